Source: an optimization exercise on an open RTL-to-GDS flow (aim: small area, a short achievable clock period and few clock cycles per item). Production flows keep margins and buffers that such runs may drop. Where RTL was checked, it was by simulation tests only, not by an equivalence proof against the original. The runs stand in the order in which they began. Some may have run side by side, so a run need not build on the results above it, and the first need not be the original design. The series may have gaps, and a smaller design here may also do less where the tests do not look. The RTL of runs 2 to 7, 10 to 19, 22, 23 and 26 was laid out without a check of its function. Power figures rest on the tool's default switching activity, not on a simulated workload. No driver is modelled on the clock port, so clocking that relies on it looks cheaper here than on a real chip.

$ cat flow/run.sh
#!/bin/bash
# synth_recipe.tcl (not shown) runs the flow's synth.tcl, then flattens the netlist and writes it again
# the make line also repeats each setting of config.mk as NAME=value (left out here)
make -C /OpenROAD-flow-scripts/flow DESIGN_CONFIG=/design/flow/config.mk WORK_HOME=/design/flow/orfs CLKGATE_MAP_FILE= SYNTH_SCRIPT=/design/flow/synth_recipe.tcl finish
$ cat flow/config.mk
export PLATFORM = sky130hd
export DESIGN_NAME = delayed_event_flag_table_unit
export DESIGN_NICKNAME = delayed_event_flag_table_unit
export VERILOG_FILES = /design/flow/design.v
export SDC_FILE = /design/flow/constraint.sdc
export NUM_CORES = 4
export LEC_CHECK = 0
export CAP_MARGIN = 20
export CORE_MARGIN = 2
export CORE_UTILIZATION = 40
export SLEW_MARGIN = 20
$ cat flow/constraint.sdc
create_clock -name core_clock -period 7.0 [get_ports {i_clk}]
set_input_delay 1.4000 -clock core_clock [delete_from_list [all_inputs] [get_ports {i_clk}]]
set_output_delay 1.4000 -clock core_clock [all_outputs]
set_load 0.01 [all_outputs]
$ cat flow/design.v
package defet_pkg;
    localparam int EVENT_COUNT = 256;
    localparam int EVT_IDX_W   = $clog2(EVENT_COUNT);
    localparam int ID_W        = 16;
    localparam int TIME_W      = 32;
    localparam int BND_W       = 9;
    localparam int CFG_IDX_W   = 2;
    localparam int CFG_DATA_W  = 32;
    typedef enum logic [1:0] {
        FUNC_SET   = 2'd0,
        FUNC_CLEAR = 2'd1,
        FUNC_DSET  = 2'd2,
        FUNC_GET   = 2'd3
    } t_func;
    typedef enum logic [CFG_IDX_W-1:0] {
        CFG_LONG_DELAY  = 2'd0,
        CFG_SHORT_DELAY = 2'd1,
        CFG_SHORT_START = 2'd2,
        CFG_NODLY_START = 2'd3
    } t_cfg_reg;
    typedef struct packed {
        logic [TIME_W-1:0] long_delay;
        logic [TIME_W-1:0] short_delay;
        logic [BND_W-1:0]  short_start;
        logic [BND_W-1:0]  nodly_start;
    } t_cfg;
    typedef struct packed {
        logic              valid;
        logic [1:0]        func;
        logic [ID_W-1:0]   id;
        logic [TIME_W-1:0] now;
    } t_op;
    typedef struct packed {
        logic delivered;
        logic in_range;
    } t_res;
    localparam logic [TIME_W-1:0] LONG_DELAY_RST  = TIME_W'(60000);
    localparam logic [TIME_W-1:0] SHORT_DELAY_RST = TIME_W'(10000);
    localparam logic [BND_W-1:0]  SHORT_START_RST = BND_W'(64);
    localparam logic [BND_W-1:0]  NODLY_START_RST = BND_W'(128);
endpackage
module defet_cfg_regs (
    input  logic                                i_clk,
    input  logic                                i_rst_n,
    input  logic                                i_cfg_we,
    input  logic [defet_pkg::CFG_IDX_W-1:0]     i_cfg_idx,
    input  logic [defet_pkg::CFG_DATA_W-1:0]    i_cfg_data,
    output defet_pkg::t_cfg                     o_cfg
);
    defet_pkg::t_cfg r_cfg;
    defet_pkg::t_cfg n_cfg;
    always_comb begin
        n_cfg = r_cfg;
        if (i_cfg_we) begin
            case (i_cfg_idx)
                defet_pkg::CFG_LONG_DELAY:  n_cfg.long_delay  = i_cfg_data[defet_pkg::TIME_W-1:0];
                defet_pkg::CFG_SHORT_DELAY: n_cfg.short_delay = i_cfg_data[defet_pkg::TIME_W-1:0];
                defet_pkg::CFG_SHORT_START: n_cfg.short_start = i_cfg_data[defet_pkg::BND_W-1:0];
                defet_pkg::CFG_NODLY_START: n_cfg.nodly_start = i_cfg_data[defet_pkg::BND_W-1:0];
                default:                    n_cfg = r_cfg;
            endcase
        end
    end
    always_ff @(posedge i_clk) begin
        if (!i_rst_n) begin
            r_cfg.long_delay  <= defet_pkg::LONG_DELAY_RST;
            r_cfg.short_delay <= defet_pkg::SHORT_DELAY_RST;
            r_cfg.short_start <= defet_pkg::SHORT_START_RST;
            r_cfg.nodly_start <= defet_pkg::NODLY_START_RST;
        end else begin
            r_cfg <= n_cfg;
        end
    end
    assign o_cfg = r_cfg;
endmodule
import defet_pkg::*;
module defet_flag_table (
    input  logic              i_clk,
    input  logic              i_rst_n,
    input  defet_pkg::t_cfg   i_cfg,
    input  defet_pkg::t_op    i_op,
    output defet_pkg::t_res   o_res
);
    logic [EVENT_COUNT-1:0] r_pending;
    logic [EVENT_COUNT-1:0] r_holdoff;
    logic [TIME_W-1:0]      r_stamp;
    logic [EVT_IDX_W-1:0]   idx;
    logic                   in_range;
    logic                   hit;
    logic                   ready;
    logic                   deliver;
    logic [TIME_W-1:0]      elapsed;
    logic                   below_short;
    logic                   below_nodly;
    assign in_range    = ({1'b0, i_op.id} < (ID_W + 1)'(EVENT_COUNT));
    assign idx         = i_op.id[EVT_IDX_W-1:0];
    assign hit         = i_op.valid && in_range;
    assign elapsed     = i_op.now - r_stamp;
    assign below_short = (i_op.id < ID_W'(i_cfg.short_start));
    assign below_nodly = (i_op.id < ID_W'(i_cfg.nodly_start));
    always_comb begin
        if (!r_pending[idx]) begin
            ready = 1'b0;
        end else if (!r_holdoff[idx]) begin
            ready = 1'b1;
        end else if (below_short) begin
            ready = (elapsed > i_cfg.long_delay);
        end else if (below_nodly) begin
            ready = (elapsed > i_cfg.short_delay);
        end else begin
            ready = 1'b1;
        end
    end
    assign deliver = hit && (i_op.func == FUNC_GET) && ready;
    always_ff @(posedge i_clk) begin
        if (!i_rst_n) begin
            r_pending <= '0;
            r_holdoff <= '0;
            r_stamp   <= '0;
        end else if (hit) begin
            case (i_op.func)
                FUNC_SET: begin
                    r_pending[idx] <= 1'b1;
                end
                FUNC_CLEAR: begin
                    r_pending[idx] <= 1'b0;
                end
                FUNC_DSET: begin
                    r_pending[idx] <= 1'b1;
                    r_stamp        <= i_op.now;
                    if (below_nodly) begin
                        r_holdoff[idx] <= 1'b1;
                    end
                end
                default: begin
                    if (deliver) begin
                        r_pending[idx] <= 1'b0;
                        r_holdoff[idx] <= 1'b0;
                    end
                end
            endcase
        end
    end
    assign o_res.delivered = deliver;
    assign o_res.in_range  = in_range;
endmodule
import defet_pkg::*;
module delayed_event_flag_table_unit (
    input  logic                              i_clk,
    input  logic                              i_rst_n,
    input  logic                              i_cfg_we,
    input  logic [defet_pkg::CFG_IDX_W-1:0]   i_cfg_idx,
    input  logic [defet_pkg::CFG_DATA_W-1:0]  i_cfg_data,
    input  logic                              i_in_valid,
    output logic                              o_in_stall,
    input  logic [1:0]                        i_func,
    input  logic [defet_pkg::ID_W-1:0]        i_event_id,
    input  logic [defet_pkg::TIME_W-1:0]      i_now_time,
    output logic                              o_out_valid,
    input  logic                              i_out_stall,
    output logic                              o_delivered,
    output logic                              o_in_range
);
    defet_pkg::t_cfg cfg;
    defet_pkg::t_op  op;
    defet_pkg::t_res res;
    logic              r_in_valid;
    logic [1:0]        r_func;
    logic [ID_W-1:0]   r_id;
    logic [TIME_W-1:0] r_now;
    logic              r_out_valid;
    logic              r_delivered;
    logic              r_in_range;
    logic              out_free;
    logic              advance;
    logic              in_xfer;
    assign out_free   = !r_out_valid || !i_out_stall;
    assign advance    = r_in_valid && out_free;
    assign o_in_stall = r_in_valid && !out_free;
    assign in_xfer    = i_in_valid && !o_in_stall;
    defet_cfg_regs u_cfg (
        .i_clk      (i_clk),
        .i_rst_n    (i_rst_n),
        .i_cfg_we   (i_cfg_we),
        .i_cfg_idx  (i_cfg_idx),
        .i_cfg_data (i_cfg_data),
        .o_cfg      (cfg)
    );
    assign op.valid = advance;
    assign op.func  = r_func;
    assign op.id    = r_id;
    assign op.now   = r_now;
    defet_flag_table u_table (
        .i_clk   (i_clk),
        .i_rst_n (i_rst_n),
        .i_cfg   (cfg),
        .i_op    (op),
        .o_res   (res)
    );
    always_ff @(posedge i_clk) begin
        if (!i_rst_n) begin
            r_in_valid  <= 1'b0;
            r_out_valid <= 1'b0;
        end else begin
            if (!o_in_stall) begin
                r_in_valid <= i_in_valid;
            end
            if (advance) begin
                r_out_valid <= 1'b1;
            end else if (!i_out_stall) begin
                r_out_valid <= 1'b0;
            end
        end
    end
    always_ff @(posedge i_clk) begin
        if (in_xfer) begin
            r_func <= i_func;
            r_id   <= i_event_id;
            r_now  <= i_now_time;
        end
        if (advance) begin
            r_delivered <= res.delivered;
            r_in_range  <= res.in_range;
        end
    end
    assign o_out_valid = r_out_valid;
    assign o_delivered = r_delivered;
    assign o_in_range  = r_in_range;
endmodule
==> results of run 1 <==
power breakdown:
| group | leakage (nW) | internal [mW] | switching [mW] | total [mW] |
|---|---|---|---|---|
| Clock | 1.24 | 2.41 | 1.68 | 4.08 |
| Sequential | 5.57 | 3.96 | 0.0221 | 3.98 |
| Combinational | 6.24 | 0.293 | 0.582 | 0.875 |
| Total | 13.0 | 6.65 | 2.28 | 8.94 |
cells by family after synthesis:
| group | share of synthesized area [%] |
|---|---|
| AO/OA/AOI/OAI | 23.74 |
| adder cells (fa/ha/maj) | 4.189 |
| AND/OR/NAND/NOR | 15.52 |
| buffers and inverters | 5.838 |
| flip-flops | 40.58 |
| XOR/XNOR | 0.8802 |
| multiplexers | 9.255 |
critical path: cells and delay by family, from the launching register on:
family | cells | cell delay [ns]
AO/OA/AOI/OAI | 13 | 2.46
flip-flops | 1 | 0.39
XOR/XNOR | 1 | 0.11
buffers and inverters | 7 | 1.06
AND/OR/NAND/NOR | 5 | 1.62
adder cells (fa/ha/maj) | 3 | 0.86
layout make-up:
type	count	area, um^2
timing repair buffer	199	2132
sequential	680	14130
tap	1155	1445
multi-input combinational	2665	18810
clock inverter	20	256.5
antenna	1	2.502
clock buffer	117	2257
fill	8163	46980
inverter	126	474.2
routing by layer:
layer  track usage [%]  vias up  part of all wire, %
met1             33.46    14730                   45
met3             3.725      191                  7.0
met4             7.298        0                  2.7
met2             38.07     1142                   45
li1                  -    13970                    -
met5                 0        -                    0
worst paths after layout:
path / startpoint / slack [ns] / cells past startpoint / endpoint
setup / recovery: r_now[0] / 0.38 / 29 / flop
hold / removal: u_cfg.r_cfg[9] / 0.45 / 2 / u_cfg.r_cfg[9]
setup reg to reg: r_now[0] / 0.38 / 29 / flop
hold reg to reg: u_cfg.r_cfg[9] / 0.45 / 2 / u_cfg.r_cfg[9]
what timing repair did:
item,4_1_cts,5_1_grt
setup endpoints to repair,0,512
setup buffers,0,1
resized for setup,0,10
hold buffers,0,0
placed cells by master (no fill, tap or decap), types with 6 or more instances in the layout:
| cell type | instances |
|---|---|
| a211oi_1 | 12 |
| a21o_1 | 12 |
| a21oi_1 | 408 |
| a22oi_1 | 26 |
| a31oi_1 | 8 |
| and2_1 | 13 |
| and3_1 | 16 |
| buf_12 | 25 |
| buf_4 | 74 |
| clkbuf_1 | 22 |
| clkbuf_16 | 79 |
| clkbuf_8 | 18 |
| clkdlybuf4s50_1 | 91 |
| clkinv_2 | 9 |
| dfxtp_1 | 628 |
| edfxtp_1 | 52 |
| ha_1 | 115 |
| inv_1 | 124 |
| mux2i_1 | 25 |
| mux4_2 | 130 |
| nand2_1 | 624 |
| nand2b_1 | 6 |
| nand3_1 | 194 |
| nand4_1 | 15 |
| nor2_1 | 305 |
| nor2b_1 | 12 |
| nor3_1 | 39 |
| nor4_1 | 8 |
| o211ai_1 | 19 |
| o21ai_0 | 34 |
| o221a_1 | 100 |
| o221a_2 | 154 |
| o22ai_1 | 7 |
| o2bb2ai_1 | 237 |
| or3_1 | 7 |
| xnor2_1 | 26 |
| xor2_1 | 9 |
==> flow_summary.ini, run 1 <==
[sta]
setup_viol = 0
finClkSkew_ns = 0.03260
maxClockFrequency_mhz = 151.0
fin_setup_tns_ns = 0
slew_viol_final = 0
worst_pin_slew_ns = 1.113
finalHoldViolations = 0
min_period_ns = 6.622
hold-worst-slack_ns = 0.4509
layout_setup_ws_ns = 0.3776
period_share_pct = 94.61
slew_headroom_pct = 25.26

[cts]
clk_latency_ns = 0.64
cts_buffer_depth = 3
cts.clk_slew.worst_paths_ns = 0.06
cts_htree_levels = 3
cts_buffers = 75
root_buffer = clkbuf_16
cts.sinks = 680
cts_tree = done

[logic_synthesis]
ys_top_cells_by_count = dfxtp_1, nand2_1, a21oi_1
synth_edf_count = 52
avgSynthCellArea_um2 = 9.103
synth_top_area_share_pct = 36.10
yosysWarnings = 3
synth.largest_area_cell = dfxtp_1
async_reset_ff_share_pct = 0
seq_area_frac_synth_pct = 40.58
post-synth-top-count-cell = dfxtp_1
ys_top_cells_by_area = dfxtp_1, mux4_2, nand2_1
synth-main-ff-cell = dfxtp_1
ys_types = 75
syn_nets = 4031
ys_seq_elements = 680
synth_area_mm2 = 0.03483
syn_inst = 3826

[finish]
instances_no_fill = 4963
fin_util_pct = 45.68
nets = 3952
final_area_mm2 = 0.03951
drive_gt1_share_pct = 14.26
area_delta_synth_final_pct = 13.44

[worst_setup_path]
crit_path_top_delay_cell = or4_4
start_kind = flop
cpPeakStageDelay_ns = 0.53
criticalPathCategory = reg2reg
cp-end-kind = flop
cp_data_required_time_ns = 7.50
cp.arrival_ns = 7.12
crit_path_max_fanout = 34
cpMostUsedCell = buf_4

[job]
cap_violations = 0

[power]
ir_drop_mv = 0.1943
p_leak_nw = 13.05
power_density_mw_per_mm2 = 226.2
p_total_mw = 8.937

[global_routing]
track_usage_pct = 23.92
globalRouteOverflowTotal = 0
grt_max_degree = 109
antenna_found_initial = 0
grt_pass1_vias = 28410
grt_pass1_wl_um = 171400

[routing]
num_vias = 30030
wl_per_cell_um = 22.29
routed_wl_um = 110600
ant_nets = 0
remaining_drc_errors = 0
post_drt_via_cell_ratio = 6.051
drt_iter0_drc = 2859
drt-pass1-iter-count = 6

[placement]
gp_congestion = 0.8521
dpl_cell_area_mm2 = 0.03685
hpwlAfterDp_um = 66820
port-buffer-count = 92
place_ws_ns = 0.2884
dp.cells = 4820

[floorplanning]
die-area_mm2 = 0.08944
die_h_um = 299.1
ioPinCount = 93
start_util_pct = 40.27
num_rows = 108
die_x_um = 299.1
core_area_mm2 = 0.08648

[status]
status = timing/DRC/antenna clean

[hold_path]
hold_class = reg2reg
Testbench counts, summed over its fixed seeds: cycles 25,496, items 24,000.
==> run 2: changes to the inputs <==
==> flow/design.v (replaced) <==
package defet_pkg;
    localparam int EVENT_COUNT = 256;
    localparam int EVT_IDX_W   = $clog2(EVENT_COUNT);
    localparam int ID_W        = 16;
    localparam int TIME_W      = 32;
    localparam int BND_W       = 9;
    localparam int CFG_IDX_W   = 2;
    localparam int CFG_DATA_W  = 32;
    typedef enum logic [1:0] {
        FUNC_SET   = 2'd0,
        FUNC_CLEAR = 2'd1,
        FUNC_DSET  = 2'd2,
        FUNC_GET   = 2'd3
    } t_func;
    typedef enum logic [CFG_IDX_W-1:0] {
        CFG_LONG_DELAY  = 2'd0,
        CFG_SHORT_DELAY = 2'd1,
        CFG_SHORT_START = 2'd2,
        CFG_NODLY_START = 2'd3
    } t_cfg_reg;
    typedef struct packed {
        logic [TIME_W-1:0] long_delay;
        logic [TIME_W-1:0] short_delay;
        logic [BND_W-1:0]  short_start;
        logic [BND_W-1:0]  nodly_start;
    } t_cfg;
    typedef struct packed {
        logic              valid;
        logic [1:0]        func;
        logic [ID_W-1:0]   id;
        logic [TIME_W-1:0] now;
    } t_op;
    typedef struct packed {
        logic delivered;
        logic in_range;
    } t_res;
    localparam logic [TIME_W-1:0] LONG_DELAY_RST  = TIME_W'(60000);
    localparam logic [TIME_W-1:0] SHORT_DELAY_RST = TIME_W'(10000);
    localparam logic [BND_W-1:0]  SHORT_START_RST = BND_W'(64);
    localparam logic [BND_W-1:0]  NODLY_START_RST = BND_W'(128);
endpackage
module defet_cfg_regs (
    input  logic                                i_clk,
    input  logic                                i_rst_n,
    input  logic                                i_cfg_we,
    input  logic [defet_pkg::CFG_IDX_W-1:0]     i_cfg_idx,
    input  logic [defet_pkg::CFG_DATA_W-1:0]    i_cfg_data,
    output defet_pkg::t_cfg                     o_cfg
);
    defet_pkg::t_cfg r_cfg;
    defet_pkg::t_cfg n_cfg;
    always_comb begin
        n_cfg = r_cfg;
        if (i_cfg_we) begin
            case (i_cfg_idx)
                defet_pkg::CFG_LONG_DELAY:  n_cfg.long_delay  = i_cfg_data[defet_pkg::TIME_W-1:0];
                defet_pkg::CFG_SHORT_DELAY: n_cfg.short_delay = i_cfg_data[defet_pkg::TIME_W-1:0];
                defet_pkg::CFG_SHORT_START: n_cfg.short_start = i_cfg_data[defet_pkg::BND_W-1:0];
                defet_pkg::CFG_NODLY_START: n_cfg.nodly_start = i_cfg_data[defet_pkg::BND_W-1:0];
                default:                    n_cfg = r_cfg;
            endcase
        end
    end
    always_ff @(posedge i_clk) begin
        if (!i_rst_n) begin
            r_cfg.long_delay  <= defet_pkg::LONG_DELAY_RST;
            r_cfg.short_delay <= defet_pkg::SHORT_DELAY_RST;
            r_cfg.short_start <= defet_pkg::SHORT_START_RST;
            r_cfg.nodly_start <= defet_pkg::NODLY_START_RST;
        end else begin
            r_cfg <= n_cfg;
        end
    end
    assign o_cfg = r_cfg;
endmodule
module defet_flag_table (
    input  logic        i_clk,
    input  logic [7:0]  i_idx,
    input  logic        i_en,
    input  logic        i_all,
    input  logic        i_set,
    input  logic        i_getn,
    input  logic        i_hset,
    input  logic        i_geto,
    output logic        o_fell
);
    logic [255:0] r_pending;
    logic [255:0] r_holdoff;
    logic [255:0] n_pending;
    logic [255:0] n_holdoff;
    logic [15:0]  hi;
    logic [15:0]  lo;
    always_comb begin
        for (int g = 0; g < 16; g++) begin
            hi[g] = (i_en && i_idx[7:4] == 4'(g)) || i_all;
            lo[g] = (i_idx[3:0] == 4'(g)) || i_all;
        end
    end
    always_comb begin
        for (int r = 0; r < 256; r++) begin
            if (hi[r / 16] && lo[r % 16]) begin
                n_pending[r] = i_set || (i_getn && r_pending[r] && r_holdoff[r]);
                n_holdoff[r] = i_hset || (r_holdoff[r] && !(i_geto && r_pending[r]));
            end else begin
                n_pending[r] = r_pending[r];
                n_holdoff[r] = r_holdoff[r];
            end
        end
    end
    always_ff @(posedge i_clk) begin
        r_pending <= n_pending;
        r_holdoff <= n_holdoff;
    end
    assign o_fell = |(r_pending & ~n_pending);
endmodule
import defet_pkg::*;
module delayed_event_flag_table_unit (
    input  logic                              i_clk,
    input  logic                              i_rst_n,
    input  logic                              i_cfg_we,
    input  logic [defet_pkg::CFG_IDX_W-1:0]   i_cfg_idx,
    input  logic [defet_pkg::CFG_DATA_W-1:0]  i_cfg_data,
    input  logic                              i_in_valid,
    output logic                              o_in_stall,
    input  logic [1:0]                        i_func,
    input  logic [defet_pkg::ID_W-1:0]        i_event_id,
    input  logic [defet_pkg::TIME_W-1:0]      i_now_time,
    output logic                              o_out_valid,
    input  logic                              i_out_stall,
    output logic                              o_delivered,
    output logic                              o_in_range
);
    localparam int QD  = 8;        
    localparam int CAP = QD + 1;   
    defet_pkg::t_cfg cfg;
    defet_cfg_regs u_cfg (
        .i_clk      (i_clk),
        .i_rst_n    (i_rst_n),
        .i_cfg_we   (i_cfg_we),
        .i_cfg_idx  (i_cfg_idx),
        .i_cfg_data (i_cfg_data),
        .o_cfg      (cfg)
    );
    logic       r_stall;
    logic [3:0] r_owed;
    logic       r_ov;
    logic       acc;
    logic       take;
    logic [3:0] n_owed;
    assign acc    = i_in_valid && !r_stall;
    assign take   = r_ov && !i_out_stall;
    assign n_owed = r_owed + 4'(acc) - 4'(take);
    always_ff @(posedge i_clk) begin
        if (!i_rst_n) begin
            r_owed  <= '0;
            r_stall <= 1'b0;
        end else begin
            r_owed  <= n_owed;
            r_stall <= (n_owed >= 4'(CAP));
        end
    end
    logic              s0_v;
    logic [1:0]        s0_func;
    logic [7:0]        s0_id;
    logic              s0_inr;
    logic [TIME_W-1:0] s0_now;
    logic [TIME_W-1:0] r_stamp;
    always_ff @(posedge i_clk) begin
        s0_v    <= i_rst_n && acc;
        s0_func <= i_func;
        s0_id   <= i_event_id[7:0];
        s0_inr  <= (i_event_id[15:8] == 8'd0);
        s0_now  <= i_now_time;
    end
    always_ff @(posedge i_clk) begin
        if (!i_rst_n) begin
            r_stamp <= '0;
        end else if (s0_v && s0_inr && s0_func == FUNC_DSET) begin
            r_stamp <= s0_now;
        end
    end
    logic              s1_v;
    logic [1:0]        s1_func;
    logic [7:0]        s1_id;
    logic              s1_inr;
    logic              s1_bs;
    logic              s1_bn;
    logic [TIME_W-1:0] s1_el;
    always_ff @(posedge i_clk) begin
        s1_v    <= i_rst_n && s0_v;
        s1_func <= s0_func;
        s1_id   <= s0_id;
        s1_inr  <= s0_inr;
        s1_bs   <= ({1'b0, s0_id} < cfg.short_start);
        s1_bn   <= ({1'b0, s0_id} < cfg.nodly_start);
        s1_el   <= s0_now - r_stamp;
    end
    logic       ok;
    logic       hit;
    logic       r_rst;
    logic       s2_v;
    logic       s2_inr;
    logic       s2_get;
    logic [7:0] s2_id;
    logic       s2_en;
    logic       s2_all;
    logic       s2_set;
    logic       s2_getn;
    logic       s2_hset;
    logic       s2_geto;
    always_comb begin
        if (s1_bs)      ok = (s1_el > cfg.long_delay);
        else if (s1_bn) ok = (s1_el > cfg.short_delay);
        else            ok = 1'b1;
    end
    assign hit = s1_v && s1_inr;
    always_ff @(posedge i_clk) begin
        r_rst   <= !i_rst_n;
        s2_v    <= i_rst_n && s1_v;
        s2_inr  <= s1_inr;
        s2_get  <= hit && s1_func == FUNC_GET;
        s2_id   <= s1_id;
        if (!i_rst_n) begin
            s2_en   <= 1'b0;
            s2_all  <= 1'b1;
            s2_set  <= 1'b1;
            s2_getn <= 1'b0;
            s2_hset <= 1'b0;
            s2_geto <= 1'b0;
        end else if (r_rst) begin
            s2_en   <= 1'b0;
            s2_all  <= 1'b1;
            s2_set  <= 1'b0;
            s2_getn <= 1'b0;
            s2_hset <= 1'b0;
            s2_geto <= 1'b1;
        end else begin
            s2_en   <= hit;
            s2_all  <= 1'b0;
            s2_set  <= s1_func == FUNC_SET || s1_func == FUNC_DSET;
            s2_getn <= s1_func == FUNC_GET && !ok;
            s2_hset <= s1_func == FUNC_DSET && s1_bn;
            s2_geto <= s1_func == FUNC_GET && ok;
        end
    end
    logic fell;
    defet_flag_table u_table (
        .i_clk  (i_clk),
        .i_idx  (s2_id),
        .i_en   (s2_en),
        .i_all  (s2_all),
        .i_set  (s2_set),
        .i_getn (s2_getn),
        .i_hset (s2_hset),
        .i_geto (s2_geto),
        .o_fell (fell)
    );
    logic s3_v;
    logic s3_del;
    logic s3_inr;
    always_ff @(posedge i_clk) begin
        s3_v   <= i_rst_n && s2_v;
        s3_del <= s2_get && fell;
        s3_inr <= s2_inr;
    end
    logic [1:0] q_mem [QD];
    logic [3:0] q_wr;
    logic [3:0] q_rd;
    logic       q_empty;
    logic       r_del;
    logic       r_inr;
    assign q_empty = (q_wr == q_rd);
    always_ff @(posedge i_clk) begin
        if (s3_v) begin
            q_mem[q_wr[2:0]] <= {s3_del, s3_inr};
        end
        if (!r_ov || !i_out_stall) begin
            {r_del, r_inr} <= q_mem[q_rd[2:0]];
        end
    end
    always_ff @(posedge i_clk) begin
        if (!i_rst_n) begin
            q_wr <= '0;
            q_rd <= '0;
            r_ov <= 1'b0;
        end else begin
            if (s3_v) begin
                q_wr <= q_wr + 4'd1;
            end
            if (!r_ov || !i_out_stall) begin
                r_ov <= !q_empty;
                if (!q_empty) begin
                    q_rd <= q_rd + 4'd1;
                end
            end
        end
    end
    assign o_in_stall  = r_stall;
    assign o_out_valid = r_ov;
    assign o_delivered = r_del;
    assign o_in_range  = r_inr;
endmodule
==> flow_summary.ini, run 2 <==
[status]
status = timing/DRC/antenna clean

[logic_synthesis]
seq_area_frac_synth_pct = 51.05
synth_edf_count = 274
synth_top_area_share_pct = 27.89
yosysWarnings = 3
ys_types = 67
synth-main-ff-cell = dfxtp_1
synth_area_mm2 = 0.03553
ys_seq_elements = 769
synth.largest_area_cell = dfxtp_1
ys_top_cells_by_area = dfxtp_1, edfxtp_1, nand2_1
avgSynthCellArea_um2 = 9.020
syn_nets = 4145
async_reset_ff_share_pct = 0
post-synth-top-count-cell = nand2_1
ys_top_cells_by_count = nand2_1, dfxtp_1, nor2_1
syn_inst = 3939

[sta]
hold-worst-slack_ns = 0.3299
setup_viol = 0
min_period_ns = 4.075
period_share_pct = 58.21
rsz0062_at_grt = false
finClkSkew_ns = 0.03009
layout_setup_ws_ns = 2.925
slew_viol_final = 0
slew_headroom_pct = 18.31
maxClockFrequency_mhz = 245.4
fin_setup_tns_ns = 0
worst_pin_slew_ns = 1.194
finalHoldViolations = 0

[power]
power.share.clock_pct = 38.5
p_leak_nw = 17.15
combPwrFrac_pct = 13.8
ir_drop_mv = 0.1971
switching_share_pct = 26.70
switchingPower_mw = 3.131
pwr-share-seq_pct = 47.7
internal_power_mw = 8.598
power_density_mw_per_mm2 = 290.4

[cts]
cts_buffers = 84
hold_buffers = 0
cts_buffer_depth = 3
cts_setup_buffers = 0
ctsResizeCount = 0
cts.clk_slew.worst_paths_ns = 0.06
clk_latency_ns = 0.64
cts.sinks = 769
cts_tree = done
root_buffer = clkbuf_16
cts_htree_levels = 3

[global_routing]
globalRouteOverflowTotal = 0
antenna_found_initial = 4
grt_max_degree = 178
track_usage_pct = 23.14
grt_pass1_vias = 27500
grt_pass1_wl_um = 164400

[finish]
nets = 4152
final_area_mm2 = 0.04038
top_regs = u_table.r_holdoff x256, u_table.r_pending x256, u_cfg.r_cfg x82
final_cell_mix = nand2_1, dfxtp_1, nor2_1
diodes = 0
fin_util_pct = 45.77
area_delta_synth_final_pct = 13.65
mostFrequentLayoutCell = nand2_1
drive_gt1_share_pct = 6.231
fill_cells = 8383

[placement]
gp_congestion = 0.8344
port-buffer-count = 92
hpwlAfterDp_um = 69220
place_ws_ns = 3.043
dpl_cell_area_mm2 = 0.03760

[worst_setup_path]
criticalPathCategory = reg2reg
cp_data_required_time_ns = 7.52
cp-end-kind = flop
r2r-end = s3_del
r2r-start = s2_id[1]
crit_path_max_fanout = 17
cp.arrival_ns = 4.59
r2r_cells = 10
r2r_slack_ns = 2.93
start_kind = flop

[routing]
num_vias = 29250
wl_per_cell_um = 20.65
drt-pass1-iter-count = 6
routed_wl_um = 106900
ant_nets = 0
drt_iter0_drc = 3001
remaining_drc_errors = 0
post_drt_via_cell_ratio = 5.650

[floorplanning]
die_h_um = 302.0
num_rows = 109
start_util_pct = 40.27
core_area_mm2 = 0.08824
die-area_mm2 = 0.09123
die_x_um = 302.0
ioPinCount = 93

[hold_path]
whs_endpoint = s3_inr
holdPathStages = 0
hold_class = reg2reg
hp-start = s2_inr

[job]
cap_violations = 0
## run 2: cell count changes in the layout (fill, tap and decap cells not counted), sizes merged, moves of 27 or more
| cell | before | now |
|---|---|---|
| dfxtp | 628 | 495 |
| a31oi | 8 | 42 |
| nand3 | 195 | 163 |
| a21o | 12 | 307 |
| edfxtp | 52 | 274 |
| nor3 | 40 | 13 |
| a21oi | 409 | 182 |
| mux4 | 130 | 4 |
| a22o | 3 | 256 |
| nand4 | 15 | 84 |
| o2bb2ai | 237 | 0 |
| o221a | 254 | 0 |
| buf | 106 | 64 |
| nand2 | 624 | 1039 |
## run 2: final cells by class
type / instances / area (um^2) / share of cell area [%]
Clock buffer: 122 / 2439 / 6.039
Clock inverter: 30 / 342.8 / 0.8490
Inverter: 127 / 478.0 / 1.184
Multi-Input combinational cell: 2808 / 16060 / 39.77
Sequential cell: 769 / 18150 / 44.95
Tap cell: 1165 / 1458 / 3.610
Timing Repair Buffer: 156 / 1451 / 3.594
## run 2: routing by layer
layer	GRT usage (%)	wire length, um	part of all wire, %	vias to the layer above
li1	-	-	-	13860
met3	3.742	7723	7.2	185
met5	0	24	0.022	-
met1	31.26	45990	43	14120
met2	37.91	49930	47	1086
met4	7.461	3253	3.0	4
## run 2: cells by family (layout without fill, tap and decap cells)
group | count (synthesis) | after routing | share of synthesized area, %
and+or+nand+nor | 1730 | 1730 | 20.35
AOI/OAI and AO/OA | 915 | 915 | 19.14
DFF | 769 | 769 | 51.05
buffers and inverters | 362 | 435 | 3.993
adders and majority gates | 117 | 117 | 4.162
xor gates and xnor gates | 38 | 38 | 0.9367
muxes | 8 | 8 | 0.3733
## run 2: critical path, cell delays in order, from the launching register on
cell and delay [ns]:
dfxtp_1 0.58, nor2_2 0.18, a21oi_2 0.77, nor2_1 0.12, buf_4 0.26, nand3_1 0.10
nand3_1 0.13, o31a_1 0.35, nor4_1 0.82, nand4_1 0.28, o31a_1 0.36
## run 2: worst max-delay path by stage
stage	start	endpoint	depth (start not counted)	slack (ns)
6_report	s2_id[1]	s3_del	10	2.93
5_1_grt	s2_id[1]	s3_del	10	2.89
4_1_cts	s2_id[1]	s3_del	10	3.03
3_5_place_dp	s2_id[1]	s3_del	10	3.04
3_3_place_gp	s2_id[1]	s3_del	10	3.05
2_1_floorplan	i_out_stall	r_stall	8	4.13
## run 2: power groups by stage
stage	registers, mW	clock network (mW)	logic, mW
2_1_floorplan	5.53	0	1.16
3_5_place_dp	5.67	0	1.60
6_report	5.59	4.52	1.62
3_3_place_gp	5.67	0	1.57
5_1_grt	5.65	4.78	1.78
4_1_cts	5.58	4.60	1.61
## run 2: stage by stage
stage	total power, mW	cells
after floorplan	6.684	3939
after global placement	7.240	5025
after detailed placement	7.276	5025
after CTS	11.80	5177
after global routing	12.22	5177
final	11.73	5177
==> run 3: changes to the inputs <==
--- a/flow/design.v
+++ b/flow/design.v
@@ -75,43 +75,35 @@
 endmodule
 module defet_flag_table (
     input  logic        i_clk,
-    input  logic [7:0]  i_idx,
-    input  logic        i_en,
-    input  logic        i_all,
-    input  logic        i_set,
-    input  logic        i_getn,
-    input  logic        i_hset,
-    input  logic        i_geto,
-    output logic        o_fell
+    input  logic [7:0]  i_rd_idx,
+    output logic        o_rd_pending,
+    output logic        o_rd_holdoff,
+    input  logic [7:0]  i_wr_idx,
+    input  logic        i_wr_en,
+    input  logic        i_wr_all,
+    input  logic        i_wr_pending,
+    input  logic        i_wr_holdoff
 );
     logic [255:0] r_pending;
     logic [255:0] r_holdoff;
-    logic [255:0] n_pending;
-    logic [255:0] n_holdoff;
     logic [15:0]  hi;
     logic [15:0]  lo;
     always_comb begin
         for (int g = 0; g < 16; g++) begin
-            hi[g] = (i_en && i_idx[7:4] == 4'(g)) || i_all;
-            lo[g] = (i_idx[3:0] == 4'(g)) || i_all;
+            hi[g] = (i_wr_en && i_wr_idx[7:4] == 4'(g)) || i_wr_all;
+            lo[g] = (i_wr_idx[3:0] == 4'(g)) || i_wr_all;
         end
     end
-    always_comb begin
+    always_ff @(posedge i_clk) begin
         for (int r = 0; r < 256; r++) begin
             if (hi[r / 16] && lo[r % 16]) begin
-                n_pending[r] = i_set || (i_getn && r_pending[r] && r_holdoff[r]);
-                n_holdoff[r] = i_hset || (r_holdoff[r] && !(i_geto && r_pending[r]));
-            end else begin
-                n_pending[r] = r_pending[r];
-                n_holdoff[r] = r_holdoff[r];
+                r_pending[r] <= i_wr_pending;
+                r_holdoff[r] <= i_wr_holdoff;
             end
         end
     end
-    always_ff @(posedge i_clk) begin
-        r_pending <= n_pending;
-        r_holdoff <= n_holdoff;
-    end
-    assign o_fell = |(r_pending & ~n_pending);
+    assign o_rd_pending = r_pending[i_rd_idx];
+    assign o_rd_holdoff = r_holdoff[i_rd_idx];
 endmodule
 import defet_pkg::*;
 module delayed_event_flag_table_unit (
@@ -196,71 +188,83 @@
         s1_el   <= s0_now - r_stamp;
     end
     logic       ok;
-    logic       hit;
-    logic       r_rst;
+    logic       tb_p;
+    logic       tb_h;
     logic       s2_v;
-    logic       s2_inr;
-    logic       s2_get;
+    logic       s2_hit;
+    logic       s2_clr;
+    logic [1:0] s2_func;
     logic [7:0] s2_id;
-    logic       s2_en;
-    logic       s2_all;
-    logic       s2_set;
-    logic       s2_getn;
-    logic       s2_hset;
-    logic       s2_geto;
+    logic       s2_inr;
+    logic       s2_bn;
+    logic       s2_ok;
+    logic       s2_p;
+    logic       s2_h;
+    logic       ready;
+    logic       wr_p;
+    logic       wr_h;
     always_comb begin
         if (s1_bs)      ok = (s1_el > cfg.long_delay);
         else if (s1_bn) ok = (s1_el > cfg.short_delay);
         else            ok = 1'b1;
     end
-    assign hit = s1_v && s1_inr;
+    assign ready = s2_p && (!s2_h || s2_ok);
+    always_comb begin
+        wr_p = s2_p;
+        wr_h = s2_h;
+        case (s2_func)
+            FUNC_SET:   wr_p = 1'b1;
+            FUNC_CLEAR: wr_p = 1'b0;
+            FUNC_DSET: begin
+                wr_p = 1'b1;
+                wr_h = s2_h || s2_bn;
+            end
+            default: begin
+                if (ready) begin
+                    wr_p = 1'b0;
+                    wr_h = 1'b0;
+                end
+            end
+        endcase
+        if (s2_clr) begin
+            wr_p = 1'b0;
+            wr_h = 1'b0;
+        end
+    end
+    defet_flag_table u_table (
+        .i_clk        (i_clk),
+        .i_rd_idx     (s1_id),
+        .o_rd_pending (tb_p),
+        .o_rd_holdoff (tb_h),
+        .i_wr_idx     (s2_id),
+        .i_wr_en      (s2_hit),
+        .i_wr_all     (s2_clr),
+        .i_wr_pending (wr_p),
+        .i_wr_holdoff (wr_h)
+    );
     always_ff @(posedge i_clk) begin
-        r_rst   <= !i_rst_n;
         s2_v    <= i_rst_n && s1_v;
-        s2_inr  <= s1_inr;
-        s2_get  <= hit && s1_func == FUNC_GET;
+        s2_hit  <= i_rst_n && s1_v && s1_inr;
+        s2_clr  <= !i_rst_n;
+        s2_func <= s1_func;
         s2_id   <= s1_id;
-        if (!i_rst_n) begin
-            s2_en   <= 1'b0;
-            s2_all  <= 1'b1;
-            s2_set  <= 1'b1;
-            s2_getn <= 1'b0;
-            s2_hset <= 1'b0;
-            s2_geto <= 1'b0;
-        end else if (r_rst) begin
-            s2_en   <= 1'b0;
-            s2_all  <= 1'b1;
-            s2_set  <= 1'b0;
-            s2_getn <= 1'b0;
-            s2_hset <= 1'b0;
-            s2_geto <= 1'b1;
+        s2_inr  <= s1_inr;
+        s2_bn   <= s1_bn;
+        s2_ok   <= ok;
+        if ((s2_hit || s2_clr) && s1_id == s2_id) begin
+            s2_p <= wr_p;
+            s2_h <= wr_h;
         end else begin
-            s2_en   <= hit;
-            s2_all  <= 1'b0;
-            s2_set  <= s1_func == FUNC_SET || s1_func == FUNC_DSET;
-            s2_getn <= s1_func == FUNC_GET && !ok;
-            s2_hset <= s1_func == FUNC_DSET && s1_bn;
-            s2_geto <= s1_func == FUNC_GET && ok;
+            s2_p <= tb_p;
+            s2_h <= tb_h;
         end
     end
-    logic fell;
-    defet_flag_table u_table (
-        .i_clk  (i_clk),
-        .i_idx  (s2_id),
-        .i_en   (s2_en),
-        .i_all  (s2_all),
-        .i_set  (s2_set),
-        .i_getn (s2_getn),
-        .i_hset (s2_hset),
-        .i_geto (s2_geto),
-        .o_fell (fell)
-    );
     logic s3_v;
     logic s3_del;
     logic s3_inr;
     always_ff @(posedge i_clk) begin
         s3_v   <= i_rst_n && s2_v;
-        s3_del <= s2_get && fell;
+        s3_del <= s2_hit && s2_func == FUNC_GET && ready;
         s3_inr <= s2_inr;
     end
     logic [1:0] q_mem [QD];
==> flow_summary.ini, run 3 <==
[status]
status = timing/DRC/antenna clean

[floorplanning]
die-area_mm2 = 0.08233
core_area_mm2 = 0.07913
start_util_pct = 40.47
ioPinCount = 93
die_h_um = 286.9
num_rows = 103
die_x_um = 286.9

[global_routing]
grt_pass1_vias = 19870
grt_max_degree = 258
antenna_found_initial = 1
globalRouteOverflowTotal = 0
track_usage_pct = 17.37
grt_pass1_wl_um = 111100

[routing]
remaining_drc_errors = 0
ant_nets = 0
drt-pass1-iter-count = 5
post_drt_via_cell_ratio = 5.309
routed_wl_um = 71180
num_vias = 19150
wl_per_cell_um = 19.74
drt_iter0_drc = 1349

[cts]
cts_tree = done
cts_setup_buffers = 0
cts_htree_levels = 3
cts.sinks = 769
cts.clk_slew.worst_paths_ns = 0.06
clk_latency_ns = 0.61
ctsResizeCount = 0
root_buffer = clkbuf_16
cts_buffer_depth = 3
hold_buffers = 0
cts_buffers = 79

[logic_synthesis]
ys_seq_elements = 769
ys_top_cells_by_area = edfxtp_1, dfxtp_1, mux4_2
ys_top_cells_by_count = edfxtp_1, nor2_1, nand2_1
synth_edf_count = 530
async_reset_ff_share_pct = 0
seq_area_frac_synth_pct = 64.64
avgSynthCellArea_um2 = 13.37
synth_top_area_share_pct = 49.70
post-synth-top-count-cell = edfxtp_1
syn_inst = 2395
yosysWarnings = 3
synth.largest_area_cell = edfxtp_1
synth-main-ff-cell = edfxtp_1
synth_area_mm2 = 0.03202
syn_nets = 2601
ys_types = 60

[worst_setup_path]
crit_path_max_fanout = 66
cp.arrival_ns = 4.26
crit_start = s1_id[1]
r2r-end = s2_p
r2r-start = s1_id[1]
cp_data_required_time_ns = 7.51
criticalPathCategory = reg2reg
cp-end-kind = flop
r2r_slack_ns = 3.25
start_kind = flop
r2r_cells = 8

[power]
ir_drop_mv = 0.1709
power_density_mw_per_mm2 = 289.4
p_leak_nw = 13.03
p_total_mw = 10.70

[sta]
worst_pin_slew_ns = 1.109
period_share_pct = 53.60
finClkSkew_ns = 0.02560
setup_viol = 0
min_period_ns = 3.752
finalHoldViolations = 0
rsz0062_at_grt = false
slew_viol_final = 0
fin_setup_tns_ns = 0
layout_setup_ws_ns = 3.248
slew_headroom_pct = 25.70
hold-worst-slack_ns = 0.3290
maxClockFrequency_mhz = 266.5

[job]
cap_violations = 0

[placement]
port-buffer-count = 92
hpwlAfterDp_um = 45270
dpl_cell_area_mm2 = 0.03425
gp_congestion = 0.8022
place_ws_ns = 2.807

[finish]
fill_cells = 7031
diodes = 0
nets = 2698
final_area_mm2 = 0.03699
top_regs = u_table.r_holdoff x256, u_table.r_pending x256, u_cfg.r_cfg x82
final_cell_mix = edfxtp_1, nor2_1, nand2_1
area_delta_synth_final_pct = 15.50
drive_gt1_share_pct = 13.42
mostFrequentLayoutCell = edfxtp_1

[hold_path]
hold_class = reg2reg
hp-start = s1_func[1]
whs_endpoint = s2_func[1]
holdPathStages = 0
==> run 3: where the power goes <==
part	switching (mW)	internal (mW)	total [mW]
Sequential	0.138	5.22	5.36
Combinational	0.579	0.444	1.02
Clock	1.73	2.59	4.32
==> run 3: how the worst max path moves through the flow <==
stage,to,cells past startpoint,slack [ns]
floorplan,u_table.r_pending[0],3,1.51
global placement,r_stall,5,2.86
detailed placement,r_stall,5,2.81
CTS,s2_h,8,3.21
global route,s2_p,8,3.03
finish,s2_p,8,3.25
==> run 3: worst max-delay path: stages, from the launching register on <==
cell and delay (ns):
dfxtp_4 0.97, buf_12 0.44, mux4_2 0.37, a22o_1 0.26, a221oi_1 0.29, o21ai_0 0.22
mux4_2 0.50, mux2_2 0.27, mux2_2 0.25
==> run 3: layout make-up <==
cell class | instances | area (um^2) | share of cell area (%)
clock buffers | 103 | 2233 | 6.039
clock inverters | 42 | 474.2 | 1.282
inverters | 127 | 478.0 | 1.292
multi-input cells | 1368 | 10370 | 28.04
flip-flops and latches | 769 | 20710 | 55.99
well taps | 1050 | 1314 | 3.552
repair buffers | 147 | 1408 | 3.806
==> run 3: metrics by stage <==
| step | cells | utilization (%) |
|---|---|---|
| 2_1_floorplan | 2395 | - |
| 3_3_place_gp | 3460 | 43.27 |
| 3_5_place_dp | 3460 | 43.28 |
| 4_1_cts | 3605 | 46.70 |
| 5_1_grt | 3606 | 46.74 |
| 6_report | 3606 | 46.74 |
==> run 3: metal layers <==
layer | global-route usage, % | share of wire [%] | up-vias
met5 | 0 | 0.018 | -
met4 | 5.508 | 2.6 | 2
met3 | 2.921 | 5.4 | 113
met2 | 29.79 | 50 | 491
met1 | 22.49 | 42 | 9580
li1 | - | - | 8960
==> run 3: kinds of logic (layout without fill, tap and decap cells) <==
family                     Yosys count  in the layout  synth area share, %
and+or+nand+nor                    679            679                8.870
AOI/OAI and AO/OA                  379            379                7.463
DFF                                769            769                64.64
xor gates and xnor gates            47             47                1.285
buffers and inverters              258            419                3.216
muxes                              146            146                9.905
adders and majority gates          117            117                4.618
==> run 4: changes to the inputs <==
--- a/flow/config.mk
+++ b/flow/config.mk
@@ -8,4 +8,5 @@
 export CAP_MARGIN = 20
 export CORE_MARGIN = 2
 export CORE_UTILIZATION = 40
+export SETUP_SLACK_MARGIN = 4.4
 export SLEW_MARGIN = 20
==> flow_summary.ini, run 4 <==
[status]
status = timing/DRC/antenna clean

[logic_synthesis]
avgSynthCellArea_um2 = 13.37
synth_top_area_share_pct = 49.70
yosysWarnings = 3
ys_top_cells_by_count = edfxtp_1, nor2_1, nand2_1
post-synth-top-count-cell = edfxtp_1
synth.largest_area_cell = edfxtp_1
ys_types = 60
ys_seq_elements = 769
syn_nets = 2601
syn_inst = 2395
synth_area_mm2 = 0.03202
ys_top_cells_by_area = edfxtp_1, dfxtp_1, mux4_2
synth_edf_count = 530
synth-main-ff-cell = edfxtp_1
seq_area_frac_synth_pct = 64.64
async_reset_ff_share_pct = 0

[global_routing]
grt_pass1_vias = 20030
grt_max_degree = 109
track_usage_pct = 18.17
antenna_found_initial = 7
globalRouteOverflowTotal = 0
grt_pass1_wl_um = 115000

[floorplanning]
start_util_pct = 40.47
die-area_mm2 = 0.08233
core_area_mm2 = 0.07913
ioPinCount = 93
die_h_um = 286.9
die_x_um = 286.9
num_rows = 103

[power]
combPwrFrac_pct = 10.8
power_density_mw_per_mm2 = 281.7
power.share.clock_pct = 39.3
ir_drop_mv = 0.1670
switchingPower_mw = 2.494
pwr-share-seq_pct = 49.9
internal_power_mw = 8.233
p_leak_nw = 13.49
switching_share_pct = 23.25

[finish]
area_delta_synth_final_pct = 18.94
nets = 2754
drive_gt1_share_pct = 18.42
mostFrequentLayoutCell = edfxtp_1
final_area_mm2 = 0.03809
final_cell_mix = edfxtp_1, nor2_1, nand2_1
top_regs = u_table.r_holdoff x256, u_table.r_pending x256, u_cfg.r_cfg x82

[cts]
hold_buffers = 0
cts_htree_levels = 3
root_buffer = clkbuf_16
cts_buffers = 80
cts.sinks = 769
cts_tree = done
cts.clk_slew.worst_paths_ns = 0.06
cts_buffer_depth = 3
clk_latency_ns = 0.63

[worst_setup_path]
cpPeakStageDelay_ns = 0.53
crit_path_top_delay_cell = mux4_2
cp_num_buf_inv = 2
cp_cell_sequence = buf_12 -> buf_16 -> mux4_2 -> a22o_1 -> a221oi_2 -> o21ai_1 -> mux4_2 -> mux2_2 -> mux2_2
cp_top_family = multiplexers
cp-end-kind = flop
crit_path_max_fanout = 18
cp.arrival_ns = 3.56
cp_data_required_time_ns = 7.51
start_kind = flop
criticalPathCategory = reg2reg

[routing]
ant_nets = 0
drt_iter0_drc = 1520
post_drt_via_cell_ratio = 5.350
drt-pass1-iter-count = 5
routed_wl_um = 74800
remaining_drc_errors = 0
wl_per_cell_um = 20.42
num_vias = 19600

[sta]
slew_headroom_pct = 23.13
maxClockFrequency_mhz = 327.7
worst_pin_slew_ns = 1.153
setup_viol = 0
min_period_ns = 3.052
finalHoldViolations = 0
fin_setup_tns_ns = 0
period_share_pct = 43.60
slew_viol_final = 0
rsz0062_at_grt = true
finClkSkew_ns = 0.02730

[placement]
port-buffer-count = 92
hpwlAfterDp_um = 46600
gp_congestion = 0.8562
dpl_cell_area_mm2 = 0.03431

[hold_path]
hold_class = reg2reg

[job]
cap_violations = 0
run 4: cell counts after synthesis:
No cell type changed its count.
run 4: path summary, 6_finish.rpt:
check             startpoint  endpoint  slack (ns)  depth (start not counted)
setup / recovery    s1_id[0]      s2_p        3.95                          9
hold / removal        s2_inr    s3_inr        0.35                          0
setup reg to reg    s1_id[0]      s2_p        3.95                          9
hold reg to reg       s2_inr    s3_inr        0.35                          0
run 4: timing repair:
item | 4_1_cts | 5_1_grt
resized for setup | 107 | 39
setup buffers | 35 | 13
pin swaps | 31 | 28
setup endpoints to repair | 342 | 202
cloned | 8 | 0
run 4: cells by family (layout without fill, tap and decap cells):
kind of cell	after synthesis	count (layout)	synth area share (%)
multiplexers	146	146	9.905
other	0	1	0
flip-flops	769	769	64.64
buffers and inverters	258	475	3.216
AO/OA/AOI/OAI	379	379	7.463
XOR/XNOR	47	47	1.285
adder cells (fa/ha/maj)	117	117	4.618
AND/OR/NAND/NOR	679	679	8.870
run 4: metrics by stage:
stage | total power, mW | utilization, % | setup slack [ns] | cells | hold WS [ns]
2_1_floorplan | 6.118 | - | 2.229 | 2395 | 0.3096
3_3_place_gp | 6.453 | 43.30 | 2.992 | 3458 | 0.3330
3_5_place_dp | 6.501 | 43.36 | 2.924 | 3459 | 0.3355
4_1_cts | 10.81 | 47.81 | 3.949 | 3648 | 0.3493
5_1_grt | 11.12 | 48.13 | 3.895 | 3662 | 0.3518
6_report | 10.73 | 48.13 | 3.948 | 3663 | 0.3530
run 4: power groups by stage:
stage	clock network [mW]	logic, mW	registers, mW
floorplan	0	0.727	5.39
global placement	0	1.01	5.45
detailed placement	0	1.04	5.46
CTS	4.31	1.14	5.36
global route	4.48	1.26	5.38
finish	4.22	1.16	5.36
run 4: cell type report:
class                           instances  area [um^2]
Antenna cell                            1        2.502
Sequential cell                       769        20710
Clock buffer                          102         2177
Multi-Input combinational cell       1368        10860
Inverter                              127        481.7
Fill cell                            6815        41040
Tap cell                             1050         1314
Clock inverter                         44        430.4
Timing Repair Buffer                  202         2105
run 4: worst reg2reg max path, stage by stage, from the launching register on:
cell and delay, ns:
dfxtp_4 0.38, buf_12 0.13, buf_16 0.17, mux4_2 0.56, a22o_1 0.27, a221oi_2 0.21, o21ai_1 0.17, mux4_2 0.52
mux2_2 0.28, mux2_2 0.26
run 4: layer usage:
metal,track usage [%],up-vias,part of all wire [%]
met5,0,-,0.10
met4,6.094,12,3.0
met3,3.183,150,5.9
met2,31.60,629,50
met1,22.92,9701,41
li1,-,9106,-
==> run 5: changes to the inputs <==
--- a/flow/design.v
+++ b/flow/design.v
@@ -24,21 +24,60 @@
         logic [BND_W-1:0]  short_start;
         logic [BND_W-1:0]  nodly_start;
     } t_cfg;
-    typedef struct packed {
-        logic              valid;
-        logic [1:0]        func;
-        logic [ID_W-1:0]   id;
-        logic [TIME_W-1:0] now;
-    } t_op;
-    typedef struct packed {
-        logic delivered;
-        logic in_range;
-    } t_res;
     localparam logic [TIME_W-1:0] LONG_DELAY_RST  = TIME_W'(60000);
     localparam logic [TIME_W-1:0] SHORT_DELAY_RST = TIME_W'(10000);
     localparam logic [BND_W-1:0]  SHORT_START_RST = BND_W'(64);
     localparam logic [BND_W-1:0]  NODLY_START_RST = BND_W'(128);
 endpackage
+module defet_sub_time (
+    input  logic [31:0] i_a,
+    input  logic [31:0] i_b,
+    output logic [31:0] o_diff
+);
+    logic [31:0] g [6];
+    logic [31:0] p [6];
+    always_comb begin
+        g[0] = i_a & ~i_b;
+        p[0] = i_a | ~i_b;
+        g[0][0] = p[0][0];   
+        for (int l = 0; l < 5; l++) begin
+            for (int i = 0; i < 32; i++) begin
+                if (((i >> l) & 1) == 1) begin
+                    g[l+1][i] = g[l][i] | (p[l][i] & g[l][((i >> l) << l) - 1]);
+                    p[l+1][i] = p[l][i] & p[l][((i >> l) << l) - 1];
+                end else begin
+                    g[l+1][i] = g[l][i];
+                    p[l+1][i] = p[l][i];
+                end
+            end
+        end
+        o_diff = i_a ^ ~i_b ^ {g[5][30:0], 1'b1};
+    end
+endmodule
+module defet_gt_time (
+    input  logic [31:0] i_a,
+    input  logic [31:0] i_b,
+    output logic        o_gt
+);
+    logic [31:0] g [6];
+    logic [31:0] p [6];
+    always_comb begin
+        g[0] = i_a & ~i_b;
+        p[0] = i_a | ~i_b;
+        for (int l = 0; l < 5; l++) begin
+            for (int i = 0; i < 32; i++) begin
+                if (i % (2 << l) == (2 << l) - 1) begin
+                    g[l+1][i] = g[l][i] | (p[l][i] & g[l][i - (1 << l)]);
+                    p[l+1][i] = p[l][i] & p[l][i - (1 << l)];
+                end else begin
+                    g[l+1][i] = g[l][i];
+                    p[l+1][i] = p[l][i];
+                end
+            end
+        end
+        o_gt = g[5][31];
+    end
+endmodule
 module defet_cfg_regs (
     input  logic                                i_clk,
     input  logic                                i_rst_n,
@@ -75,7 +114,8 @@
 endmodule
 module defet_flag_table (
     input  logic        i_clk,
-    input  logic [7:0]  i_rd_idx,
+    input  logic [3:0]  i_rd_hi,
+    input  logic [15:0] i_rd_lo,
     output logic        o_rd_pending,
     output logic        o_rd_holdoff,
     input  logic [7:0]  i_wr_idx,
@@ -88,6 +128,8 @@
     logic [255:0] r_holdoff;
     logic [15:0]  hi;
     logic [15:0]  lo;
+    logic [15:0]  grp_pending;
+    logic [15:0]  grp_holdoff;
     always_comb begin
         for (int g = 0; g < 16; g++) begin
             hi[g] = (i_wr_en && i_wr_idx[7:4] == 4'(g)) || i_wr_all;
@@ -102,8 +144,14 @@
             end
         end
     end
-    assign o_rd_pending = r_pending[i_rd_idx];
-    assign o_rd_holdoff = r_holdoff[i_rd_idx];
+    always_comb begin
+        for (int g = 0; g < 16; g++) begin
+            grp_pending[g] = |(i_rd_lo & r_pending[g*16 +: 16]);
+            grp_holdoff[g] = |(i_rd_lo & r_holdoff[g*16 +: 16]);
+        end
+    end
+    assign o_rd_pending = grp_pending[i_rd_hi];
+    assign o_rd_holdoff = grp_holdoff[i_rd_hi];
 endmodule
 import defet_pkg::*;
 module delayed_event_flag_table_unit (
@@ -151,73 +199,92 @@
             r_stall <= (n_owed >= 4'(CAP));
         end
     end
+    logic              in_range;
     logic              s0_v;
     logic [1:0]        s0_func;
     logic [7:0]        s0_id;
+    logic [15:0]       s0_lo;
     logic              s0_inr;
-    logic [TIME_W-1:0] s0_now;
+    logic              s0_bs;
+    logic              s0_bn;
+    logic [TIME_W-1:0] s0_el;
     logic [TIME_W-1:0] r_stamp;
+    logic [TIME_W-1:0] el;
+    assign in_range = (i_event_id[15:8] == 8'd0);
+    defet_sub_time u_el (
+        .i_a    (i_now_time),
+        .i_b    (r_stamp),
+        .o_diff (el)
+    );
     always_ff @(posedge i_clk) begin
         s0_v    <= i_rst_n && acc;
         s0_func <= i_func;
         s0_id   <= i_event_id[7:0];
-        s0_inr  <= (i_event_id[15:8] == 8'd0);
-        s0_now  <= i_now_time;
+        for (int l = 0; l < 16; l++) begin
+            s0_lo[l] <= (i_event_id[3:0] == 4'(l));
+        end
+        s0_inr  <= in_range;
+        s0_bs   <= ({1'b0, i_event_id[7:0]} < cfg.short_start);
+        s0_bn   <= ({1'b0, i_event_id[7:0]} < cfg.nodly_start);
+        s0_el   <= el;
     end
     always_ff @(posedge i_clk) begin
         if (!i_rst_n) begin
             r_stamp <= '0;
-        end else if (s0_v && s0_inr && s0_func == FUNC_DSET) begin
-            r_stamp <= s0_now;
+        end else if (acc && in_range && i_func == FUNC_DSET) begin
+            r_stamp <= i_now_time;
         end
     end
-    logic              s1_v;
-    logic [1:0]        s1_func;
-    logic [7:0]        s1_id;
-    logic              s1_inr;
-    logic              s1_bs;
-    logic              s1_bn;
-    logic [TIME_W-1:0] s1_el;
-    always_ff @(posedge i_clk) begin
-        s1_v    <= i_rst_n && s0_v;
-        s1_func <= s0_func;
-        s1_id   <= s0_id;
-        s1_inr  <= s0_inr;
-        s1_bs   <= ({1'b0, s0_id} < cfg.short_start);
-        s1_bn   <= ({1'b0, s0_id} < cfg.nodly_start);
-        s1_el   <= s0_now - r_stamp;
-    end
     logic       ok;
     logic       tb_p;
     logic       tb_h;
-    logic       s2_v;
-    logic       s2_hit;
-    logic       s2_clr;
-    logic [1:0] s2_func;
-    logic [7:0] s2_id;
-    logic       s2_inr;
-    logic       s2_bn;
-    logic       s2_ok;
-    logic       s2_p;
-    logic       s2_h;
+    logic       s1_v;
+    logic       s1_hit;
+    logic       s1_clr;
+    logic [1:0] s1_func;
+    logic [7:0] s1_id;
+    logic       s1_inr;
+    logic       s1_bn;
+    logic       s1_ok;
+    logic       s1_tbp;
+    logic       s1_tbh;
+    logic       s1_fwd;
+    logic       s1_fwp;
+    logic       s1_fwh;
+    logic       cur_p;
+    logic       cur_h;
     logic       ready;
     logic       wr_p;
     logic       wr_h;
+    logic       gt_long;
+    logic       gt_short;
+    defet_gt_time u_gt_long (
+        .i_a  (s0_el),
+        .i_b  (cfg.long_delay),
+        .o_gt (gt_long)
+    );
+    defet_gt_time u_gt_short (
+        .i_a  (s0_el),
+        .i_b  (cfg.short_delay),
+        .o_gt (gt_short)
+    );
     always_comb begin
-        if (s1_bs)      ok = (s1_el > cfg.long_delay);
-        else if (s1_bn) ok = (s1_el > cfg.short_delay);
+        if (s0_bs)      ok = gt_long;
+        else if (s0_bn) ok = gt_short;
         else            ok = 1'b1;
     end
-    assign ready = s2_p && (!s2_h || s2_ok);
+    assign cur_p = s1_fwd ? s1_fwp : s1_tbp;
+    assign cur_h = s1_fwd ? s1_fwh : s1_tbh;
+    assign ready = cur_p && (!cur_h || s1_ok);
     always_comb begin
-        wr_p = s2_p;
-        wr_h = s2_h;
-        case (s2_func)
+        wr_p = cur_p;
+        wr_h = cur_h;
+        case (s1_func)
             FUNC_SET:   wr_p = 1'b1;
             FUNC_CLEAR: wr_p = 1'b0;
             FUNC_DSET: begin
                 wr_p = 1'b1;
-                wr_h = s2_h || s2_bn;
+                wr_h = cur_h || s1_bn;
             end
             default: begin
                 if (ready) begin
@@ -226,46 +293,37 @@
                 end
             end
         endcase
-        if (s2_clr) begin
+        if (s1_clr) begin
             wr_p = 1'b0;
             wr_h = 1'b0;
         end
     end
     defet_flag_table u_table (
         .i_clk        (i_clk),
-        .i_rd_idx     (s1_id),
+        .i_rd_hi      (s0_id[7:4]),
+        .i_rd_lo      (s0_lo),
         .o_rd_pending (tb_p),
         .o_rd_holdoff (tb_h),
-        .i_wr_idx     (s2_id),
-        .i_wr_en      (s2_hit),
-        .i_wr_all     (s2_clr),
+        .i_wr_idx     (s1_id),
+        .i_wr_en      (s1_hit),
+        .i_wr_all     (s1_clr),
         .i_wr_pending (wr_p),
         .i_wr_holdoff (wr_h)
     );
     always_ff @(posedge i_clk) begin
-        s2_v    <= i_rst_n && s1_v;
-        s2_hit  <= i_rst_n && s1_v && s1_inr;
-        s2_clr  <= !i_rst_n;
-        s2_func <= s1_func;
-        s2_id   <= s1_id;
-        s2_inr  <= s1_inr;
-        s2_bn   <= s1_bn;
-        s2_ok   <= ok;
-        if ((s2_hit || s2_clr) && s1_id == s2_id) begin
-            s2_p <= wr_p;
-            s2_h <= wr_h;
-        end else begin
-            s2_p <= tb_p;
-            s2_h <= tb_h;
-        end
-    end
-    logic s3_v;
-    logic s3_del;
-    logic s3_inr;
-    always_ff @(posedge i_clk) begin
-        s3_v   <= i_rst_n && s2_v;
-        s3_del <= s2_hit && s2_func == FUNC_GET && ready;
-        s3_inr <= s2_inr;
+        s1_v    <= i_rst_n && s0_v;
+        s1_hit  <= i_rst_n && s0_v && s0_inr;
+        s1_clr  <= !i_rst_n;
+        s1_func <= s0_func;
+        s1_id   <= s0_id;
+        s1_inr  <= s0_inr;
+        s1_bn   <= s0_bn;
+        s1_ok   <= ok;
+        s1_tbp  <= tb_p;
+        s1_tbh  <= tb_h;
+        s1_fwd  <= s1_clr || (s1_hit && s0_id == s1_id);
+        s1_fwp  <= wr_p;
+        s1_fwh  <= wr_h;
     end
     logic [1:0] q_mem [QD];
     logic [3:0] q_wr;
@@ -275,8 +333,8 @@
     logic       r_inr;
     assign q_empty = (q_wr == q_rd);
     always_ff @(posedge i_clk) begin
-        if (s3_v) begin
-            q_mem[q_wr[2:0]] <= {s3_del, s3_inr};
+        if (s1_v) begin
+            q_mem[q_wr[2:0]] <= {s1_hit && s1_func == FUNC_GET && ready, s1_inr};
         end
         if (!r_ov || !i_out_stall) begin
             {r_del, r_inr} <= q_mem[q_rd[2:0]];
@@ -288,7 +346,7 @@
             q_rd <= '0;
             r_ov <= 1'b0;
         end else begin
-            if (s3_v) begin
+            if (s1_v) begin
                 q_wr <= q_wr + 4'd1;
             end
             if (!r_ov || !i_out_stall) begin
--- a/flow/config.mk
+++ b/flow/config.mk
@@ -8,5 +8,5 @@
 export CAP_MARGIN = 20
 export CORE_MARGIN = 2
 export CORE_UTILIZATION = 40
-export SETUP_SLACK_MARGIN = 4.4
+export SETUP_SLACK_MARGIN = 4.5
 export SLEW_MARGIN = 20
==> flow_summary.ini, run 5 <==
[status]
status = timing/DRC/antenna clean

[sta]
worst_pin_slew_ns = 1.265
period_share_pct = 44.49
finalHoldViolations = 0
slew_viol_final = 0
layout_setup_ws_ns = 3.886
slew_headroom_pct = 15.65
maxClockFrequency_mhz = 321.1
min_period_ns = 3.114
finClkSkew_ns = 0.02997
setup_viol = 0
fin_setup_tns_ns = 0
rsz0062_at_grt = true

[logic_synthesis]
synth_top_area_share_pct = 52.90
synth.largest_area_cell = edfxtp_1
ys_seq_elements = 741
ys_top_cells_by_count = edfxtp_1, nor2_1, dfxtp_1
post-synth-top-count-cell = edfxtp_1
yosysWarnings = 9
syn_inst = 2465
syn_nets = 2639
ys_types = 73
avgSynthCellArea_um2 = 12.20
synth_edf_count = 530
async_reset_ff_share_pct = 0
ys_top_cells_by_area = edfxtp_1, dfxtp_1, nor2_1
synth-main-ff-cell = edfxtp_1
seq_area_frac_synth_pct = 66.94
synth_area_mm2 = 0.03008

[routing]
post_drt_via_cell_ratio = 5.669
num_vias = 20500
drt_iter0_drc = 2280
wl_per_cell_um = 23.28
routed_wl_um = 84160
ant_nets = 0
remaining_drc_errors = 0
drt-pass1-iter-count = 6

[finish]
top_regs = u_table.r_holdoff x256, u_table.r_pending x256, u_cfg.r_cfg x82
area_delta_synth_final_pct = 20.16
final_cell_mix = edfxtp_1, nor2_1, dfxtp_1
drive_gt1_share_pct = 15.84
seq_area_mm2 = 0.02015
mostFrequentLayoutCell = edfxtp_1
multi_input_area_mm2 = 0.01007
fill_cells = 6429
nets = 2765
instances_no_fill = 3615

[floorplanning]
die_x_um = 278.2
die-area_mm2 = 0.07742
ioPinCount = 93
core_area_mm2 = 0.07445
die_h_um = 278.2
num_rows = 100
start_util_pct = 40.41

[cts]
cts.sinks = 741
root_buffer = clkbuf_16
cts_buffers = 77
cts_htree_levels = 3
clk_latency_ns = 0.63
cts_buffer_depth = 3
hold_buffers = 0
cts.clk_slew.worst_paths_ns = 0.06
cts_tree = done

[worst_setup_path]
r2r_cells = 10
r2r_slack_ns = 4.42
cpPeakStageDelay_ns = 0.41
start_kind = input pin
crit_path_max_fanout = 3
r2r-end = s0_el[16]
cp-end-kind = flop
cp.arrival_ns = 3.61
crit_start = i_now_time[0]
crit_path_top_delay_cell = fa_2
criticalPathCategory = in2reg
cp_data_required_time_ns = 7.49
cp_cell_sequence = buf_6 -> inv_4 -> ha_4 -> fa_2 -> o21ba_4 -> nor4_4 -> o31a_1 -> o21a_1 -> nor2_4 -> o21ba_4 -> inv_2 -> fa_2
r2r-start = r_stamp[0]

[global_routing]
grt_use_met1_pct = 26.70
antenna_found_initial = 9
busiest_layer = met2
grt_max_degree = 258
globalRouteOverflowTotal = 0
grt_pass1_wl_um = 124200
grt_util_met3_pct = 5.012
track_usage_pct = 21.21
grt_pass1_vias = 20710
grt_use_met2_pct = 35.76

[placement]
gp_congestion = 0.8430
dp.cells = 3430
port-buffer-count = 92
place_ws_ns = 2.524
hpwlAfterDp_um = 45930

[hold_path]
hold_class = reg2reg
hp-start = s0_func[0]
whs_endpoint = s1_func[0]
holdPathStages = 0

[power]
ir_drop_mv = 0.1553
p_leak_nw = 12.81
power_density_mw_per_mm2 = 271.4

[job]
cap_violations = 0
==> run 5: cell count changes after synthesis, sizes merged, moves of 20 or more <==
cell | before | now
mux4 | 136 | 4
a22oi | 16 | 129
nor2 | 302 | 389
nand2 | 254 | 185
ha | 115 | 79
a221oi | 10 | 43
a222oi | 0 | 32
dfxtp | 239 | 211
nand3 | 12 | 37
nand4 | 15 | 38
inv | 127 | 148
a21o | 33 | 13
a21oi | 166 | 146
==> run 5: worst max path at each step <==
stage | endpoint | slack (ns)
CTS | s0_el[28] | 3.75
floorplan | u_table.r_holdoff[0] | 1.89
detailed placement | s0_el[28] | 2.52
global route | s0_el[27] | 3.84
finish | s0_el[16] | 3.89
global placement | s0_el[28] | 2.53
==> run 5: critical path: cells and delay by family <==
family	cells	cell delay (ns)
AOI/OAI and AO/OA	4	0.94
adders and majority gates	3	0.91
and+or+nand+nor	2	0.20
buffers and inverters	3	0.16
==> run 5: repair_timing <==
item                       CTS  global route
resized for setup          225           115
setup endpoints to repair  352           245
cloned                       5             0
setup buffers               28            18
pin swaps                   55            55
==> run 5: layout make-up <==
cell class / instances / area share (%)
Sequential cell: 741 / 55.73
Inverter: 150 / 1.606
Timing Repair Buffer: 180 / 5.026
Tap cell: 969 / 3.354
Multi-Input combinational cell: 1441 / 27.86
Clock inverter: 29 / 0.6923
Clock buffer: 104 / 5.721
Antenna cell: 1 / 0.006923
==> run 5: cell families (layout without fill, tap and decap cells) <==
family,after synthesis,count (layout),share of synthesized area [%]
AND/OR/NAND/NOR,752,755,10.74
other,0,1,0
adder cells (fa/ha/maj),100,100,4.205
AO/OA/AOI/OAI,521,521,12.35
multiplexers,19,19,0.8068
buffers and inverters,286,463,3.614
XOR/XNOR,46,46,1.339
flip-flops,741,741,66.94
==> run 5: power breakdown <==
part           switching, mW  internal (mW)
Sequential             0.112           4.99
Combinational          0.543          0.302
Clock                   1.68           2.18
==> run 5: per-stage QoR <==
stage / util, % / hold slack, ns / cell area (um^2) / power (mW)
2_1_floorplan: - / 0.3096 / 30120 / 5.620
3_3_place_gp: 43.37 / 0.3195 / 32290 / 5.937
3_5_place_dp: 43.41 / 0.3179 / 32310 / 5.970
4_1_cts: 47.76 / 0.3209 / 35560 / 9.822
5_1_grt: 48.55 / 0.3240 / 36150 / 10.11
6_report: 48.56 / 0.3096 / 36150 / 9.809
==> run 5: metal layers <==
metal | share of wire [%] | up-vias
met5 | 0.13 | -
met3 | 8.0 | 190
met2 | 49 | 762
li1 | - | 9305
met1 | 40 | 10220
met4 | 3.2 | 18
==> run 6: changes to the inputs <==
--- a/flow/config.mk
+++ b/flow/config.mk
@@ -8,5 +8,5 @@
 export CAP_MARGIN = 20
 export CORE_MARGIN = 2
 export CORE_UTILIZATION = 40
-export SETUP_SLACK_MARGIN = 4.5
+export SETUP_SLACK_MARGIN = 4.0
 export SLEW_MARGIN = 20
==> flow_summary.ini, run 6 <==
[status]
status = timing/DRC/antenna clean

[power]
p_total_mw = 9.761
p_leak_nw = 12.57
ir_drop_mv = 0.1558
power_density_mw_per_mm2 = 275.6

[logic_synthesis]
ys_top_cells_by_area = edfxtp_1, dfxtp_1, nor2_1
seq_area_frac_synth_pct = 66.94
syn_inst = 2465
avgSynthCellArea_um2 = 12.20
ys_seq_elements = 741
synth-main-ff-cell = edfxtp_1
synth.largest_area_cell = edfxtp_1
post-synth-top-count-cell = edfxtp_1
yosysWarnings = 9
synth_top_area_share_pct = 52.90
synth_area_mm2 = 0.03008
syn_nets = 2639
ys_types = 73
ys_top_cells_by_count = edfxtp_1, nor2_1, dfxtp_1
async_reset_ff_share_pct = 0
synth_edf_count = 530

[sta]
fin_setup_tns_ns = 0
setup_viol = 0
slew_viol_final = 0
rsz0062_at_grt = true
slew_headroom_pct = 19.26
maxClockFrequency_mhz = 323.8
min_period_ns = 3.088
worst_pin_slew_ns = 1.211
finClkSkew_ns = 0.03033
period_share_pct = 44.12
finalHoldViolations = 0

[hold_path]
hold_class = reg2reg

[worst_setup_path]
cp.arrival_ns = 3.58
start_kind = input pin
cp_data_required_time_ns = 7.49
crit_path_max_fanout = 3
cp-end-kind = flop
criticalPathCategory = in2reg

[routing]
ant_nets = 0
routed_wl_um = 82910
drt_iter0_drc = 2360
wl_per_cell_um = 23.04
drt-pass1-iter-count = 8
remaining_drc_errors = 0
num_vias = 20370
post_drt_via_cell_ratio = 5.663

[cts]
root_buffer = clkbuf_16
cts_buffer_depth = 3
cts_tree = done
clk_latency_ns = 0.63
cts_buffers = 77
cts.clk_slew.worst_paths_ns = 0.06
cts_htree_levels = 3
cts.sinks = 741

[placement]
hpwlAfterDp_um = 45930
dp.cells = 3430
port-buffer-count = 92
gp_congestion = 0.8430

[floorplanning]
die-area_mm2 = 0.07742
core_area_mm2 = 0.07445
ioPinCount = 93
start_util_pct = 40.41
num_rows = 100
die_h_um = 278.2
die_x_um = 278.2

[finish]
nets = 2747
area_delta_synth_final_pct = 17.73
final_cell_mix = edfxtp_1, nor2_1, dfxtp_1
top_regs = u_table.r_holdoff x256, u_table.r_pending x256, u_cfg.r_cfg x82
drive_gt1_share_pct = 11.91
instances_no_fill = 3598
mostFrequentLayoutCell = edfxtp_1

[global_routing]
grt_max_degree = 258
antenna_found_initial = 9
grt_pass1_wl_um = 122700
grt_pass1_vias = 20510
track_usage_pct = 20.95
globalRouteOverflowTotal = 0

[job]
cap_violations = 0
## run 6: power breakdown
| group | leakage, nW | internal [mW] | switching (mW) | total [mW] |
|---|---|---|---|---|
| sequential | 6.87 | 4.99 | 0.110 | 5.10 |
| combinational | 4.55 | 0.279 | 0.527 | 0.807 |
| clock | 1.14 | 2.18 | 1.67 | 3.85 |
| total | 12.6 | 7.45 | 2.31 | 9.76 |
## run 6: final cells by class
type | instances | area [um^2]
inverters | 150 | 580.6
diodes | 2 | 5.005
flip-flops and latches | 741 | 20140
clock buffers | 104 | 2068
repair buffers | 162 | 1513
multi-input cells | 1441 | 9649
clock inverters | 29 | 250.2
well taps | 969 | 1212
fillers | 6503 | 39030
## run 6: repair_timing
action	4_1_cts	5_1_grt
endpoints found under the setup margin	60	22
setup buffers	21	9
gates cloned	3	0
resized for setup	81	60
hold buffers	0	0
pin swaps	28	29
## run 6: path summary, 6_finish.rpt
kind	startpoint	to	slack, ns	cells past startpoint
max	i_now_time[0]	s0_el[16]	3.91	12
min	s0_func[0]	s1_func[0]	0.31	0
max reg2reg	s0_lo[0]	s1_tbh	4.18	9
min reg2reg	s0_func[0]	s1_func[0]	0.31	0
## run 6: stage by stage
step	area, um^2	setup WS (ns)	hold slack [ns]	utilization [%]
floorplan	30120	1.891	0.3096	-
CTS	35120	3.753	0.3209	47.17
global route	35410	3.879	0.3248	47.57
detailed placement	32310	2.524	0.3179	43.41
global placement	32290	2.527	0.3195	43.37
finish	35420	3.912	0.3100	47.58
## run 6: logic make-up (layout without fill, tap and decap cells)
group | Yosys count | count (layout) | synth area share, %
other cells | 0 | 2 | 0
fa+ha+maj | 100 | 100 | 4.205
mux | 19 | 19 | 0.8068
simple gates | 752 | 755 | 10.74
buf+inv | 286 | 445 | 3.614
xor+xnor | 46 | 46 | 1.339
flops | 741 | 741 | 66.94
compound gates | 521 | 521 | 12.35
## run 6: metal layers
metal / track usage (%) / vias to the layer above / part of all wire (%)
met5: 0 / - / 0.13
met4: 7.360 / 16 / 3.5
met3: 5.003 / 193 / 8.5
met2: 35.17 / 839 / 48
met1: 26.47 / 10070 / 39
li1: - / 9253 / -
## run 6: critical path, cell delays in order
cell and delay (ns):
buf_6 0.08, inv_4 0.03, ha_4 0.15, fa_2 0.34
o21ba_4 0.22, nor4_4 0.15, o31a_1 0.30, o21a_1 0.22
nor2_4 0.04, o21ba_4 0.19, inv_2 0.05, fa_2 0.41
==> run 7: changes to the inputs <==
--- a/flow/design.v
+++ b/flow/design.v
@@ -87,27 +87,18 @@
     output defet_pkg::t_cfg                     o_cfg
 );
     defet_pkg::t_cfg r_cfg;
-    defet_pkg::t_cfg n_cfg;
-    always_comb begin
-        n_cfg = r_cfg;
-        if (i_cfg_we) begin
-            case (i_cfg_idx)
-                defet_pkg::CFG_LONG_DELAY:  n_cfg.long_delay  = i_cfg_data[defet_pkg::TIME_W-1:0];
-                defet_pkg::CFG_SHORT_DELAY: n_cfg.short_delay = i_cfg_data[defet_pkg::TIME_W-1:0];
-                defet_pkg::CFG_SHORT_START: n_cfg.short_start = i_cfg_data[defet_pkg::BND_W-1:0];
-                defet_pkg::CFG_NODLY_START: n_cfg.nodly_start = i_cfg_data[defet_pkg::BND_W-1:0];
-                default:                    n_cfg = r_cfg;
-            endcase
-        end
-    end
     always_ff @(posedge i_clk) begin
-        if (!i_rst_n) begin
-            r_cfg.long_delay  <= defet_pkg::LONG_DELAY_RST;
-            r_cfg.short_delay <= defet_pkg::SHORT_DELAY_RST;
-            r_cfg.short_start <= defet_pkg::SHORT_START_RST;
-            r_cfg.nodly_start <= defet_pkg::NODLY_START_RST;
-        end else begin
-            r_cfg <= n_cfg;
+        if (!i_rst_n || (i_cfg_we && i_cfg_idx == defet_pkg::CFG_LONG_DELAY)) begin
+            r_cfg.long_delay  <= i_rst_n ? i_cfg_data[defet_pkg::TIME_W-1:0] : defet_pkg::LONG_DELAY_RST;
+        end
+        if (!i_rst_n || (i_cfg_we && i_cfg_idx == defet_pkg::CFG_SHORT_DELAY)) begin
+            r_cfg.short_delay <= i_rst_n ? i_cfg_data[defet_pkg::TIME_W-1:0] : defet_pkg::SHORT_DELAY_RST;
+        end
+        if (!i_rst_n || (i_cfg_we && i_cfg_idx == defet_pkg::CFG_SHORT_START)) begin
+            r_cfg.short_start <= i_rst_n ? i_cfg_data[defet_pkg::BND_W-1:0] : defet_pkg::SHORT_START_RST;
+        end
+        if (!i_rst_n || (i_cfg_we && i_cfg_idx == defet_pkg::CFG_NODLY_START)) begin
+            r_cfg.nodly_start <= i_rst_n ? i_cfg_data[defet_pkg::BND_W-1:0] : defet_pkg::NODLY_START_RST;
         end
     end
     assign o_cfg = r_cfg;
==> flow/flow/run.sh (new file) <==
#!/bin/bash
# The standard layout (standard.sh: ORFS from the standard synthesis to
# the final layout), with two changes:
#  - the port buffers are sky130_fd_sc_hd__buf_2 cells instead of the delay
#    buffers that buffer_ports picks by default;
#  - clock tree synthesis adds no dummy loads.
# ORFS's own logs stay under orfs/logs; make's output goes to flow.log.
set -euo pipefail
export BUFFER_PORTS_ARGS="-buffer_cell sky130_fd_sc_hd__buf_2"
export CTS_ARGS="-sink_clustering_enable -repair_clock_nets -dont_use_dummy_load"
bash standard.sh > flow.log 2>&1
==> flow/standard.sh (new file) <==
#!/bin/bash
# synth_recipe.tcl (not shown) runs the flow's synth.tcl, then flattens the netlist and writes it again
# the make line also repeats each setting of config.mk as NAME=value (left out here)
make -C /OpenROAD-flow-scripts/flow DESIGN_CONFIG=/design/flow/config.mk WORK_HOME=/design/flow/orfs CLKGATE_MAP_FILE= SYNTH_SCRIPT=/design/flow/synth_recipe.tcl "${@:-finish}"
--- a/flow/config.mk
+++ b/flow/config.mk
@@ -8,5 +8,5 @@
 export CAP_MARGIN = 20
 export CORE_MARGIN = 2
 export CORE_UTILIZATION = 40
-export SETUP_SLACK_MARGIN = 4.0
+export SETUP_SLACK_MARGIN = 4.5
 export SLEW_MARGIN = 20
removed: flow/run.sh
==> flow_summary.ini, run 7 <==
[finish]
fill_cells = 6556
multi_input_area_mm2 = 0.009181
seq_area_mm2 = 0.02098
mostFrequentLayoutCell = edfxtp_1
drive_gt1_share_pct = 16.62
nets = 2601
area_delta_synth_final_pct = 17.34
top_regs = u_table.r_holdoff x256, u_table.r_pending x256, u_cfg.r_cfg x82
final_cell_mix = edfxtp_1, nor2_1, inv_1

[sta]
rsz0062_at_grt = true
worst_pin_slew_ns = 1.407
slew_headroom_pct = 6.231
finClkSkew_ns = 0.03717
slew_viol_final = 0
fin_setup_tns_ns = 0
setup_viol = 0
period_share_pct = 45.64
maxClockFrequency_mhz = 313.0
finalHoldViolations = 0
min_period_ns = 3.195
layout_setup_ws_ns = 3.805

[worst_setup_path]
cp.arrival_ns = 3.66
cp_top_family = simple AND/OR/NAND/NOR gates
crit_path_max_fanout = 4
crit_path_top_delay_cell = or4_4
cpPeakStageDelay_ns = 0.53
cp_data_required_time_ns = 7.47
cp-end-kind = flop
start_kind = input pin
cp.depth = 12
cp_num_buf_inv = 3
cp_cell_sequence = buf_8 -> inv_6 -> ha_4 -> or4_4 -> or2_4 -> nor4_4 -> o21ai_1 -> a311oi_2 -> buf_4 -> a21oi_2 -> a221oi_2 -> xnor2_1
criticalPathCategory = in2reg
r2r_cells = 10

[placement]
gp_congestion = 0.8726
port-buffer-count = 92
hpwlAfterDp_um = 47280
place_ws_ns = 2.742

[logic_synthesis]
synth_top_area_share_pct = 60.81
seq_area_frac_synth_pct = 69.36
yosysWarnings = 9
synth_edf_count = 612
async_reset_ff_share_pct = 0
synth.largest_area_cell = edfxtp_1
syn_inst = 2272
synth_area_mm2 = 0.03022
ys_seq_elements = 741
ys_top_cells_by_area = edfxtp_1, dfxtp_1, nor2_1
avgSynthCellArea_um2 = 13.30
post-synth-top-count-cell = edfxtp_1
ys_top_cells_by_count = edfxtp_1, nor2_1, inv_1
syn_nets = 2446
synth-main-ff-cell = edfxtp_1
ys_types = 67

[cts]
clk_latency_ns = 0.61
cts_htree_levels = 3
cts.clk_slew.worst_paths_ns = 0.06
cts_buffer_depth = 3
cts_buffers = 76
root_buffer = clkbuf_16
cts_tree = done
cts.sinks = 741

[floorplanning]
core_area_mm2 = 0.07457
num_rows = 100
start_util_pct = 40.53
ioPinCount = 93
die-area_mm2 = 0.07777
die_x_um = 278.9
die_h_um = 278.9

[routing]
remaining_drc_errors = 0
wl_per_cell_um = 24.31
drt-pass1-iter-count = 6
ant_nets = 0
drt_iter0_drc = 2080
post_drt_via_cell_ratio = 5.781
routed_wl_um = 82540
num_vias = 19630

[global_routing]
grt_max_degree = 258
grt_pass1_wl_um = 121700
grt_pass1_vias = 20030
track_usage_pct = 20.82
globalRouteOverflowTotal = 0
antenna_found_initial = 1

[power]
ir_drop_mv = 0.1710
power_density_mw_per_mm2 = 269.5
p_leak_nw = 12.70

[hold_path]
hold_class = reg2reg
holdPathStages = 0

[job]
cap_violations = 0

[status]
status = timing/DRC/antenna clean
-- run 7: layer usage --
layer / vias to the layer above / global-route usage [%] / routed length [um]
met5: - / 0 / 0
met4: 0 / 7.375 / 2430
met3: 160 / 3.790 / 6419
met2: 852 / 35.22 / 40680
met1: 9856 / 26.89 / 33010
li1: 8760 / - / -
-- run 7: cells by family after synthesis --
group           Yosys count  share of synthesized area [%]
flops                   741                          69.36
simple gates            654                          9.895
compound gates          455                          11.23
buf+inv                 259                          3.217
fa+ha+maj               107                          4.409
xor+xnor                 44                          1.275
mux                      12                         0.6128
-- run 7: worst paths after layout --
path / startpoint / endpoint / slack [ns]
hold reg to reg: s0_func[0] / s1_func[0] / 0.33
hold / removal: s0_func[0] / s1_func[0] / 0.33
setup / recovery: i_now_time[21] / s0_el[31] / 3.80
setup reg to reg: r_stamp[21] / s0_el[31] / 4.36
-- run 7: per-stage QoR --
stage | cell area [um^2] | hold WS [ns] | total power, mW | utilization [%] | std cells
global placement | 32110 | 0.3147 | 6.125 | 43.06 | 3265
finish | 35460 | 0.3264 | 9.558 | 47.55 | 3395
CTS | 34880 | 0.3265 | 9.575 | 46.78 | 3375
global route | 35460 | 0.3312 | 9.882 | 47.55 | 3395
detailed placement | 32160 | 0.3135 | 6.159 | 43.13 | 3267
floorplan | 30260 | 0.3096 | 5.808 | - | 2272
-- run 7: worst register-to-register path, stage by stage, from the launching register on --
cell	delay, ns
dfxtp_1	0.35
ha_4	0.18
or4_4	0.53
or2_4	0.29
nor4_4	0.16
o21ai_1	0.14
a311oi_2	0.28
buf_4	0.19
a21oi_2	0.06
a221oi_2	0.25
xnor2_1	0.10
-- run 7: what timing repair did --
item                                    in CTS  in global routing
endpoints found under the hold margin        0                  0
setup buffers                               29                 16
endpoints found under the setup margin     208                313
gates resized for setup                    120                 85
hold buffers                                 0                  0
pin swaps                                   45                 45
gates cloned                                 3                  2
-- run 7: layout make-up --
cell class,instances,area share [%]
inverters,144,1.549
well taps,969,3.419
repair buffers,189,4.615
flip-flops and latches,741,59.16
diodes,1,0.007057
multi-input cells,1275,25.89
clock buffers,76,5.363
-- run 7: where the power goes --
group / switching [mW] / internal, mW
clock network: 1.50 / 1.90
registers: 0.128 / 5.14
logic: 0.575 / 0.315
==> run 8: changes to the inputs <==
--- a/flow/design.v
+++ b/flow/design.v
@@ -190,58 +190,68 @@
             r_stall <= (n_owed >= 4'(CAP));
         end
     end
-    logic              in_range;
     logic              s0_v;
     logic [1:0]        s0_func;
     logic [7:0]        s0_id;
-    logic [15:0]       s0_lo;
     logic              s0_inr;
-    logic              s0_bs;
-    logic              s0_bn;
-    logic [TIME_W-1:0] s0_el;
+    logic [TIME_W-1:0] s0_now;
     logic [TIME_W-1:0] r_stamp;
-    logic [TIME_W-1:0] el;
-    assign in_range = (i_event_id[15:8] == 8'd0);
-    defet_sub_time u_el (
-        .i_a    (i_now_time),
-        .i_b    (r_stamp),
-        .o_diff (el)
-    );
     always_ff @(posedge i_clk) begin
         s0_v    <= i_rst_n && acc;
         s0_func <= i_func;
         s0_id   <= i_event_id[7:0];
-        for (int l = 0; l < 16; l++) begin
-            s0_lo[l] <= (i_event_id[3:0] == 4'(l));
-        end
-        s0_inr  <= in_range;
-        s0_bs   <= ({1'b0, i_event_id[7:0]} < cfg.short_start);
-        s0_bn   <= ({1'b0, i_event_id[7:0]} < cfg.nodly_start);
-        s0_el   <= el;
+        s0_inr  <= (i_event_id[15:8] == 8'd0);
+        s0_now  <= i_now_time;
     end
     always_ff @(posedge i_clk) begin
         if (!i_rst_n) begin
             r_stamp <= '0;
-        end else if (acc && in_range && i_func == FUNC_DSET) begin
-            r_stamp <= i_now_time;
+        end else if (s0_v && s0_inr && s0_func == FUNC_DSET) begin
+            r_stamp <= s0_now;
+        end
+    end
+    logic [TIME_W-1:0] el;
+    logic              s1_v;
+    logic [1:0]        s1_func;
+    logic [7:0]        s1_id;
+    logic [15:0]       s1_lo;
+    logic              s1_inr;
+    logic              s1_bs;
+    logic              s1_bn;
+    logic [TIME_W-1:0] s1_el;
+    defet_sub_time u_el (
+        .i_a    (s0_now),
+        .i_b    (r_stamp),
+        .o_diff (el)
+    );
+    always_ff @(posedge i_clk) begin
+        s1_v    <= i_rst_n && s0_v;
+        s1_func <= s0_func;
+        s1_id   <= s0_id;
+        for (int l = 0; l < 16; l++) begin
+            s1_lo[l] <= (s0_id[3:0] == 4'(l));
         end
+        s1_inr  <= s0_inr;
+        s1_bs   <= ({1'b0, s0_id} < cfg.short_start);
+        s1_bn   <= ({1'b0, s0_id} < cfg.nodly_start);
+        s1_el   <= el;
     end
     logic       ok;
     logic       tb_p;
     logic       tb_h;
-    logic       s1_v;
-    logic       s1_hit;
-    logic       s1_clr;
-    logic [1:0] s1_func;
-    logic [7:0] s1_id;
-    logic       s1_inr;
-    logic       s1_bn;
-    logic       s1_ok;
-    logic       s1_tbp;
-    logic       s1_tbh;
-    logic       s1_fwd;
-    logic       s1_fwp;
-    logic       s1_fwh;
+    logic       s2_v;
+    logic       s2_hit;
+    logic       s2_clr;
+    logic [1:0] s2_func;
+    logic [7:0] s2_id;
+    logic       s2_inr;
+    logic       s2_bn;
+    logic       s2_ok;
+    logic       s2_tbp;
+    logic       s2_tbh;
+    logic       s2_fwd;
+    logic       s2_fwp;
+    logic       s2_fwh;
     logic       cur_p;
     logic       cur_h;
     logic       ready;
@@ -250,32 +260,32 @@
     logic       gt_long;
     logic       gt_short;
     defet_gt_time u_gt_long (
-        .i_a  (s0_el),
+        .i_a  (s1_el),
         .i_b  (cfg.long_delay),
         .o_gt (gt_long)
     );
     defet_gt_time u_gt_short (
-        .i_a  (s0_el),
+        .i_a  (s1_el),
         .i_b  (cfg.short_delay),
         .o_gt (gt_short)
     );
     always_comb begin
-        if (s0_bs)      ok = gt_long;
-        else if (s0_bn) ok = gt_short;
+        if (s1_bs)      ok = gt_long;
+        else if (s1_bn) ok = gt_short;
         else            ok = 1'b1;
     end
-    assign cur_p = s1_fwd ? s1_fwp : s1_tbp;
-    assign cur_h = s1_fwd ? s1_fwh : s1_tbh;
-    assign ready = cur_p && (!cur_h || s1_ok);
+    assign cur_p = s2_fwd ? s2_fwp : s2_tbp;
+    assign cur_h = s2_fwd ? s2_fwh : s2_tbh;
+    assign ready = cur_p && (!cur_h || s2_ok);
     always_comb begin
         wr_p = cur_p;
         wr_h = cur_h;
-        case (s1_func)
+        case (s2_func)
             FUNC_SET:   wr_p = 1'b1;
             FUNC_CLEAR: wr_p = 1'b0;
             FUNC_DSET: begin
                 wr_p = 1'b1;
-                wr_h = cur_h || s1_bn;
+                wr_h = cur_h || s2_bn;
             end
             default: begin
                 if (ready) begin
@@ -284,37 +294,37 @@
                 end
             end
         endcase
-        if (s1_clr) begin
+        if (s2_clr) begin
             wr_p = 1'b0;
             wr_h = 1'b0;
         end
     end
     defet_flag_table u_table (
         .i_clk        (i_clk),
-        .i_rd_hi      (s0_id[7:4]),
-        .i_rd_lo      (s0_lo),
+        .i_rd_hi      (s1_id[7:4]),
+        .i_rd_lo      (s1_lo),
         .o_rd_pending (tb_p),
         .o_rd_holdoff (tb_h),
-        .i_wr_idx     (s1_id),
-        .i_wr_en      (s1_hit),
-        .i_wr_all     (s1_clr),
+        .i_wr_idx     (s2_id),
+        .i_wr_en      (s2_hit),
+        .i_wr_all     (s2_clr),
         .i_wr_pending (wr_p),
         .i_wr_holdoff (wr_h)
     );
     always_ff @(posedge i_clk) begin
-        s1_v    <= i_rst_n && s0_v;
-        s1_hit  <= i_rst_n && s0_v && s0_inr;
-        s1_clr  <= !i_rst_n;
-        s1_func <= s0_func;
-        s1_id   <= s0_id;
-        s1_inr  <= s0_inr;
-        s1_bn   <= s0_bn;
-        s1_ok   <= ok;
-        s1_tbp  <= tb_p;
-        s1_tbh  <= tb_h;
-        s1_fwd  <= s1_clr || (s1_hit && s0_id == s1_id);
-        s1_fwp  <= wr_p;
-        s1_fwh  <= wr_h;
+        s2_v    <= i_rst_n && s1_v;
+        s2_hit  <= i_rst_n && s1_v && s1_inr;
+        s2_clr  <= !i_rst_n;
+        s2_func <= s1_func;
+        s2_id   <= s1_id;
+        s2_inr  <= s1_inr;
+        s2_bn   <= s1_bn;
+        s2_ok   <= ok;
+        s2_tbp  <= tb_p;
+        s2_tbh  <= tb_h;
+        s2_fwd  <= s2_clr || (s2_hit && s1_id == s2_id);
+        s2_fwp  <= wr_p;
+        s2_fwh  <= wr_h;
     end
     logic [1:0] q_mem [QD];
     logic [3:0] q_wr;
@@ -324,8 +334,8 @@
     logic       r_inr;
     assign q_empty = (q_wr == q_rd);
     always_ff @(posedge i_clk) begin
-        if (s1_v) begin
-            q_mem[q_wr[2:0]] <= {s1_hit && s1_func == FUNC_GET && ready, s1_inr};
+        if (s2_v) begin
+            q_mem[q_wr[2:0]] <= {s2_hit && s2_func == FUNC_GET && ready, s2_inr};
         end
         if (!r_ov || !i_out_stall) begin
             {r_del, r_inr} <= q_mem[q_rd[2:0]];
@@ -337,7 +347,7 @@
             q_rd <= '0;
             r_ov <= 1'b0;
         end else begin
-            if (s1_v) begin
+            if (s2_v) begin
                 q_wr <= q_wr + 4'd1;
             end
             if (!r_ov || !i_out_stall) begin
==> flow/run.sh (new file) <==
#!/bin/bash
# synth_recipe.tcl (not shown) runs the flow's synth.tcl, then flattens the netlist and writes it again
# the make line also repeats each setting of config.mk as NAME=value (left out here)
make -C /OpenROAD-flow-scripts/flow DESIGN_CONFIG=/design/flow/config.mk WORK_HOME=/design/flow/orfs CLKGATE_MAP_FILE= SYNTH_SCRIPT=/design/flow/synth_recipe.tcl finish
removed: flow/flow/run.sh
removed: flow/standard.sh
==> flow_summary.ini, run 8 <==
[status]
status = timing/DRC/antenna clean

[cts]
cts.clk_slew.worst_paths_ns = 0.06
cts.sinks = 785
hold_buffers = 0
cts_htree_levels = 3
cts_buffer_depth = 3
cts_tree = done
clk_latency_ns = 0.63
cts_buffers = 81
root_buffer = clkbuf_16

[sta]
worst_pin_slew_ns = 1.262
slew_headroom_pct = 15.86
rsz0062_at_grt = true
min_period_ns = 2.546
slew_viol_final = 0
layout_setup_ws_ns = 4.454
maxClockFrequency_mhz = 392.8
setup_viol = 0
finClkSkew_ns = 0.02769
finalHoldViolations = 0
period_share_pct = 36.37
fin_setup_tns_ns = 0

[hold_path]
whs_endpoint = s2_func[1]
hold_class = reg2reg
hp-start = s1_func[1]
holdPathStages = 0

[finish]
top_regs = u_table.r_holdoff x256, u_table.r_pending x256, u_cfg.r_cfg x82
drive_gt1_share_pct = 11.20
nets = 2584
fin_util_pct = 47.30
diodes = 0
mostFrequentLayoutCell = edfxtp_1
final_cell_mix = edfxtp_1, nor2_1, dfxtp_1
final_area_mm2 = 0.03659
area_delta_synth_final_pct = 17.32

[logic_synthesis]
ys_top_cells_by_area = edfxtp_1, dfxtp_1, nor2_1
syn_inst = 2298
yosysWarnings = 9
synth_edf_count = 612
synth_area_mm2 = 0.03118
synth_top_area_share_pct = 58.93
post-synth-top-count-cell = edfxtp_1
ys_seq_elements = 785
avgSynthCellArea_um2 = 13.57
ys_top_cells_by_count = edfxtp_1, nor2_1, dfxtp_1
ys_types = 78
seq_area_frac_synth_pct = 70.04
async_reset_ff_share_pct = 0
syn_nets = 2472
synth.largest_area_cell = edfxtp_1
synth-main-ff-cell = edfxtp_1

[worst_setup_path]
crit_start = r_inr
cp.arrival_ns = 1.15
start_kind = flop
cp_cell_sequence = buf_2
crit_path_top_delay_cell = edfxtp_1
r2r-end = s1_el[22]
cp-end-kind = output port
cpPeakStageDelay_ns = 0.37
r2r_slack_ns = 4.50
r2r_cells = 11
cp_top_family = flip-flops
crit_path_max_fanout = 1
cp_data_required_time_ns = 5.60
cp_num_buf_inv = 1
criticalPathCategory = reg2out
r2r-start = s0_now[0]

[floorplanning]
start_util_pct = 40.32
core_area_mm2 = 0.07734
die_x_um = 283.2
num_rows = 102
die-area_mm2 = 0.08021
die_h_um = 283.2
ioPinCount = 93

[job]
cap_violations = 0

[routing]
post_drt_via_cell_ratio = 5.598
drt_iter0_drc = 2124
wl_per_cell_um = 22.92
drt-pass1-iter-count = 7
ant_nets = 0
routed_wl_um = 80540
num_vias = 19670
remaining_drc_errors = 0

[power]
p_leak_nw = 12.94
ir_drop_mv = 0.2213
p_total_mw = 10.71
power_density_mw_per_mm2 = 292.7

[placement]
gp_congestion = 0.8634
place_ws_ns = 3.495
port-buffer-count = 92
dpl_cell_area_mm2 = 0.03349
hpwlAfterDp_um = 46250

[global_routing]
antenna_found_initial = 2
grt_pass1_vias = 20050
grt_pass1_wl_um = 121800
grt_max_degree = 258
globalRouteOverflowTotal = 0
track_usage_pct = 19.85
## run 8: power breakdown
part | switching, mW | internal, mW | total, mW
sequential | 0.152 | 5.40 | 5.55
clock | 1.76 | 2.54 | 4.30
combinational | 0.538 | 0.318 | 0.856
total | 2.45 | 8.26 | 10.7
## run 8: worst max path at each step
stage | endpoint | slack (ns) | cells past startpoint
4_1_cts | o_out_valid | 4.40 | 1
3_5_place_dp | r_stall | 3.49 | 10
5_1_grt | s1_el[22] | 4.37 | 11
6_report | o_in_range | 4.45 | 1
3_3_place_gp | r_stall | 3.47 | 10
2_1_floorplan | u_table.r_holdoff[0] | 1.89 | 4
## run 8: kinds of logic after synthesis
family | count (synthesis) | synth area share, %
AOI/OAI and AO/OA | 449 | 11.03
xor gates and xnor gates | 47 | 1.320
adders and majority gates | 108 | 4.301
buffers and inverters | 257 | 3.262
DFF | 785 | 70.04
muxes | 12 | 0.6340
and+or+nand+nor | 640 | 9.409
## run 8: stage by stage
| stage | std cells | hold WS (ns) |
|---|---|---|
| final | 3514 | 0.3323 |
| after detailed placement | 3354 | 0.3204 |
| after global routing | 3514 | 0.3425 |
| after CTS | 3506 | 0.3345 |
| after global placement | 3354 | 0.3200 |
| after floorplan | 2298 | 0.3096 |
## run 8: layout make-up
| cell class | instances | area [um^2] |
|---|---|---|
| inverter | 141 | 531.8 |
| fill | 6813 | 40750 |
| tap | 1040 | 1301 |
| sequential | 785 | 21860 |
| multi-input combinational | 1256 | 8801 |
| clock inverter | 39 | 402.9 |
| clock buffer | 108 | 2242 |
| timing repair buffer | 145 | 1443 |
## run 8: per-layer routing
metal / routed length, um / global-route usage [%] / share of wire, % / vias to the layer above
met4: 1941 / 5.397 / 2.4 / 4
met3: 5907 / 3.623 / 7.3 / 129
li1: - / - / - / 8826
met1: 33200 / 26.49 / 41 / 9862
met2: 39470 / 33.30 / 49 / 851
met5: 23 / 0 / 0.029 / -
## run 8: timing repair
item / 4_1_cts / 5_1_grt
setup buffers: 5 / 8
endpoints found under the setup margin: 105 / 71
pin swaps: 15 / 14
resized for setup: 62 / 47
Testbench counts for the RTL of run 8, summed over its fixed seeds: cycles 25,683, items 24,000.
==> run 9: changes to the inputs <==
--- a/flow/config.mk
+++ b/flow/config.mk
@@ -8,5 +8,7 @@
 export CAP_MARGIN = 20
 export CORE_MARGIN = 2
 export CORE_UTILIZATION = 40
+export CTS_CLUSTER_DIAMETER = 100
+export CTS_CLUSTER_SIZE = 30
 export SETUP_SLACK_MARGIN = 4.5
 export SLEW_MARGIN = 20
==> flow_summary.ini, run 9 <==
[cts]
clk_latency_ns = 0.64
cts_buffers = 30
cts.clk_slew.worst_paths_ns = 0.11
cts_tree = done
cts_buffer_depth = 3
cts_htree_levels = 1
root_buffer = clkbuf_16
cts.sinks = 785

[finish]
diodes = 0
area_delta_synth_final_pct = 12.12
top_regs = u_table.r_holdoff x256, u_table.r_pending x256, u_cfg.r_cfg x82
nets = 2540
instances_no_fill = 3428
mostFrequentLayoutCell = edfxtp_1
drive_gt1_share_pct = 8.961
final_cell_mix = edfxtp_1, nor2_1, dfxtp_1

[routing]
routed_wl_um = 79580
post_drt_via_cell_ratio = 5.654
remaining_drc_errors = 0
drt-pass1-iter-count = 8
num_vias = 19380
wl_per_cell_um = 23.21
ant_nets = 0
drt_iter0_drc = 2366

[logic_synthesis]
ys_top_cells_by_count = edfxtp_1, nor2_1, dfxtp_1
synth.largest_area_cell = edfxtp_1
synth-main-ff-cell = edfxtp_1
ys_seq_elements = 785
ys_types = 78
syn_inst = 2298
syn_nets = 2472
seq_area_frac_synth_pct = 70.04
yosysWarnings = 9
ys_top_cells_by_area = edfxtp_1, dfxtp_1, nor2_1
post-synth-top-count-cell = edfxtp_1
synth_area_mm2 = 0.03118
synth_top_area_share_pct = 58.93
synth_edf_count = 612
avgSynthCellArea_um2 = 13.57
async_reset_ff_share_pct = 0

[floorplanning]
die-area_mm2 = 0.08021
num_rows = 102
core_area_mm2 = 0.07734
die_h_um = 283.2
ioPinCount = 93
start_util_pct = 40.32
die_x_um = 283.2

[hold_path]
holdPathStages = 0
hp-start = s1_func[0]
whs_endpoint = s2_func[0]
hold_class = reg2reg

[sta]
fin_setup_tns_ns = 0
rsz0062_at_grt = true
maxClockFrequency_mhz = 389.5
slew_viol_final = 0
setup_viol = 0
min_period_ns = 2.567
worst_pin_slew_ns = 1.239
period_share_pct = 36.68
finClkSkew_ns = 0.02658
slew_headroom_pct = 17.40
finalHoldViolations = 0

[placement]
port-buffer-count = 92
dp.cells = 3354
hpwlAfterDp_um = 46250
gp_congestion = 0.8634

[worst_setup_path]
cp-end-kind = output port
cp.arrival_ns = 1.17
r2r_cells = 11
cp_cell_sequence = buf_2
crit_path_max_fanout = 1
cp.depth = 1
cp_data_required_time_ns = 5.60
cpPeakStageDelay_ns = 0.39
cp_num_buf_inv = 1
criticalPathCategory = reg2out
r2r_slack_ns = 4.46
r2r-start = s0_now[0]
start_kind = flop
cp_top_family = flip-flops
crit_path_top_delay_cell = edfxtp_1
r2r-end = s1_el[22]

[global_routing]
track_usage_pct = 19.37
antenna_found_initial = 2
grt_pass1_wl_um = 120100
grt_pass1_vias = 19590
globalRouteOverflowTotal = 0
grt_max_degree = 258

[power]
ir_drop_mv = 0.1931
p_leak_nw = 12.14
power_density_mw_per_mm2 = 246.8

[status]
status = timing/DRC/antenna clean

[job]
cap_violations = 0
-- run 9: cell counts after synthesis --
No cell type changed its count.
-- run 9: cell families (layout without fill, tap and decap cells) --
group                    count (synthesis)  in the layout  share of synthesized area (%)
AO/OA/AOI/OAI                          449            449                          11.03
XOR/XNOR                                47             47                          1.320
adder cells (fa/ha/maj)                108            108                          4.301
buffers and inverters                  257            347                          3.262
flip-flops                             785            785                          70.04
multiplexers                            12             12                         0.6340
AND/OR/NAND/NOR                        640            640                          9.409
-- run 9: metal layers --
metal  GRT usage (%)  routed length, um
met1           26.34              32740
met2           33.44              39190
met3           2.440               5857
met4           3.836               1768
met5               0                 24
-- run 9: area by class of cell --
class,instances,area [um^2]
Clock inverter,3,28.78
Sequential cell,785,21870
Clock buffer,51,860.8
Tap cell,1040,1301
Timing Repair Buffer,152,1520
Fill cell,6969,42380
Multi-Input combinational cell,1256,8853
Inverter,141,531.8
-- run 9: worst max path at each step --
stage                 from                   end
3_5_place_dp   i_out_stall               r_stall
2_1_floorplan       s2_fwd  u_table.r_holdoff[0]
5_1_grt          s0_now[0]             s1_el[22]
6_report             r_inr            o_in_range
3_3_place_gp   i_out_stall               r_stall
4_1_cts          s0_now[0]             s1_el[22]
-- run 9: where the power goes --
| part | internal (mW) | switching [mW] | total (mW) |
|---|---|---|---|
| logic | 0.321 | 0.540 | 0.861 |
| clock network | 0.859 | 1.37 | 2.23 |
| registers | 5.39 | 0.150 | 5.54 |
| total | 6.57 | 2.06 | 8.63 |
-- run 9: timing repair --
action,CTS,global route
setup endpoints to repair,111,74
hold buffers,0,0
setup buffers,11,8
pin swaps,24,23
resized for setup,74,50
gates cloned,1,0
-- run 9: worst register-to-register path, cell delays in order, from the launching register on --
cell and delay [ns]:
dfxtp_2 0.34, inv_2 0.06, ha_4 0.12, fa_2 0.23, nor2_4 0.04, o311a_1 0.32
a21o_1 0.23, a21oi_4 0.26, a31oi_4 0.15, a2111o_1 0.44, a21oi_2 0.16, xnor2_1 0.12
-- run 9: metrics by stage --
step / hold WS [ns] / worst slack, ns / area, um^2 / util (%) / total power, mW
after floorplan: 0.3096 / 1.891 / 31220 / - / 6.096
after global placement: 0.3200 / 3.471 / 33490 / 43.30 / 6.438
after detailed placement: 0.3204 / 3.495 / 33490 / 43.30 / 6.466
after CTS: 0.3407 / 4.360 / 34670 / 44.83 / 8.661
after global routing: 0.3493 / 4.350 / 34960 / 45.21 / 8.936
final: 0.3380 / 4.433 / 34960 / 45.21 / 8.628
==> run 10: changes to the inputs <==
--- a/flow/design.v
+++ b/flow/design.v
@@ -29,41 +29,18 @@
     localparam logic [BND_W-1:0]  SHORT_START_RST = BND_W'(64);
     localparam logic [BND_W-1:0]  NODLY_START_RST = BND_W'(128);
 endpackage
-module defet_sub_time (
+module defet_carry32 (
     input  logic [31:0] i_a,
     input  logic [31:0] i_b,
-    output logic [31:0] o_diff
+    input  logic        i_ci,
+    output logic        o_co
 );
     logic [31:0] g [6];
     logic [31:0] p [6];
     always_comb begin
-        g[0] = i_a & ~i_b;
-        p[0] = i_a | ~i_b;
-        g[0][0] = p[0][0];   
-        for (int l = 0; l < 5; l++) begin
-            for (int i = 0; i < 32; i++) begin
-                if (((i >> l) & 1) == 1) begin
-                    g[l+1][i] = g[l][i] | (p[l][i] & g[l][((i >> l) << l) - 1]);
-                    p[l+1][i] = p[l][i] & p[l][((i >> l) << l) - 1];
-                end else begin
-                    g[l+1][i] = g[l][i];
-                    p[l+1][i] = p[l][i];
-                end
-            end
-        end
-        o_diff = i_a ^ ~i_b ^ {g[5][30:0], 1'b1};
-    end
-endmodule
-module defet_gt_time (
-    input  logic [31:0] i_a,
-    input  logic [31:0] i_b,
-    output logic        o_gt
-);
-    logic [31:0] g [6];
-    logic [31:0] p [6];
-    always_comb begin
-        g[0] = i_a & ~i_b;
-        p[0] = i_a | ~i_b;
+        g[0] = i_a & i_b;
+        p[0] = i_a | i_b;
+        g[0][0] = g[0][0] | (p[0][0] & i_ci);
         for (int l = 0; l < 5; l++) begin
             for (int i = 0; i < 32; i++) begin
                 if (i % (2 << l) == (2 << l) - 1) begin
@@ -75,9 +52,29 @@
                 end
             end
         end
-        o_gt = g[5][31];
+        o_co = g[5][31];
     end
 endmodule
+module defet_delay_cmp (
+    input  logic [31:0] i_now,
+    input  logic [31:0] i_stamp,
+    input  logic        i_now_ge_stamp,
+    input  logic [31:0] i_delay,
+    output logic        o_gt
+);
+    logic [31:0] sv;
+    logic [31:0] cv;
+    logic        co;
+    assign sv = i_now ^ ~i_stamp ^ ~i_delay;
+    assign cv = (i_now & ~i_stamp) | (i_now & ~i_delay) | (~i_stamp & ~i_delay);
+    defet_carry32 u_co (
+        .i_a  (sv),
+        .i_b  ({cv[30:0], 1'b0}),
+        .i_ci (1'b1),
+        .o_co (co)
+    );
+    assign o_gt = i_now_ge_stamp ? (co && cv[31]) : (co ^ cv[31]);
+endmodule
 module defet_cfg_regs (
     input  logic                                i_clk,
     input  logic                                i_rst_n,
@@ -193,6 +190,7 @@
     logic              s0_v;
     logic [1:0]        s0_func;
     logic [7:0]        s0_id;
+    logic [15:0]       s0_lo;
     logic              s0_inr;
     logic [TIME_W-1:0] s0_now;
     logic [TIME_W-1:0] r_stamp;
@@ -200,6 +198,9 @@
         s0_v    <= i_rst_n && acc;
         s0_func <= i_func;
         s0_id   <= i_event_id[7:0];
+        for (int l = 0; l < 16; l++) begin
+            s0_lo[l] <= (i_event_id[3:0] == 4'(l));
+        end
         s0_inr  <= (i_event_id[15:8] == 8'd0);
         s0_now  <= i_now_time;
     end
@@ -210,82 +211,71 @@
             r_stamp <= s0_now;
         end
     end
-    logic [TIME_W-1:0] el;
-    logic              s1_v;
-    logic [1:0]        s1_func;
-    logic [7:0]        s1_id;
-    logic [15:0]       s1_lo;
-    logic              s1_inr;
-    logic              s1_bs;
-    logic              s1_bn;
-    logic [TIME_W-1:0] s1_el;
-    defet_sub_time u_el (
-        .i_a    (s0_now),
-        .i_b    (r_stamp),
-        .o_diff (el)
-    );
-    always_ff @(posedge i_clk) begin
-        s1_v    <= i_rst_n && s0_v;
-        s1_func <= s0_func;
-        s1_id   <= s0_id;
-        for (int l = 0; l < 16; l++) begin
-            s1_lo[l] <= (s0_id[3:0] == 4'(l));
-        end
-        s1_inr  <= s0_inr;
-        s1_bs   <= ({1'b0, s0_id} < cfg.short_start);
-        s1_bn   <= ({1'b0, s0_id} < cfg.nodly_start);
-        s1_el   <= el;
-    end
     logic       ok;
     logic       tb_p;
     logic       tb_h;
-    logic       s2_v;
-    logic       s2_hit;
-    logic       s2_clr;
-    logic [1:0] s2_func;
-    logic [7:0] s2_id;
-    logic       s2_inr;
-    logic       s2_bn;
-    logic       s2_ok;
-    logic       s2_tbp;
-    logic       s2_tbh;
-    logic       s2_fwd;
-    logic       s2_fwp;
-    logic       s2_fwh;
+    logic       s1_v;
+    logic       s1_hit;
+    logic       s1_clr;
+    logic [1:0] s1_func;
+    logic [7:0] s1_id;
+    logic       s1_inr;
+    logic       s1_bn;
+    logic       s1_ok;
+    logic       s1_tbp;
+    logic       s1_tbh;
+    logic       s1_fwd;
+    logic       s1_fwp;
+    logic       s1_fwh;
     logic       cur_p;
     logic       cur_h;
     logic       ready;
     logic       wr_p;
     logic       wr_h;
+    logic       now_ge_stamp;
     logic       gt_long;
     logic       gt_short;
-    defet_gt_time u_gt_long (
-        .i_a  (s1_el),
-        .i_b  (cfg.long_delay),
-        .o_gt (gt_long)
+    logic       below_short;
+    logic       below_nodly;
+    defet_carry32 u_ge (
+        .i_a  (s0_now),
+        .i_b  (~r_stamp),
+        .i_ci (1'b1),
+        .o_co (now_ge_stamp)
+    );
+    defet_delay_cmp u_gt_long (
+        .i_now          (s0_now),
+        .i_stamp        (r_stamp),
+        .i_now_ge_stamp (now_ge_stamp),
+        .i_delay        (cfg.long_delay),
+        .o_gt           (gt_long)
     );
-    defet_gt_time u_gt_short (
-        .i_a  (s1_el),
-        .i_b  (cfg.short_delay),
-        .o_gt (gt_short)
+    defet_delay_cmp u_gt_short (
+        .i_now          (s0_now),
+        .i_stamp        (r_stamp),
+        .i_now_ge_stamp (now_ge_stamp),
+        .i_delay        (cfg.short_delay),
+        .o_gt           (gt_short)
     );
+    assign below_short = ({1'b0, s0_id} < cfg.short_start);
+    assign below_nodly = ({1'b0, s0_id} < cfg.nodly_start);
     always_comb begin
-        if (s1_bs)      ok = gt_long;
-        else if (s1_bn) ok = gt_short;
-        else            ok = 1'b1;
-    end
-    assign cur_p = s2_fwd ? s2_fwp : s2_tbp;
-    assign cur_h = s2_fwd ? s2_fwh : s2_tbh;
-    assign ready = cur_p && (!cur_h || s2_ok);
+        if (below_short)      ok = gt_long;
+        else if (below_nodly) ok = gt_short;
+        else                  ok = 1'b1;
+    end
+    assign cur_p = s1_fwd ? s1_fwp : s1_tbp;
+    assign cur_h = s1_fwd ? s1_fwh : s1_tbh;
+    assign ready = cur_p && (!cur_h || s1_ok);
     always_comb begin
         wr_p = cur_p;
         wr_h = cur_h;
-        case (s2_func)
+        case (s1_func)
             FUNC_SET:   wr_p = 1'b1;
             FUNC_CLEAR: wr_p = 1'b0;
             FUNC_DSET: begin
                 wr_p = 1'b1;
-                wr_h = cur_h || s2_bn;
+                wr_h = cur_h || s1_bn;
             end
             default: begin
                 if (ready) begin
@@ -294,37 +284,37 @@
                 end
             end
         endcase
-        if (s2_clr) begin
+        if (s1_clr) begin
             wr_p = 1'b0;
             wr_h = 1'b0;
         end
     end
     defet_flag_table u_table (
         .i_clk        (i_clk),
-        .i_rd_hi      (s1_id[7:4]),
-        .i_rd_lo      (s1_lo),
+        .i_rd_hi      (s0_id[7:4]),
+        .i_rd_lo      (s0_lo),
         .o_rd_pending (tb_p),
         .o_rd_holdoff (tb_h),
-        .i_wr_idx     (s2_id),
-        .i_wr_en      (s2_hit),
-        .i_wr_all     (s2_clr),
+        .i_wr_idx     (s1_id),
+        .i_wr_en      (s1_hit),
+        .i_wr_all     (s1_clr),
         .i_wr_pending (wr_p),
         .i_wr_holdoff (wr_h)
     );
     always_ff @(posedge i_clk) begin
-        s2_v    <= i_rst_n && s1_v;
-        s2_hit  <= i_rst_n && s1_v && s1_inr;
-        s2_clr  <= !i_rst_n;
-        s2_func <= s1_func;
-        s2_id   <= s1_id;
-        s2_inr  <= s1_inr;
-        s2_bn   <= s1_bn;
-        s2_ok   <= ok;
-        s2_tbp  <= tb_p;
-        s2_tbh  <= tb_h;
-        s2_fwd  <= s2_clr || (s2_hit && s1_id == s2_id);
-        s2_fwp  <= wr_p;
-        s2_fwh  <= wr_h;
+        s1_v    <= i_rst_n && s0_v;
+        s1_hit  <= i_rst_n && s0_v && s0_inr;
+        s1_clr  <= !i_rst_n;
+        s1_func <= s0_func;
+        s1_id   <= s0_id;
+        s1_inr  <= s0_inr;
+        s1_bn   <= below_nodly;
+        s1_ok   <= ok;
+        s1_tbp  <= tb_p;
+        s1_tbh  <= tb_h;
+        s1_fwd  <= s1_clr || (s1_hit && s0_id == s1_id);
+        s1_fwp  <= wr_p;
+        s1_fwh  <= wr_h;
     end
     logic [1:0] q_mem [QD];
     logic [3:0] q_wr;
@@ -334,8 +324,8 @@
     logic       r_inr;
     assign q_empty = (q_wr == q_rd);
     always_ff @(posedge i_clk) begin
-        if (s2_v) begin
-            q_mem[q_wr[2:0]] <= {s2_hit && s2_func == FUNC_GET && ready, s2_inr};
+        if (s1_v) begin
+            q_mem[q_wr[2:0]] <= {s1_hit && s1_func == FUNC_GET && ready, s1_inr};
         end
         if (!r_ov || !i_out_stall) begin
             {r_del, r_inr} <= q_mem[q_rd[2:0]];
@@ -347,7 +337,7 @@
             q_rd <= '0;
             r_ov <= 1'b0;
         end else begin
-            if (s2_v) begin
+            if (s1_v) begin
                 q_wr <= q_wr + 4'd1;
             end
             if (!r_ov || !i_out_stall) begin
==> flow/flow/run.sh (new file) <==
#!/bin/bash
# The standard layout (standard.sh: ORFS from the standard synthesis to
# the final layout), with two changes:
#  - the port buffers are sky130_fd_sc_hd__buf_2 cells instead of the delay
#    buffers that buffer_ports picks by default;
#  - clock tree synthesis adds no dummy loads.
# ORFS's own logs stay under orfs/logs; make's output goes to flow.log.
set -euo pipefail
export BUFFER_PORTS_ARGS="-buffer_cell sky130_fd_sc_hd__buf_2"
export CTS_ARGS="-sink_clustering_enable -repair_clock_nets -dont_use_dummy_load"
bash standard.sh > flow.log 2>&1
==> flow/standard.sh (new file) <==
#!/bin/bash
# synth_recipe.tcl (not shown) runs the flow's synth.tcl, then flattens the netlist and writes it again
# the make line also repeats each setting of config.mk as NAME=value (left out here)
make -C /OpenROAD-flow-scripts/flow DESIGN_CONFIG=/design/flow/config.mk WORK_HOME=/design/flow/orfs CLKGATE_MAP_FILE= SYNTH_SCRIPT=/design/flow/synth_recipe.tcl "${@:-finish}"
--- a/flow/config.mk
+++ b/flow/config.mk
@@ -8,7 +8,7 @@
 export CAP_MARGIN = 20
 export CORE_MARGIN = 2
 export CORE_UTILIZATION = 40
-export CTS_CLUSTER_DIAMETER = 100
-export CTS_CLUSTER_SIZE = 30
+export CTS_CLUSTER_DIAMETER = 80
+export CTS_CLUSTER_SIZE = 24
 export SETUP_SLACK_MARGIN = 4.5
 export SLEW_MARGIN = 20
removed: flow/run.sh
==> flow_summary.ini, run 10 <==
[cts]
cts.clk_slew.worst_paths_ns = 0.06
cts_buffer_depth = 3
cts_htree_levels = 3
cts_buffers = 78
cts_tree = done
root_buffer = clkbuf_16
cts.sinks = 739
clk_latency_ns = 0.63

[logic_synthesis]
synth_area_mm2 = 0.03076
syn_nets = 2473
synth-compound-area-share_pct = 10.91
yosysWarnings = 6
synth.largest_area_cell = edfxtp_1
post-synth-top-count-cell = edfxtp_1
seq_area_frac_synth_pct = 68.01
ys_top_cells_by_count = edfxtp_1, nor2_1, inv_1
muxShareOfSynthArea_pct = 0.6346
ys_seq_elements = 739
synth_top_area_share_pct = 59.75
async_reset_ff_share_pct = 0
synth_comb_area_leader = compound AO/OA/AOI/OAI gates
synth_edf_count = 612
synth_fa_ha_area_share_pct = 8.013
ys_top_cells_by_area = edfxtp_1, dfxtp_1, fa_1
syn_inst = 2234
synthSimpleGateAreaFrac_pct = 8.847
synth-main-ff-cell = edfxtp_1
synth_xor_area_share_pct = 0.5410
avgSynthCellArea_um2 = 13.77
ys_types = 68

[worst_setup_path]
r2r_cells = 10
crit_path_top_delay_cell = o41ai_2
r2r-end = s1_ok
cp-end-kind = flop
r2r_slack_ns = 3.76
start_kind = flop
crit_path_max_fanout = 3
cp_cell_sequence = inv_1 -> fa_1 -> a222oi_1 -> nand2_1 -> o41ai_2 -> a32o_1 -> a211o_1 -> ha_1 -> mux2i_1 -> a22oi_1
cp_data_required_time_ns = 7.47
cp.arrival_ns = 3.71
r2r-start = s0_now[12]
criticalPathCategory = reg2reg
cpPeakStageDelay_ns = 0.56

[global_routing]
track_usage_pct = 20.97
grt_max_degree = 258
grt_pass1_wl_um = 123200
antenna_found_initial = 2
grt_pass1_vias = 19940
globalRouteOverflowTotal = 0

[sta]
slew_viol_final = 170
slew_headroom_pct = -13.11
finalHoldViolations = 0
period_share_pct = 46.35
setup_viol = 0
worst_pin_slew_ns = 1.697
finClkSkew_ns = 0.07376
rsz0062_at_grt = true
min_period_ns = 3.245
maxClockFrequency_mhz = 308.2
fin_setup_tns_ns = 0

[routing]
ant_nets = 0
num_vias = 19230
drt_iter0_drc = 2289
routed_wl_um = 82050
remaining_drc_errors = 0
post_drt_via_cell_ratio = 5.668
drt-pass1-iter-count = 6
wl_per_cell_um = 24.19

[placement]
hpwlAfterDp_um = 47600
dp.cells = 3292
port-buffer-count = 92
dpl_cell_area_mm2 = 0.03274
gp_congestion = 0.8332

[finish]
instances_no_fill = 3392
mostFrequentLayoutCell = edfxtp_1
top_regs = u_table.r_holdoff x256, u_table.r_pending x256, u_cfg.r_cfg x82
area_delta_synth_final_pct = 14.79
diodes = 0
final_area_mm2 = 0.03531
fill_cells = 6775
nets = 2603
drive_gt1_share_pct = 13.80
final_cell_mix = edfxtp_1, nor2_1, inv_1

[floorplanning]
core_area_mm2 = 0.07608
die-area_mm2 = 0.07913
start_util_pct = 40.43
die_h_um = 281.3
num_rows = 101
die_x_um = 281.3
ioPinCount = 93

[hold_path]
whs_endpoint = s1_func[1]
holdPathStages = 0
hold_class = reg2reg
hp-start = s0_func[1]

[power]
p_leak_nw = 12.65
ir_drop_mv = 0.1785
power_density_mw_per_mm2 = 275.0
p_total_mw = 9.710

[status]
status = failed layout checks
checkFailReasons = slew limit

[job]
cap_violations = 0
==> run 10: cell count changes after synthesis, sizes merged, moves of 13 or more <==
| cell | change |
|---|---|
| dfxtp | -46 |
| maj3 | -13 |
| nor2 | -17 |
| clkbuf | +14 |
| nand2b | -16 |
| xnor2 | -17 |
| buf | -17 |
| fa | +59 |
==> run 10: worst max-delay path: cells and delay by family, from the launching register on <==
kind | cells | cell delay (ns)
simple gates | 1 | 0.15
compound gates | 5 | 1.58
fa+ha+maj | 2 | 0.74
mux | 1 | 0.17
buf+inv | 1 | 0.12
flops | 1 | 0.36
==> run 10: worst max path at each step <==
stage	from	endpoint	slack, ns	cells after the start
2_1_floorplan	s1_fwd	u_table.r_holdoff[0]	1.89	4
3_3_place_gp	i_rst_n	r_stall	3.08	5
3_5_place_dp	i_rst_n	r_stall	2.97	5
4_1_cts	s0_now[28]	s1_ok	3.85	12
5_1_grt	u_cfg.r_cfg[46]	s1_ok	3.63	16
6_report	s0_now[12]	s1_ok	3.76	10
==> run 10: cell families (layout without fill, tap and decap cells) <==
| logic type | after synthesis | in the layout |
|---|---|---|
| buffers and inverters | 249 | 377 |
| XOR/XNOR | 19 | 19 |
| flip-flops | 739 | 739 |
| AND/OR/NAND/NOR | 606 | 606 |
| multiplexers | 13 | 13 |
| AO/OA/AOI/OAI | 448 | 448 |
| adder cells (fa/ha/maj) | 160 | 160 |
==> run 10: report_power, final <==
part / switching (mW) / internal, mW / total [mW]
Clock: 1.52 / 1.95 / 3.47
Combinational: 0.631 / 0.354 / 0.986
Sequential: 0.131 / 5.12 / 5.26
Total: 2.28 / 7.43 / 9.71
==> run 10: metal layers <==
metal / GRT usage (%) / wire (um) / part of all wire [%]
met5: 0 / 21 / 0.026
met4: 6.683 / 1926 / 2.3
met3: 4.115 / 7063 / 8.6
met2: 34.40 / 39330 / 48
met1: 28.13 / 33710 / 41
==> run 10: final cells by class <==
cell class	count	area, um^2	area share, %
Clock buffer	78	1952	5.528
Timing Repair Buffer	163	1212	3.434
Tap cell	1030	1289	3.650
Inverter	136	515.5	1.460
Multi-Input combinational cell	1246	9403	26.63
Sequential cell	739	20940	59.30
==> run 10: per-stage QoR <==
step / hold WS (ns) / utilization [%] / setup slack [ns]
3_5_place_dp: 0.3516 / 43.03 / 2.969
2_1_floorplan: 0.3366 / - / 1.891
4_1_cts: 0.3622 / 45.99 / 3.850
6_report: 0.3586 / 46.41 / 3.755
3_3_place_gp: 0.3471 / 43.03 / 3.080
5_1_grt: 0.3734 / 46.41 / 3.634
==> run 10: timing repair <==
action	4_1_cts	5_1_grt
setup endpoints to repair	104	65
pin swaps	18	14
hold buffers	0	0
gates resized for setup	63	27
setup buffers	11	11
==> run 11: changes to the inputs <==
==> flow/run.sh (new file) <==
#!/bin/bash
# synth_recipe.tcl (not shown) runs the flow's synth.tcl, then flattens the netlist and writes it again
# the make line also repeats each setting of config.mk as NAME=value (left out here)
make -C /OpenROAD-flow-scripts/flow DESIGN_CONFIG=/design/flow/config.mk WORK_HOME=/design/flow/orfs CLKGATE_MAP_FILE= SYNTH_SCRIPT=/design/flow/synth_recipe.tcl finish
removed: flow/flow/run.sh
removed: flow/standard.sh
==> flow_summary.ini, run 11 <==
[status]
status = timing/DRC/antenna clean

[cts]
cts_buffer_depth = 3
cts.clk_slew.worst_paths_ns = 0.10
clk_latency_ns = 0.62
cts.sinks = 739
hold_buffers = 0
cts_htree_levels = 2
root_buffer = clkbuf_16
cts_buffers = 40
cts_tree = done

[floorplanning]
ioPinCount = 93
core_area_mm2 = 0.07608
die-area_mm2 = 0.07913
die_h_um = 281.3
start_util_pct = 40.43
die_x_um = 281.3
num_rows = 101

[logic_synthesis]
seq_area_frac_synth_pct = 68.01
post-synth-top-count-cell = edfxtp_1
synth_area_mm2 = 0.03076
synth_edf_count = 612
avgSynthCellArea_um2 = 13.77
ys_seq_elements = 739
synth-main-ff-cell = edfxtp_1
synth.largest_area_cell = edfxtp_1
syn_inst = 2234
async_reset_ff_share_pct = 0
yosysWarnings = 6
ys_top_cells_by_area = edfxtp_1, dfxtp_1, fa_1
ys_top_cells_by_count = edfxtp_1, nor2_1, inv_1
synth_top_area_share_pct = 59.75
ys_types = 68
syn_nets = 2473

[global_routing]
grt_max_degree = 258
antenna_found_initial = 5
grt_pass1_vias = 19390
track_usage_pct = 20.46
globalRouteOverflowTotal = 0
grt_pass1_wl_um = 120600

[hold_path]
hp-start = s0_func[0]
whs_endpoint = s1_func[0]
holdPathStages = 0
hold_class = reg2reg

[worst_setup_path]
crit_path_top_delay_cell = fa_1
crit_path_max_fanout = 2
r2r_cells = 11
cpMostUsedCell = maj3_2
r2r-start = u_cfg.r_cfg[46]
cp_top_family = adder cells
start_kind = flop
cp_data_required_time_ns = 7.50
r2r-end = s1_ok
cp.arrival_ns = 3.78
cp_cell_sequence = fa_1 -> a222oi_1 -> a21oi_1 -> a21o_1 -> maj3_2 -> maj3_2 -> o221a_4 -> o31ai_4 -> ha_1 -> mux2i_1 -> a22oi_1
criticalPathCategory = reg2reg
cp_num_buf_inv = 0
r2r_slack_ns = 3.72
cpPeakStageDelay_ns = 0.55
cp-end-kind = flop

[finish]
fill_cells = 6759
multi_input_area_mm2 = 0.009407
mostFrequentLayoutCell = edfxtp_1
top_regs = u_table.r_holdoff x256, u_table.r_pending x256, u_cfg.r_cfg x82
final_cell_mix = edfxtp_1, nor2_1, inv_1
nets = 2567
final_area_mm2 = 0.03497
area_delta_synth_final_pct = 13.69
seq_area_mm2 = 0.02093
diodes = 0
drive_gt1_share_pct = 9.461

[power]
p_leak_nw = 12.27
power.share.clock_pct = 29.5
switching_share_pct = 25.14
p_total_mw = 8.902
switchingPower_mw = 2.238
internal_power_mw = 6.664
power_density_mw_per_mm2 = 254.6
pwr-share-seq_pct = 58.8
ir_drop_mv = 0.1807
combPwrFrac_pct = 11.7

[routing]
drt-met1-wl_um = 33550
wl_per_cell_um = 23.82
top_layer_used = met5
drt-pass1-iter-count = 6
drt_iter0_drc = 2339
ant_nets = 0
num_vias = 19150
post_drt_via_cell_ratio = 5.653
routed-wl-met3_um = 6612
remaining_drc_errors = 0
routed_wl_um = 80670
wl_met2_um = 38590

[placement]
hpwlAfterDp_um = 46440
gp_congestion = 0.8415
dpl_cell_area_mm2 = 0.03315
port-buffer-count = 92

[sta]
finClkSkew_ns = 0.04119
fin_setup_tns_ns = 0
period_share_pct = 46.79
rsz0062_at_grt = true
maxClockFrequency_mhz = 305.3
min_period_ns = 3.275
finalHoldViolations = 0
hold-worst-slack_ns = 0.3749
worst_pin_slew_ns = 1.158
slew_headroom_pct = 22.81
slew_viol_final = 0
setup_viol = 0

[job]
cap_violations = 0
[run 11: power groups by stage]
stage | clock network (mW) | registers, mW | logic (mW)
after floorplan | 0 | 5.30 | 0.572
after global placement | 0 | 5.33 | 0.919
after detailed placement | 0 | 5.33 | 0.936
after CTS | 2.68 | 5.24 | 0.997
after global routing | 2.83 | 5.27 | 1.13
final | 2.63 | 5.24 | 1.04
[run 11: worst max path at each step]
stage	from	end	slack, ns	depth (start not counted)
detailed placement	i_rst_n	r_stall	2.94	5
global placement	i_rst_n	r_stall	2.98	5
global route	u_cfg.r_cfg[46]	s1_ok	3.61	11
finish	u_cfg.r_cfg[46]	s1_ok	3.72	11
CTS	u_cfg.r_cfg[46]	s1_ok	3.84	16
floorplan	s1_fwd	u_table.r_holdoff[0]	1.89	4
[run 11: logic make-up after synthesis]
kind of cell	share of synthesized area, %
mux	0.6346
compound gates	10.91
fa+ha+maj	8.013
buf+inv	3.039
xor+xnor	0.5410
simple gates	8.847
flops	68.01
[run 11: timing repair]
action                     CTS  global route
setup endpoints to repair   77           160
gates resized for setup     84            38
setup buffers               24             2
pin swaps                   19            15
[run 11: layer usage]
metal | global-route usage [%] | vias to the layer above
li1 | - | 8507
met1 | 28.11 | 9707
met2 | 33.92 | 800
met3 | 3.433 | 122
met4 | 5.060 | 10
met5 | 0 | -
[run 11: area by class of cell]
cell class	instances	area share (%)
Timing Repair Buffer	165	4.451
Multi-Input combinational cell	1246	26.90
Tap cell	1030	3.685
Clock inverter	17	0.5868
Clock buffer	54	3.041
Sequential cell	739	59.86
Inverter	136	1.474
[run 11: metrics by stage]
stage / setup slack, ns / utilization, % / instances
2_1_floorplan: 1.891 / - / 2234
3_3_place_gp: 2.979 / 43.58 / 3290
3_5_place_dp: 2.936 / 43.58 / 3290
4_1_cts: 3.841 / 45.72 / 3385
5_1_grt: 3.611 / 45.97 / 3387
6_report: 3.725 / 45.97 / 3387
[run 11: worst register-to-register path, stage by stage (launching register included)]
cell	delay, ns
edfxtp_1	0.41
fa_1	0.55
a222oi_1	0.49
a21oi_1	0.16
a21o_1	0.19
maj3_2	0.29
maj3_2	0.30
o221a_4	0.23
o31ai_4	0.05
ha_1	0.26
mux2i_1	0.15
a22oi_1	0.10
==> run 12: changes to the inputs <==
--- a/flow/design.v
+++ b/flow/design.v
@@ -29,51 +29,54 @@
     localparam logic [BND_W-1:0]  SHORT_START_RST = BND_W'(64);
     localparam logic [BND_W-1:0]  NODLY_START_RST = BND_W'(128);
 endpackage
-module defet_carry32 (
+module defet_sub_time (
     input  logic [31:0] i_a,
     input  logic [31:0] i_b,
-    input  logic        i_ci,
-    output logic        o_co
+    output logic [31:0] o_diff
 );
     logic [31:0] g [6];
     logic [31:0] p [6];
     always_comb begin
-        g[0] = i_a & i_b;
-        p[0] = i_a | i_b;
-        g[0][0] = g[0][0] | (p[0][0] & i_ci);
+        g[0] = i_a & ~i_b;
+        p[0] = i_a | ~i_b;
+        g[0][0] = p[0][0];   
         for (int l = 0; l < 5; l++) begin
             for (int i = 0; i < 32; i++) begin
-                if (i % (2 << l) == (2 << l) - 1) begin
-                    g[l+1][i] = g[l][i] | (p[l][i] & g[l][i - (1 << l)]);
-                    p[l+1][i] = p[l][i] & p[l][i - (1 << l)];
+                if (((i >> l) & 1) == 1) begin
+                    g[l+1][i] = g[l][i] | (p[l][i] & g[l][((i >> l) << l) - 1]);
+                    p[l+1][i] = p[l][i] & p[l][((i >> l) << l) - 1];
                 end else begin
                     g[l+1][i] = g[l][i];
                     p[l+1][i] = p[l][i];
                 end
             end
         end
-        o_co = g[5][31];
+        o_diff = i_a ^ ~i_b ^ {g[5][30:0], 1'b1};
     end
 endmodule
-module defet_delay_cmp (
-    input  logic [31:0] i_now,
-    input  logic [31:0] i_stamp,
-    input  logic        i_now_ge_stamp,
-    input  logic [31:0] i_delay,
+module defet_gt_time (
+    input  logic [31:0] i_a,
+    input  logic [31:0] i_b,
     output logic        o_gt
 );
-    logic [31:0] sv;
-    logic [31:0] cv;
-    logic        co;
-    assign sv = i_now ^ ~i_stamp ^ ~i_delay;
-    assign cv = (i_now & ~i_stamp) | (i_now & ~i_delay) | (~i_stamp & ~i_delay);
-    defet_carry32 u_co (
-        .i_a  (sv),
-        .i_b  ({cv[30:0], 1'b0}),
-        .i_ci (1'b1),
-        .o_co (co)
-    );
-    assign o_gt = i_now_ge_stamp ? (co && cv[31]) : (co ^ cv[31]);
+    logic [31:0] g [6];
+    logic [31:0] p [6];
+    always_comb begin
+        g[0] = i_a & ~i_b;
+        p[0] = i_a | ~i_b;
+        for (int l = 0; l < 5; l++) begin
+            for (int i = 0; i < 32; i++) begin
+                if (i % (2 << l) == (2 << l) - 1) begin
+                    g[l+1][i] = g[l][i] | (p[l][i] & g[l][i - (1 << l)]);
+                    p[l+1][i] = p[l][i] & p[l][i - (1 << l)];
+                end else begin
+                    g[l+1][i] = g[l][i];
+                    p[l+1][i] = p[l][i];
+                end
+            end
+        end
+        o_gt = g[5][31];
+    end
 endmodule
 module defet_cfg_regs (
     input  logic                                i_clk,
@@ -190,7 +193,6 @@
     logic              s0_v;
     logic [1:0]        s0_func;
     logic [7:0]        s0_id;
-    logic [15:0]       s0_lo;
     logic              s0_inr;
     logic [TIME_W-1:0] s0_now;
     logic [TIME_W-1:0] r_stamp;
@@ -198,84 +200,90 @@
         s0_v    <= i_rst_n && acc;
         s0_func <= i_func;
         s0_id   <= i_event_id[7:0];
-        for (int l = 0; l < 16; l++) begin
-            s0_lo[l] <= (i_event_id[3:0] == 4'(l));
-        end
         s0_inr  <= (i_event_id[15:8] == 8'd0);
         s0_now  <= i_now_time;
     end
     always_ff @(posedge i_clk) begin
-        if (!i_rst_n) begin
-            r_stamp <= '0;
-        end else if (s0_v && s0_inr && s0_func == FUNC_DSET) begin
+        if (s0_v && s0_inr && s0_func == FUNC_DSET) begin
             r_stamp <= s0_now;
         end
     end
+    logic [TIME_W-1:0] el;
+    logic              s1_v;
+    logic [1:0]        s1_func;
+    logic [7:0]        s1_id;
+    logic [15:0]       s1_lo;
+    logic              s1_inr;
+    logic              s1_bs;
+    logic              s1_bn;
+    logic [TIME_W-1:0] s1_el;
+    defet_sub_time u_el (
+        .i_a    (s0_now),
+        .i_b    (r_stamp),
+        .o_diff (el)
+    );
+    always_ff @(posedge i_clk) begin
+        s1_v    <= i_rst_n && s0_v;
+        s1_func <= s0_func;
+        s1_id   <= s0_id;
+        for (int l = 0; l < 16; l++) begin
+            s1_lo[l] <= (s0_id[3:0] == 4'(l));
+        end
+        s1_inr  <= s0_inr;
+        s1_bs   <= ({1'b0, s0_id} < cfg.short_start);
+        s1_bn   <= ({1'b0, s0_id} < cfg.nodly_start);
+        s1_el   <= el;
+    end
     logic       ok;
     logic       tb_p;
     logic       tb_h;
-    logic       s1_v;
-    logic       s1_hit;
-    logic       s1_clr;
-    logic [1:0] s1_func;
-    logic [7:0] s1_id;
-    logic       s1_inr;
-    logic       s1_bn;
-    logic       s1_ok;
-    logic       s1_tbp;
-    logic       s1_tbh;
-    logic       s1_fwd;
-    logic       s1_fwp;
-    logic       s1_fwh;
+    logic       s2_v;
+    logic       s2_hit;
+    logic       s2_clr;
+    logic [1:0] s2_func;
+    logic [7:0] s2_id;
+    logic       s2_inr;
+    logic       s2_bn;
+    logic       s2_ok;
+    logic       s2_tbp;
+    logic       s2_tbh;
+    logic       s2_fwd;
+    logic       s2_fwp;
+    logic       s2_fwh;
     logic       cur_p;
     logic       cur_h;
     logic       ready;
     logic       wr_p;
     logic       wr_h;
-    logic       now_ge_stamp;
     logic       gt_long;
     logic       gt_short;
-    logic       below_short;
-    logic       below_nodly;
-    defet_carry32 u_ge (
-        .i_a  (s0_now),
-        .i_b  (~r_stamp),
-        .i_ci (1'b1),
-        .o_co (now_ge_stamp)
-    );
-    defet_delay_cmp u_gt_long (
-        .i_now          (s0_now),
-        .i_stamp        (r_stamp),
-        .i_now_ge_stamp (now_ge_stamp),
-        .i_delay        (cfg.long_delay),
-        .o_gt           (gt_long)
+    defet_gt_time u_gt_long (
+        .i_a  (s1_el),
+        .i_b  (cfg.long_delay),
+        .o_gt (gt_long)
     );
-    defet_delay_cmp u_gt_short (
-        .i_now          (s0_now),
-        .i_stamp        (r_stamp),
-        .i_now_ge_stamp (now_ge_stamp),
-        .i_delay        (cfg.short_delay),
-        .o_gt           (gt_short)
+    defet_gt_time u_gt_short (
+        .i_a  (s1_el),
+        .i_b  (cfg.short_delay),
+        .o_gt (gt_short)
     );
-    assign below_short = ({1'b0, s0_id} < cfg.short_start);
-    assign below_nodly = ({1'b0, s0_id} < cfg.nodly_start);
     always_comb begin
-        if (below_short)      ok = gt_long;
-        else if (below_nodly) ok = gt_short;
-        else                  ok = 1'b1;
-    end
-    assign cur_p = s1_fwd ? s1_fwp : s1_tbp;
-    assign cur_h = s1_fwd ? s1_fwh : s1_tbh;
-    assign ready = cur_p && (!cur_h || s1_ok);
+        if (s1_bs)      ok = gt_long;
+        else if (s1_bn) ok = gt_short;
+        else            ok = 1'b1;
+    end
+    assign cur_p = s2_fwd ? s2_fwp : s2_tbp;
+    assign cur_h = s2_fwd ? s2_fwh : s2_tbh;
+    assign ready = cur_p && (!cur_h || s2_ok);
     always_comb begin
         wr_p = cur_p;
         wr_h = cur_h;
-        case (s1_func)
+        case (s2_func)
             FUNC_SET:   wr_p = 1'b1;
             FUNC_CLEAR: wr_p = 1'b0;
             FUNC_DSET: begin
                 wr_p = 1'b1;
-                wr_h = cur_h || s1_bn;
+                wr_h = cur_h || s2_bn;
             end
             default: begin
                 if (ready) begin
@@ -284,37 +292,37 @@
                 end
             end
         endcase
-        if (s1_clr) begin
+        if (s2_clr) begin
             wr_p = 1'b0;
             wr_h = 1'b0;
         end
     end
     defet_flag_table u_table (
         .i_clk        (i_clk),
-        .i_rd_hi      (s0_id[7:4]),
-        .i_rd_lo      (s0_lo),
+        .i_rd_hi      (s1_id[7:4]),
+        .i_rd_lo      (s1_lo),
         .o_rd_pending (tb_p),
         .o_rd_holdoff (tb_h),
-        .i_wr_idx     (s1_id),
-        .i_wr_en      (s1_hit),
-        .i_wr_all     (s1_clr),
+        .i_wr_idx     (s2_id),
+        .i_wr_en      (s2_hit),
+        .i_wr_all     (s2_clr),
         .i_wr_pending (wr_p),
         .i_wr_holdoff (wr_h)
     );
     always_ff @(posedge i_clk) begin
-        s1_v    <= i_rst_n && s0_v;
-        s1_hit  <= i_rst_n && s0_v && s0_inr;
-        s1_clr  <= !i_rst_n;
-        s1_func <= s0_func;
-        s1_id   <= s0_id;
-        s1_inr  <= s0_inr;
-        s1_bn   <= below_nodly;
-        s1_ok   <= ok;
-        s1_tbp  <= tb_p;
-        s1_tbh  <= tb_h;
-        s1_fwd  <= s1_clr || (s1_hit && s0_id == s1_id);
-        s1_fwp  <= wr_p;
-        s1_fwh  <= wr_h;
+        s2_v    <= i_rst_n && s1_v;
+        s2_hit  <= i_rst_n && s1_v && s1_inr;
+        s2_clr  <= !i_rst_n;
+        s2_func <= s1_func;
+        s2_id   <= s1_id;
+        s2_inr  <= s1_inr;
+        s2_bn   <= s1_bn;
+        s2_ok   <= ok;
+        s2_tbp  <= tb_p;
+        s2_tbh  <= tb_h;
+        s2_fwd  <= s2_clr || (s2_hit && s1_id == s2_id);
+        s2_fwp  <= wr_p;
+        s2_fwh  <= wr_h;
     end
     logic [1:0] q_mem [QD];
     logic [3:0] q_wr;
@@ -324,10 +332,14 @@
     logic       r_inr;
     assign q_empty = (q_wr == q_rd);
     always_ff @(posedge i_clk) begin
-        if (s1_v) begin
-            q_mem[q_wr[2:0]] <= {s1_hit && s1_func == FUNC_GET && ready, s1_inr};
+        if (s2_v) begin
+            q_mem[q_wr[2:0]] <= {s2_hit && s2_func == FUNC_GET && ready, s2_inr};
         end
-        if (!r_ov || !i_out_stall) begin
+    end
+    always_ff @(posedge i_clk) begin
+        if (!i_rst_n) begin
+            {r_del, r_inr} <= '0;
+        end else if (!r_ov || !i_out_stall) begin
             {r_del, r_inr} <= q_mem[q_rd[2:0]];
         end
     end
@@ -337,7 +349,7 @@
             q_rd <= '0;
             r_ov <= 1'b0;
         end else begin
-            if (s1_v) begin
+            if (s2_v) begin
                 q_wr <= q_wr + 4'd1;
             end
             if (!r_ov || !i_out_stall) begin
--- a/flow/config.mk
+++ b/flow/config.mk
@@ -8,7 +8,7 @@
 export CAP_MARGIN = 20
 export CORE_MARGIN = 2
 export CORE_UTILIZATION = 40
-export CTS_CLUSTER_DIAMETER = 80
-export CTS_CLUSTER_SIZE = 24
+export CTS_CLUSTER_DIAMETER = 100
+export CTS_CLUSTER_SIZE = 30
 export SETUP_SLACK_MARGIN = 4.5
 export SLEW_MARGIN = 20
==> flow_summary.ini, run 12 <==
[status]
status = timing/DRC/antenna clean

[cts]
cts_tree = done
cts.sinks = 785
clk_latency_ns = 0.65
cts_htree_levels = 1
cts_buffer_depth = 3
cts_buffers = 31
root_buffer = clkbuf_16
cts.clk_slew.worst_paths_ns = 0.11

[sta]
maxClockFrequency_mhz = 375.6
finClkSkew_ns = 0.02901
setup_viol = 0
finalHoldViolations = 0
slew_viol_final = 0
rsz0062_at_grt = true
worst_pin_slew_ns = 1.218
period_share_pct = 38.04
slew_headroom_pct = 18.63
min_period_ns = 2.663
fin_setup_tns_ns = 0

[floorplanning]
num_rows = 101
start_util_pct = 40.59
die-area_mm2 = 0.07957
die_x_um = 282.1
core_area_mm2 = 0.07620
die_h_um = 282.1
ioPinCount = 93

[logic_synthesis]
ys_types = 65
avgSynthCellArea_um2 = 14.03
post-synth-top-count-cell = edfxtp_1
synth_edf_count = 642
synth_area_mm2 = 0.03093
yosysWarnings = 9
synth.largest_area_cell = edfxtp_1
syn_inst = 2204
seq_area_frac_synth_pct = 71.58
synth_top_area_share_pct = 62.33
syn_nets = 2378
async_reset_ff_share_pct = 0
ys_top_cells_by_count = edfxtp_1, nor2_1, dfxtp_1, inv_1, a22oi_1
ys_seq_elements = 785
ys_top_cells_by_area = edfxtp_1, dfxtp_1, nor2_1
synth-main-ff-cell = edfxtp_1

[worst_setup_path]
r2r-end = s1_el[16]
crit_path_max_fanout = 3
cp.arrival_ns = 3.18
cp-end-kind = flop
r2r_slack_ns = 4.34
r2r-start = r_stamp[0]
r2r_cells = 11
cp_data_required_time_ns = 7.52
criticalPathCategory = reg2reg
crit_start = r_stamp[0]
start_kind = flop

[placement]
hpwlAfterDp_um = 45420
dpl_cell_area_mm2 = 0.03334
port-buffer-count = 92
gp_congestion = 0.8123
dp.cells = 3260

[power]
ir_drop_mv = 0.2262
p_leak_nw = 12.32
power_density_mw_per_mm2 = 250.9

[finish]
top_regs = u_table.r_holdoff x256, u_table.r_pending x256, u_cfg.r_cfg x82
final_area_mm2 = 0.03503
nets = 2462
mostFrequentLayoutCell = edfxtp_1
diodes = 0
area_delta_synth_final_pct = 13.26
fill_cells = 6655
final_cell_mix = edfxtp_1, nor2_1, inv_1
fin_util_pct = 45.97
seq_area_mm2 = 0.02217
drive_gt1_share_pct = 9.575
instances_no_fill = 3338
multi_input_area_mm2 = 0.008487

[hold_path]
whs_endpoint = s2_func[1]
hold_class = reg2reg
holdPathStages = 0
hp-start = s1_func[1]

[routing]
wl_per_cell_um = 23.28
drt-pass1-iter-count = 6
post_drt_via_cell_ratio = 5.616
remaining_drc_errors = 0
ant_nets = 0
num_vias = 18750
routed-wl-met3_um = 6723
routed_wl_um = 77700
top_layer_used = met4
drt_iter0_drc = 2360
wl_met2_um = 36690
drt-met1-wl_um = 32440

[global_routing]
grt_pass1_vias = 19050
grt_pass1_wl_um = 116700
grt_max_degree = 258
track_usage_pct = 19.43
globalRouteOverflowTotal = 0
antenna_found_initial = 1

[job]
cap_violations = 0
## run 12: cell types whose count changed in the layout (fill, tap and decap cells not counted), moves of 14 or more
cell,before,now
fa_1,65,3
nand2_1,111,49
a21oi_1,72,30
edfxtp_1,612,642
dfxtp_1,116,130
nor2b_1,11,25
## run 12: worst max-delay path, stage by stage, from the launching register on
cell	delay, ns
edfxtp_1	0.39
ha_2	0.18
fa_2	0.37
o21bai_4	0.19
a31oi_4	0.14
a31oi_4	0.28
o21ai_2	0.10
buf_4	0.18
a21oi_2	0.12
nor2_2	0.06
inv_1	0.09
fa_2	0.44
## run 12: cells by family (layout without fill, tap and decap cells)
| group | count (synthesis) | count (layout) | synth area share [%] |
|---|---|---|---|
| fa+ha+maj | 109 | 109 | 4.393 |
| mux | 11 | 11 | 0.5582 |
| compound gates | 414 | 414 | 10.32 |
| buf+inv | 249 | 353 | 3.022 |
| xor+xnor | 45 | 45 | 1.274 |
| flops | 785 | 785 | 71.58 |
| simple gates | 591 | 591 | 8.855 |
## run 12: worst max-delay path by stage
stage                           endpoint  slack (ns)  cells past startpoint
finish                         s1_el[16]        4.34                     11
CTS                      u_cfg.r_cfg[24]        4.27                      3
global placement                 r_stall        3.63                      8
global route                   s1_el[16]        4.22                     11
detailed placement       u_cfg.r_cfg[44]        3.59                      3
floorplan           u_table.r_holdoff[0]        1.89                      4
## run 12: repair_timing
| item | in CTS | in global routing |
|---|---|---|
| setup buffers | 7 | 16 |
| setup endpoints to repair | 189 | 337 |
| pin swaps | 17 | 26 |
| resized for setup | 81 | 59 |
| hold buffers | 0 | 0 |
## run 12: layout make-up
cell class | instances | share of cell area (%)
inverters | 143 | 1.532
flip-flops and latches | 785 | 63.27
multi-input cells | 1170 | 24.23
clock inverters | 6 | 0.1750
clock buffers | 47 | 2.475
well taps | 1030 | 3.679
repair buffers | 157 | 4.639
## run 12: routing by layer
metal	vias to the layer above	global-route usage, %
li1	8415	-
met1	9438	27.32
met2	800	31.47
met3	92	3.279
met4	0	4.746
met5	-	0
## run 12: metrics by stage
step	worst slack, ns	hold WS (ns)	power, mW
floorplan	1.891	0.3096	6.166
global placement	3.628	0.3196	6.526
detailed placement	3.587	0.3135	6.552
CTS	4.265	0.3414	8.795
global route	4.219	0.3452	9.097
finish	4.337	0.3388	8.790
## run 12: report_power, final
part           total, mW  internal [mW]  switching, mW
Combinational      0.934          0.355          0.579
Sequential          5.58           5.43          0.156
Clock               2.27          0.881           1.39
Total               8.79           6.66           2.13
==> run 13: changes to the inputs <==
==> flow/flow/run.sh (new file) <==
#!/bin/bash
# The standard layout (standard.sh: ORFS from the standard synthesis to
# the final layout), with two changes:
#  - the port buffers are sky130_fd_sc_hd__buf_2 cells instead of the delay
#    buffers that buffer_ports picks by default;
#  - clock tree synthesis adds no dummy loads.
# ORFS's own logs stay under orfs/logs; make's output goes to flow.log.
set -euo pipefail
export BUFFER_PORTS_ARGS="-buffer_cell sky130_fd_sc_hd__buf_2"
export CTS_ARGS="-sink_clustering_enable -repair_clock_nets -dont_use_dummy_load"
bash standard.sh > flow.log 2>&1
==> flow/standard.sh (new file) <==
#!/bin/bash
# synth_recipe.tcl (not shown) runs the flow's synth.tcl, then flattens the netlist and writes it again
# the make line also repeats each setting of config.mk as NAME=value (left out here)
make -C /OpenROAD-flow-scripts/flow DESIGN_CONFIG=/design/flow/config.mk WORK_HOME=/design/flow/orfs CLKGATE_MAP_FILE= SYNTH_SCRIPT=/design/flow/synth_recipe.tcl "${@:-finish}"
removed: flow/run.sh
==> flow_summary.ini, run 13 <==
[logic_synthesis]
seq_area_frac_synth_pct = 71.58
synth-main-ff-cell = edfxtp_1
ys_top_cells_by_area = edfxtp_1, dfxtp_1, nor2_1
synth_area_mm2 = 0.03093
post-synth-top-count-cell = edfxtp_1
ys_top_cells_by_count = edfxtp_1, nor2_1, dfxtp_1, inv_1, a22oi_1
ys_types = 65
syn_inst = 2204
synth_edf_count = 642
avgSynthCellArea_um2 = 14.03
async_reset_ff_share_pct = 0
synth_top_area_share_pct = 62.33
syn_nets = 2378
ys_seq_elements = 785
yosysWarnings = 9
synth.largest_area_cell = edfxtp_1

[sta]
fin_setup_tns_ns = 0
min_period_ns = 2.609
setup_viol = 0
finClkSkew_ns = 0.07368
rsz0062_at_grt = true
worst_pin_slew_ns = 1.170
finalHoldViolations = 0
maxClockFrequency_mhz = 383.3
slew_headroom_pct = 21.80
period_share_pct = 37.27
slew_viol_final = 0

[placement]
dpl_cell_area_mm2 = 0.03288
dp.cells = 3260
port-buffer-count = 92
hpwlAfterDp_um = 44320
gp_congestion = 0.8047

[worst_setup_path]
crit_path_max_fanout = 4
r2r-start = r_stamp[0]
cp.arrival_ns = 3.13
cp_data_required_time_ns = 7.52
cp-end-kind = flop
r2r_slack_ns = 4.39
r2r-end = s1_el[23]
criticalPathCategory = reg2reg
cp_cell_sequence = ha_2 -> fa_2 -> o21bai_4 -> a31oi_4 -> a31oi_4 -> o21ai_2 -> nand4b_1 -> a311oi_4 -> o2111ai_1 -> or3b_1
cpPeakStageDelay_ns = 0.37
cpMostUsedCell = a31oi_4
r2r_cells = 10
start_kind = flop
crit_path_top_delay_cell = edfxtp_1

[status]
status = timing/DRC/antenna clean

[cts]
cts_buffer_depth = 3
cts.clk_slew.worst_paths_ns = 0.06
cts.sinks = 785
clk_latency_ns = 0.64
root_buffer = clkbuf_16
cts_htree_levels = 3
cts_buffers = 84
cts_tree = done

[finish]
mostFrequentLayoutCell = edfxtp_1
final_area_mm2 = 0.03583
fin_util_pct = 47.02
nets = 2523
final_cell_mix = edfxtp_1, nor2_1, inv_1
area_delta_synth_final_pct = 15.84
diodes = 0
instances_no_fill = 3377
top_regs = u_table.r_holdoff x256, u_table.r_pending x256, u_cfg.r_cfg x82
drive_gt1_share_pct = 15.00

[power]
ir_drop_mv = 0.2102
p_total_mw = 10.21
power_density_mw_per_mm2 = 285.1
internal_power_mw = 7.854
switchingPower_mw = 2.360
combPwrFrac_pct = 8.9
power.share.clock_pct = 36.4
p_leak_nw = 12.97
switching_share_pct = 23.11
pwr-share-seq_pct = 54.7

[floorplanning]
die-area_mm2 = 0.07957
start_util_pct = 40.59
num_rows = 101
core_area_mm2 = 0.07620
die_h_um = 282.1
die_x_um = 282.1
ioPinCount = 93

[global_routing]
antenna_found_initial = 3
grt_pass1_vias = 19020
globalRouteOverflowTotal = 0
grt_pass1_wl_um = 116400
grt_max_degree = 258
track_usage_pct = 19.59

[hold_path]
holdPathStages = 0
whs_endpoint = s2_func[0]
hp-start = s1_func[0]
hold_class = reg2reg

[routing]
num_vias = 19080
drt-pass1-iter-count = 7
remaining_drc_errors = 0
drt_iter0_drc = 2450
ant_nets = 0
post_drt_via_cell_ratio = 5.649
wl_per_cell_um = 23.69
routed_wl_um = 80010

[job]
cap_violations = 0
==> run 13: layer usage <==
layer	global-route usage (%)	up-vias	wire length, um	share of wire [%]
li1	-	8559	-	-
met1	26.54	9536	33290	42
met2	31.96	852	37770	47
met3	4.245	125	7121	8.9
met4	5.265	4	1801	2.3
met5	0	-	27	0.034
==> run 13: worst max-delay path, delay by kind of cell (launching register included) <==
family,cells,cell delay (ns)
compound gates,6,1.04
simple gates,2,0.54
flops,1,0.37
fa+ha+maj,2,0.54
==> run 13: area by class of cell <==
| cell class | instances | area (um^2) |
|---|---|---|
| fill | 6636 | 40370 |
| sequential | 785 | 22160 |
| multi-input combinational | 1170 | 8431 |
| clock buffer | 84 | 2102 |
| timing repair buffer | 165 | 1308 |
| tap | 1030 | 1289 |
| inverter | 143 | 536.8 |
==> run 13: power by group through the flow <==
stage | registers (mW) | logic (mW) | clock network, mW
CTS | 5.59 | 0.865 | 3.77
global route | 5.61 | 0.990 | 3.94
global placement | 5.67 | 0.824 | 0
floorplan | 5.62 | 0.544 | 0
finish | 5.59 | 0.910 | 3.72
detailed placement | 5.68 | 0.845 | 0
==> run 13: timing repair <==
action	CTS	global route
setup endpoints to repair	53	673
setup buffers	5	21
hold buffers	0	0
gates resized for setup	47	74
pin swaps	16	40
gates cloned	0	5
==> run 13: worst max path at each step <==
stage                          startpoint                    to  cells past startpoint  slack, ns
after floorplan                    s2_fwd  u_table.r_holdoff[0]                      4       1.89
after global placement    u_cfg.r_cfg[81]                 s2_ok                      8       3.76
after detailed placement     i_cfg_idx[1]       u_cfg.r_cfg[75]                      3       3.92
after CTS                      r_stamp[0]             s1_el[31]                     11       4.35
after global routing           r_stamp[0]             s1_el[23]                     10       4.27
final                          r_stamp[0]             s1_el[23]                     10       4.39
==> run 13: cell families (layout without fill, tap and decap cells) <==
| kind of cell | count (synthesis) | count (layout) | share of synthesized area (%) |
|---|---|---|---|
| fa+ha+maj | 109 | 109 | 4.393 |
| simple gates | 591 | 591 | 8.855 |
| xor+xnor | 45 | 45 | 1.274 |
| buf+inv | 249 | 392 | 3.022 |
| compound gates | 414 | 414 | 10.32 |
| flops | 785 | 785 | 71.58 |
| mux | 11 | 11 | 0.5582 |
==> run 13: per-stage QoR <==
stage	hold WS, ns	setup slack (ns)
finish	0.3204	4.391
global route	0.3318	4.272
CTS	0.3293	4.351
detailed placement	0.3246	3.920
global placement	0.3193	3.760
floorplan	0.3096	1.891
==> run 14: changes to the inputs <==
--- a/flow/design.v
+++ b/flow/design.v
@@ -29,19 +29,21 @@
     localparam logic [BND_W-1:0]  SHORT_START_RST = BND_W'(64);
     localparam logic [BND_W-1:0]  NODLY_START_RST = BND_W'(128);
 endpackage
-module defet_sub_time (
-    input  logic [31:0] i_a,
-    input  logic [31:0] i_b,
-    output logic [31:0] o_diff
+module defet_add16 (
+    input  logic [15:0] i_a,
+    input  logic [15:0] i_b,
+    input  logic        i_ci,
+    output logic [15:0] o_sum,
+    output logic        o_co
 );
-    logic [31:0] g [6];
-    logic [31:0] p [6];
+    logic [15:0] g [5];
+    logic [15:0] p [5];
     always_comb begin
-        g[0] = i_a & ~i_b;
-        p[0] = i_a | ~i_b;
-        g[0][0] = p[0][0];   
-        for (int l = 0; l < 5; l++) begin
-            for (int i = 0; i < 32; i++) begin
+        g[0] = i_a & i_b;
+        p[0] = i_a | i_b;
+        g[0][0] = g[0][0] | (p[0][0] & i_ci);
+        for (int l = 0; l < 4; l++) begin
+            for (int i = 0; i < 16; i++) begin
                 if (((i >> l) & 1) == 1) begin
                     g[l+1][i] = g[l][i] | (p[l][i] & g[l][((i >> l) << l) - 1]);
                     p[l+1][i] = p[l][i] & p[l][((i >> l) << l) - 1];
@@ -51,7 +53,8 @@
                 end
             end
         end
-        o_diff = i_a ^ ~i_b ^ {g[5][30:0], 1'b1};
+        o_sum = i_a ^ i_b ^ {g[4][14:0], i_ci};
+        o_co  = g[4][15];
     end
 endmodule
 module defet_gt_time (
@@ -190,25 +193,40 @@
             r_stall <= (n_owed >= 4'(CAP));
         end
     end
+    logic              in_range;
+    logic [15:0]       el_lo;
+    logic              el_c16;
     logic              s0_v;
     logic [1:0]        s0_func;
     logic [7:0]        s0_id;
     logic              s0_inr;
-    logic [TIME_W-1:0] s0_now;
+    logic [15:0]       s0_el_lo;
+    logic              s0_c16;
+    logic [15:0]       s0_now_hi;
     logic [TIME_W-1:0] r_stamp;
+    assign in_range = (i_event_id[15:8] == 8'd0);
+    defet_add16 u_el_lo (
+        .i_a   (i_now_time[15:0]),
+        .i_b   (~r_stamp[15:0]),
+        .i_ci  (1'b1),
+        .o_sum (el_lo),
+        .o_co  (el_c16)
+    );
     always_ff @(posedge i_clk) begin
-        s0_v    <= i_rst_n && acc;
-        s0_func <= i_func;
-        s0_id   <= i_event_id[7:0];
-        s0_inr  <= (i_event_id[15:8] == 8'd0);
-        s0_now  <= i_now_time;
+        s0_v      <= i_rst_n && acc;
+        s0_func   <= i_func;
+        s0_id     <= i_event_id[7:0];
+        s0_inr    <= in_range;
+        s0_el_lo  <= el_lo;
+        s0_c16    <= el_c16;
+        s0_now_hi <= i_now_time[31:16];
     end
     always_ff @(posedge i_clk) begin
-        if (s0_v && s0_inr && s0_func == FUNC_DSET) begin
-            r_stamp <= s0_now;
+        if (i_rst_n && acc && in_range && i_func == FUNC_DSET) begin
+            r_stamp <= i_now_time;
         end
     end
-    logic [TIME_W-1:0] el;
+    logic [15:0]       el_hi;
     logic              s1_v;
     logic [1:0]        s1_func;
     logic [7:0]        s1_id;
@@ -217,10 +235,12 @@
     logic              s1_bs;
     logic              s1_bn;
     logic [TIME_W-1:0] s1_el;
-    defet_sub_time u_el (
-        .i_a    (s0_now),
-        .i_b    (r_stamp),
-        .o_diff (el)
+    defet_add16 u_el_hi (
+        .i_a   (s0_now_hi),
+        .i_b   (~r_stamp[31:16]),
+        .i_ci  (s0_c16),
+        .o_sum (el_hi),
+        .o_co  ()
     );
     always_ff @(posedge i_clk) begin
         s1_v    <= i_rst_n && s0_v;
@@ -232,7 +252,7 @@
         s1_inr  <= s0_inr;
         s1_bs   <= ({1'b0, s0_id} < cfg.short_start);
         s1_bn   <= ({1'b0, s0_id} < cfg.nodly_start);
-        s1_el   <= el;
+        s1_el   <= {el_hi, s0_el_lo};
     end
     logic       ok;
     logic       tb_p;
==> flow/run.sh (new file) <==
#!/bin/bash
# synth_recipe.tcl (not shown) runs the flow's synth.tcl, then flattens the netlist and writes it again
# the make line also repeats each setting of config.mk as NAME=value (left out here)
make -C /OpenROAD-flow-scripts/flow DESIGN_CONFIG=/design/flow/config.mk WORK_HOME=/design/flow/orfs CLKGATE_MAP_FILE= SYNTH_SCRIPT=/design/flow/synth_recipe.tcl finish
removed: flow/flow/run.sh
removed: flow/standard.sh
==> flow_summary.ini, run 14 <==
[status]
status = timing/DRC/antenna clean

[logic_synthesis]
async_reset_ff_share_pct = 0
avgSynthCellArea_um2 = 14.13
ys_top_cells_by_count = edfxtp_1, nor2_1, dfxtp_1
ys_top_cells_by_area = edfxtp_1, dfxtp_1, nor2_1
synth_edf_count = 642
syn_nets = 2353
post-synth-top-count-cell = edfxtp_1
synth-main-ff-cell = edfxtp_1
synth_area_mm2 = 0.03079
synth.largest_area_cell = edfxtp_1
seq_area_frac_synth_pct = 71.98
ys_types = 61
ys_seq_elements = 786
yosysWarnings = 9
syn_inst = 2179
synth_top_area_share_pct = 62.62

[cts]
cts_tree = done
cts.clk_slew.worst_paths_ns = 0.11
cts_buffer_depth = 3
cts_htree_levels = 1
cts.sinks = 786
hold_buffers = 0
cts_buffers = 31
root_buffer = clkbuf_16
clk_latency_ns = 0.63

[global_routing]
grt_max_degree = 258
grt_pass1_vias = 18720
globalRouteOverflowTotal = 0
track_usage_pct = 19.51
antenna_found_initial = 4
grt_pass1_wl_um = 116100

[worst_setup_path]
crit_path_max_fanout = 3
cp.arrival_ns = 3.42
start_kind = input pin
criticalPathCategory = in2reg
cp_data_required_time_ns = 7.55
cp-end-kind = flop

[finish]
final_area_mm2 = 0.03538
drive_gt1_share_pct = 12.16
final_cell_mix = edfxtp_1, nor2_1, dfxtp_1
top_regs = u_table.r_holdoff x256, u_table.r_pending x256, u_cfg.r_cfg x82
nets = 2471
fill_cells = 6710
mostFrequentLayoutCell = edfxtp_1
diodes = 0
area_delta_synth_final_pct = 14.90

[routing]
drt-met1-wl_um = 31990
ant_nets = 0
post_drt_via_cell_ratio = 5.574
top_layer_used = met5
drt-pass1-iter-count = 6
remaining_drc_errors = 0
routed-wl-met3_um = 4879
drt_iter0_drc = 1910
routed_wl_um = 78580
wl_per_cell_um = 23.46
num_vias = 18670
wl_met2_um = 40190

[floorplanning]
core_area_mm2 = 0.07608
die_h_um = 281.4
num_rows = 101
die_x_um = 281.4
die-area_mm2 = 0.07921
ioPinCount = 93
start_util_pct = 40.47

[power]
ir_drop_mv = 0.2063
p_leak_nw = 12.49
p_total_mw = 8.812
power_density_mw_per_mm2 = 249.1

[sta]
rsz0062_at_grt = true
slew_headroom_pct = 22.33
finalHoldViolations = 0
maxClockFrequency_mhz = 348.5
min_period_ns = 2.869
slew_viol_final = 0
setup_viol = 0
fin_setup_tns_ns = 0
period_share_pct = 40.99
finClkSkew_ns = 0.02024
worst_pin_slew_ns = 1.165

[placement]
dpl_cell_area_mm2 = 0.03315
hpwlAfterDp_um = 43230
gp_congestion = 0.8134
port-buffer-count = 92

[job]
cap_violations = 0

[hold_path]
hold_class = reg2reg
## run 14: worst max-delay path, stage by stage
cell	delay (ns)
buf_8	0.07
inv_4	0.03
ha_4	0.14
fa_2	0.36
o21bai_4	0.15
a21oi_4	0.08
o21bai_1	0.17
a21oi_2	0.09
nor2_2	0.15
nor2_2	0.06
nor2_1	0.09
nor2_1	0.06
fa_2	0.52
inv_2	0.03
## run 14: cell families after synthesis
family / Yosys count / synth area share [%]
and+or+nand+nor: 573 / 8.587
AOI/OAI and AO/OA: 409 / 10.01
DFF: 786 / 71.98
buffers and inverters: 248 / 3.072
xor gates and xnor gates: 42 / 1.195
adders and majority gates: 109 / 4.519
muxes: 12 / 0.6340
## run 14: what timing repair did
item,4_1_cts,5_1_grt
pin swaps,52,46
gates cloned,6,0
setup endpoints to repair,194,111
setup buffers,44,13
gates resized for setup,177,60
## run 14: routing by layer
metal,GRT usage (%),up-vias
met5,0,-
met4,3.451,6
met3,2.478,89
met2,35.08,679
met1,25.50,9513
li1,-,8386
## run 14: layout make-up
cell class	count	area, um^2	area share [%]
sequential	786	22190	62.71
multi-input combinational	1147	8393	23.73
timing repair buffer	190	2062	5.829
tap	1030	1289	3.643
clock buffer	51	850.8	2.405
inverter	141	535.5	1.514
clock inverter	5	60.06	0.1698
## run 14: final timing paths
check	slack, ns	from	end	depth (start not counted)
min	0.33	s1_inr	s2_inr	0
min reg2reg	0.33	s1_inr	s2_inr	0
max reg2reg	4.40	r_stamp[16]	s1_el[24]	14
max	4.13	i_now_time[0]	s0_el_lo[8]	14
## run 14: where the power goes
part / internal (mW) / switching, mW / total [mW] / leakage [nW]
logic: 0.376 / 0.598 / 0.975 / 4.64
registers: 5.44 / 0.143 / 5.58 / 7.40
clock network: 0.862 / 1.39 / 2.26 / 0.436
total: 6.68 / 2.14 / 8.81 / 12.5
## run 14: per-stage QoR
stage,hold WS [ns],util [%],setup slack [ns],cells
CTS,0.3382,46.00,4.056,3337
detailed placement,0.3132,43.58,2.703,3231
floorplan,0.3096,-,1.891,2179
global placement,0.3122,43.57,2.780,3231
finish,0.3341,46.50,4.131,3350
global route,0.3323,46.50,4.071,3350
==> run 15: changes to the inputs <==
==> flow/flow/run.sh (new file) <==
#!/bin/bash
# The standard layout (standard.sh: ORFS from the standard synthesis to
# the final layout), with two changes:
#  - the port buffers are sky130_fd_sc_hd__buf_2 cells instead of the delay
#    buffers that buffer_ports picks by default;
#  - clock tree synthesis adds no dummy loads (CTS_ARGS replaces ORFS's
#    argument list, so it repeats the clustering settings of config.mk).
# ORFS's own logs stay under orfs/logs; make's output goes to flow.log.
set -euo pipefail
export BUFFER_PORTS_ARGS="-buffer_cell sky130_fd_sc_hd__buf_2"
export CTS_ARGS="-sink_clustering_enable -repair_clock_nets -dont_use_dummy_load -sink_clustering_size 30 -sink_clustering_max_diameter 100"
bash standard.sh > flow.log 2>&1
==> flow/standard.sh (new file) <==
#!/bin/bash
# synth_recipe.tcl (not shown) runs the flow's synth.tcl, then flattens the netlist and writes it again
# the make line also repeats each setting of config.mk as NAME=value (left out here)
make -C /OpenROAD-flow-scripts/flow DESIGN_CONFIG=/design/flow/config.mk WORK_HOME=/design/flow/orfs CLKGATE_MAP_FILE= SYNTH_SCRIPT=/design/flow/synth_recipe.tcl "${@:-finish}"
removed: flow/run.sh
==> flow_summary.ini, run 15 <==
[status]
status = timing/DRC/antenna clean

[cts]
cts.sinks = 786
hold_buffers = 0
cts_tree = done
cts_buffers = 31
cts_buffer_depth = 3
cts_htree_levels = 1
root_buffer = clkbuf_16
cts.clk_slew.worst_paths_ns = 0.11
clk_latency_ns = 0.63

[job]
cap_violations = 0

[floorplanning]
die_x_um = 281.4
die-area_mm2 = 0.07921
ioPinCount = 93
num_rows = 101
die_h_um = 281.4
core_area_mm2 = 0.07608
start_util_pct = 40.47

[global_routing]
grt_pass1_vias = 18610
grt_max_degree = 258
globalRouteOverflowTotal = 0
antenna_found_initial = 3
grt_pass1_wl_um = 113300
track_usage_pct = 19.00

[power]
power_density_mw_per_mm2 = 251.4
p_total_mw = 8.608
ir_drop_mv = 0.2114
p_leak_nw = 12.20

[finish]
top_regs = u_table.r_holdoff x256, u_table.r_pending x256, u_cfg.r_cfg x82
diodes = 0
fin_util_pct = 45.00
mostFrequentLayoutCell = edfxtp_1
nets = 2442
final_cell_mix = edfxtp_1, nor2_1, inv_1
area_delta_synth_final_pct = 11.20
final_area_mm2 = 0.03424
drive_gt1_share_pct = 13.06

[logic_synthesis]
synth-main-ff-cell = edfxtp_1
async_reset_ff_share_pct = 0
syn_inst = 2179
avgSynthCellArea_um2 = 14.13
ys_types = 61
seq_area_frac_synth_pct = 71.98
ys_top_cells_by_area = edfxtp_1, dfxtp_1, nor2_1
syn_nets = 2353
synth_edf_count = 642
synth.largest_area_cell = edfxtp_1
yosysWarnings = 9
ys_top_cells_by_count = edfxtp_1, nor2_1, dfxtp_1
ys_seq_elements = 786
post-synth-top-count-cell = edfxtp_1
synth_top_area_share_pct = 62.62
synth_area_mm2 = 0.03079

[sta]
worst_pin_slew_ns = 1.218
rsz0062_at_grt = true
finalHoldViolations = 0
setup_viol = 0
layout_setup_ws_ns = 4.147
fin_setup_tns_ns = 0
slew_headroom_pct = 18.82
slew_viol_final = 0
maxClockFrequency_mhz = 350.5
finClkSkew_ns = 0.06220
period_share_pct = 40.76
min_period_ns = 2.853

[worst_setup_path]
cp_data_required_time_ns = 7.53
r2r-end = s1_el[24]
criticalPathCategory = in2reg
cp-end-kind = flop
start_kind = input pin
r2r_cells = 14
r2r-start = r_stamp[16]
crit_path_max_fanout = 3
r2r_slack_ns = 4.39
cp.arrival_ns = 3.39

[routing]
drt_iter0_drc = 1776
drt-pass1-iter-count = 6
wl_per_cell_um = 23.19
remaining_drc_errors = 0
num_vias = 18350
routed_wl_um = 76420
post_drt_via_cell_ratio = 5.569
ant_nets = 0

[placement]
hpwlAfterDp_um = 43310
port-buffer-count = 92
dpl_cell_area_mm2 = 0.03270
gp_congestion = 0.8215
place_ws_ns = 3.108

[hold_path]
hp-start = s0_el_lo[12]
holdPathStages = 0
whs_endpoint = s1_el[12]
hold_class = reg2reg
==> run 15: cell counts after synthesis <==
No cell type changed its count.
==> run 15: layout make-up <==
class,instances,area [um^2]
flip-flops and latches,786,22180
inverters,141,535.5
fillers,6821,41840
multi-input cells,1145,8210
clock buffers,31,775.7
well taps,1030,1289
repair buffers,163,1250
==> run 15: worst max-delay path by stage <==
stage	start	end	slack (ns)
final	i_now_time[0]	s0_el_lo[8]	4.15
after global routing	i_now_time[0]	s0_el_lo[8]	4.06
after CTS	i_now_time[0]	s0_el_lo[15]	4.15
after detailed placement	i_now_time[0]	s0_el_lo[15]	3.11
after global placement	i_now_time[0]	s0_el_lo[15]	3.16
after floorplan	s2_fwd	u_table.r_holdoff[0]	1.89
==> run 15: cell families after synthesis <==
logic type               after synthesis  share of synthesized area [%]
AND/OR/NAND/NOR                      573                          8.587
multiplexers                          12                         0.6340
AO/OA/AOI/OAI                        409                          10.01
flip-flops                           786                          71.98
adder cells (fa/ha/maj)              109                          4.519
XOR/XNOR                              42                          1.195
buffers and inverters                248                          3.072
==> run 15: stage by stage <==
stage,hold WS (ns),cells
after floorplan,0.3096,2179
after global placement,0.3182,3232
after detailed placement,0.3121,3232
after CTS,0.3344,3281
after global routing,0.3404,3296
final,0.3331,3296
==> run 15: worst max-delay path: stages <==
cell and delay (ns):
buf_8 0.08, inv_4 0.03, ha_4 0.14, fa_2 0.34, o21bai_1 0.17, a21oi_2 0.10
o21bai_2 0.14, a21oi_2 0.09, nor2_2 0.14, nor2_2 0.06, nor2_1 0.08, nor2_1 0.06
fa_2 0.51, inv_1 0.03
==> run 15: per-layer routing <==
metal  share of wire (%)  GRT usage [%]
met3                 6.9          2.892
met2                  50          33.58
met1                  40          24.56
met5               0.044              0
met4                 2.3          4.487
==> run 15: where the power goes <==
part / leakage [nW] / internal [mW] / switching (mW) / total, mW
Combinational: 4.41 / 0.329 / 0.574 / 0.903
Clock: 0.382 / 0.794 / 1.32 / 2.12
Sequential: 7.40 / 5.44 / 0.148 / 5.59
Total: 12.2 / 6.56 / 2.04 / 8.61
==> run 15: repair_timing <==
action | in CTS | in global routing
gates resized for setup | 76 | 46
pin swaps | 22 | 24
setup buffers | 18 | 13
endpoints found under the setup margin | 179 | 47
==> run 16: changes to the inputs <==
==> flow/design.v: back to that of run 12 <==
--- a/flow/config.mk
+++ b/flow/config.mk
@@ -5,6 +5,7 @@
 export SDC_FILE = /design/flow/constraint.sdc
 export NUM_CORES = 4
 export LEC_CHECK = 0
+export ABC_CLOCK_PERIOD_IN_PS = 2500
 export CAP_MARGIN = 20
 export CORE_MARGIN = 2
 export CORE_UTILIZATION = 40
==> flow_summary.ini, run 16 <==
[status]
status = timing/DRC/antenna clean

[logic_synthesis]
ys_seq_elements = 785
synth_area_mm2 = 0.03093
ys_top_cells_by_area = edfxtp_1, dfxtp_1, nor2_1
avgSynthCellArea_um2 = 14.03
synth.largest_area_cell = edfxtp_1
syn_inst = 2204
synth_edf_count = 642
async_reset_ff_share_pct = 0
ys_top_cells_by_count = edfxtp_1, nor2_1, dfxtp_1, inv_1, a22oi_1
ys_types = 65
seq_area_frac_synth_pct = 71.58
synth-main-ff-cell = edfxtp_1
syn_nets = 2378
synth_top_area_share_pct = 62.33
yosysWarnings = 9
post-synth-top-count-cell = edfxtp_1

[worst_setup_path]
crit_path_max_fanout = 6
cp-end-kind = flop
cp_data_required_time_ns = 7.55
criticalPathCategory = reg2reg
r2r_slack_ns = 4.39
r2r-start = r_stamp[21]
r2r-end = s1_el[31]
start_kind = flop
r2r_cells = 11
cpPeakStageDelay_ns = 0.51
crit_path_top_delay_cell = or4b_1
cp.arrival_ns = 3.16
cp_cell_sequence = ha_4 -> or4b_1 -> a31o_2 -> a21oi_2 -> o31ai_2 -> buf_4 -> a31oi_4 -> buf_6 -> nor3_4 -> a221oi_2 -> xnor2_1

[cts]
hold_buffers = 0
cts.sinks = 785
cts_htree_levels = 1
root_buffer = clkbuf_16
cts_buffer_depth = 3
cts.clk_slew.worst_paths_ns = 0.11
cts_buffers = 30
cts_tree = done
clk_latency_ns = 0.66

[global_routing]
globalRouteOverflowTotal = 0
grt_util_met3_pct = 3.238
grt_max_degree = 258
grt_pass1_vias = 18610
busiest_layer = met2
track_usage_pct = 19.04
grt_use_met1_pct = 26.49
grt_use_met2_pct = 31.61
grt_pass1_wl_um = 114200
antenna_found_initial = 4

[finish]
mostFrequentLayoutCell = edfxtp_1
final_cell_mix = edfxtp_1, nor2_1, inv_1
nets = 2467
drive_gt1_share_pct = 13.09
top_regs = u_table.r_holdoff x256, u_table.r_pending x256, u_cfg.r_cfg x82
fin_util_pct = 45.25
diodes = 0
final_area_mm2 = 0.03448
instances_no_fill = 3321
area_delta_synth_final_pct = 11.47
fill_cells = 6790

[sta]
setup_viol = 0
period_share_pct = 37.32
finalHoldViolations = 0
finClkSkew_ns = 0.05148
min_period_ns = 2.612
maxClockFrequency_mhz = 382.8
slew_viol_final = 0
fin_setup_tns_ns = 0
worst_pin_slew_ns = 1.217
hold-worst-slack_ns = 0.3030
rsz0062_at_grt = true
slew_headroom_pct = 18.90

[placement]
port-buffer-count = 92
gp_congestion = 0.8047
dpl_cell_area_mm2 = 0.03288
hpwlAfterDp_um = 44320
dp.cells = 3260

[routing]
drt-pass1-iter-count = 7
remaining_drc_errors = 0
ant_nets = 0
routed_wl_um = 77670
wl_per_cell_um = 23.39
num_vias = 18750
drt_iter0_drc = 2391
post_drt_via_cell_ratio = 5.644

[floorplanning]
core_area_mm2 = 0.07620
ioPinCount = 93
die-area_mm2 = 0.07957
start_util_pct = 40.59
die_h_um = 282.1
num_rows = 101
die_x_um = 282.1

[power]
power_density_mw_per_mm2 = 248.9
p_leak_nw = 12.28
ir_drop_mv = 0.2254

[hold_path]
hp-start = s1_func[0]
whs_endpoint = s2_func[0]
hold_class = reg2reg
holdPathStages = 0

[job]
cap_violations = 0
run 16: cell types whose count changed after synthesis, moves of 7 or more:
cell      delta
o211ai_1     +7
clkbuf_1    +10
a221oi_1     +9
buf_2       -12
nand2_1     +13
a21oi_1     -10
a22oi_1     -13
nor2_1       -8
run 16: stage by stage:
stage                     total power, mW  worst slack, ns
after floorplan                     6.166            1.891
after global placement              6.491            3.760
after detailed placement            6.520            3.920
after CTS                           8.574            4.386
after global routing                8.876            4.282
final                               8.582            4.388
run 16: cell families (layout without fill, tap and decap cells):
kind of cell | Yosys count | count (layout) | share of synthesized area (%)
flip-flops | 785 | 785 | 71.58
XOR/XNOR | 45 | 45 | 1.274
AND/OR/NAND/NOR | 591 | 591 | 8.855
AO/OA/AOI/OAI | 414 | 414 | 10.32
buffers and inverters | 249 | 336 | 3.022
adder cells (fa/ha/maj) | 109 | 109 | 4.393
multiplexers | 11 | 11 | 0.5582
run 16: how the worst max path moves through the flow:
stage / from / to / slack, ns / depth (start not counted)
2_1_floorplan: s2_fwd / u_table.r_holdoff[0] / 1.89 / 4
3_3_place_gp: u_cfg.r_cfg[81] / s2_ok / 3.76 / 8
3_5_place_dp: i_cfg_idx[1] / u_cfg.r_cfg[75] / 3.92 / 3
4_1_cts: r_stamp[3] / s1_el[23] / 4.39 / 11
5_1_grt: r_stamp[21] / s1_el[31] / 4.28 / 11
6_report: r_stamp[21] / s1_el[31] / 4.39 / 11
run 16: critical path, delay by kind of cell (launching register included):
kind            cells  cell delay [ns]
xor+xnor            1             0.14
flops               1             0.44
fa+ha+maj           1             0.21
buf+inv             2             0.29
simple gates        2             0.54
compound gates      5             0.94
run 16: layer usage:
layer | vias up | wire (um)
li1 | 8426 | -
met1 | 9458 | 32730
met2 | 760 | 36980
met3 | 95 | 6418
met4 | 6 | 1496
met5 | - | 44
run 16: repair_timing:
action	in CTS	in global routing
pin swaps	10	37
endpoints found under the setup margin	58	637
gates resized for setup	49	87
setup buffers	8	19
gates cloned	0	2
run 16: area by class of cell:
cell class	instances	area, um^2	share of cell area (%)
clock buffer	30	750.7	2.177
inverter	143	536.8	1.557
multi-input combinational	1170	8483	24.60
sequential	785	22160	64.27
tap	1030	1289	3.738
timing repair buffer	163	1261	3.658
run 16: where the power goes:
group | leakage [nW] | switching [mW] | total, mW | internal [mW]
Combinational | 4.51 | 0.584 | 0.915 | 0.330
Clock | 0.370 | 1.32 | 2.09 | 0.770
Sequential | 7.39 | 0.150 | 5.57 | 5.42
==> run 17: changes to the inputs <==
==> flow/design.v: back to that of run 14 <==
==> flow_summary.ini, run 17 <==
[status]
status = timing/DRC/antenna clean

[hold_path]
hp-start = s0_el_lo[12]
whs_endpoint = s1_el[12]
holdPathStages = 0
hold_class = reg2reg

[placement]
hpwlAfterDp_um = 43310
gp_congestion = 0.8215
port-buffer-count = 92
dpl_cell_area_mm2 = 0.03270

[sta]
min_period_ns = 2.853
worst_pin_slew_ns = 1.218
period_share_pct = 40.76
fin_setup_tns_ns = 0
finalHoldViolations = 0
slew_headroom_pct = 18.82
maxClockFrequency_mhz = 350.5
finClkSkew_ns = 0.06220
rsz0062_at_grt = true
slew_viol_final = 0
setup_viol = 0

[floorplanning]
die_x_um = 281.4
num_rows = 101
ioPinCount = 93
die_h_um = 281.4
start_util_pct = 40.47
core_area_mm2 = 0.07608
die-area_mm2 = 0.07921

[worst_setup_path]
cp_data_required_time_ns = 7.53
cp_num_buf_inv = 3
r2r-end = s1_el[24]
r2r_cells = 14
crit_path_max_fanout = 3
start_kind = input pin
crit_path_top_delay_cell = fa_2
cp-end-kind = flop
r2r-start = r_stamp[16]
cp_cell_sequence = buf_8 -> inv_4 -> ha_4 -> fa_2 -> o21bai_1 -> a21oi_2 -> o21bai_2 -> a21oi_2 -> nor2_2 -> nor2_2 -> nor2_1 -> nor2_1 -> fa_2 -> inv_1
cp.arrival_ns = 3.39
cpPeakStageDelay_ns = 0.51
criticalPathCategory = in2reg
crit_start = i_now_time[0]
cp_top_family = adder cells
r2r_slack_ns = 4.39

[logic_synthesis]
ys_types = 61
yosysWarnings = 9
synth-main-ff-cell = edfxtp_1
post-synth-top-count-cell = edfxtp_1
synth.largest_area_cell = edfxtp_1
ys_seq_elements = 786
syn_inst = 2179
syn_nets = 2353
ys_top_cells_by_area = edfxtp_1, dfxtp_1, nor2_1
synth_area_mm2 = 0.03079
synth_edf_count = 642
async_reset_ff_share_pct = 0
ys_top_cells_by_count = edfxtp_1, nor2_1, dfxtp_1
seq_area_frac_synth_pct = 71.98
synth_top_area_share_pct = 62.62
avgSynthCellArea_um2 = 14.13

[routing]
wl_per_cell_um = 23.19
ant_nets = 0
drt_iter0_drc = 1776
num_vias = 18350
drt-pass1-iter-count = 6
post_drt_via_cell_ratio = 5.569
routed_wl_um = 76420
remaining_drc_errors = 0

[global_routing]
grt_max_degree = 258
grt_util_met3_pct = 2.892
antenna_found_initial = 3
grt_use_met2_pct = 33.58
grt_pass1_wl_um = 113300
globalRouteOverflowTotal = 0
grt_pass1_vias = 18610
busiest_layer = met2
track_usage_pct = 19.00
grt_use_met1_pct = 24.56

[power]
p_leak_nw = 12.20
power_density_mw_per_mm2 = 251.4
ir_drop_mv = 0.2114

[finish]
final_area_mm2 = 0.03424
top_regs = u_table.r_holdoff x256, u_table.r_pending x256, u_cfg.r_cfg x82
nets = 2442
area_delta_synth_final_pct = 11.20
drive_gt1_share_pct = 13.06
fill_cells = 6821
mostFrequentLayoutCell = edfxtp_1
final_cell_mix = edfxtp_1, nor2_1, inv_1
diodes = 0

[cts]
cts_buffer_depth = 3
cts_buffers = 31
cts.clk_slew.worst_paths_ns = 0.11
cts_tree = done
cts_htree_levels = 1
root_buffer = clkbuf_16
cts.sinks = 786
clk_latency_ns = 0.63
hold_buffers = 0

[job]
cap_violations = 0
==> run 17: cell count changes in the layout (fill, tap and decap cells not counted), sizes merged, moves of 7 or more <==
cell	change
nand2	-13
a221oi	-9
a22oi	+13
nor2	+8
a21oi	+10
o211ai	-7
==> run 17: how the worst max path moves through the flow <==
| stage | endpoint | depth (start not counted) | slack [ns] |
|---|---|---|---|
| after floorplan | u_table.r_holdoff[0] | 4 | 1.89 |
| after global placement | s0_el_lo[15] | 12 | 3.16 |
| after detailed placement | s0_el_lo[15] | 12 | 3.11 |
| after CTS | s0_el_lo[15] | 13 | 4.15 |
| after global routing | s0_el_lo[8] | 14 | 4.06 |
| final | s0_el_lo[8] | 14 | 4.15 |
==> run 17: per-layer routing <==
| layer | routed length [um] | up-vias |
|---|---|---|
| li1 | - | 8283 |
| met1 | 30850 | 9311 |
| met3 | 5289 | 91 |
| met2 | 38520 | 663 |
| met4 | 1723 | 6 |
| met5 | 34 | - |
==> run 17: cells by family after synthesis <==
family | Yosys count | synth area share (%)
compound gates | 409 | 10.01
xor+xnor | 42 | 1.195
buf+inv | 248 | 3.072
mux | 12 | 0.6340
flops | 786 | 71.98
fa+ha+maj | 109 | 4.519
simple gates | 573 | 8.587
==> run 17: area by class of cell <==
| type | count | area (um^2) | area share [%] |
|---|---|---|---|
| Timing Repair Buffer | 163 | 1250 | 3.651 |
| Sequential cell | 786 | 22180 | 64.77 |
| Clock buffer | 31 | 775.7 | 2.266 |
| Inverter | 141 | 535.5 | 1.564 |
| Multi-Input combinational cell | 1145 | 8210 | 23.98 |
| Tap cell | 1030 | 1289 | 3.764 |
==> run 17: repair_timing <==
item / CTS / global route
resized for setup: 76 / 46
pin swaps: 22 / 24
setup buffers: 18 / 13
setup endpoints to repair: 179 / 47
==> run 17: stage by stage <==
step	setup slack [ns]	total power, mW	std cells	hold slack (ns)	utilization, %
finish	4.147	8.608	3296	0.3331	45.00
global route	4.061	8.917	3296	0.3404	45.00
CTS	4.150	8.635	3281	0.3344	44.52
detailed placement	3.108	6.534	3232	0.3121	42.99
global placement	3.156	6.504	3232	0.3182	42.99
floorplan	1.891	6.178	2179	0.3096	-
==> run 17: report_power, final <==
group	total [mW]	internal, mW	switching [mW]
logic	0.903	0.329	0.574
clock network	2.12	0.794	1.32
registers	5.59	5.44	0.148
==> run 18: changes to the inputs <==
==> flow/design.v: back to that of run 12 <==
--- a/flow/config.mk
+++ b/flow/config.mk
@@ -5,10 +5,9 @@
 export SDC_FILE = /design/flow/constraint.sdc
 export NUM_CORES = 4
 export LEC_CHECK = 0
-export ABC_CLOCK_PERIOD_IN_PS = 2500
 export CAP_MARGIN = 20
 export CORE_MARGIN = 2
-export CORE_UTILIZATION = 40
+export CORE_UTILIZATION = 55
 export CTS_CLUSTER_DIAMETER = 100
 export CTS_CLUSTER_SIZE = 30
 export SETUP_SLACK_MARGIN = 4.5
==> flow_summary.ini, run 18 <==
[global_routing]
globalRouteOverflowTotal = 0
track_usage_pct = 26.21
grt_pass1_wl_um = 112600
grt_pass1_vias = 18820
antenna_found_initial = 1
grt_max_degree = 96

[placement]
gp_congestion = 0.8264
port-buffer-count = 92
dpl_cell_area_mm2 = 0.03251
hpwlAfterDp_um = 44970
dp.cells = 2981

[logic_synthesis]
syn_inst = 2204
yosysWarnings = 9
synth_top_area_share_pct = 62.33
synth_edf_count = 642
async_reset_ff_share_pct = 0
synth_fa_ha_area_share_pct = 4.393
ys_seq_elements = 785
syn_nets = 2378
ys_top_cells_by_area = edfxtp_1, dfxtp_1, nor2_1
synth_xor_area_share_pct = 1.274
synth_comb_area_leader = compound AO/OA/AOI/OAI gates
muxShareOfSynthArea_pct = 0.5582
synth-compound-area-share_pct = 10.32
synth_area_mm2 = 0.03093
avgSynthCellArea_um2 = 14.03
ys_top_cells_by_count = edfxtp_1, nor2_1, dfxtp_1, inv_1, a22oi_1
synthSimpleGateAreaFrac_pct = 8.855
post-synth-top-count-cell = edfxtp_1
synth.largest_area_cell = edfxtp_1
seq_area_frac_synth_pct = 71.58
ys_types = 65
synth-main-ff-cell = edfxtp_1

[routing]
post_drt_via_cell_ratio = 6.114
remaining_drc_errors = 0
ant_nets = 0
wl_per_cell_um = 25.02
num_vias = 18570
routed_wl_um = 75970
drt_iter0_drc = 2002
drt-pass1-iter-count = 6

[cts]
cts_buffer_depth = 3
cts_buffers = 30
root_buffer = clkbuf_16
hold_buffers = 0
cts.sinks = 785
clk_latency_ns = 0.62
cts_htree_levels = 1
cts.clk_slew.worst_paths_ns = 0.11
cts_tree = done

[power]
pwr-share-seq_pct = 65.3
power_density_mw_per_mm2 = 251.5
internal_power_mw = 6.518
switchingPower_mw = 2.021
switching_share_pct = 23.67
combPwrFrac_pct = 10.5
p_leak_nw = 12.23
power.share.clock_pct = 24.3
ir_drop_mv = 0.1957

[worst_setup_path]
crit_path_max_fanout = 4
crit_path_top_delay_cell = edfxtp_1
cpPeakStageDelay_ns = 0.41
cp_cell_sequence = inv_1 -> ha_2 -> nor2b_4 -> o31ai_4 -> a31oi_2 -> buf_6 -> o21ai_4 -> nand4b_1 -> a311oi_4 -> nor4_2 -> or3b_1
criticalPathCategory = reg2reg
cp_data_required_time_ns = 7.51
cp.arrival_ns = 3.06
cp-end-kind = flop
r2r_cells = 11
start_kind = flop

[job]
cap_violations = 0

[floorplanning]
core_area_mm2 = 0.05531
start_util_pct = 55.92
die_h_um = 241.1
die_x_um = 241.1
ioPinCount = 93
die-area_mm2 = 0.05815
num_rows = 86

[hold_path]
hold_class = reg2reg
holdPathStages = 0

[sta]
fin_setup_tns_ns = 0
finClkSkew_ns = 0.02604
hold-worst-slack_ns = 0.3390
period_share_pct = 36.44
finalHoldViolations = 0
maxClockFrequency_mhz = 392.0
slew_viol_final = 0
setup_viol = 0
min_period_ns = 2.551
slew_headroom_pct = 20.76
worst_pin_slew_ns = 1.189
rsz0062_at_grt = true

[finish]
final_cell_mix = edfxtp_1, nor2_1, inv_1
mostFrequentLayoutCell = edfxtp_1
nets = 2465
drive_gt1_share_pct = 12.80
area_delta_synth_final_pct = 9.785
final_area_mm2 = 0.03396
diodes = 0
instances_no_fill = 3037
top_regs = u_table.r_holdoff x256, u_table.r_pending x256, u_cfg.r_cfg x82

[status]
status = timing/DRC/antenna clean
run 18: cell count changes in the layout (fill, tap and decap cells not counted), moves of 6 or more:
cell / delta
a22oi_1: -14
nand2_1: +13
nor2b_1: +6
a221oi_1: +11
a22o_1: +6
a21oi_1: -6
xor2_1: +6
nor2_1: -6
o211ai_1: +7
run 18: layout make-up:
cell class | count | area [um^2]
Multi-Input combinational cell | 1170 | 8399
Fill cell | 4337 | 21350
Timing Repair Buffer | 161 | 1174
Inverter | 143 | 536.8
Sequential cell | 785 | 22160
Clock buffer | 30 | 750.7
Tap cell | 748 | 935.9
run 18: final timing paths:
path	startpoint	end	slack, ns
setup / recovery	r_stamp[4]	s1_el[23]	4.45
hold / removal	s1_func[0]	s2_func[0]	0.34
setup reg to reg	r_stamp[4]	s1_el[23]	4.45
hold reg to reg	s1_func[0]	s2_func[0]	0.34
run 18: logic make-up after synthesis:
family	count (synthesis)
AOI/OAI and AO/OA	414
xor gates and xnor gates	45
adders and majority gates	109
buffers and inverters	249
DFF	785
muxes	11
and+or+nand+nor	591
run 18: per-layer routing:
layer	part of all wire (%)	routed length (um)	global-route usage, %
met1	41	30920	35.79
met2	49	37090	44.14
met3	7.4	5625	3.569
met4	3.1	2337	7.744
met5	0	0	0
run 18: through the flow:
step                utilization, %  total power [mW]  worst slack [ns]
detailed placement           58.79             6.512             3.951
floorplan                        -             6.166             1.891
finish                       61.40             8.539             4.449
CTS                          60.63             8.557             4.353
global route                 61.40             8.833             4.296
global placement             58.79             6.486             3.967
run 18: power by group through the flow:
stage | clock network, mW | logic, mW | registers (mW)
2_1_floorplan | 0 | 0.544 | 5.62
3_3_place_gp | 0 | 0.818 | 5.67
3_5_place_dp | 0 | 0.838 | 5.67
4_1_cts | 2.12 | 0.868 | 5.57
5_1_grt | 2.26 | 0.975 | 5.60
6_report | 2.07 | 0.895 | 5.57
run 18: what timing repair did:
item                                    in CTS  in global routing
pin swaps                                   17                 24
endpoints found under the hold margin        0                  0
endpoints found under the setup margin     195                244
setup buffers                                8                 16
cloned                                       0                  0
resized for setup                           55                 45
run 18: critical path, delay by kind of cell (launching register included):
family,cells,cell delay [ns]
adders and majority gates,1,0.16
DFF,1,0.41
and+or+nand+nor,4,0.78
buffers and inverters,2,0.21
AOI/OAI and AO/OA,4,0.89
==> run 19: changes to the inputs <==
--- a/flow/config.mk
+++ b/flow/config.mk
@@ -7,7 +7,7 @@
 export LEC_CHECK = 0
 export CAP_MARGIN = 20
 export CORE_MARGIN = 2
-export CORE_UTILIZATION = 55
+export CORE_UTILIZATION = 70
 export CTS_CLUSTER_DIAMETER = 100
 export CTS_CLUSTER_SIZE = 30
 export SETUP_SLACK_MARGIN = 4.5
==> flow_summary.ini, run 19 <==
[sta]
fin_setup_tns_ns = 0
slew_headroom_pct = 20.55
min_period_ns = 2.619
maxClockFrequency_mhz = 381.9
worst_pin_slew_ns = 1.190
rsz0062_at_grt = true
finClkSkew_ns = 0.06372
finalHoldViolations = 0
setup_viol = 0
period_share_pct = 37.41
slew_viol_final = 0

[routing]
post_drt_via_cell_ratio = 6.555
num_vias = 18930
routed_wl_um = 73150
wl_per_cell_um = 25.33
drt_iter0_drc = 2689
drt-pass1-iter-count = 8
ant_nets = 0
remaining_drc_errors = 0

[worst_setup_path]
start_kind = flop
cp-end-kind = flop
cp_cell_sequence = ha_4 -> or4b_1 -> a31o_2 -> a21oi_4 -> o31ai_4 -> a31oi_4 -> buf_4 -> nor3_2 -> a221oi_2 -> xnor2_1
cp_num_buf_inv = 1
crit_path_max_fanout = 3
crit_start = r_stamp[23]
criticalPathCategory = reg2reg
cpPeakStageDelay_ns = 0.54
cp_top_family = compound AO/OA/AOI/OAI gates
cp.arrival_ns = 3.17
crit_path_top_delay_cell = or4b_1
cp_data_required_time_ns = 7.56
r2r-start = r_stamp[23]

[cts]
cts_tree = done
cts.clk_slew.worst_paths_ns = 0.11
cts_htree_levels = 1
cts.sinks = 785
cts_buffer_depth = 3
clk_latency_ns = 0.62
root_buffer = clkbuf_16
cts_buffers = 30

[logic_synthesis]
ys_top_cells_by_count = edfxtp_1, nor2_1, dfxtp_1, inv_1, a22oi_1
synth_edf_count = 642
synth_area_mm2 = 0.03093
avgSynthCellArea_um2 = 14.03
async_reset_ff_share_pct = 0
ys_top_cells_by_area = edfxtp_1, dfxtp_1, nor2_1
synth.largest_area_cell = edfxtp_1
ys_types = 65
ys_seq_elements = 785
seq_area_frac_synth_pct = 71.58
synth-main-ff-cell = edfxtp_1
post-synth-top-count-cell = edfxtp_1
yosysWarnings = 9
syn_nets = 2378
syn_inst = 2204
synth_top_area_share_pct = 62.33

[finish]
drive_gt1_share_pct = 12.98
final_cell_mix = edfxtp_1, nor2_1, inv_1
fin_util_pct = 77.06
nets = 2472
top_regs = u_table.r_holdoff x256, u_table.r_pending x256, u_cfg.r_cfg x82
area_delta_synth_final_pct = 9.454
mostFrequentLayoutCell = edfxtp_1
fill_cells = 2689
diodes = 0

[floorplanning]
die_h_um = 214.2
die_x_um = 214.2
start_util_pct = 70.41
ioPinCount = 93
num_rows = 77
die-area_mm2 = 0.04588
core_area_mm2 = 0.04393

[global_routing]
grt_max_degree = 257
globalRouteOverflowTotal = 0
grt_pass1_wl_um = 108400
antenna_found_initial = 0
grt_pass1_vias = 19070
track_usage_pct = 31.16

[status]
status = timing/DRC/antenna clean

[power]
ir_drop_mv = 0.2016
power_density_mw_per_mm2 = 250.9
p_leak_nw = 12.28

[job]
cap_violations = 0

[placement]
port-buffer-count = 92
gp_congestion = 0.8554
hpwlAfterDp_um = 41770

[hold_path]
hold_class = reg2reg
hp-start = s1_func[0]
==> run 19: cells by family (layout without fill, tap and decap cells) <==
logic type               after synthesis  count (layout)  share of synthesized area [%]
buffers and inverters                249             341                          3.022
XOR/XNOR                              45              45                          1.274
AND/OR/NAND/NOR                      591             591                          8.855
flip-flops                           785             785                          71.58
adder cells (fa/ha/maj)              109             109                          4.393
AO/OA/AOI/OAI                        414             414                          10.32
multiplexers                          11              11                         0.5582
==> run 19: through the flow <==
stage	power (mW)	std cells	hold WS [ns]	setup slack, ns	cell area (um^2)
after CTS	8.462	2866	0.3450	4.311	33350
final	8.493	2888	0.3455	4.381	33860
after global routing	8.759	2888	0.3530	4.259	33860
after floorplan	6.166	2204	0.3096	1.891	30970
after global placement	6.453	2824	0.3164	3.988	32310
after detailed placement	6.491	2824	0.3184	3.881	32320
==> run 19: cell type report <==
class / instances / area (um^2) / share of cell area, %
timing repair buffer: 168 / 1269 / 3.748
sequential: 785 / 22160 / 65.46
inverter: 143 / 536.8 / 1.585
multi-input combinational: 1170 / 8397 / 24.80
tap: 592 / 740.7 / 2.188
clock buffer: 30 / 750.7 / 2.217
==> run 19: worst paths after layout <==
path	end	slack, ns	cells past startpoint
worst max-delay path	s1_el[31]	4.38	10
worst min-delay path	s2_func[0]	0.35	0
worst max register to register	s1_el[31]	4.38	10
worst min register to register	s2_func[0]	0.35	0
==> run 19: repair_timing <==
| action | CTS | global route |
|---|---|---|
| hold buffers | 0 | 0 |
| gates resized for setup | 48 | 69 |
| cloned | 0 | 2 |
| setup endpoints to repair | 183 | 170 |
| pin swaps | 16 | 29 |
| setup buffers | 12 | 20 |
==> run 19: per-layer routing <==
layer	vias to the layer above	global-route usage, %	share of wire, %
li1	8418	-	-
met1	9278	40.96	36
met4	0	11.37	4.4
met5	-	0	0
met3	193	4.567	9.9
met2	1043	53.56	49
==> run 19: power by group <==
part	total (mW)	leakage (nW)	switching [mW]	internal, mW
clock network	2.04	0.370	1.27	0.770
logic	0.884	4.51	0.563	0.321
registers	5.57	7.39	0.147	5.42
==> run 20: changes to the inputs <==
--- a/flow/design.v
+++ b/flow/design.v
@@ -30,15 +30,15 @@
     localparam logic [BND_W-1:0]  NODLY_START_RST = BND_W'(128);
 endpackage
 module defet_sub_time (
-    input  logic [31:0] i_a,
+    input  logic [31:0] i_x,
     input  logic [31:0] i_b,
     output logic [31:0] o_diff
 );
     logic [31:0] g [6];
     logic [31:0] p [6];
     always_comb begin
-        g[0] = i_a & ~i_b;
-        p[0] = i_a | ~i_b;
+        g[0] = ~i_x & ~i_b;
+        p[0] = i_x | ~i_b;
         g[0][0] = p[0][0];   
         for (int l = 0; l < 5; l++) begin
             for (int i = 0; i < 32; i++) begin
@@ -51,7 +51,7 @@
                 end
             end
         end
-        o_diff = i_a ^ ~i_b ^ {g[5][30:0], 1'b1};
+        o_diff = i_x ^ {g[5][30:0], 1'b1};
     end
 endmodule
 module defet_gt_time (
@@ -190,22 +190,24 @@
             r_stall <= (n_owed >= 4'(CAP));
         end
     end
+    logic              in_range;
     logic              s0_v;
     logic [1:0]        s0_func;
     logic [7:0]        s0_id;
     logic              s0_inr;
-    logic [TIME_W-1:0] s0_now;
+    logic [TIME_W-1:0] s0_x;
     logic [TIME_W-1:0] r_stamp;
+    assign in_range = (i_event_id[15:8] == 8'd0);
     always_ff @(posedge i_clk) begin
         s0_v    <= i_rst_n && acc;
         s0_func <= i_func;
         s0_id   <= i_event_id[7:0];
-        s0_inr  <= (i_event_id[15:8] == 8'd0);
-        s0_now  <= i_now_time;
+        s0_inr  <= in_range;
+        s0_x    <= i_now_time ^ ~r_stamp;
     end
     always_ff @(posedge i_clk) begin
-        if (s0_v && s0_inr && s0_func == FUNC_DSET) begin
-            r_stamp <= s0_now;
+        if (i_rst_n && acc && in_range && i_func == FUNC_DSET) begin
+            r_stamp <= i_now_time;
         end
     end
     logic [TIME_W-1:0] el;
@@ -218,7 +220,7 @@
     logic              s1_bn;
     logic [TIME_W-1:0] s1_el;
     defet_sub_time u_el (
-        .i_a    (s0_now),
+        .i_x    (s0_x),
         .i_b    (r_stamp),
         .o_diff (el)
     );
--- a/flow/config.mk
+++ b/flow/config.mk
@@ -7,8 +7,8 @@
 export LEC_CHECK = 0
 export CAP_MARGIN = 20
 export CORE_MARGIN = 2
-export CORE_UTILIZATION = 70
+export CORE_UTILIZATION = 55
 export CTS_CLUSTER_DIAMETER = 100
 export CTS_CLUSTER_SIZE = 30
-export SETUP_SLACK_MARGIN = 4.5
+export SETUP_SLACK_MARGIN = 4.7
 export SLEW_MARGIN = 20
==> flow_summary.ini, run 20 <==
[finish]
final_cell_mix = edfxtp_1, nor2_1, dfxtp_1
final_area_mm2 = 0.03381
diodes = 0
fin_util_pct = 61.61
mostFrequentLayoutCell = edfxtp_1
fill_cells = 4161
drive_gt1_share_pct = 15.27
area_delta_synth_final_pct = 11.37
top_regs = u_table.r_holdoff x256, u_table.r_pending x256, u_cfg.r_cfg x82
nets = 2325

[floorplanning]
core_area_mm2 = 0.05488
num_rows = 86
start_util_pct = 55.32
die_h_um = 238.9
die-area_mm2 = 0.05709
die_x_um = 238.9
ioPinCount = 93

[logic_synthesis]
synth_edf_count = 642
ys_seq_elements = 785
synth_top_area_share_pct = 63.50
muxShareOfSynthArea_pct = 0.6718
post-synth-top-count-cell = edfxtp_1
synth_area_mm2 = 0.03036
yosysWarnings = 9
avgSynthCellArea_um2 = 14.35
ys_top_cells_by_count = edfxtp_1, nor2_1, dfxtp_1
syn_nets = 2226
ys_types = 79
synth-main-ff-cell = edfxtp_1
synthSimpleGateAreaFrac_pct = 9.030
synth.largest_area_cell = edfxtp_1
seq_area_frac_synth_pct = 72.93
async_reset_ff_share_pct = 0
synth_fa_ha_area_share_pct = 1.933
synth_comb_area_leader = compound AO/OA/AOI/OAI gates
ys_top_cells_by_area = edfxtp_1, dfxtp_1, nor2_1
syn_inst = 2116
synth-compound-area-share_pct = 10.84
synth_xor_area_share_pct = 2.366

[worst_setup_path]
cp_top_family = flip-flops
start_kind = flop
cp-end-kind = output port
cp_cell_sequence = buf_6
r2r-start = s1_lo[4]
cp.arrival_ns = 1.10
cp_num_buf_inv = 1
r2r_cells = 7
crit_path_max_fanout = 4
cpPeakStageDelay_ns = 0.37
criticalPathCategory = reg2out
cp_data_required_time_ns = 5.60
crit_path_top_delay_cell = dfxtp_4
r2r-end = s2_tbh
r2r_slack_ns = 4.55

[sta]
finClkSkew_ns = 0.03678
maxClockFrequency_mhz = 400.0
period_share_pct = 35.72
hold-worst-slack_ns = 0.3627
slew_headroom_pct = 27.93
setup_viol = 0
slew_viol_final = 0
fin_setup_tns_ns = 0
min_period_ns = 2.500
rsz0062_at_grt = true
worst_pin_slew_ns = 1.079
finalHoldViolations = 0

[routing]
post_drt_via_cell_ratio = 6.274
drt_iter0_drc = 2081
remaining_drc_errors = 0
routed_wl_um = 76440
drt-pass1-iter-count = 6
wl_per_cell_um = 26.20
num_vias = 18300
ant_nets = 0

[cts]
cts_tree = done
cts_buffer_depth = 3
cts.clk_slew.worst_paths_ns = 0.11
cts.sinks = 785
clk_latency_ns = 0.65
root_buffer = clkbuf_16
cts_buffers = 30
cts_htree_levels = 1

[hold_path]
holdPathStages = 0
hp-start = s0_inr
whs_endpoint = s1_inr
hold_class = reg2reg

[global_routing]
antenna_found_initial = 0
grt_pass1_wl_um = 111400
track_usage_pct = 26.33
grt_max_degree = 258
grt_pass1_vias = 18320
globalRouteOverflowTotal = 0

[placement]
port-buffer-count = 92
gp_congestion = 0.8258
hpwlAfterDp_um = 44800
dpl_cell_area_mm2 = 0.03192

[power]
ir_drop_mv = 0.2296
p_leak_nw = 11.76
p_total_mw = 8.590
power_density_mw_per_mm2 = 254.1

[job]
cap_violations = 0

[status]
status = timing/DRC/antenna clean
run 20: cell types whose count changed after synthesis, sizes merged, moves of 6 or more:
cell / change
a22oi: -7
maj3: +7
xnor2: +37
o211ai: -8
o21ai: +6
ha: -59
o22ai: +6
inv: -69
run 20: final cells by class:
| class | instances | area [um^2] | share of cell area [%] |
|---|---|---|---|
| sequential | 785 | 22170 | 65.58 |
| multi-input combinational | 1151 | 8244 | 24.38 |
| timing repair buffer | 173 | 1480 | 4.378 |
| tap | 704 | 880.8 | 2.605 |
| clock buffer | 30 | 750.7 | 2.220 |
| inverter | 74 | 281.5 | 0.8326 |
run 20: what timing repair did:
item | CTS | global route
pin swaps | 16 | 35
gates cloned | 0 | 3
gates resized for setup | 76 | 79
setup buffers | 18 | 13
hold buffers | 0 | 0
endpoints found under the setup margin | 613 | 597
run 20: per-stage QoR:
step	setup slack [ns]	cells
6_report	4.500	2917
5_1_grt	4.457	2917
4_1_cts	4.481	2898
3_5_place_dp	3.537	2850
3_3_place_gp	3.596	2850
2_1_floorplan	1.891	2116
run 20: logic make-up after synthesis:
logic type,Yosys count
flops,785
simple gates,585
compound gates,418
buf+inv,180
xor+xnor,82
fa+ha+maj,52
mux,14
run 20: worst max-delay path by stage:
| stage | depth (start not counted) | startpoint | endpoint | slack [ns] |
|---|---|---|---|---|
| after floorplan | 4 | s2_fwd | u_table.r_holdoff[0] | 1.89 |
| after global placement | 6 | i_rst_n | r_stamp[0] | 3.60 |
| after CTS | 1 | r_ov | o_out_valid | 4.48 |
| after detailed placement | 6 | i_rst_n | r_stamp[0] | 3.54 |
| after global routing | 1 | r_ov | o_out_valid | 4.46 |
| final | 1 | r_ov | o_out_valid | 4.50 |
run 20: metal layers:
layer  vias to the layer above  GRT usage [%]  routed length, um
met5                         -              0                  0
met1                      9211          36.07              31070
met4                         0          8.011               2122
met2                       767          43.79              37190
li1                       8215              -                  -
met3                       108          4.007               6059
run 20: where the power goes:
group | internal [mW] | leakage (nW) | switching, mW | total [mW]
Clock | 0.770 | 0.370 | 1.31 | 2.08
Sequential | 5.42 | 7.40 | 0.166 | 5.59
Combinational | 0.346 | 3.99 | 0.574 | 0.920
Total | 6.54 | 11.8 | 2.05 | 8.59
Testbench counts for the RTL of run 20, summed over its fixed seeds: cycles 25,683, items 24,000.
==> run 21: changes to the inputs <==
--- a/flow/config.mk
+++ b/flow/config.mk
@@ -10,5 +10,5 @@
 export CORE_UTILIZATION = 55
 export CTS_CLUSTER_DIAMETER = 100
 export CTS_CLUSTER_SIZE = 30
-export SETUP_SLACK_MARGIN = 4.7
+export SETUP_SLACK_MARGIN = 4.5
 export SLEW_MARGIN = 20
==> flow_summary.ini, run 21 <==
[status]
status = timing/DRC/antenna clean

[power]
ir_drop_mv = 0.2271
switching_share_pct = 23.67
pwr-share-seq_pct = 65.6
power.share.clock_pct = 24.3
p_leak_nw = 11.45
switchingPower_mw = 2.015
power_density_mw_per_mm2 = 258.1
internal_power_mw = 6.500
combPwrFrac_pct = 10.0

[sta]
min_period_ns = 2.518
layout_setup_ws_ns = 4.482
finClkSkew_ns = 0.03198
setup_viol = 0
fin_setup_tns_ns = 0
worst_pin_slew_ns = 1.180
maxClockFrequency_mhz = 397.1
finalHoldViolations = 0
slew_viol_final = 0
period_share_pct = 35.97
slew_headroom_pct = 21.31
rsz0062_at_grt = true

[finish]
final_cell_mix = edfxtp_1, nor2_1, dfxtp_1
fill_cells = 4282
top_regs = u_table.r_holdoff x256, u_table.r_pending x256, u_cfg.r_cfg x82
final_area_mm2 = 0.03299
diodes = 0
drive_gt1_share_pct = 11.86
multi_input_area_mm2 = 0.007946
instances_no_fill = 2888
seq_area_mm2 = 0.02216
area_delta_synth_final_pct = 8.667
fin_util_pct = 60.12
nets = 2296
mostFrequentLayoutCell = edfxtp_1

[worst_setup_path]
cp_top_family = compound AO/OA/AOI/OAI gates
cpMostUsedCell = buf_4
criticalPathCategory = reg2reg
cp.depth = 7
cp_cell_sequence = buf_4 -> buf_4 -> a222oi_1 -> nand3_1 -> a2111oi_4 -> o31ai_1 -> mux4_2
cp_data_required_time_ns = 7.53
start_kind = flop
crit_path_top_delay_cell = mux4_2
r2r_cells = 7
cp-end-kind = flop
crit_path_max_fanout = 12
cp.arrival_ns = 3.04
cp_num_buf_inv = 2
cpPeakStageDelay_ns = 0.46

[global_routing]
grt_pass1_wl_um = 110700
track_usage_pct = 26.17
globalRouteOverflowTotal = 0
grt_max_degree = 258
grt_pass1_vias = 18170
antenna_found_initial = 0

[cts]
cts_buffer_depth = 3
cts.sinks = 785
cts_htree_levels = 1
cts.clk_slew.worst_paths_ns = 0.11
cts_buffers = 30
hold_buffers = 0
clk_latency_ns = 0.64
cts_tree = done
root_buffer = clkbuf_16

[logic_synthesis]
synth_fa_ha_area_share_pct = 1.933
seq_area_frac_synth_pct = 72.93
synth_comb_area_leader = compound AO/OA/AOI/OAI gates
synth.largest_area_cell = edfxtp_1
synth_area_mm2 = 0.03036
post-synth-top-count-cell = edfxtp_1
yosysWarnings = 9
async_reset_ff_share_pct = 0
ys_top_cells_by_count = edfxtp_1, nor2_1, dfxtp_1
synth-compound-area-share_pct = 10.84
ys_top_cells_by_area = edfxtp_1, dfxtp_1, nor2_1
synth-main-ff-cell = edfxtp_1
ys_seq_elements = 785
syn_inst = 2116
muxShareOfSynthArea_pct = 0.6718
synth_edf_count = 642
synth_xor_area_share_pct = 2.366
ys_types = 79
avgSynthCellArea_um2 = 14.35
synthSimpleGateAreaFrac_pct = 9.030
synth_top_area_share_pct = 63.50
syn_nets = 2226

[floorplanning]
die_h_um = 238.9
core_area_mm2 = 0.05488
ioPinCount = 93
start_util_pct = 55.32
die-area_mm2 = 0.05709
num_rows = 86
die_x_um = 238.9

[placement]
dpl_cell_area_mm2 = 0.03192
port-buffer-count = 92
place_ws_ns = 3.537
hpwlAfterDp_um = 44800
gp_congestion = 0.8258
dp.cells = 2850

[routing]
num_vias = 18090
routed_wl_um = 74830
drt-pass1-iter-count = 8
ant_nets = 0
post_drt_via_cell_ratio = 6.262
drt_iter0_drc = 2188
remaining_drc_errors = 0
wl_per_cell_um = 25.91

[hold_path]
holdPathStages = 0
hold_class = reg2reg

[job]
cap_violations = 0
-- run 21: cell counts after synthesis --
No cell type changed its count.
-- run 21: stage by stage --
step | hold slack, ns | power, mW
4_1_cts | 0.3659 | 8.549
3_5_place_dp | 0.3451 | 6.517
6_report | 0.3616 | 8.515
5_1_grt | 0.3698 | 8.799
3_3_place_gp | 0.3410 | 6.496
2_1_floorplan | 0.3096 | 6.172
-- run 21: power by group through the flow --
stage                     Clock (mW)  Sequential, mW  Combinational, mW
after floorplan                    0            5.62              0.548
after CTS                       2.12            5.59              0.845
after global routing            2.24            5.62              0.941
after detailed placement           0            5.69              0.831
final                           2.07            5.59              0.856
after global placement             0            5.68              0.811
-- run 21: cell type report --
type | instances | area share, %
multi-input cells | 1151 | 24.09
repair buffers | 144 | 2.943
flip-flops and latches | 785 | 67.17
inverters | 74 | 0.8533
well taps | 704 | 2.670
clock buffers | 30 | 2.276
-- run 21: cells by family after synthesis --
logic type / after synthesis
DFF: 785
and+or+nand+nor: 585
adders and majority gates: 52
muxes: 14
buffers and inverters: 180
xor gates and xnor gates: 82
AOI/OAI and AO/OA: 418
-- run 21: metal layers --
| layer | wire (um) | GRT usage [%] | share of wire (%) | up-vias |
|---|---|---|---|---|
| met3 | 5793 | 3.637 | 7.7 | 89 |
| met4 | 1972 | 6.761 | 2.6 | 0 |
| li1 | - | - | - | 8168 |
| met2 | 36150 | 44.12 | 48 | 751 |
| met5 | 0 | 0 | 0 | - |
| met1 | 30920 | 36.06 | 41 | 9077 |
-- run 21: repair_timing --
action                                  CTS  global route
resized for setup                        30            21
pin swaps                                 0             5
setup buffers                             1             5
endpoints found under the setup margin  191           146
endpoints found under the hold margin     0             0
-- run 21: path summary, 6_finish.rpt --
check / startpoint / slack, ns / endpoint
max: s1_lo[14] / 4.48 / s2_tbh
min: s0_inr / 0.36 / s1_inr
max reg2reg: s1_lo[14] / 4.48 / s2_tbh
min reg2reg: s0_inr / 0.36 / s1_inr
==> run 22: changes to the inputs <==
--- a/flow/design.v
+++ b/flow/design.v
@@ -29,41 +29,18 @@
     localparam logic [BND_W-1:0]  SHORT_START_RST = BND_W'(64);
     localparam logic [BND_W-1:0]  NODLY_START_RST = BND_W'(128);
 endpackage
-module defet_sub_time (
-    input  logic [31:0] i_x,
-    input  logic [31:0] i_b,
-    output logic [31:0] o_diff
+module defet_carry32 (
+    input  logic [31:0] i_g,
+    input  logic [31:0] i_p,
+    input  logic        i_ci,
+    output logic        o_co
 );
     logic [31:0] g [6];
     logic [31:0] p [6];
     always_comb begin
-        g[0] = ~i_x & ~i_b;
-        p[0] = i_x | ~i_b;
-        g[0][0] = p[0][0];   
-        for (int l = 0; l < 5; l++) begin
-            for (int i = 0; i < 32; i++) begin
-                if (((i >> l) & 1) == 1) begin
-                    g[l+1][i] = g[l][i] | (p[l][i] & g[l][((i >> l) << l) - 1]);
-                    p[l+1][i] = p[l][i] & p[l][((i >> l) << l) - 1];
-                end else begin
-                    g[l+1][i] = g[l][i];
-                    p[l+1][i] = p[l][i];
-                end
-            end
-        end
-        o_diff = i_x ^ {g[5][30:0], 1'b1};
-    end
-endmodule
-module defet_gt_time (
-    input  logic [31:0] i_a,
-    input  logic [31:0] i_b,
-    output logic        o_gt
-);
-    logic [31:0] g [6];
-    logic [31:0] p [6];
-    always_comb begin
-        g[0] = i_a & ~i_b;
-        p[0] = i_a | ~i_b;
+        g[0] = i_g;
+        p[0] = i_p;
+        g[0][0] = i_g[0] | (i_p[0] & i_ci);
         for (int l = 0; l < 5; l++) begin
             for (int i = 0; i < 32; i++) begin
                 if (i % (2 << l) == (2 << l) - 1) begin
@@ -75,9 +52,31 @@
                 end
             end
         end
-        o_gt = g[5][31];
+        o_co = g[5][31];
     end
 endmodule
+module defet_delay_cmp (
+    input  logic [31:0] i_x,
+    input  logic [31:0] i_stamp,
+    input  logic        i_ge,
+    input  logic [31:0] i_delay,
+    output logic        o_gt
+);
+    logic [31:0] sv;
+    logic [31:0] cv;
+    logic [31:0] cs;
+    logic        co;
+    assign sv = i_x ^ ~i_delay;
+    assign cv = (i_x & ~i_delay) | (~i_x & ~i_stamp);
+    assign cs = {cv[30:0], 1'b0};
+    defet_carry32 u_co (
+        .i_g  (sv & cs),
+        .i_p  (sv | cs),
+        .i_ci (1'b1),
+        .o_co (co)
+    );
+    assign o_gt = i_ge ? (co && cv[31]) : (co ^ cv[31]);
+endmodule
 module defet_cfg_regs (
     input  logic                                i_clk,
     input  logic                                i_rst_n,
@@ -194,6 +193,7 @@
     logic              s0_v;
     logic [1:0]        s0_func;
     logic [7:0]        s0_id;
+    logic [15:0]       s0_lo;
     logic              s0_inr;
     logic [TIME_W-1:0] s0_x;
     logic [TIME_W-1:0] r_stamp;
@@ -202,6 +202,9 @@
         s0_v    <= i_rst_n && acc;
         s0_func <= i_func;
         s0_id   <= i_event_id[7:0];
+        for (int l = 0; l < 16; l++) begin
+            s0_lo[l] <= (i_event_id[3:0] == 4'(l));
+        end
         s0_inr  <= in_range;
         s0_x    <= i_now_time ^ ~r_stamp;
     end
@@ -210,82 +213,71 @@
             r_stamp <= i_now_time;
         end
     end
-    logic [TIME_W-1:0] el;
-    logic              s1_v;
-    logic [1:0]        s1_func;
-    logic [7:0]        s1_id;
-    logic [15:0]       s1_lo;
-    logic              s1_inr;
-    logic              s1_bs;
-    logic              s1_bn;
-    logic [TIME_W-1:0] s1_el;
-    defet_sub_time u_el (
-        .i_x    (s0_x),
-        .i_b    (r_stamp),
-        .o_diff (el)
-    );
-    always_ff @(posedge i_clk) begin
-        s1_v    <= i_rst_n && s0_v;
-        s1_func <= s0_func;
-        s1_id   <= s0_id;
-        for (int l = 0; l < 16; l++) begin
-            s1_lo[l] <= (s0_id[3:0] == 4'(l));
-        end
-        s1_inr  <= s0_inr;
-        s1_bs   <= ({1'b0, s0_id} < cfg.short_start);
-        s1_bn   <= ({1'b0, s0_id} < cfg.nodly_start);
-        s1_el   <= el;
-    end
     logic       ok;
     logic       tb_p;
     logic       tb_h;
-    logic       s2_v;
-    logic       s2_hit;
-    logic       s2_clr;
-    logic [1:0] s2_func;
-    logic [7:0] s2_id;
-    logic       s2_inr;
-    logic       s2_bn;
-    logic       s2_ok;
-    logic       s2_tbp;
-    logic       s2_tbh;
-    logic       s2_fwd;
-    logic       s2_fwp;
-    logic       s2_fwh;
+    logic       s1_v;
+    logic       s1_hit;
+    logic       s1_clr;
+    logic [1:0] s1_func;
+    logic [7:0] s1_id;
+    logic       s1_inr;
+    logic       s1_bn;
+    logic       s1_ok;
+    logic       s1_tbp;
+    logic       s1_tbh;
+    logic       s1_fwd;
+    logic       s1_fwp;
+    logic       s1_fwh;
     logic       cur_p;
     logic       cur_h;
     logic       ready;
     logic       wr_p;
     logic       wr_h;
+    logic       now_ge_stamp;
     logic       gt_long;
     logic       gt_short;
-    defet_gt_time u_gt_long (
-        .i_a  (s1_el),
-        .i_b  (cfg.long_delay),
-        .o_gt (gt_long)
+    logic       below_short;
+    logic       below_nodly;
+    defet_carry32 u_ge (
+        .i_g  (~s0_x & ~r_stamp),
+        .i_p  (s0_x | ~r_stamp),
+        .i_ci (1'b1),
+        .o_co (now_ge_stamp)
+    );
+    defet_delay_cmp u_gt_long (
+        .i_x     (s0_x),
+        .i_stamp (r_stamp),
+        .i_ge    (now_ge_stamp),
+        .i_delay (cfg.long_delay),
+        .o_gt    (gt_long)
     );
-    defet_gt_time u_gt_short (
-        .i_a  (s1_el),
-        .i_b  (cfg.short_delay),
-        .o_gt (gt_short)
+    defet_delay_cmp u_gt_short (
+        .i_x     (s0_x),
+        .i_stamp (r_stamp),
+        .i_ge    (now_ge_stamp),
+        .i_delay (cfg.short_delay),
+        .o_gt    (gt_short)
     );
+    assign below_short = ({1'b0, s0_id} < cfg.short_start);
+    assign below_nodly = ({1'b0, s0_id} < cfg.nodly_start);
     always_comb begin
-        if (s1_bs)      ok = gt_long;
-        else if (s1_bn) ok = gt_short;
-        else            ok = 1'b1;
-    end
-    assign cur_p = s2_fwd ? s2_fwp : s2_tbp;
-    assign cur_h = s2_fwd ? s2_fwh : s2_tbh;
-    assign ready = cur_p && (!cur_h || s2_ok);
+        if (below_short)      ok = gt_long;
+        else if (below_nodly) ok = gt_short;
+        else                  ok = 1'b1;
+    end
+    assign cur_p = s1_fwd ? s1_fwp : s1_tbp;
+    assign cur_h = s1_fwd ? s1_fwh : s1_tbh;
+    assign ready = cur_p && (!cur_h || s1_ok);
     always_comb begin
         wr_p = cur_p;
         wr_h = cur_h;
-        case (s2_func)
+        case (s1_func)
             FUNC_SET:   wr_p = 1'b1;
             FUNC_CLEAR: wr_p = 1'b0;
             FUNC_DSET: begin
                 wr_p = 1'b1;
-                wr_h = cur_h || s2_bn;
+                wr_h = cur_h || s1_bn;
             end
             default: begin
                 if (ready) begin
@@ -294,37 +286,37 @@
                 end
             end
         endcase
-        if (s2_clr) begin
+        if (s1_clr) begin
             wr_p = 1'b0;
             wr_h = 1'b0;
         end
     end
     defet_flag_table u_table (
         .i_clk        (i_clk),
-        .i_rd_hi      (s1_id[7:4]),
-        .i_rd_lo      (s1_lo),
+        .i_rd_hi      (s0_id[7:4]),
+        .i_rd_lo      (s0_lo),
         .o_rd_pending (tb_p),
         .o_rd_holdoff (tb_h),
-        .i_wr_idx     (s2_id),
-        .i_wr_en      (s2_hit),
-        .i_wr_all     (s2_clr),
+        .i_wr_idx     (s1_id),
+        .i_wr_en      (s1_hit),
+        .i_wr_all     (s1_clr),
         .i_wr_pending (wr_p),
         .i_wr_holdoff (wr_h)
     );
     always_ff @(posedge i_clk) begin
-        s2_v    <= i_rst_n && s1_v;
-        s2_hit  <= i_rst_n && s1_v && s1_inr;
-        s2_clr  <= !i_rst_n;
-        s2_func <= s1_func;
-        s2_id   <= s1_id;
-        s2_inr  <= s1_inr;
-        s2_bn   <= s1_bn;
-        s2_ok   <= ok;
-        s2_tbp  <= tb_p;
-        s2_tbh  <= tb_h;
-        s2_fwd  <= s2_clr || (s2_hit && s1_id == s2_id);
-        s2_fwp  <= wr_p;
-        s2_fwh  <= wr_h;
+        s1_v    <= i_rst_n && s0_v;
+        s1_hit  <= i_rst_n && s0_v && s0_inr;
+        s1_clr  <= !i_rst_n;
+        s1_func <= s0_func;
+        s1_id   <= s0_id;
+        s1_inr  <= s0_inr;
+        s1_bn   <= below_nodly;
+        s1_ok   <= ok;
+        s1_tbp  <= tb_p;
+        s1_tbh  <= tb_h;
+        s1_fwd  <= s1_clr || (s1_hit && s0_id == s1_id);
+        s1_fwp  <= wr_p;
+        s1_fwh  <= wr_h;
     end
     logic [1:0] q_mem [QD];
     logic [3:0] q_wr;
@@ -334,8 +326,8 @@
     logic       r_inr;
     assign q_empty = (q_wr == q_rd);
     always_ff @(posedge i_clk) begin
-        if (s2_v) begin
-            q_mem[q_wr[2:0]] <= {s2_hit && s2_func == FUNC_GET && ready, s2_inr};
+        if (s1_v) begin
+            q_mem[q_wr[2:0]] <= {s1_hit && s1_func == FUNC_GET && ready, s1_inr};
         end
     end
     always_ff @(posedge i_clk) begin
@@ -351,7 +343,7 @@
             q_rd <= '0;
             r_ov <= 1'b0;
         end else begin
-            if (s2_v) begin
+            if (s1_v) begin
                 q_wr <= q_wr + 4'd1;
             end
             if (!r_ov || !i_out_stall) begin
==> flow_summary.ini, run 22 <==
[cts]
cts.clk_slew.worst_paths_ns = 0.11
cts.sinks = 739
cts_buffers = 30
cts_tree = done
cts_buffer_depth = 3
root_buffer = clkbuf_16
cts_htree_levels = 1
clk_latency_ns = 0.64
hold_buffers = 0

[sta]
worst_pin_slew_ns = 1.202
hold-worst-slack_ns = 0.3441
layout_setup_ws_ns = 3.869
finClkSkew_ns = 0.04420
setup_viol = 0
fin_setup_tns_ns = 0
rsz0062_at_grt = true
slew_viol_final = 0
min_period_ns = 3.131
finalHoldViolations = 0
period_share_pct = 44.73
slew_headroom_pct = 19.62
maxClockFrequency_mhz = 319.4

[worst_setup_path]
cp_data_required_time_ns = 7.49
cp-end-kind = flop
criticalPathCategory = reg2reg
crit_path_max_fanout = 5
cp_cell_sequence = mux2_2 -> a222oi_1 -> o21ai_1 -> a2111oi_2 -> o2111ai_1 -> o211ai_1 -> a21bo_1 -> ha_1 -> nor3_1 -> a21oi_1 -> mux2_4
cp_top_family = compound AO/OA/AOI/OAI gates
crit_path_top_delay_cell = edfxtp_1
r2r_slack_ns = 3.87
cpPeakStageDelay_ns = 0.48
r2r_cells = 11
r2r-start = u_cfg.r_cfg[32]
r2r-end = s1_ok
cp_num_buf_inv = 0
start_kind = flop
cp.arrival_ns = 3.63

[status]
status = timing/DRC/antenna clean

[logic_synthesis]
seq_area_frac_synth_pct = 70.24
async_reset_ff_share_pct = 0
syn_inst = 2181
synth_top_area_share_pct = 63.81
avgSynthCellArea_um2 = 13.85
synth_area_mm2 = 0.03021
synth_edf_count = 642
syn_nets = 2293
synth-main-ff-cell = edfxtp_1
ys_seq_elements = 739
ys_types = 80
ys_top_cells_by_count = edfxtp_1, nor2_1, clkbuf_1
post-synth-top-count-cell = edfxtp_1
yosysWarnings = 6
synth.largest_area_cell = edfxtp_1
ys_top_cells_by_area = edfxtp_1, dfxtp_1, nor2_1

[routing]
num_vias = 18720
drt_iter0_drc = 2009
post_drt_via_cell_ratio = 6.394
routed_wl_um = 76850
remaining_drc_errors = 0
ant_nets = 0
drt-pass1-iter-count = 8
wl_per_cell_um = 26.25

[finish]
multi_input_area_mm2 = 0.008725
final_cell_mix = edfxtp_1, nor2_1, a22oi_1
area_delta_synth_final_pct = 8.767
drive_gt1_share_pct = 12.73
nets = 2345
fill_cells = 4239
mostFrequentLayoutCell = edfxtp_1
top_regs = u_table.r_holdoff x256, u_table.r_pending x256, u_cfg.r_cfg x82
seq_area_mm2 = 0.02125

[floorplanning]
core_area_mm2 = 0.05403
num_rows = 85
die_h_um = 238.4
die-area_mm2 = 0.05682
ioPinCount = 93
die_x_um = 238.4
start_util_pct = 55.92

[placement]
port-buffer-count = 92
gp_congestion = 0.8440
place_ws_ns = 3.446
hpwlAfterDp_um = 44240

[global_routing]
grt_pass1_wl_um = 114500
grt_pass1_vias = 18590
grt_max_degree = 258
globalRouteOverflowTotal = 0
antenna_found_initial = 2
track_usage_pct = 26.90

[power]
power_density_mw_per_mm2 = 252.3
ir_drop_mv = 0.2075
switchingPower_mw = 2.029
p_total_mw = 8.292
p_leak_nw = 11.28
combPwrFrac_pct = 11.6
switching_share_pct = 24.47
internal_power_mw = 6.263
pwr-share-seq_pct = 63.8
power.share.clock_pct = 24.6

[hold_path]
whs_endpoint = s1_func[0]
hp-start = s0_func[0]
holdPathStages = 0
hold_class = reg2reg

[job]
cap_violations = 0
-- run 22: changes by cell type in the layout (fill, tap and decap cells not counted), moves of 17 or more --
cell     previous run  this run
a21oi_1            31        66
dfxtp_1           132        83
inv_1              73        40
maj3_1             26         7
mux2_2              1        18
o21ai_0            25        45
-- run 22: worst max path at each step --
stage | cells after the start | endpoint | from | slack [ns]
after floorplan | 4 | u_table.r_holdoff[0] | s1_fwd | 1.89
after global placement | 4 | r_stamp[0] | i_event_id[13] | 3.45
after detailed placement | 4 | r_stamp[3] | i_event_id[13] | 3.45
after CTS | 11 | s1_ok | r_stamp[13] | 3.86
after global routing | 11 | s1_ok | r_stamp[13] | 3.67
final | 11 | s1_ok | u_cfg.r_cfg[32] | 3.87
-- run 22: cell families after synthesis --
logic type,after synthesis,share of synthesized area [%]
compound gates,489,12.04
xor+xnor,105,3.044
fa+ha+maj,31,1.247
buf+inv,173,2.261
flops,739,70.24
mux,51,2.033
simple gates,593,9.140
-- run 22: what timing repair did --
action | CTS | global route
pin swaps | 12 | 7
endpoints found under the setup margin | 71 | 131
setup buffers | 9 | 5
cloned | 1 | 1
gates resized for setup | 56 | 29
-- run 22: power groups by stage --
stage | Clock (mW) | Sequential [mW] | Combinational (mW)
after global placement | 0 | 5.38 | 0.897
after CTS | 2.08 | 5.29 | 0.943
after floorplan | 0 | 5.33 | 0.615
after detailed placement | 0 | 5.39 | 0.915
final | 2.04 | 5.29 | 0.963
after global routing | 2.22 | 5.32 | 1.05
-- run 22: cell type report --
class | instances | share of cell area [%]
multi-input combinational | 1270 | 26.55
sequential | 739 | 64.65
antenna | 1 | 0.007615
timing repair buffer | 152 | 3.400
inverter | 40 | 0.4569
clock buffer | 30 | 2.284
tap | 696 | 2.650
-- run 22: per-stage QoR --
step	instances	util [%]	cell area, um^2
global route	2927	60.82	32860
detailed placement	2880	58.50	31600
finish	2928	60.82	32860
CTS	2920	60.45	32660
global placement	2880	58.50	31600
floorplan	2181	-	30250
-- run 22: metal layers --
metal | vias to the layer above | track usage [%] | part of all wire (%)
met4 | 2 | 5.795 | 2.1
met1 | 9484 | 37.29 | 42
met5 | - | 0 | 0.017
met3 | 98 | 2.742 | 6.1
met2 | 658 | 46.44 | 50
li1 | 8481 | - | -
==> run 23: changes to the inputs <==
--- a/flow/design.v
+++ b/flow/design.v
@@ -29,53 +29,54 @@
     localparam logic [BND_W-1:0]  SHORT_START_RST = BND_W'(64);
     localparam logic [BND_W-1:0]  NODLY_START_RST = BND_W'(128);
 endpackage
-module defet_carry32 (
-    input  logic [31:0] i_g,
-    input  logic [31:0] i_p,
-    input  logic        i_ci,
-    output logic        o_co
+module defet_sub_time (
+    input  logic [31:0] i_x,
+    input  logic [31:0] i_b,
+    output logic [31:0] o_diff
 );
     logic [31:0] g [6];
     logic [31:0] p [6];
     always_comb begin
-        g[0] = i_g;
-        p[0] = i_p;
-        g[0][0] = i_g[0] | (i_p[0] & i_ci);
+        g[0] = ~i_x & ~i_b;
+        p[0] = i_x | ~i_b;
+        g[0][0] = p[0][0];   
         for (int l = 0; l < 5; l++) begin
             for (int i = 0; i < 32; i++) begin
-                if (i % (2 << l) == (2 << l) - 1) begin
-                    g[l+1][i] = g[l][i] | (p[l][i] & g[l][i - (1 << l)]);
-                    p[l+1][i] = p[l][i] & p[l][i - (1 << l)];
+                if (((i >> l) & 1) == 1) begin
+                    g[l+1][i] = g[l][i] | (p[l][i] & g[l][((i >> l) << l) - 1]);
+                    p[l+1][i] = p[l][i] & p[l][((i >> l) << l) - 1];
                 end else begin
                     g[l+1][i] = g[l][i];
                     p[l+1][i] = p[l][i];
                 end
             end
         end
-        o_co = g[5][31];
+        o_diff = i_x ^ {g[5][30:0], 1'b1};
     end
 endmodule
-module defet_delay_cmp (
-    input  logic [31:0] i_x,
-    input  logic [31:0] i_stamp,
-    input  logic        i_ge,
-    input  logic [31:0] i_delay,
+module defet_gt_time (
+    input  logic [31:0] i_a,
+    input  logic [31:0] i_b,
     output logic        o_gt
 );
-    logic [31:0] sv;
-    logic [31:0] cv;
-    logic [31:0] cs;
-    logic        co;
-    assign sv = i_x ^ ~i_delay;
-    assign cv = (i_x & ~i_delay) | (~i_x & ~i_stamp);
-    assign cs = {cv[30:0], 1'b0};
-    defet_carry32 u_co (
-        .i_g  (sv & cs),
-        .i_p  (sv | cs),
-        .i_ci (1'b1),
-        .o_co (co)
-    );
-    assign o_gt = i_ge ? (co && cv[31]) : (co ^ cv[31]);
+    logic [31:0] g [6];
+    logic [31:0] p [6];
+    always_comb begin
+        g[0] = i_a & ~i_b;
+        p[0] = i_a | ~i_b;
+        for (int l = 0; l < 5; l++) begin
+            for (int i = 0; i < 32; i++) begin
+                if (i % (2 << l) == (2 << l) - 1) begin
+                    g[l+1][i] = g[l][i] | (p[l][i] & g[l][i - (1 << l)]);
+                    p[l+1][i] = p[l][i] & p[l][i - (1 << l)];
+                end else begin
+                    g[l+1][i] = g[l][i];
+                    p[l+1][i] = p[l][i];
+                end
+            end
+        end
+        o_gt = g[5][31];
+    end
 endmodule
 module defet_cfg_regs (
     input  logic                                i_clk,
@@ -160,7 +161,7 @@
     output logic                              o_delivered,
     output logic                              o_in_range
 );
-    localparam int QD  = 8;        
+    localparam int QD  = 4;        
     localparam int CAP = QD + 1;   
     defet_pkg::t_cfg cfg;
     defet_cfg_regs u_cfg (
@@ -193,7 +194,6 @@
     logic              s0_v;
     logic [1:0]        s0_func;
     logic [7:0]        s0_id;
-    logic [15:0]       s0_lo;
     logic              s0_inr;
     logic [TIME_W-1:0] s0_x;
     logic [TIME_W-1:0] r_stamp;
@@ -202,9 +202,6 @@
         s0_v    <= i_rst_n && acc;
         s0_func <= i_func;
         s0_id   <= i_event_id[7:0];
-        for (int l = 0; l < 16; l++) begin
-            s0_lo[l] <= (i_event_id[3:0] == 4'(l));
-        end
         s0_inr  <= in_range;
         s0_x    <= i_now_time ^ ~r_stamp;
     end
@@ -213,71 +210,82 @@
             r_stamp <= i_now_time;
         end
     end
+    logic [TIME_W-1:0] el;
+    logic              s1_v;
+    logic [1:0]        s1_func;
+    logic [7:0]        s1_id;
+    logic [15:0]       s1_lo;
+    logic              s1_inr;
+    logic              s1_bs;
+    logic              s1_bn;
+    logic [TIME_W-1:0] s1_el;
+    defet_sub_time u_el (
+        .i_x    (s0_x),
+        .i_b    (r_stamp),
+        .o_diff (el)
+    );
+    always_ff @(posedge i_clk) begin
+        s1_v    <= i_rst_n && s0_v;
+        s1_func <= s0_func;
+        s1_id   <= s0_id;
+        for (int l = 0; l < 16; l++) begin
+            s1_lo[l] <= (s0_id[3:0] == 4'(l));
+        end
+        s1_inr  <= s0_inr;
+        s1_bs   <= ({1'b0, s0_id} < cfg.short_start);
+        s1_bn   <= ({1'b0, s0_id} < cfg.nodly_start);
+        s1_el   <= el;
+    end
     logic       ok;
     logic       tb_p;
     logic       tb_h;
-    logic       s1_v;
-    logic       s1_hit;
-    logic       s1_clr;
-    logic [1:0] s1_func;
-    logic [7:0] s1_id;
-    logic       s1_inr;
-    logic       s1_bn;
-    logic       s1_ok;
-    logic       s1_tbp;
-    logic       s1_tbh;
-    logic       s1_fwd;
-    logic       s1_fwp;
-    logic       s1_fwh;
+    logic       s2_v;
+    logic       s2_hit;
+    logic       s2_clr;
+    logic [1:0] s2_func;
+    logic [7:0] s2_id;
+    logic       s2_inr;
+    logic       s2_bn;
+    logic       s2_ok;
+    logic       s2_tbp;
+    logic       s2_tbh;
+    logic       s2_fwd;
+    logic       s2_fwp;
+    logic       s2_fwh;
     logic       cur_p;
     logic       cur_h;
     logic       ready;
     logic       wr_p;
     logic       wr_h;
-    logic       now_ge_stamp;
     logic       gt_long;
     logic       gt_short;
-    logic       below_short;
-    logic       below_nodly;
-    defet_carry32 u_ge (
-        .i_g  (~s0_x & ~r_stamp),
-        .i_p  (s0_x | ~r_stamp),
-        .i_ci (1'b1),
-        .o_co (now_ge_stamp)
-    );
-    defet_delay_cmp u_gt_long (
-        .i_x     (s0_x),
-        .i_stamp (r_stamp),
-        .i_ge    (now_ge_stamp),
-        .i_delay (cfg.long_delay),
-        .o_gt    (gt_long)
+    defet_gt_time u_gt_long (
+        .i_a  (s1_el),
+        .i_b  (cfg.long_delay),
+        .o_gt (gt_long)
     );
-    defet_delay_cmp u_gt_short (
-        .i_x     (s0_x),
-        .i_stamp (r_stamp),
-        .i_ge    (now_ge_stamp),
-        .i_delay (cfg.short_delay),
-        .o_gt    (gt_short)
+    defet_gt_time u_gt_short (
+        .i_a  (s1_el),
+        .i_b  (cfg.short_delay),
+        .o_gt (gt_short)
     );
-    assign below_short = ({1'b0, s0_id} < cfg.short_start);
-    assign below_nodly = ({1'b0, s0_id} < cfg.nodly_start);
     always_comb begin
-        if (below_short)      ok = gt_long;
-        else if (below_nodly) ok = gt_short;
-        else                  ok = 1'b1;
-    end
-    assign cur_p = s1_fwd ? s1_fwp : s1_tbp;
-    assign cur_h = s1_fwd ? s1_fwh : s1_tbh;
-    assign ready = cur_p && (!cur_h || s1_ok);
+        if (s1_bs)      ok = gt_long;
+        else if (s1_bn) ok = gt_short;
+        else            ok = 1'b1;
+    end
+    assign cur_p = s2_fwd ? s2_fwp : s2_tbp;
+    assign cur_h = s2_fwd ? s2_fwh : s2_tbh;
+    assign ready = cur_p && (!cur_h || s2_ok);
     always_comb begin
         wr_p = cur_p;
         wr_h = cur_h;
-        case (s1_func)
+        case (s2_func)
             FUNC_SET:   wr_p = 1'b1;
             FUNC_CLEAR: wr_p = 1'b0;
             FUNC_DSET: begin
                 wr_p = 1'b1;
-                wr_h = cur_h || s1_bn;
+                wr_h = cur_h || s2_bn;
             end
             default: begin
                 if (ready) begin
@@ -286,55 +294,61 @@
                 end
             end
         endcase
-        if (s1_clr) begin
+        if (s2_clr) begin
             wr_p = 1'b0;
             wr_h = 1'b0;
         end
     end
     defet_flag_table u_table (
         .i_clk        (i_clk),
-        .i_rd_hi      (s0_id[7:4]),
-        .i_rd_lo      (s0_lo),
+        .i_rd_hi      (s1_id[7:4]),
+        .i_rd_lo      (s1_lo),
         .o_rd_pending (tb_p),
         .o_rd_holdoff (tb_h),
-        .i_wr_idx     (s1_id),
-        .i_wr_en      (s1_hit),
-        .i_wr_all     (s1_clr),
+        .i_wr_idx     (s2_id),
+        .i_wr_en      (s2_hit),
+        .i_wr_all     (s2_clr),
         .i_wr_pending (wr_p),
         .i_wr_holdoff (wr_h)
     );
     always_ff @(posedge i_clk) begin
-        s1_v    <= i_rst_n && s0_v;
-        s1_hit  <= i_rst_n && s0_v && s0_inr;
-        s1_clr  <= !i_rst_n;
-        s1_func <= s0_func;
-        s1_id   <= s0_id;
-        s1_inr  <= s0_inr;
-        s1_bn   <= below_nodly;
-        s1_ok   <= ok;
-        s1_tbp  <= tb_p;
-        s1_tbh  <= tb_h;
-        s1_fwd  <= s1_clr || (s1_hit && s0_id == s1_id);
-        s1_fwp  <= wr_p;
-        s1_fwh  <= wr_h;
+        s2_v    <= i_rst_n && s1_v;
+        s2_hit  <= i_rst_n && s1_v && s1_inr;
+        s2_clr  <= !i_rst_n;
+        s2_func <= s1_func;
+        s2_id   <= s1_id;
+        s2_inr  <= s1_inr;
+        s2_bn   <= s1_bn;
+        s2_ok   <= ok;
+        s2_tbp  <= tb_p;
+        s2_tbh  <= tb_h;
+        s2_fwd  <= s2_clr || (s2_hit && s1_id == s2_id);
+        s2_fwp  <= wr_p;
+        s2_fwh  <= wr_h;
     end
+    logic [1:0] res;
     logic [1:0] q_mem [QD];
-    logic [3:0] q_wr;
-    logic [3:0] q_rd;
+    logic [2:0] q_wr;
+    logic [2:0] q_rd;
     logic       q_empty;
+    logic       out_free;
+    logic       bypass;
     logic       r_del;
     logic       r_inr;
-    assign q_empty = (q_wr == q_rd);
+    assign res      = {s2_hit && s2_func == FUNC_GET && ready, s2_inr};
+    assign q_empty  = (q_wr == q_rd);
+    assign out_free = !r_ov || !i_out_stall;
+    assign bypass   = s2_v && q_empty && out_free;
     always_ff @(posedge i_clk) begin
-        if (s1_v) begin
-            q_mem[q_wr[2:0]] <= {s1_hit && s1_func == FUNC_GET && ready, s1_inr};
+        if (s2_v && !bypass) begin
+            q_mem[q_wr[1:0]] <= res;
         end
     end
     always_ff @(posedge i_clk) begin
         if (!i_rst_n) begin
             {r_del, r_inr} <= '0;
-        end else if (!r_ov || !i_out_stall) begin
-            {r_del, r_inr} <= q_mem[q_rd[2:0]];
+        end else if (out_free) begin
+            {r_del, r_inr} <= q_empty ? res : q_mem[q_rd[1:0]];
         end
     end
     always_ff @(posedge i_clk) begin
@@ -343,13 +357,13 @@
             q_rd <= '0;
             r_ov <= 1'b0;
         end else begin
-            if (s1_v) begin
-                q_wr <= q_wr + 4'd1;
+            if (s2_v && !bypass) begin
+                q_wr <= q_wr + 3'd1;
             end
-            if (!r_ov || !i_out_stall) begin
-                r_ov <= !q_empty;
+            if (out_free) begin
+                r_ov <= !q_empty || s2_v;
                 if (!q_empty) begin
-                    q_rd <= q_rd + 4'd1;
+                    q_rd <= q_rd + 3'd1;
                 end
             end
         end
==> flow_summary.ini, run 23 <==
[logic_synthesis]
yosysWarnings = 9
post-synth-top-count-cell = edfxtp_1
syn_inst = 2112
ys_seq_elements = 777
synth-main-ff-cell = edfxtp_1
ys_types = 69
synth.largest_area_cell = edfxtp_1
seq_area_frac_synth_pct = 72.89
ys_top_cells_by_area = edfxtp_1, dfxtp_1, nor2_1
synth_area_mm2 = 0.03005
async_reset_ff_share_pct = 0
synth_edf_count = 634
syn_nets = 2225
avgSynthCellArea_um2 = 14.23
ys_top_cells_by_count = edfxtp_1, nor2_1, dfxtp_1
synth_top_area_share_pct = 63.37

[floorplanning]
ioPinCount = 93
core_area_mm2 = 0.05392
num_rows = 85
die-area_mm2 = 0.05651
die_h_um = 237.7
die_x_um = 237.7
start_util_pct = 55.72

[power]
p_leak_nw = 11.41
power_density_mw_per_mm2 = 256.3
ir_drop_mv = 0.1966

[worst_setup_path]
r2r-end = s2_tbh
r2r_slack_ns = 4.47
r2r-start = s1_lo[9]
cp.arrival_ns = 3.05
r2r_cells = 8
cp-end-kind = flop
criticalPathCategory = reg2reg
start_kind = flop
crit_path_max_fanout = 24
cp_data_required_time_ns = 7.52

[cts]
cts_htree_levels = 1
clk_latency_ns = 0.63
cts_tree = done
root_buffer = clkbuf_16
cts_buffer_depth = 3
cts.sinks = 777
cts.clk_slew.worst_paths_ns = 0.12
cts_buffers = 30

[finish]
seq_area_mm2 = 0.02192
drive_gt1_share_pct = 11.53
multi_input_area_mm2 = 0.007893
fill_cells = 4182
top_regs = u_table.r_holdoff x256, u_table.r_pending x256, u_cfg.r_cfg x82
mostFrequentLayoutCell = edfxtp_1
nets = 2301
area_delta_synth_final_pct = 9.228
final_cell_mix = edfxtp_1, nor2_1, dfxtp_1
instances_no_fill = 2884

[routing]
remaining_drc_errors = 0
drt-pass1-iter-count = 6
ant_nets = 0
drt_iter0_drc = 2139
num_vias = 18060
wl_per_cell_um = 25.59
post_drt_via_cell_ratio = 6.261
routed_wl_um = 73810

[sta]
slew_viol_final = 0
slew_headroom_pct = 10.16
min_period_ns = 2.533
rsz0062_at_grt = true
maxClockFrequency_mhz = 394.8
hold-worst-slack_ns = 0.3336
period_share_pct = 36.18
finalHoldViolations = 0
setup_viol = 0
worst_pin_slew_ns = 1.348
fin_setup_tns_ns = 0
finClkSkew_ns = 0.02127

[status]
status = timing/DRC/antenna clean

[global_routing]
grt_util_met3_pct = 3.681
grt_pass1_vias = 18030
globalRouteOverflowTotal = 0
antenna_found_initial = 2
grt_use_met2_pct = 43.52
busiest_layer = met2
grt_use_met1_pct = 35.40
grt_pass1_wl_um = 109500
grt_max_degree = 258
track_usage_pct = 25.84

[job]
cap_violations = 0

[placement]
hpwlAfterDp_um = 42130
dp.cells = 2832
port-buffer-count = 92
gp_congestion = 0.8365

[hold_path]
holdPathStages = 0
hold_class = reg2reg
whs_endpoint = s1_inr
hp-start = s0_inr
run 23: repair_timing:
item / in CTS / in global routing
setup buffers: 2 / 17
gates resized for setup: 41 / 20
pin swaps: 2 / 11
setup endpoints to repair: 167 / 322
gates cloned: 0 / 0
hold buffers: 0 / 0
run 23: kinds of logic (layout without fill, tap and decap cells):
| kind of cell | Yosys count | count (layout) | share of synthesized area, % |
|---|---|---|---|
| flops | 777 | 777 | 72.89 |
| buf+inv | 176 | 250 | 2.240 |
| other cells | 0 | 2 | 0 |
| mux | 9 | 9 | 0.4664 |
| fa+ha+maj | 51 | 51 | 1.945 |
| xor+xnor | 77 | 77 | 2.245 |
| compound gates | 432 | 432 | 10.99 |
| simple gates | 590 | 590 | 9.224 |
run 23: layout make-up:
cell class | instances | share of cell area (%)
Inverter | 71 | 0.8235
Multi-Input combinational cell | 1159 | 24.05
Sequential cell | 777 | 66.78
Timing Repair Buffer | 149 | 3.386
Tap cell | 696 | 2.654
Clock buffer | 30 | 2.288
Antenna cell | 2 | 0.01525
run 23: worst max-delay path by stage:
stage	slack, ns	depth (start not counted)	from	to
2_1_floorplan	1.89	4	s2_fwd	u_table.r_holdoff[0]
3_3_place_gp	3.61	5	i_rst_n	r_stamp[0]
3_5_place_dp	3.56	5	i_rst_n	r_stamp[0]
4_1_cts	4.47	8	s1_lo[4]	s2_tbp
5_1_grt	4.43	8	s1_lo[12]	s2_tbh
6_report	4.47	8	s1_lo[9]	s2_tbh
run 23: through the flow:
stage	total power, mW	utilization [%]	setup slack [ns]	instance area, um^2
6_report	8.412	60.86	4.467	32820
5_1_grt	8.705	60.85	4.425	32810
4_1_cts	8.425	60.22	4.473	32470
3_5_place_dp	6.406	58.53	3.557	31560
3_3_place_gp	6.383	58.48	3.614	31530
2_1_floorplan	6.076	-	1.891	30080
run 23: metal layers:
metal  wire length [um]  share of wire, %
met4               1638               2.2
met2              36240                49
met1              29820                40
met3               6104               8.3
met5                  0                 0
run 23: worst max-delay path, cell delays in order, from the launching register on:
cell	delay [ns]
dfxtp_4	0.42
buf_8	0.21
a22o_1	0.22
a221oi_1	0.24
nand4_1	0.16
a211o_1	0.29
o21ai_0	0.14
o21ai_0	0.18
mux4_2	0.53
run 23: where the power goes:
| part | internal [mW] | total, mW | switching [mW] |
|---|---|---|---|
| Combinational | 0.293 | 0.831 | 0.539 |
| Clock | 0.770 | 2.07 | 1.30 |
| Sequential | 5.37 | 5.51 | 0.143 |
==> run 24: changes to the inputs <==
--- a/flow/design.v
+++ b/flow/design.v
@@ -161,7 +161,7 @@
     output logic                              o_delivered,
     output logic                              o_in_range
 );
-    localparam int QD  = 4;        
+    localparam int QD  = 8;        
     localparam int CAP = QD + 1;   
     defet_pkg::t_cfg cfg;
     defet_cfg_regs u_cfg (
@@ -326,29 +326,23 @@
         s2_fwp  <= wr_p;
         s2_fwh  <= wr_h;
     end
-    logic [1:0] res;
     logic [1:0] q_mem [QD];
-    logic [2:0] q_wr;
-    logic [2:0] q_rd;
+    logic [3:0] q_wr;
+    logic [3:0] q_rd;
     logic       q_empty;
-    logic       out_free;
-    logic       bypass;
     logic       r_del;
     logic       r_inr;
-    assign res      = {s2_hit && s2_func == FUNC_GET && ready, s2_inr};
-    assign q_empty  = (q_wr == q_rd);
-    assign out_free = !r_ov || !i_out_stall;
-    assign bypass   = s2_v && q_empty && out_free;
+    assign q_empty = (q_wr == q_rd);
     always_ff @(posedge i_clk) begin
-        if (s2_v && !bypass) begin
-            q_mem[q_wr[1:0]] <= res;
+        if (s2_v) begin
+            q_mem[q_wr[2:0]] <= {s2_hit && s2_func == FUNC_GET && ready, s2_inr};
         end
     end
     always_ff @(posedge i_clk) begin
         if (!i_rst_n) begin
             {r_del, r_inr} <= '0;
-        end else if (out_free) begin
-            {r_del, r_inr} <= q_empty ? res : q_mem[q_rd[1:0]];
+        end else if (!r_ov || !i_out_stall) begin
+            {r_del, r_inr} <= q_mem[q_rd[2:0]];
         end
     end
     always_ff @(posedge i_clk) begin
@@ -357,13 +351,13 @@
             q_rd <= '0;
             r_ov <= 1'b0;
         end else begin
-            if (s2_v && !bypass) begin
-                q_wr <= q_wr + 3'd1;
+            if (s2_v) begin
+                q_wr <= q_wr + 4'd1;
             end
-            if (out_free) begin
-                r_ov <= !q_empty || s2_v;
+            if (!r_ov || !i_out_stall) begin
+                r_ov <= !q_empty;
                 if (!q_empty) begin
-                    q_rd <= q_rd + 3'd1;
+                    q_rd <= q_rd + 4'd1;
                 end
             end
         end
--- a/flow/config.mk
+++ b/flow/config.mk
@@ -10,5 +10,5 @@
 export CORE_UTILIZATION = 55
 export CTS_CLUSTER_DIAMETER = 100
 export CTS_CLUSTER_SIZE = 30
-export SETUP_SLACK_MARGIN = 4.5
+export SETUP_SLACK_MARGIN = 4.6
 export SLEW_MARGIN = 20
==> flow_summary.ini, run 24 <==
[status]
status = timing/DRC/antenna clean

[worst_setup_path]
cp_top_family = flip-flops
start_kind = flop
r2r-start = s1_lo[9]
r2r_slack_ns = 4.56
cpPeakStageDelay_ns = 0.37
crit_path_top_delay_cell = dfxtp_2
criticalPathCategory = reg2out
r2r_cells = 9
crit_path_max_fanout = 4
cp.arrival_ns = 1.10
cp_data_required_time_ns = 5.60
r2r-end = s2_tbp
cp_num_buf_inv = 1
cp-end-kind = output port
cp_cell_sequence = buf_6

[global_routing]
antenna_found_initial = 0
globalRouteOverflowTotal = 0
grt_use_met1_pct = 35.90
track_usage_pct = 26.40
grt_util_met3_pct = 3.880
grt_pass1_wl_um = 111400
busiest_layer = met2
grt_max_degree = 258
grt_use_met2_pct = 44.69
grt_pass1_vias = 18300

[cts]
cts_buffer_depth = 3
cts.clk_slew.worst_paths_ns = 0.11
clk_latency_ns = 0.64
cts_buffers = 30
cts.sinks = 785
cts_tree = done
hold_buffers = 0
cts_htree_levels = 1
root_buffer = clkbuf_16

[floorplanning]
die-area_mm2 = 0.05709
start_util_pct = 55.32
num_rows = 86
die_x_um = 238.9
core_area_mm2 = 0.05488
die_h_um = 238.9
ioPinCount = 93

[placement]
port-buffer-count = 92
dp.cells = 2850
gp_congestion = 0.8258
hpwlAfterDp_um = 44800

[finish]
final_cell_mix = edfxtp_1, nor2_1, dfxtp_1
diodes = 0
nets = 2318
mostFrequentLayoutCell = edfxtp_1
drive_gt1_share_pct = 13.42
area_delta_synth_final_pct = 10.18
instances_no_fill = 2910
top_regs = u_table.r_holdoff x256, u_table.r_pending x256, u_cfg.r_cfg x82
fill_cells = 4237

[sta]
finalHoldViolations = 0
maxClockFrequency_mhz = 400.2
setup_viol = 0
min_period_ns = 2.499
slew_headroom_pct = 19.32
rsz0062_at_grt = true
finClkSkew_ns = 0.02850
slew_viol_final = 0
fin_setup_tns_ns = 0
worst_pin_slew_ns = 1.210
period_share_pct = 35.70

[logic_synthesis]
avgSynthCellArea_um2 = 14.35
syn_inst = 2116
ys_top_cells_by_count = edfxtp_1, nor2_1, dfxtp_1
async_reset_ff_share_pct = 0
post-synth-top-count-cell = edfxtp_1
syn_nets = 2226
ys_seq_elements = 785
yosysWarnings = 9
ys_types = 79
synth_top_area_share_pct = 63.50
synth_area_mm2 = 0.03036
seq_area_frac_synth_pct = 72.93
synth-main-ff-cell = edfxtp_1
ys_top_cells_by_area = edfxtp_1, dfxtp_1, nor2_1
synth.largest_area_cell = edfxtp_1
synth_edf_count = 642

[power]
ir_drop_mv = 0.2247
p_leak_nw = 11.65
switching_share_pct = 23.83
power.share.clock_pct = 24.3
p_total_mw = 8.556
switchingPower_mw = 2.039
pwr-share-seq_pct = 65.3
combPwrFrac_pct = 10.4
internal_power_mw = 6.517
power_density_mw_per_mm2 = 255.8

[routing]
post_drt_via_cell_ratio = 6.297
num_vias = 18330
drt-pass1-iter-count = 8
wl_per_cell_um = 26.25
drt_iter0_drc = 2170
remaining_drc_errors = 0
ant_nets = 0
routed_wl_um = 76390

[hold_path]
hold_class = reg2reg
hp-start = s0_inr
whs_endpoint = s1_inr
holdPathStages = 0

[job]
cap_violations = 0
==> run 24: power by group through the flow <==
stage / logic, mW / clock network, mW / registers, mW
finish: 0.886 / 2.08 / 5.59
global route: 0.967 / 2.25 / 5.62
CTS: 0.852 / 2.12 / 5.58
detailed placement: 0.831 / 0 / 5.69
global placement: 0.811 / 0 / 5.68
floorplan: 0.548 / 0 / 5.62
==> run 24: final cells by class <==
type	instances	area [um^2]	area share [%]
Sequential cell	785	22170	66.27
Multi-Input combinational cell	1153	8045	24.05
Timing Repair Buffer	164	1325	3.961
Tap cell	704	880.8	2.633
Clock buffer	30	750.7	2.244
Inverter	74	281.5	0.8417
==> run 24: metrics by stage <==
stage | setup WS (ns) | hold slack (ns) | util [%] | instance area (um^2)
finish | 4.501 | 0.3629 | 60.95 | 33450
global route | 4.442 | 0.3689 | 60.95 | 33450
CTS | 4.377 | 0.3659 | 59.89 | 32870
detailed placement | 3.537 | 0.3451 | 58.17 | 31920
global placement | 3.596 | 0.3410 | 58.17 | 31920
floorplan | 1.891 | 0.3096 | - | 30390
==> run 24: worst max-delay path by stage <==
stage / startpoint / endpoint / cells after the start
after detailed placement: i_rst_n / r_stamp[0] / 6
final: r_ov / o_out_valid / 1
after global placement: i_rst_n / r_stamp[0] / 6
after CTS: s1_lo[10] / s2_tbh / 8
after global routing: s1_lo[3] / s2_tbp / 8
after floorplan: s2_fwd / u_table.r_holdoff[0] / 4
==> run 24: logic make-up after synthesis <==
family	after synthesis	share of synthesized area [%]
xor gates and xnor gates	82	2.366
buffers and inverters	180	2.230
DFF	785	72.93
AOI/OAI and AO/OA	418	10.84
muxes	14	0.6718
adders and majority gates	52	1.933
and+or+nand+nor	585	9.030
==> run 24: timing repair <==
item | CTS | global route
pin swaps | 5 | 14
setup buffers | 4 | 21
resized for setup | 32 | 62
gates cloned | 2 | 2
setup endpoints to repair | 329 | 441
==> run 24: routing by layer <==
layer	vias up	part of all wire [%]
met5	-	0
met3	123	7.7
li1	8208	-
met1	9215	41
met2	779	49
met4	0	2.9
Testbench counts for the RTL of run 24, summed over its fixed seeds: cycles 25,683, items 24,000.
==> run 25: changes to the inputs <==
==> flow/flow/run.sh (replaced) <==
#!/bin/bash
# The standard layout (standard.sh: ORFS from the standard synthesis to
# the final layout), with three changes:
#  - the port buffers are sky130_fd_sc_hd__buf_2 cells instead of the delay
#    buffers that buffer_ports picks by default;
#  - clock tree synthesis builds from clkbuf_8 cells only and adds no dummy loads (CTS_ARGS replaces ORFS's
#    argument list, so it repeats the clustering settings of config.mk).
# ORFS's own logs stay under orfs/logs; make's output goes to flow.log.
set -euo pipefail
export BUFFER_PORTS_ARGS="-buffer_cell sky130_fd_sc_hd__buf_2"
export CTS_ARGS="-sink_clustering_enable -repair_clock_nets -dont_use_dummy_load -sink_clustering_size 16 -sink_clustering_max_diameter 60 -buf_list sky130_fd_sc_hd__clkbuf_8"
bash standard.sh > flow.log 2>&1
--- a/flow/config.mk
+++ b/flow/config.mk
@@ -8,7 +8,8 @@
 export CAP_MARGIN = 20
 export CORE_MARGIN = 2
 export CORE_UTILIZATION = 55
-export CTS_CLUSTER_DIAMETER = 100
-export CTS_CLUSTER_SIZE = 30
+export CTS_BUF_LIST = sky130_fd_sc_hd__clkbuf_8
+export CTS_CLUSTER_DIAMETER = 60
+export CTS_CLUSTER_SIZE = 16
 export SETUP_SLACK_MARGIN = 4.6
 export SLEW_MARGIN = 20
==> flow_summary.ini, run 25 <==
[status]
status = timing/DRC/antenna clean

[sta]
setup_viol = 0
min_period_ns = 2.557
slew_headroom_pct = 18.23
rsz0062_at_grt = true
finClkSkew_ns = 0.06728
fin_setup_tns_ns = 0
worst_pin_slew_ns = 1.223
period_share_pct = 36.53
finalHoldViolations = 0
slew_viol_final = 0
maxClockFrequency_mhz = 391.0

[placement]
dp.cells = 2850
gp_congestion = 0.8258
hpwlAfterDp_um = 44800
port-buffer-count = 92

[global_routing]
antenna_found_initial = 2
globalRouteOverflowTotal = 0
grt_pass1_vias = 18410
grt_pass1_wl_um = 111700
track_usage_pct = 26.57
grt_max_degree = 258

[routing]
post_drt_via_cell_ratio = 6.267
routed_wl_um = 75910
num_vias = 18320
ant_nets = 0
remaining_drc_errors = 0
wl_per_cell_um = 25.97
drt_iter0_drc = 2103
drt-pass1-iter-count = 5

[finish]
final_cell_mix = edfxtp_1, nor2_1, dfxtp_1
seq_area_mm2 = 0.02216
top_regs = u_table.r_holdoff x256, u_table.r_pending x256, u_cfg.r_cfg x82
instances_no_fill = 2923
area_delta_synth_final_pct = 9.524
nets = 2329
multi_input_area_mm2 = 0.007996
mostFrequentLayoutCell = edfxtp_1
fill_cells = 4272
fin_util_pct = 60.59
drive_gt1_share_pct = 13.44

[worst_setup_path]
r2r-end = s2_tbh
crit_start = r_ov
cp_num_buf_inv = 1
cp.arrival_ns = 1.16
cpPeakStageDelay_ns = 0.37
cp-end-kind = output port
cp_top_family = flip-flops
r2r_cells = 7
cp_data_required_time_ns = 5.60
r2r_slack_ns = 4.47
r2r-start = s1_lo[14]
criticalPathCategory = reg2out
start_kind = flop
crit_path_top_delay_cell = dfxtp_2
crit_path_max_fanout = 4
cp_cell_sequence = buf_6

[logic_synthesis]
ys_top_cells_by_area = edfxtp_1, dfxtp_1, nor2_1
ys_seq_elements = 785
synth.largest_area_cell = edfxtp_1
syn_nets = 2226
synth_top_area_share_pct = 63.50
async_reset_ff_share_pct = 0
avgSynthCellArea_um2 = 14.35
ys_types = 79
synth_area_mm2 = 0.03036
synth_edf_count = 642
seq_area_frac_synth_pct = 72.93
yosysWarnings = 9
synth-main-ff-cell = edfxtp_1
syn_inst = 2116
post-synth-top-count-cell = edfxtp_1
ys_top_cells_by_count = edfxtp_1, nor2_1, dfxtp_1

[hold_path]
hp-start = s0_func[1]
whs_endpoint = s1_func[1]
holdPathStages = 0
hold_class = reg2reg

[floorplanning]
core_area_mm2 = 0.05488
die-area_mm2 = 0.05709
num_rows = 86
start_util_pct = 55.32
die_x_um = 238.9
ioPinCount = 93
die_h_um = 238.9

[cts]
clk_latency_ns = 0.72
cts.sinks = 785
cts_buffers = 57
cts_buffer_depth = 3
cts_tree = done
cts_htree_levels = 2
cts.clk_slew.worst_paths_ns = 0.09
root_buffer = clkbuf_8

[power]
power_density_mw_per_mm2 = 257.1
p_leak_nw = 11.58
ir_drop_mv = 0.1645

[job]
cap_violations = 0
run 25: cell counts after synthesis:
Identical to the previous run, type by type.
run 25: how the worst max path moves through the flow:
stage                                 endpoint  slack (ns)  cells after the start
after floorplan           u_table.r_holdoff[0]        1.89                      4
after global placement              r_stamp[0]        3.60                      6
after detailed placement            r_stamp[0]        3.54                      6
after CTS                          o_out_valid        4.38                      1
after global routing               o_out_valid        4.38                      1
final                              o_out_valid        4.44                      1
run 25: repair_timing:
item / CTS / global route
setup endpoints to repair: 275 / 314
resized for setup: 37 / 35
pin swaps: 1 / 17
hold buffers: 0 / 0
cloned: 0 / 0
setup buffers: 3 / 9
run 25: power by group:
part           internal, mW  total [mW]  switching (mW)
logic                 0.317       0.875           0.558
registers              5.42        5.59           0.163
clock network         0.726        2.09            1.36
run 25: layout make-up:
cell class	count	area share [%]
repair buffers	150	3.436
multi-input cells	1151	24.05
well taps	704	2.649
clock buffers	57	2.359
diodes	2	0.01505
flip-flops and latches	785	66.65
inverters	74	0.8467
run 25: through the flow:
step / power, mW / hold WS [ns] / setup slack, ns / area [um^2]
3_3_place_gp: 6.496 / 0.3410 / 3.596 / 31920
2_1_floorplan: 6.172 / 0.3096 / 1.891 / 30390
3_5_place_dp: 6.517 / 0.3451 / 3.537 / 31920
5_1_grt: 8.851 / 0.3362 / 4.383 / 33250
4_1_cts: 8.583 / 0.3340 / 4.380 / 32890
6_report: 8.549 / 0.3365 / 4.443 / 33250
run 25: per-layer routing:
metal | up-vias | global-route usage [%] | part of all wire (%)
met5 | - | 0 | 0
met4 | 0 | 9.508 | 3.3
met1 | 9127 | 35.69 | 40
met3 | 159 | 4.827 | 8.8
met2 | 820 | 43.71 | 47
li1 | 8213 | - | -
run 25: logic make-up after synthesis:
logic type / after synthesis / share of synthesized area (%)
AO/OA/AOI/OAI: 418 / 10.84
XOR/XNOR: 82 / 2.366
adder cells (fa/ha/maj): 52 / 1.933
buffers and inverters: 180 / 2.230
flip-flops: 785 / 72.93
multiplexers: 14 / 0.6718
AND/OR/NAND/NOR: 585 / 9.030
==> run 26: changes to the inputs <==
--- a/flow/design.v
+++ b/flow/design.v
@@ -161,7 +161,7 @@
     output logic                              o_delivered,
     output logic                              o_in_range
 );
-    localparam int QD  = 8;        
+    localparam int QD  = 4;        
     localparam int CAP = QD + 1;   
     defet_pkg::t_cfg cfg;
     defet_cfg_regs u_cfg (
@@ -326,23 +326,29 @@
         s2_fwp  <= wr_p;
         s2_fwh  <= wr_h;
     end
+    logic [1:0] res;
     logic [1:0] q_mem [QD];
-    logic [3:0] q_wr;
-    logic [3:0] q_rd;
+    logic [2:0] q_wr;
+    logic [2:0] q_rd;
     logic       q_empty;
+    logic       out_free;
+    logic       bypass;
     logic       r_del;
     logic       r_inr;
-    assign q_empty = (q_wr == q_rd);
+    assign res      = {s2_hit && s2_func == FUNC_GET && ready, s2_inr};
+    assign q_empty  = (q_wr == q_rd);
+    assign out_free = !r_ov || !i_out_stall;
+    assign bypass   = s2_v && q_empty && out_free;
     always_ff @(posedge i_clk) begin
-        if (s2_v) begin
-            q_mem[q_wr[2:0]] <= {s2_hit && s2_func == FUNC_GET && ready, s2_inr};
+        if (s2_v && !bypass) begin
+            q_mem[q_wr[1:0]] <= res;
         end
     end
     always_ff @(posedge i_clk) begin
         if (!i_rst_n) begin
             {r_del, r_inr} <= '0;
-        end else if (!r_ov || !i_out_stall) begin
-            {r_del, r_inr} <= q_mem[q_rd[2:0]];
+        end else if (out_free) begin
+            {r_del, r_inr} <= q_empty ? res : q_mem[q_rd[1:0]];
         end
     end
     always_ff @(posedge i_clk) begin
@@ -351,13 +357,13 @@
             q_rd <= '0;
             r_ov <= 1'b0;
         end else begin
-            if (s2_v) begin
-                q_wr <= q_wr + 4'd1;
+            if (s2_v && !bypass) begin
+                q_wr <= q_wr + 3'd1;
             end
-            if (!r_ov || !i_out_stall) begin
-                r_ov <= !q_empty;
+            if (out_free) begin
+                r_ov <= !q_empty || s2_v;
                 if (!q_empty) begin
-                    q_rd <= q_rd + 4'd1;
+                    q_rd <= q_rd + 3'd1;
                 end
             end
         end
==> flow/flow/run.sh (replaced) <==
#!/bin/bash
# The standard layout (standard.sh: ORFS from the standard synthesis to
# the final layout), with two changes:
#  - the port buffers are sky130_fd_sc_hd__buf_2 cells instead of the delay
#    buffers that buffer_ports picks by default;
#  - clock tree synthesis adds no dummy loads (CTS_ARGS replaces ORFS's
#    argument list, so it repeats the clustering settings of config.mk).
# ORFS's own logs stay under orfs/logs; make's output goes to flow.log.
set -euo pipefail
export BUFFER_PORTS_ARGS="-buffer_cell sky130_fd_sc_hd__buf_2"
export CTS_ARGS="-sink_clustering_enable -repair_clock_nets -dont_use_dummy_load -sink_clustering_size 30 -sink_clustering_max_diameter 100"
bash standard.sh > flow.log 2>&1
--- a/flow/config.mk
+++ b/flow/config.mk
@@ -8,8 +8,7 @@
 export CAP_MARGIN = 20
 export CORE_MARGIN = 2
 export CORE_UTILIZATION = 55
-export CTS_BUF_LIST = sky130_fd_sc_hd__clkbuf_8
-export CTS_CLUSTER_DIAMETER = 60
-export CTS_CLUSTER_SIZE = 16
+export CTS_CLUSTER_DIAMETER = 100
+export CTS_CLUSTER_SIZE = 30
 export SETUP_SLACK_MARGIN = 4.6
 export SLEW_MARGIN = 20
==> flow_summary.ini, run 26 <==
[cts]
cts_buffers = 30
cts_tree = done
cts_htree_levels = 1
root_buffer = clkbuf_16
clk_latency_ns = 0.63
cts.sinks = 777
cts.clk_slew.worst_paths_ns = 0.11
cts_buffer_depth = 3
hold_buffers = 0

[routing]
ant_nets = 0
drt-pass1-iter-count = 8
drt_iter0_drc = 1965
remaining_drc_errors = 0
wl_per_cell_um = 25.63
num_vias = 18180
post_drt_via_cell_ratio = 6.274
routed_wl_um = 74260

[finish]
area_delta_synth_final_pct = 10.28
mostFrequentLayoutCell = edfxtp_1
fill_cells = 4147
top_regs = u_table.r_holdoff x256, u_table.r_pending x256, u_cfg.r_cfg x82
drive_gt1_share_pct = 12.64
seq_area_mm2 = 0.02192
multi_input_area_mm2 = 0.007966
nets = 2314
final_cell_mix = edfxtp_1, nor2_1, dfxtp_1

[sta]
rsz0062_at_grt = true
finalHoldViolations = 0
period_share_pct = 35.70
setup_viol = 0
slew_headroom_pct = 24.28
hold-worst-slack_ns = 0.3385
fin_setup_tns_ns = 0
maxClockFrequency_mhz = 400.2
layout_setup_ws_ns = 4.501
min_period_ns = 2.499
slew_viol_final = 0
finClkSkew_ns = 0.01869
worst_pin_slew_ns = 1.136

[global_routing]
grt_max_degree = 258
grt_pass1_wl_um = 109800
track_usage_pct = 25.90
antenna_found_initial = 2
grt_pass1_vias = 18110
globalRouteOverflowTotal = 0

[power]
p_total_mw = 8.430
p_leak_nw = 11.54
power_density_mw_per_mm2 = 254.4
ir_drop_mv = 0.1956

[floorplanning]
die_h_um = 237.7
ioPinCount = 93
die-area_mm2 = 0.05651
core_area_mm2 = 0.05392
die_x_um = 237.7
num_rows = 85
start_util_pct = 55.72

[logic_synthesis]
async_reset_ff_share_pct = 0
syn_nets = 2225
synth_edf_count = 634
ys_seq_elements = 777
avgSynthCellArea_um2 = 14.23
syn_inst = 2112
ys_top_cells_by_area = edfxtp_1, dfxtp_1, nor2_1
muxShareOfSynthArea_pct = 0.4664
synth-compound-area-share_pct = 10.99
ys_top_cells_by_count = edfxtp_1, nor2_1, dfxtp_1
synth_comb_area_leader = compound AO/OA/AOI/OAI gates
yosysWarnings = 9
synth.largest_area_cell = edfxtp_1
synth-main-ff-cell = edfxtp_1
post-synth-top-count-cell = edfxtp_1
synthSimpleGateAreaFrac_pct = 9.224
synth_area_mm2 = 0.03005
synth_top_area_share_pct = 63.37
seq_area_frac_synth_pct = 72.89
synth_xor_area_share_pct = 2.245
ys_types = 69
synth_fa_ha_area_share_pct = 1.945

[worst_setup_path]
crit_path_max_fanout = 2
cp_cell_sequence = buf_6
cp.arrival_ns = 1.10
cp_data_required_time_ns = 5.60
cp_num_buf_inv = 1
cpPeakStageDelay_ns = 0.37
cp-end-kind = output port
criticalPathCategory = reg2out
cp_top_family = flip-flops
crit_path_top_delay_cell = dfxtp_2
start_kind = flop

[hold_path]
hold_class = reg2reg

[placement]
gp_congestion = 0.8365
hpwlAfterDp_um = 42130
place_ws_ns = 3.557
port-buffer-count = 92

[job]
cap_violations = 0

[status]
status = timing/DRC/antenna clean
-- run 26: cell count changes after synthesis, sizes merged, moves of 7 or more --
cell    previous run  this run
clkbuf            95        86
a22o              44        58
xor2              29        18
a22oi            106        79
buf               11        19
a211o              7        14
o21ai             30        44
a221oi            50        60
edfxtp           642       634
-- run 26: worst paths after layout --
path / start / endpoint / slack [ns] / cells past startpoint
max: r_del / o_delivered / 4.50 / 1
min: s0_inr / s1_inr / 0.34 / 0
min reg2reg: s0_inr / s1_inr / 0.34 / 0
max reg2reg: s1_lo[3] / s2_tbp / 4.55 / 8
-- run 26: metrics by stage --
step | std cells | area (um^2) | utilization (%)
final | 2897 | 33130 | 61.45
after global routing | 2895 | 33130 | 61.44
after CTS | 2879 | 32730 | 60.70
after detailed placement | 2832 | 31560 | 58.53
after global placement | 2831 | 31530 | 58.48
after floorplan | 2112 | 30080 | -
-- run 26: what timing repair did --
item,in CTS,in global routing
gates cloned,0,2
gates resized for setup,61,52
setup buffers,17,14
setup endpoints to repair,490,392
pin swaps,14,10
-- run 26: cells by family (layout without fill, tap and decap cells) --
family                     count (synthesis)  after routing
and+or+nand+nor                          590            590
DFF                                      777            777
other                                      0              2
buffers and inverters                    176            263
muxes                                      9              9
adders and majority gates                 51             51
xor gates and xnor gates                  77             77
AOI/OAI and AO/OA                        432            432
-- run 26: per-layer routing --
metal	vias up	routed length [um]	global-route usage, %
met5	-	0	0
met4	0	1934	6.518
met3	118	5953	3.693
met2	746	36350	43.93
met1	9113	30020	35.46
li1	8200	-	-
-- run 26: area by class of cell --
| cell class | instances | area share (%) |
|---|---|---|
| Tap cell | 696 | 2.628 |
| Timing Repair Buffer | 162 | 4.075 |
| Clock buffer | 30 | 2.266 |
| Multi-Input combinational cell | 1159 | 24.04 |
| Sequential cell | 777 | 66.16 |
| Inverter | 71 | 0.8157 |
| Antenna cell | 2 | 0.01511 |
-- run 26: report_power, final --
part           leakage (nW)  switching, mW  internal (mW)  total [mW]
Clock                 0.370           1.30          0.770        2.07
Combinational          3.85          0.544          0.304       0.849
Sequential             7.32          0.144           5.37        5.51
==> run 27: changes to the inputs <==
--- a/flow/design.v
+++ b/flow/design.v
@@ -161,7 +161,7 @@
     output logic                              o_delivered,
     output logic                              o_in_range
 );
-    localparam int QD  = 4;        
+    localparam int QD  = 8;        
     localparam int CAP = QD + 1;   
     defet_pkg::t_cfg cfg;
     defet_cfg_regs u_cfg (
@@ -326,29 +326,23 @@
         s2_fwp  <= wr_p;
         s2_fwh  <= wr_h;
     end
-    logic [1:0] res;
     logic [1:0] q_mem [QD];
-    logic [2:0] q_wr;
-    logic [2:0] q_rd;
+    logic [3:0] q_wr;
+    logic [3:0] q_rd;
     logic       q_empty;
-    logic       out_free;
-    logic       bypass;
     logic       r_del;
     logic       r_inr;
-    assign res      = {s2_hit && s2_func == FUNC_GET && ready, s2_inr};
-    assign q_empty  = (q_wr == q_rd);
-    assign out_free = !r_ov || !i_out_stall;
-    assign bypass   = s2_v && q_empty && out_free;
+    assign q_empty = (q_wr == q_rd);
     always_ff @(posedge i_clk) begin
-        if (s2_v && !bypass) begin
-            q_mem[q_wr[1:0]] <= res;
+        if (s2_v) begin
+            q_mem[q_wr[2:0]] <= {s2_hit && s2_func == FUNC_GET && ready, s2_inr};
         end
     end
     always_ff @(posedge i_clk) begin
         if (!i_rst_n) begin
             {r_del, r_inr} <= '0;
-        end else if (out_free) begin
-            {r_del, r_inr} <= q_empty ? res : q_mem[q_rd[1:0]];
+        end else if (!r_ov || !i_out_stall) begin
+            {r_del, r_inr} <= q_mem[q_rd[2:0]];
         end
     end
     always_ff @(posedge i_clk) begin
@@ -357,13 +351,13 @@
             q_rd <= '0;
             r_ov <= 1'b0;
         end else begin
-            if (s2_v && !bypass) begin
-                q_wr <= q_wr + 3'd1;
+            if (s2_v) begin
+                q_wr <= q_wr + 4'd1;
             end
-            if (out_free) begin
-                r_ov <= !q_empty || s2_v;
+            if (!r_ov || !i_out_stall) begin
+                r_ov <= !q_empty;
                 if (!q_empty) begin
-                    q_rd <= q_rd + 3'd1;
+                    q_rd <= q_rd + 4'd1;
                 end
             end
         end
--- a/flow/config.mk
+++ b/flow/config.mk
@@ -7,7 +7,7 @@
 export LEC_CHECK = 0
 export CAP_MARGIN = 20
 export CORE_MARGIN = 2
-export CORE_UTILIZATION = 55
+export CORE_UTILIZATION = 62
 export CTS_CLUSTER_DIAMETER = 100
 export CTS_CLUSTER_SIZE = 30
 export SETUP_SLACK_MARGIN = 4.6
==> flow_summary.ini, run 27 <==
[routing]
num_vias = 18230
drt-pass1-iter-count = 8
wl_per_cell_um = 25.47
remaining_drc_errors = 0
drt-met1-wl_um = 28740
drt_iter0_drc = 2222
wl_met2_um = 35630
routed_wl_um = 71710
routed-wl-met3_um = 5510
ant_nets = 0
post_drt_via_cell_ratio = 6.476
top_layer_used = met5

[sta]
setup_viol = 0
finClkSkew_ns = 0.06039
finalHoldViolations = 0
layout_setup_ws_ns = 4.528
period_share_pct = 35.32
rsz0062_at_grt = true
maxClockFrequency_mhz = 404.5
slew_viol_final = 0
worst_pin_slew_ns = 1.230
hold-worst-slack_ns = 0.3512
min_period_ns = 2.472
fin_setup_tns_ns = 0
slew_headroom_pct = 17.25

[worst_setup_path]
cp_cell_sequence = buf_6
criticalPathCategory = reg2out
r2r-start = s1_lo[2]
cpPeakStageDelay_ns = 0.36
cp_num_buf_inv = 1
r2r-end = s2_tbh
r2r_slack_ns = 4.58
start_kind = flop
cp_data_required_time_ns = 5.60
cp-end-kind = output port
cp.arrival_ns = 1.07
cp_top_family = flip-flops
crit_start = r_stall
crit_path_max_fanout = 2
r2r_cells = 7
crit_path_top_delay_cell = dfxtp_2

[power]
combPwrFrac_pct = 10.3
pwr-share-seq_pct = 65.6
power.share.clock_pct = 24.1
p_leak_nw = 11.52
power_density_mw_per_mm2 = 257.0
ir_drop_mv = 0.2147
internal_power_mw = 6.511
p_total_mw = 8.502
switchingPower_mw = 1.991
switching_share_pct = 23.42

[global_routing]
track_usage_pct = 28.25
grt_pass1_vias = 17970
antenna_found_initial = 1
grt_pass1_wl_um = 106900
globalRouteOverflowTotal = 0
grt_max_degree = 111

[logic_synthesis]
synth.largest_area_cell = edfxtp_1
ys_seq_elements = 785
yosysWarnings = 9
synth_edf_count = 642
ys_top_cells_by_area = edfxtp_1, dfxtp_1, nor2_1
synthSimpleGateAreaFrac_pct = 9.030
avgSynthCellArea_um2 = 14.35
synth-main-ff-cell = edfxtp_1
synth_xor_area_share_pct = 2.366
async_reset_ff_share_pct = 0
synth_fa_ha_area_share_pct = 1.933
post-synth-top-count-cell = edfxtp_1
ys_top_cells_by_count = edfxtp_1, nor2_1, dfxtp_1
synth_comb_area_leader = compound AO/OA/AOI/OAI gates
synth_area_mm2 = 0.03036
syn_nets = 2226
muxShareOfSynthArea_pct = 0.6718
syn_inst = 2116
ys_types = 79
synth-compound-area-share_pct = 10.84
synth_top_area_share_pct = 63.50
seq_area_frac_synth_pct = 72.93

[floorplanning]
die_h_um = 225.3
die_x_um = 225.3
num_rows = 81
core_area_mm2 = 0.04865
start_util_pct = 62.41
ioPinCount = 93
die-area_mm2 = 0.05075

[hold_path]
whs_endpoint = s1_inr
holdPathStages = 0
hp-start = s0_inr
hold_class = reg2reg

[cts]
cts_buffers = 30
cts_buffer_depth = 3
cts.sinks = 785
clk_latency_ns = 0.60
root_buffer = clkbuf_16
cts_tree = done
cts.clk_slew.worst_paths_ns = 0.11
cts_htree_levels = 1

[finish]
final_area_mm2 = 0.03308
drive_gt1_share_pct = 13.00
diodes = 0
final_cell_mix = edfxtp_1, nor2_1, dfxtp_1
nets = 2305
area_delta_synth_final_pct = 8.976
top_regs = u_table.r_holdoff x256, u_table.r_pending x256, u_cfg.r_cfg x82
fin_util_pct = 68.01
instances_no_fill = 2815
mostFrequentLayoutCell = edfxtp_1

[placement]
hpwlAfterDp_um = 42420
port-buffer-count = 92
dp.cells = 2768
gp_congestion = 0.8397
place_ws_ns = 3.580
dpl_cell_area_mm2 = 0.03178

[job]
cap_violations = 0

[status]
status = timing/DRC/antenna clean
-- run 27: logic make-up after synthesis --
kind of cell               after synthesis
DFF                                    785
and+or+nand+nor                        585
AOI/OAI and AO/OA                      418
buffers and inverters                  180
xor gates and xnor gates                82
adders and majority gates               52
muxes                                   14
-- run 27: final cells by class --
type	count	area [um^2]
Inverter	74	281.5
Clock buffer	30	750.7
Tap cell	622	778.2
Timing Repair Buffer	153	1090
Multi-Input combinational cell	1151	8024
Sequential cell	785	22160
Fill cell	3506	15560
-- run 27: per-layer routing --
metal / global-route usage, % / vias up
li1: - / 8172
met1: 38.78 / 9168
met2: 48.52 / 772
met3: 3.390 / 117
met4: 7.071 / 2
met5: 0 / -
-- run 27: worst register-to-register path, stage by stage, from the launching register on --
cell and delay (ns):
dfxtp_4 0.44, buf_4 0.24, a22o_1 0.24, a221oi_1 0.20, nand3_1 0.15, a2111oi_4 0.40, o31ai_2 0.15, mux4_2 0.48
-- run 27: power groups by stage --
stage	sequential, mW	clock, mW	combinational, mW
3_5_place_dp	5.68	0	0.825
5_1_grt	5.61	2.22	0.953
4_1_cts	5.57	2.08	0.848
3_3_place_gp	5.67	0	0.800
2_1_floorplan	5.62	0	0.548
6_report	5.58	2.05	0.875
-- run 27: how the worst max path moves through the flow --
stage	end	slack (ns)	depth (start not counted)
finish	o_in_stall	4.53	1
CTS	s2_tbh	4.33	8
global route	o_in_stall	4.49	1
floorplan	u_table.r_holdoff[0]	1.89	4
detailed placement	r_stamp[0]	3.58	6
global placement	r_stamp[0]	3.61	6
-- run 27: repair_timing --
item,4_1_cts,5_1_grt
hold buffers,0,0
setup buffers,6,11
resized for setup,33,58
setup endpoints to repair,459,146
pin swaps,2,14
Testbench counts for the RTL of run 27, summed over its fixed seeds: cycles 25,683, items 24,000.

==> afterwards: timing with drivers on the ports <==
Ports are ideal in the flow. The routed layouts listed here were re-timed in OpenROAD.
Step 1: set_driving_cell puts a clkbuf_16 on i_clk and a buf_2 on each other input, an assumption about the parent block.
Step 2 adds t to the input delays and takes it off the output delays; t is the mean of the earliest and latest rising clock arrival at the registers after step 1. Input paths then give back, and output paths get back, about the clock's delay inside the block.
a / b / c = ideal / step 1 / step 2; a / b = the first two.
| run | t (ns) | setup WS [ns] | latest minus earliest clock arrival (ns) | worst register clock-pin slew, ns | worst slew at a driven data input, ns |
|---|---|---|---|---|---|
| run 1 | 0.688 | 0.378 / 0.378 / 0.378 | 0.033 / 0.033 | 0.06 / 0.06 | 0.10 |
| run 2 | 0.693 | 2.925 / 2.925 / 2.925 | 0.030 / 0.030 | 0.07 / 0.07 | 0.05 |
| run 3 | 0.671 | 3.248 / 3.248 / 2.993 | 0.032 / 0.033 | 0.06 / 0.06 | 0.08 |
| run 4 | 0.682 | 3.948 / 3.948 / 3.798 | 0.027 / 0.028 | 0.07 / 0.07 | 0.09 |
| run 5 | 0.674 | 3.886 / 3.911 / 3.237 | 0.030 / 0.030 | 0.07 / 0.07 | 0.09 |
| run 6 | 0.671 | 3.912 / 3.935 / 3.264 | 0.030 / 0.030 | 0.07 / 0.07 | 0.09 |
| run 7 | 0.653 | 3.805 / 3.814 / 3.162 | 0.045 / 0.045 | 0.06 / 0.06 | 0.09 |
| run 8 | 0.682 | 4.454 / 4.389 / 3.944 | 0.031 / 0.031 | 0.06 / 0.06 | 0.08 |
| run 9 | 0.690 | 4.433 / 4.368 / 3.970 | 0.026 / 0.027 | 0.12 / 0.12 | 0.09 |
| run 10 | 0.664 | 3.755 / 3.755 / 3.755 | 0.085 / 0.085 | 0.06 / 0.06 | 0.10 |
| run 11 | 0.664 | 3.725 / 3.725 / 3.725 | 0.056 / 0.056 | 0.10 / 0.10 | 0.08 |
| run 12 | 0.696 | 4.337 / 4.337 / 3.911 | 0.042 / 0.041 | 0.12 / 0.12 | 0.04 |
| run 13 | 0.661 | 4.391 / 4.391 / 3.985 | 0.100 / 0.101 | 0.06 / 0.06 | 0.08 |
| run 14 | 0.690 | 4.131 / 4.146 / 3.457 | 0.030 / 0.029 | 0.12 / 0.12 | 0.09 |
| run 15 | 0.667 | 4.147 / 4.160 / 3.492 | 0.068 / 0.067 | 0.12 / 0.12 | 0.09 |
| run 16 | 0.689 | 4.388 / 4.388 / 3.969 | 0.068 / 0.067 | 0.11 / 0.11 | 0.07 |
| run 17 | 0.667 | 4.147 / 4.160 / 3.492 | 0.068 / 0.067 | 0.12 / 0.12 | 0.09 |
| run 18 | 0.673 | 4.449 / 4.449 / 3.963 | 0.035 / 0.035 | 0.12 / 0.12 | 0.04 |
| run 19 | 0.651 | 4.381 / 4.381 / 4.048 | 0.067 / 0.068 | 0.11 / 0.11 | 0.05 |
| run 20 | 0.690 | 4.500 / 4.439 / 3.969 | 0.045 / 0.045 | 0.12 / 0.12 | 0.04 |
| run 21 | 0.685 | 4.482 / 4.443 / 3.985 | 0.042 / 0.042 | 0.12 / 0.12 | 0.04 |
| run 22 | 0.679 | 3.869 / 3.869 / 3.869 | 0.046 / 0.045 | 0.12 / 0.12 | 0.07 |
| run 23 | 0.674 | 4.467 / 4.440 / 3.970 | 0.032 / 0.033 | 0.12 / 0.12 | 0.07 |
| run 24 | 0.685 | 4.501 / 4.441 / 4.008 | 0.036 / 0.036 | 0.12 / 0.12 | 0.04 |
| run 25 | 0.735 | 4.443 / 4.390 / 3.978 | 0.088 / 0.088 | 0.11 / 0.11 | 0.05 |
| run 26 | 0.673 | 4.501 / 4.444 / 3.970 | 0.031 / 0.031 | 0.12 / 0.12 | 0.07 |
| run 27 | 0.653 | 4.528 / 4.467 / 4.061 | 0.098 / 0.097 | 0.12 / 0.12 | 0.05 |
The setup slack of run 14, which loses most, moves by +0.015 ns with the drivers and by -0.674 ns with both steps.
